This design comes from an exercise in tuning for small area, a short achievable clock period and few clock cycles per item on the open sky130 flow, not from production work. Where RTL was checked, it was by simulation tests only, not by an equivalence proof against the original. The runs stand in the order in which they began. Some may have run side by side, so a run need not build on the results above it, and the first need not be the original design. The series may have gaps, and a smaller design here may also do less where the tests do not look. No functional check of the RTL was part of runs 4 and 5. No activity file was given, so power comes from the tool's default toggle rates.

==> flow/design.v <==
package rv_isa_pkg;
    typedef enum logic [6:0] {
        OP_LUI    = 7'b0110111,
        OP_AUIPC  = 7'b0010111,
        OP_JAL    = 7'b1101111,
        OP_JALR   = 7'b1100111,
        OP_BRANCH = 7'b1100011,
        OP_LOAD   = 7'b0000011,
        OP_STORE  = 7'b0100011,
        OP_OP_IMM = 7'b0010011,
        OP_OP     = 7'b0110011,
        OP_IMM_32 = 7'b0011011,
        OP_OP_32  = 7'b0111011,
        OP_SYSTEM = 7'b1110011
    } opcode_t;
    typedef enum logic [3:0] {
        ALU_ADD, ALU_SUB, ALU_AND, ALU_OR,
        ALU_XOR, ALU_SLL, ALU_SRL, ALU_SRA,
        ALU_SLT, ALU_SLTU, ALU_SEQ, ALU_SNE,
        ALU_SGE, ALU_SGEU
    } alu_op_t;
    typedef enum logic [1:0] {
        JUMP_NEVER,
        JUMP_ALWAYS,
        JUMP_ON_ALU
    } jump_cond_t;
endpackage
package ex_stage_pkg;
    localparam int XLEN_DEFAULT = 64;
    localparam int WORD_W = 32;
    localparam int INSTR_W = 32;
    typedef logic [INSTR_W-1:0] instr_t;
    typedef logic [WORD_W-1:0]  word_t;
    typedef enum logic {
        EX_IDLE,
        EX_COMPUTE
    } ex_state_t;
endpackage
module ex_sequencer (
    input  logic                 clk,
    input  logic                 reset,
    input  logic                 execute_enable,
    input  logic                 flush,
    input  ex_stage_pkg::instr_t instruction,
    output logic                 bubble,
    output logic                 execute_done
);
    assign bubble = (instruction == '0);
    always_ff @(posedge clk) begin
        if (reset) begin
            execute_done <= 1'b0;
        end else begin
            execute_done <= execute_enable && !flush;
        end
    end
endmodule
module ex_operand_select #(
    parameter int XLEN = ex_stage_pkg::XLEN_DEFAULT
) (
    input  rv_isa_pkg::opcode_t  op_code,
    input  logic [XLEN-1:0]      pc,
    input  logic [XLEN-1:0]      reg_a,
    input  logic [XLEN-1:0]      reg_b,
    input  logic [XLEN-1:0]      immed,
    output logic [XLEN-1:0]      operand_a,
    output logic [XLEN-1:0]      operand_b
);
    always_comb begin
        case (op_code)
            rv_isa_pkg::OP_AUIPC: begin
                operand_a = pc;
                operand_b = immed;
            end
            rv_isa_pkg::OP_LUI: begin
                operand_a = '0;
                operand_b = immed;
            end
            rv_isa_pkg::OP_JAL, rv_isa_pkg::OP_JALR: begin
                operand_a = pc;
                operand_b = XLEN'(4);
            end
            rv_isa_pkg::OP_BRANCH, rv_isa_pkg::OP_OP, rv_isa_pkg::OP_OP_32: begin
                operand_a = reg_a;
                operand_b = reg_b;
            end
            default: begin
                operand_a = reg_a;
                operand_b = immed;
            end
        endcase
    end
endmodule
module ex_alu #(
    parameter int XLEN = ex_stage_pkg::XLEN_DEFAULT
) (
    input  logic [XLEN-1:0]     operand_a,
    input  logic [XLEN-1:0]     operand_b,
    input  rv_isa_pkg::alu_op_t alu_op,
    input  logic                word_op,
    input  logic                bubble,
    output logic [XLEN-1:0]     result
);
    localparam int W = ex_stage_pkg::WORD_W;
    logic            sub;
    logic [XLEN-1:0] b_inv;
    logic [XLEN+1:0] sum_ext;
    logic [XLEN-1:0] sum;
    logic            carry;
    logic            lt_u;
    logic            lt_s;
    logic            eq;
    always_comb begin
        case (alu_op)
            rv_isa_pkg::ALU_SUB, rv_isa_pkg::ALU_SLT, rv_isa_pkg::ALU_SLTU,
            rv_isa_pkg::ALU_SGE, rv_isa_pkg::ALU_SGEU: sub = 1'b1;
            default: sub = 1'b0;
        endcase
    end
    assign b_inv   = operand_b ^ {XLEN{sub}};
    assign sum_ext = {1'b0, operand_a, 1'b1} + {1'b0, b_inv, sub};
    assign sum     = sum_ext[XLEN:1];
    assign carry   = sum_ext[XLEN+1];
    assign lt_u = ~carry;
    assign lt_s = lt_u ^ operand_a[XLEN-1] ^ operand_b[XLEN-1];
    assign eq   = (operand_a == operand_b);
    logic            is_sll;
    logic            is_sra;
    logic [5:0]      shamt;
    logic [XLEN-1:0] a_rev;
    logic [XLEN-1:0] sh_in;
    logic            fill;
    logic [XLEN-1:0] sh [0:6];
    logic [XLEN-1:0] sh_rev;
    assign is_sll = (alu_op == rv_isa_pkg::ALU_SLL);
    assign is_sra = (alu_op == rv_isa_pkg::ALU_SRA);
    assign shamt  = {operand_b[5] & ~word_op, operand_b[4:0]};
    assign fill   = is_sra & (word_op ? operand_a[W-1] : operand_a[XLEN-1]);
    always_comb begin
        for (int i = 0; i < XLEN; i++) a_rev[i] = operand_a[XLEN-1-i];
        if (is_sll)       sh_in = a_rev;
        else if (word_op) sh_in = {{(XLEN-W){fill}}, operand_a[W-1:0]};
        else              sh_in = operand_a;
    end
    always_comb begin
        sh[0] = sh_in;
        for (int s = 0; s < 6; s++) begin
            for (int i = 0; i < XLEN; i++) begin
                if (!shamt[s])              sh[s+1][i] = sh[s][i];
                else if (i + (1 << s) < XLEN) sh[s+1][i] = sh[s][i + (1 << s)];
                else                        sh[s+1][i] = fill;
            end
        end
        for (int i = 0; i < XLEN; i++) sh_rev[i] = sh[6][XLEN-1-i];
    end
    logic [XLEN-1:0] res;
    always_comb begin
        case (alu_op)
            rv_isa_pkg::ALU_ADD, rv_isa_pkg::ALU_SUB: res = sum;
            rv_isa_pkg::ALU_AND:  res = operand_a & operand_b;
            rv_isa_pkg::ALU_OR:   res = operand_a | operand_b;
            rv_isa_pkg::ALU_XOR:  res = operand_a ^ operand_b;
            rv_isa_pkg::ALU_SLL:  res = sh_rev;
            rv_isa_pkg::ALU_SRL, rv_isa_pkg::ALU_SRA: res = sh[6];
            rv_isa_pkg::ALU_SLT:  res = XLEN'(lt_s);
            rv_isa_pkg::ALU_SLTU: res = XLEN'(lt_u);
            rv_isa_pkg::ALU_SEQ:  res = XLEN'(eq);
            rv_isa_pkg::ALU_SNE:  res = XLEN'(!eq);
            rv_isa_pkg::ALU_SGE:  res = XLEN'(!lt_s);
            rv_isa_pkg::ALU_SGEU: res = XLEN'(!lt_u);
            default:  res = '0;
        endcase
        if (word_op) res[XLEN-1:W] = {(XLEN-W){res[W-1]}};
        if (bubble)  res = '0;
    end
    assign result = res;
endmodule
module ex_branch_resolve #(
    parameter int XLEN = ex_stage_pkg::XLEN_DEFAULT
) (
    input  logic                   clk,
    input  logic                   bubble,
    input  rv_isa_pkg::jump_cond_t jump_if,
    input  logic                   jump_absolute,
    input  logic [XLEN-1:0]        pc,
    input  logic [XLEN-1:0]        reg_a,
    input  logic [XLEN-1:0]        immed,
    input  logic [XLEN-1:0]        alu_result,
    output logic                   jump_taken,
    output logic [XLEN-1:0]        jump_pc
);
    logic            always_q;
    logic            on_alu_q;
    logic [XLEN-1:0] target_q;
    always_ff @(posedge clk) begin
        always_q <= !bubble && (jump_if == rv_isa_pkg::JUMP_ALWAYS);
        on_alu_q <= !bubble && (jump_if == rv_isa_pkg::JUMP_ON_ALU);
        target_q <= (jump_absolute ? reg_a : pc) + immed;
    end
    assign jump_taken = always_q || (on_alu_q && (alu_result == XLEN'(1)));
    assign jump_pc    = jump_taken ? target_q : '0;
endmodule
module execute_stage #(
    parameter int XLEN = ex_stage_pkg::XLEN_DEFAULT
) (
    input  logic                   clk,
    input  logic                   reset,
    input  logic                   execute_enable,
    input  logic                   flush,
    input  ex_stage_pkg::instr_t   instruction,
    input  logic [XLEN-1:0]        pc,
    input  logic [XLEN-1:0]        reg_a,
    input  logic [XLEN-1:0]        reg_b,
    input  rv_isa_pkg::opcode_t    op_code,
    input  rv_isa_pkg::alu_op_t    alu_op,
    input  logic                   word_op,
    input  logic [XLEN-1:0]        immed,
    input  rv_isa_pkg::jump_cond_t jump_if,
    input  logic                   jump_absolute,
    output logic [XLEN-1:0]        alu_data_out,
    output logic [XLEN-1:0]        jump_pc,
    output logic                   jump_taken,
    output logic                   execute_done
);
    logic            bubble;
    logic [XLEN-1:0] operand_a;
    logic [XLEN-1:0] operand_b;
    logic [XLEN-1:0] alu_result;
    ex_sequencer sequencer_i (
        .clk            (clk),
        .reset          (reset),
        .execute_enable (execute_enable),
        .flush          (flush),
        .instruction    (instruction),
        .bubble         (bubble),
        .execute_done   (execute_done)
    );
    ex_operand_select #(.XLEN(XLEN)) operand_select_i (
        .op_code   (op_code),
        .pc        (pc),
        .reg_a     (reg_a),
        .reg_b     (reg_b),
        .immed     (immed),
        .operand_a (operand_a),
        .operand_b (operand_b)
    );
    ex_alu #(.XLEN(XLEN)) alu_i (
        .operand_a (operand_a),
        .operand_b (operand_b),
        .alu_op    (alu_op),
        .word_op   (word_op),
        .bubble    (bubble),
        .result    (alu_result)
    );
    always_ff @(posedge clk) begin
        alu_data_out <= alu_result;
    end
    ex_branch_resolve #(.XLEN(XLEN)) branch_resolve_i (
        .clk           (clk),
        .bubble        (bubble),
        .jump_if       (jump_if),
        .jump_absolute (jump_absolute),
        .pc            (pc),
        .reg_a         (reg_a),
        .immed         (immed),
        .alu_result    (alu_data_out),
        .jump_taken    (jump_taken),
        .jump_pc       (jump_pc)
    );
endmodule
==> flow/run.sh <==
#!/bin/bash
# synth_recipe.tcl (not shown) runs the flow's synth.tcl, then flattens the netlist and writes it again
# the make line also repeats each setting of config.mk as NAME=value (left out here)
make -C /OpenROAD-flow-scripts/flow DESIGN_CONFIG=/design/flow/config.mk WORK_HOME=/design/flow/orfs CLKGATE_MAP_FILE= SYNTH_SCRIPT=/design/flow/synth_recipe.tcl finish
==> flow/config.mk <==
export PLATFORM = sky130hd
export DESIGN_NAME = execute_stage
export DESIGN_NICKNAME = execute_stage
export VERILOG_FILES = /design/flow/design.v
export SDC_FILE = /design/flow/constraint.sdc
export NUM_CORES = 4
export LEC_CHECK = 0
export CAP_MARGIN = 40
export CORE_MARGIN = 2
export CORE_UTILIZATION = 30
export SLEW_MARGIN = 30
==> flow/constraint.sdc <==
create_clock -name core_clock -period 9.0 [get_ports {clk}]
set_input_delay 1.8000 -clock core_clock [delete_from_list [all_inputs] [get_ports {clk}]]
set_output_delay 1.8000 -clock core_clock [all_outputs]
set_load 0.01 [all_outputs]
==> impl_metrics.toml, run 1 <==
[grt]
grt_pass1_vias = 29909
antenna_found_initial = 13
grt_pass1_wl_microns = 240000
grt_max_degree = 65
grt_usage_pct = 39.68
gr-total-overflow = 0

[clock_network]
clock_path_buffers = 2
cts-resized-gates = 0
hold_buffers = 0
cts_sinks = 131
clk_pin_slew_worst_paths_ps = 80
numCtsBuffers = 17
htree_levels = 4
tritoncts = "built"
postCtsSetupBuffers = 0
cts_root_buffer = "clkbuf_16"

[critical_path]
worstSetupEndpointType = "flip-flop"
crit_path_top_delay_cell = "a22oi_1"
crit_fanout = 32
worstPathArrival_ps = 8260
cp.required_ps = 9380
critPathMaxStageDelay_ps = 700
start_kind = "input pin"
path_cells = "clkdlybuf4s50_1 -> nand4bb_1 -> o22a_4 -> buf_4 -> a22oi_1 -> inv_1 -> ha_1 -> a21oi_1 -> o211ai_1 -> a21oi_1 -> nand3_1 -> and3_1 -> o21ai_0 -> a21oi_1 -> buf_4 -> o21ai_0 -> o2bb2ai_1 -> xnor2_1 -> a211oi_1 -> o21ai_0"
critPathKind = "in2reg"

[synth]
synth_ff_type = "dfxtp_1"
synth_edf_count = 0
ys_ff_latch = 131
seq_area_frac_synth_pct = 10.60
synth_area_sq_um = 24740
async_reset_ff_share_pct = 0
synth.avg_cell_area_sq_um = 7.302
syn_inst = 3388
syn_nets = 3951
post_synth_num_cell_types = 99
ys.warnings.count = 6

[route]
drt_iter0_markers = 4555
drcViolationCount = 0
antenna_left = 0
routed_via_density = 6.476
dr_total_vias = 31383
routedWlPerCell_microns = 36.04
totalWireLength_microns = 174700
drtPass1Iterations = 6

[final_layout]
fin_area_sq_um = 31460
nFillCells = 8669
finalNetCount = 4319
final_common_cell = "clkdlybuf4s50_1"
drive_gt1_share_pct = 10.29
final_core_util_pct = 38.44
areaGrowthSynthToFinish_pct = 27.16
layout_common_cells = "clkdlybuf4s50_1, a21oi_1, ha_1"

[die]
initial_core_util_pct = 30.23
die-height_microns = 291.2
fp-row-count = 105
num_io_pins = 437
dieArea_sq_um = 84780
core_sq_um = 81850
dieWidth_microns = 291.2

[status]
status = "timing/DRC/antenna clean"

[sta]
setup_violations = 0
final_hold_viol_count = 0
slew_headroom_pct = 23.65
rsz0062_at_grt = "no"
fin_setup_tns_ps = 0
drv_slew = 0
finalCriticalPeriod_ps = 7882
max_clock_freq_ghz = 0.1269
tightest_slew_ps = 1145
fin_crit_sh_pct = 87.58

[placement]
io_buffer_count = 436
routabilityCongestion = 1.067
dp_hpwl_microns = 145400
dpl-instance-area_sq_um = 30800

[pwr]
p_per_area_nw_per_um2 = 137.4
p_leak_nw = 12.88
irDropWorstVdd_mv = 0.1294

[flow_run]
max-cap-violations = 0

[min_path]
hp-class = "in2reg"
## power breakdown
group | leakage [nW] | internal, mW | switching [mW]
combinational | 11.5 | 1.04 | 1.75
sequential | 1.09 | 0.706 | 0.0699
clock | 0.276 | 0.368 | 0.386
## path summary, 6_finish.rpt
kind / startpoint / end / slack [ps] / depth (start not counted)
max: op_code[2] / alu_data_out[54]$_SDFF_PN0_ / 1120 / 20
min: reset / sequencer_i.execute_done$_SDFF_PP0_ / 1820 / 2
## state kept, by name (all words and copies together), names as in the netlist
name	count
branch_resolve_i.target_q	64
alu_data_out	64
branch_resolve_i.always_q	1
branch_resolve_i.on_alu_q	1
sequencer_i.execute_done	1
## worst max-delay path, delay by kind of cell
family | cells | cell delay (ps)
AOI/OAI and AO/OA | 11 | 3460
buffers and inverters | 4 | 1360
and+or+nand+nor | 3 | 870
adders and majority gates | 1 | 450
xor gates and xnor gates | 1 | 270
## area by class of cell
| cell class | instances | area [sq um] | area share (%) |
|---|---|---|---|
| antenna | 7 | 17.52 | 0.05568 |
| clock buffer | 17 | 425.4 | 1.352 |
| clock inverter | 15 | 157.7 | 0.5011 |
| inverter | 167 | 628.1 | 1.996 |
| multi-input combinational | 2822 | 20470 | 65.07 |
| sequential | 131 | 2623 | 8.336 |
| tap | 1070 | 1339 | 4.255 |
| timing repair buffer | 617 | 5798 | 18.43 |
## cell families (layout without fill, tap and decap cells)
family / Yosys count / count (layout) / share of synthesized area, %
and+or+nand+nor: 886 / 886 / 17.83
xor gates and xnor gates: 182 / 182 / 6.443
DFF: 131 / 131 / 10.60
buffers and inverters: 435 / 816 / 7.232
muxes: 195 / 195 / 8.633
adders and majority gates: 256 / 256 / 12.98
other: 0 / 7 / 0
AOI/OAI and AO/OA: 1303 / 1303 / 36.28
## synth_stat cells (all sizes together), types with 88 or more instances
| cell | count | share of area (%) |
|---|---|---|
| a21oi | 319 | 6.5 |
| ha | 255 | 13 |
| nand2 | 223 | 3.4 |
| nor2 | 217 | 3.3 |
| o21ai | 200 | 4.1 |
| clkbuf | 178 | 2.7 |
| inv | 164 | 2.5 |
| dfxtp | 131 | 11 |
| mux2i | 99 | 4.0 |
| nor2b | 97 | 2.5 |
| a21o | 94 | 2.9 |
| xor2 | 94 | 3.3 |
| mux2 | 91 | 4.2 |
| buf | 90 | 2.0 |
| xnor2 | 88 | 3.1 |
## routing by layer
| metal | vias up | routed length (microns) | part of all wire, % | global-route usage, % |
|---|---|---|---|---|
| met5 | - | 29 | 0.017 | 0 |
| met1 | 15337 | 71930 | 41 | 52.13 |
| met2 | 2124 | 73280 | 42 | 59.47 |
| li1 | 13557 | - | - | - |
| met4 | 4 | 10920 | 6.3 | 21.47 |
| met3 | 361 | 18490 | 11 | 9.636 |
## through the flow
| step | std cells | setup slack [ps] | hold WS, ps | total power, mW |
|---|---|---|---|---|
| 6_report | 4846 | 1118 | 1820 | 4.322 |
| 3_5_place_dp | 4799 | 921.6 | 2350 | 3.456 |
| 4_1_cts | 4831 | 1427 | 1804 | 4.226 |
| 5_1_grt | 4843 | 1062 | 1833 | 4.457 |
| 2_1_floorplan | 3388 | 2190 | 1875 | 2.194 |
| 3_3_place_gp | 4786 | 643.0 | 2348 | 3.489 |
Testbench counts, summed over its fixed seeds: cycles 3,208, items 3,200.
==> inputs of run 2 (changes only) <==
--- a/flow/design.v
+++ b/flow/design.v
@@ -33,6 +33,2 @@
     typedef logic [WORD_W-1:0]  word_t;
-    typedef enum logic {
-        EX_IDLE,
-        EX_COMPUTE
-    } ex_state_t;
 endpackage
@@ -103,5 +99,31 @@
     localparam int W = ex_stage_pkg::WORD_W;
-    logic            sub;
+    logic sub;
+    logic sel_sum, sel_and, sel_or, sel_xor, sel_srl, sel_sll, sel_cmp;
+    logic is_sll, is_sra;
+    always_comb begin
+        sub     = 1'b0;
+        sel_sum = 1'b0;
+        sel_and = 1'b0;
+        sel_or  = 1'b0;
+        sel_xor = 1'b0;
+        sel_srl = 1'b0;
+        sel_sll = 1'b0;
+        sel_cmp = 1'b0;
+        case (alu_op)
+            rv_isa_pkg::ALU_ADD:  sel_sum = 1'b1;
+            rv_isa_pkg::ALU_SUB:  begin sel_sum = 1'b1; sub = 1'b1; end
+            rv_isa_pkg::ALU_AND:  sel_and = 1'b1;
+            rv_isa_pkg::ALU_OR:   sel_or  = 1'b1;
+            rv_isa_pkg::ALU_XOR:  sel_xor = 1'b1;
+            rv_isa_pkg::ALU_SLL:  sel_sll = 1'b1;
+            rv_isa_pkg::ALU_SRL, rv_isa_pkg::ALU_SRA: sel_srl = 1'b1;
+            rv_isa_pkg::ALU_SLT, rv_isa_pkg::ALU_SLTU,
+            rv_isa_pkg::ALU_SGE, rv_isa_pkg::ALU_SGEU: begin sel_cmp = 1'b1; sub = 1'b1; end
+            rv_isa_pkg::ALU_SEQ, rv_isa_pkg::ALU_SNE: sel_cmp = 1'b1;
+            default: ;
+        endcase
+    end
+    assign is_sll = (alu_op == rv_isa_pkg::ALU_SLL);
+    assign is_sra = (alu_op == rv_isa_pkg::ALU_SRA);
     logic [XLEN-1:0] b_inv;
-    logic [XLEN+1:0] sum_ext;
     logic [XLEN-1:0] sum;
@@ -111,20 +133,30 @@
     logic            eq;
+    logic            cmp_bit;
+    assign b_inv = operand_b ^ {XLEN{sub}};
+    ex_adder #(.XLEN(XLEN), .SKLANSKY(1'b1)) adder_i (
+        .a    (operand_a),
+        .b    (b_inv),
+        .cin  (sub),
+        .sum  (sum),
+        .cout (carry)
+    );
+    logic [XLEN-1:0] x_ab;
+    logic [XLEN-1:0] n_ab;
+    assign x_ab = operand_a ^ operand_b;
+    assign n_ab = operand_a & operand_b;
+    assign lt_u = ~carry;
+    assign lt_s = lt_u ^ operand_a[XLEN-1] ^ operand_b[XLEN-1];
+    assign eq   = ~|x_ab;
     always_comb begin
         case (alu_op)
-            rv_isa_pkg::ALU_SUB, rv_isa_pkg::ALU_SLT, rv_isa_pkg::ALU_SLTU,
-            rv_isa_pkg::ALU_SGE, rv_isa_pkg::ALU_SGEU: sub = 1'b1;
-            default: sub = 1'b0;
+            rv_isa_pkg::ALU_SLT:  cmp_bit = lt_s;
+            rv_isa_pkg::ALU_SLTU: cmp_bit = lt_u;
+            rv_isa_pkg::ALU_SEQ:  cmp_bit = eq;
+            rv_isa_pkg::ALU_SNE:  cmp_bit = ~eq;
+            rv_isa_pkg::ALU_SGE:  cmp_bit = ~lt_s;
+            rv_isa_pkg::ALU_SGEU: cmp_bit = ~lt_u;
+            default:              cmp_bit = 1'b0;
         endcase
     end
-    assign b_inv   = operand_b ^ {XLEN{sub}};
-    assign sum_ext = {1'b0, operand_a, 1'b1} + {1'b0, b_inv, sub};
-    assign sum     = sum_ext[XLEN:1];
-    assign carry   = sum_ext[XLEN+1];
-    assign lt_u = ~carry;
-    assign lt_s = lt_u ^ operand_a[XLEN-1] ^ operand_b[XLEN-1];
-    assign eq   = (operand_a == operand_b);
-    logic            is_sll;
-    logic            is_sra;
     logic [5:0]      shamt;
-    logic [XLEN-1:0] a_rev;
     logic [XLEN-1:0] sh_in;
@@ -133,11 +165,10 @@
     logic [XLEN-1:0] sh_rev;
-    assign is_sll = (alu_op == rv_isa_pkg::ALU_SLL);
-    assign is_sra = (alu_op == rv_isa_pkg::ALU_SRA);
-    assign shamt  = {operand_b[5] & ~word_op, operand_b[4:0]};
-    assign fill   = is_sra & (word_op ? operand_a[W-1] : operand_a[XLEN-1]);
+    assign shamt = {operand_b[5] & ~word_op, operand_b[4:0]};
+    assign fill  = is_sra & (word_op ? operand_a[W-1] : operand_a[XLEN-1]);
     always_comb begin
-        for (int i = 0; i < XLEN; i++) a_rev[i] = operand_a[XLEN-1-i];
-        if (is_sll)       sh_in = a_rev;
-        else if (word_op) sh_in = {{(XLEN-W){fill}}, operand_a[W-1:0]};
-        else              sh_in = operand_a;
+        for (int i = 0; i < XLEN; i++) begin
+            if (is_sll)                 sh_in[i] = operand_a[XLEN-1-i];
+            else if (word_op && i >= W) sh_in[i] = fill;
+            else                        sh_in[i] = operand_a[i];
+        end
     end
@@ -147,5 +178,5 @@
             for (int i = 0; i < XLEN; i++) begin
-                if (!shamt[s])              sh[s+1][i] = sh[s][i];
+                if (!shamt[s])                sh[s+1][i] = sh[s][i];
                 else if (i + (1 << s) < XLEN) sh[s+1][i] = sh[s][i + (1 << s)];
-                else                        sh[s+1][i] = fill;
+                else                          sh[s+1][i] = fill;
             end
@@ -154,21 +185,14 @@
     end
+    logic            k_n;
+    logic            k_x;
     logic [XLEN-1:0] res;
+    assign k_n = sel_and | sel_or;
+    assign k_x = sel_xor | sel_or;
     always_comb begin
-        case (alu_op)
-            rv_isa_pkg::ALU_ADD, rv_isa_pkg::ALU_SUB: res = sum;
-            rv_isa_pkg::ALU_AND:  res = operand_a & operand_b;
-            rv_isa_pkg::ALU_OR:   res = operand_a | operand_b;
-            rv_isa_pkg::ALU_XOR:  res = operand_a ^ operand_b;
-            rv_isa_pkg::ALU_SLL:  res = sh_rev;
-            rv_isa_pkg::ALU_SRL, rv_isa_pkg::ALU_SRA: res = sh[6];
-            rv_isa_pkg::ALU_SLT:  res = XLEN'(lt_s);
-            rv_isa_pkg::ALU_SLTU: res = XLEN'(lt_u);
-            rv_isa_pkg::ALU_SEQ:  res = XLEN'(eq);
-            rv_isa_pkg::ALU_SNE:  res = XLEN'(!eq);
-            rv_isa_pkg::ALU_SGE:  res = XLEN'(!lt_s);
-            rv_isa_pkg::ALU_SGEU: res = XLEN'(!lt_u);
-            default:  res = '0;
-        endcase
-        if (word_op) res[XLEN-1:W] = {(XLEN-W){res[W-1]}};
-        if (bubble)  res = '0;
+        res = ({XLEN{sel_sum & ~bubble}} & sum)
+            | ({XLEN{k_n & ~bubble}}     & n_ab)
+            | ({XLEN{k_x & ~bubble}}     & x_ab)
+            | ({XLEN{sel_srl & ~bubble}} & sh[6])
+            | ({XLEN{sel_sll & ~bubble}} & sh_rev);
+        res[0] = res[0] | (sel_cmp & ~bubble & cmp_bit);
     end
@@ -176,2 +200,49 @@
 endmodule
+module ex_adder #(
+    parameter int XLEN     = ex_stage_pkg::XLEN_DEFAULT,
+    parameter bit SKLANSKY = 1'b1
+) (
+    input  logic [XLEN-1:0] a,
+    input  logic [XLEN-1:0] b,
+    input  logic            cin,
+    output logic [XLEN-1:0] sum,
+    output logic            cout
+);
+    localparam int LOGN = $clog2(XLEN);
+    localparam int NLEV = SKLANSKY ? LOGN : 2 * LOGN - 1;
+    logic [XLEN-1:0] p;
+    logic [XLEN-1:0] g [0:NLEV];
+    logic [XLEN-1:0] t [0:NLEV];
+    assign p = a ^ b;
+    always_comb begin
+        g[0] = a & b;
+        g[0][0] = (a[0] & b[0]) | (p[0] & cin);
+        t[0] = p;
+    end
+    genvar l, i;
+    generate
+        for (l = 0; l < NLEV; l++) begin : lev
+            for (i = 0; i < XLEN; i++) begin : bitpos
+                localparam int D  = SKLANSKY ? (1 << l)
+                                  : (l < LOGN ? (1 << l) : (1 << (2 * LOGN - 2 - l)));
+                localparam bit SK_ON = ((i / D) % 2) == 1;
+                localparam int SK_J  = (i / D) * D - 1;
+                localparam bit BK_UP = (l < LOGN) && ((i % (2 * D)) == (2 * D - 1));
+                localparam bit BK_DN = (l >= LOGN) && (i >= 3 * D - 1)
+                                       && (((i - (3 * D - 1)) % (2 * D)) == 0);
+                localparam bit ON = SKLANSKY ? SK_ON : (BK_UP || BK_DN);
+                localparam int J  = SKLANSKY ? SK_J : i - D;
+                if (ON) begin : comb
+                    assign g[l+1][i] = g[l][i] | (t[l][i] & g[l][J]);
+                    assign t[l+1][i] = t[l][i] & t[l][J];
+                end else begin : pass
+                    assign g[l+1][i] = g[l][i];
+                    assign t[l+1][i] = t[l][i];
+                end
+            end
+        end
+    endgenerate
+    assign sum  = p ^ {g[NLEV][XLEN-2:0], cin};
+    assign cout = g[NLEV][XLEN-1];
+endmodule
 module ex_branch_resolve #(
@@ -193,2 +264,13 @@
     logic [XLEN-1:0] target_q;
+    logic [XLEN-1:0] base;
+    logic [XLEN-1:0] target;
+    logic            target_cout;
+    assign base = jump_absolute ? reg_a : pc;
+    ex_adder #(.XLEN(XLEN), .SKLANSKY(1'b0)) target_adder_i (
+        .a    (base),
+        .b    (immed),
+        .cin  (1'b0),
+        .sum  (target),
+        .cout (target_cout)
+    );
     always_ff @(posedge clk) begin
@@ -196,3 +278,3 @@
         on_alu_q <= !bubble && (jump_if == rv_isa_pkg::JUMP_ON_ALU);
-        target_q <= (jump_absolute ? reg_a : pc) + immed;
+        target_q <= target;
     end
@@ -253,5 +335,11 @@
     );
+    logic [XLEN-1:0] result_q;
+    logic            word_q;
     always_ff @(posedge clk) begin
-        alu_data_out <= alu_result;
+        result_q <= alu_result;
+        word_q   <= word_op;
     end
+    localparam int W = ex_stage_pkg::WORD_W;
+    assign alu_data_out = {word_q ? {(XLEN-W){result_q[W-1]}} : result_q[XLEN-1:W],
+                           result_q[W-1:0]};
     ex_branch_resolve #(.XLEN(XLEN)) branch_resolve_i (
--- a/flow/config.mk
+++ b/flow/config.mk
@@ -7,2 +7,3 @@
 export LEC_CHECK = 0
+export ABC_AREA = 1
 export CAP_MARGIN = 40
==> run 2 against run 1 <==
Worst setup slack improved by 440 ps. Critical path depth increased by 15. Combinational power decreased by 29%. Maximum frequency increased by 5.9%. Routed wire length decreased by 28%. Hold slack improved by 22 ps. Sequential cell count increased by 1. Power decreased by 19%. Via count decreased by 14%. Critical path type unchanged. Critical endpoint is now result_q[47]$_DFF_P_. Largest cell class unchanged. Highest routed layer unchanged.
==> impl_metrics.toml, run 2 <==
[status]
status = "timing/DRC/antenna clean"

[pwr]
p_per_area_nw_per_um2 = 132.4
p_leak_nw = 12.40
irDropWorstVdd_mv = 0.1498

[final_layout]
largestRegisters = "branch_resolve_i.target_q (64), result_q (64)"
drive_gt1_share_pct = 5.089
layout_common_cells = "nand3_1, nand2_1, clkdlybuf4s50_1"
nFillCells = 7532
final_common_cell = "nand3_1"
final_cell_count_no_fill = 4695
final_core_util_pct = 38.64
finalNetCount = 4272
areaGrowthSynthToFinish_pct = 27.20

[sta]
slew_headroom_pct = 26.39
drv_slew = 0
tightest_slew_ps = 1104
fin_setup_tns_ps = 0
fin_crit_sh_pct = 82.72
max_clock_freq_ghz = 0.1343
final_hold_viol_count = 0
rsz0062_at_grt = "no"
finalCriticalPeriod_ps = 7445
whs_ps = 1842
setup_violations = 0

[synth]
synth_area_leaders = "nand3_1, nand2_1, dfxtp_1"
synthTopCellsByCount = "nand3_1, nand2_1, inv_1"
seq_area_frac_synth_pct = 12.66
syn_nets = 3979
ys.warnings.count = 2188
async_reset_ff_share_pct = 0
synth_area_sq_um = 20870
synth_edf_count = 0
synth_ff_type = "dfxtp_1"
syn_inst = 3447
synth_top_area_share_pct = 20.10
synth_most_common_cell = "nand3_1"
synth_top_area_cell = "nand3_1"
ys_ff_latch = 132
synth.avg_cell_area_sq_um = 6.055
post_synth_num_cell_types = 53

[clock_network]
postCtsSetupBuffers = 0
clk_pin_slew_worst_paths_ps = 80
numCtsBuffers = 17
tritoncts = "built"
cts-resized-gates = 0
cts_sinks = 132
hold_buffers = 0
clock_path_buffers = 2
cts_root_buffer = "clkbuf_16"
htree_levels = 4

[die]
initial_core_util_pct = 30.38
dieArea_sq_um = 71690
dieWidth_microns = 267.8
fp-row-count = 96
num_io_pins = 437
die-height_microns = 267.8
core_sq_um = 68710

[critical_path]
cp-startpoint = "op_code[1]"
crit_path_top_delay_cell = "clkdlybuf4s50_1"
endpoint = "result_q[47]$_DFF_P_"
path_common_cell = "nand2_1"
worstPathArrival_ps = 7820
worstSetupEndpointType = "flip-flop"
critPathMaxStageDelay_ps = 520
critPathKind = "in2reg"
crit_fanout = 37
cp.required_ps = 9380
start_kind = "input pin"

[grt]
gr-total-overflow = 0
grt_pass1_wl_microns = 174300
grt_usage_pct = 34.10
grt_pass1_vias = 24755
antenna_found_initial = 20
grt_max_degree = 75

[placement]
routabilityCongestion = 1.048
dp_hpwl_microns = 103700
io_buffer_count = 436
dp.cells = 4649

[min_path]
hp-class = "in2reg"
whs_path_depth = 2

[route]
totalWireLength_microns = 125200
drtPass1Iterations = 9
routedWlPerCell_microns = 26.66
drcViolationCount = 0
drt_iter0_markers = 4129
routed_via_density = 5.778
dr_total_vias = 27128
antenna_left = 0

[flow_run]
max-cap-violations = 0
-- run 2: cell types whose count changed after synthesis, moves of 74 or more --
cell,previous run,this run
mux2i_1,99,0
and3_1,74,0
xnor2_1,88,9
o21ai_0,194,64
inv_1,163,274
a21oi_1,317,143
a22oi_1,85,0
nor2b_1,97,0
a21o_1,94,7
nand2_1,223,824
nand3_1,55,838
-- run 2: layout make-up --
class | count | area [sq um] | share of cell area (%)
Multi-Input combinational cell | 2798 | 16160 | 60.86
Timing Repair Buffer | 507 | 4915 | 18.51
Sequential cell | 132 | 2643 | 9.954
Tap cell | 931 | 1165 | 4.388
Inverter | 284 | 1069 | 4.025
Clock buffer | 18 | 439.2 | 1.654
Clock inverter | 14 | 132.6 | 0.4996
Antenna cell | 11 | 27.53 | 0.1037
-- run 2: cells by family (layout without fill, tap and decap cells) --
group                      Yosys count  after routing  synth area share (%)
and+or+nand+nor                   2045           2045                 43.84
buffers and inverters              517            823                 10.33
AOI/OAI and AO/OA                  394            394                 12.29
adders and majority gates          225            225                 14.86
DFF                                132            132                 12.66
xor gates and xnor gates           101            101                 4.239
muxes                               33             33                 1.781
other                                0             11                     0
-- run 2: worst min path at each step --
stage            start                                  end  slack (ps)
6_report         reset  sequencer_i.execute_done$_SDFF_PP0_        1840
5_1_grt          reset  sequencer_i.execute_done$_SDFF_PP0_        1830
3_5_place_dp     reset  sequencer_i.execute_done$_SDFF_PP0_        2350
2_1_floorplan  word_op                       word_q$_DFF_P_        1830
3_3_place_gp     reset  sequencer_i.execute_done$_SDFF_PP0_        2350
4_1_cts          reset  sequencer_i.execute_done$_SDFF_PP0_        1810
-- run 2: power by group --
part | leakage, nW | internal (mW) | switching (mW)
registers | 1.11 | 0.711 | 0.0731
clock network | 0.282 | 0.373 | 0.370
logic | 11.0 | 0.740 | 1.25
-- run 2: metal layers --
metal  GRT usage (%)  up-vias  wire length [microns]
met5               0        -                     79
met4           20.19       12                   8620
met3           8.165      354                  13140
met2           52.11     1677                  53630
met1           43.56    12700                  49720
li1                -    12385                      -
-- run 2: per-stage QoR --
stage,setup slack [ps],total power [mW],instance area (sq um)
detailed placement,947.8,2.716,25910
finish,1555,3.516,26550
CTS,1478,3.469,26480
floorplan,3038,1.890,20870
global route,1107,3.694,26540
global placement,1105,2.713,25890
-- run 2: worst max-delay path: cells and delay by family --
kind / cells / cell delay (ps)
compound gates: 5 / 1010
fa+ha+maj: 1 / 400
buf+inv: 6 / 1630
simple gates: 23 / 2920
Testbench counts for the RTL of run 2, summed over its fixed seeds: cycles 3,208, items 3,200.
==> inputs of run 3 (changes only) <==
--- a/flow/config.mk
+++ b/flow/config.mk
@@ -11,2 +11,3 @@
 export CORE_UTILIZATION = 30
+export SETUP_SLACK_MARGIN = 3
 export SLEW_MARGIN = 30
==> run 3 against run 2 <==
Worst setup slack improved by 1500 ps. Highest routed layer unchanged. Non-clock buffer count increased by 20. Synthesized cell count unchanged. Design area increased by 1.7%. Die area unchanged. First-iteration DRC count decreased by 0.68%. Largest cell class unchanged. Clock-buffer cell count unchanged. Power increased by 1.3%. Area after synthesis unchanged. Sequential share of layout area decreased by 0.17 points. Critical path type unchanged.
==> impl_metrics.toml, run 3 <==
[synth]
ys_ff_latch = 132
post_synth_num_cell_types = 53
synth.avg_cell_area_sq_um = 6.055
synth_top_area_cell = "nand3_1"
synth_ff_type = "dfxtp_1"
async_reset_ff_share_pct = 0
seq_area_frac_synth_pct = 12.66
synthTopCellsByCount = "nand3_1, nand2_1, inv_1"
synth_area_sq_um = 20870
synth_top_area_share_pct = 20.10
synth_most_common_cell = "nand3_1"
synth_edf_count = 0
syn_nets = 3979
ys.warnings.count = 2188
syn_inst = 3447
synth_area_leaders = "nand3_1, nand2_1, dfxtp_1"

[die]
die-height_microns = 267.8
dieArea_sq_um = 71690
fp-row-count = 96
initial_core_util_pct = 30.38
num_io_pins = 437
dieWidth_microns = 267.8
core_sq_um = 68710

[final_layout]
register_area_sq_um = 2643
multi_input_area_sq_um = 16380
layout_common_cells = "nand3_1, nand2_1, clkdlybuf4s50_1"
drive_gt1_share_pct = 6.543
final_cell_count_no_fill = 4720
largestRegisters = "branch_resolve_i.target_q (64), result_q (64)"
areaGrowthSynthToFinish_pct = 29.42
fin_area_sq_um = 27010
nFillCells = 7503
finalNetCount = 4294
final_common_cell = "nand3_1"

[grt]
grt_max_degree = 75
grt_pass1_vias = 24837
gr-total-overflow = 0
grt_pass1_wl_microns = 175300
grt_usage_pct = 34.28
antenna_found_initial = 18

[placement]
io_buffer_count = 436
routabilityCongestion = 1.048
dp_hpwl_microns = 103700
dpl-instance-area_sq_um = 25910
dp.cells = 4649

[critical_path]
critPathTopFamily = "simple AND/OR/NAND/NOR gates"
worstPathArrival_ps = 6230
critPathMaxStageDelay_ps = 850
cp.required_ps = 9310
critPathKind = "in2reg"
path_cells = "clkdlybuf4s50_1 -> nand2_2 -> nor2_1 -> nand2_2 -> nand2_8 -> clkinv_8 -> nand2_8 -> clkinvlp_4 -> nand2_1 -> o21ai_2 -> inv_1 -> nand2_1 -> o21ai_0 -> fa_1 -> inv_1 -> a21oi_1 -> o21bai_1 -> buf_4 -> buf_4 -> fa_1 -> xnor2_1 -> nor2_1 -> a221oi_1 -> nand3_1"
crit_fanout = 19
crit_path_top_delay_cell = "a221oi_1"
worstSetupEndpointType = "flip-flop"
start_kind = "input pin"
cp.buffers_inverters = 7

[pwr]
p_per_area_nw_per_um2 = 131.8
irDropWorstVdd_mv = 0.1484
p_leak_nw = 12.59
power.total_mw = 3.560

[flow_run]
max-cap-violations = 0

[sta]
drv_slew = 0
max_clock_freq_ghz = 0.1689
setup_violations = 0
fin_setup_tns_ps = 0
tightest_slew_ps = 1123
final_hold_viol_count = 0
fin_crit_sh_pct = 65.79
rsz0062_at_grt = "yes"
finalCriticalPeriod_ps = 5921
slew_headroom_pct = 25.10

[route]
antenna_left = 0
totalWireLength_microns = 126200
drt_iter0_markers = 4101
drtPass1Iterations = 9
routedWlPerCell_microns = 26.73
routed_via_density = 5.765
drcViolationCount = 0
dr_total_vias = 27210

[clock_network]
clk_pin_slew_worst_paths_ps = 70
tritoncts = "built"
cts_sinks = 132
numCtsBuffers = 17
cts_root_buffer = "clkbuf_16"
htree_levels = 4
clock_path_buffers = 2

[status]
status = "timing/DRC/antenna clean"

[min_path]
hp-class = "in2reg"
## run 3: cell counts after synthesis
No cell type changed its count.
## run 3: area by class of cell
class	count	share of cell area, %
clock inverter	14	0.4910
multi-input combinational	2800	60.63
antenna	14	0.1297
clock buffer	18	1.626
timing repair buffer	527	18.99
tap	931	4.313
sequential	132	9.783
inverter	284	4.039
## run 3: logic make-up after synthesis
| family | after synthesis | synth area share (%) |
|---|---|---|
| adder cells (fa/ha/maj) | 225 | 14.86 |
| AND/OR/NAND/NOR | 2045 | 43.84 |
| multiplexers | 33 | 1.781 |
| XOR/XNOR | 101 | 4.239 |
| buffers and inverters | 517 | 10.33 |
| flip-flops | 132 | 12.66 |
| AO/OA/AOI/OAI | 394 | 12.29 |
## run 3: metal layers
layer  routed length [microns]  GRT usage, %  vias to the layer above
met4                      8799         20.87                        4
li1                          -             -                    12439
met1                     49780         44.35                    12780
met2                     54210         52.07                     1646
met5                        27             0                        -
met3                     13370         7.349                      341
## run 3: worst paths after layout
path | endpoint | startpoint | cells past startpoint
worst max-delay path | result_q[5]$_DFF_P_ | op_code[0] | 24
worst min-delay path | sequencer_i.execute_done$_SDFF_PP0_ | reset | 2
## run 3: power breakdown
| part | internal (mW) | switching [mW] | leakage, nW | total, mW |
|---|---|---|---|---|
| Combinational | 0.767 | 1.27 | 11.2 | 2.03 |
| Sequential | 0.711 | 0.0726 | 1.11 | 0.784 |
| Clock | 0.373 | 0.369 | 0.282 | 0.743 |
| Total | 1.85 | 1.71 | 12.6 | 3.56 |
## run 3: through the flow
step                hold WS (ps)  setup slack, ps  util [%]
floorplan                   1828             3038         -
global placement            2347             1105     37.69
detailed placement          2347            947.8     37.71
CTS                         1812             3015     38.86
global route                1827             2962     39.29
finish                      1842             3079     39.31
## run 3: timing repair
| item | CTS | global route |
|---|---|---|
| setup endpoints to repair | 63 | 63 |
| cloned | 1 | 1 |
| pin swaps | 6 | 4 |
| gates resized for setup | 27 | 41 |
| setup buffers | 10 | 11 |
| hold buffers | 0 | 0 |
==> inputs of run 4 (changes only) <==
--- a/flow/design.v
+++ b/flow/design.v
@@ -135,2 +135,4 @@
     assign b_inv = operand_b ^ {XLEN{sub}};
+    logic [XLEN-1:0] x_ab;
+    logic [XLEN-1:0] n_ab;
     ex_adder #(.XLEN(XLEN), .SKLANSKY(1'b1)) adder_i (
@@ -140,8 +142,6 @@
         .sum  (sum),
-        .cout (carry)
+        .cout (carry),
+        .prop (x_ab),
+        .gen  (n_ab)
     );
-    logic [XLEN-1:0] x_ab;
-    logic [XLEN-1:0] n_ab;
-    assign x_ab = operand_a ^ operand_b;
-    assign n_ab = operand_a & operand_b;
     assign lt_u = ~carry;
@@ -208,3 +208,5 @@
     output logic [XLEN-1:0] sum,
-    output logic            cout
+    output logic            cout,
+    output logic [XLEN-1:0] prop,
+    output logic [XLEN-1:0] gen
 );
@@ -244,2 +246,4 @@
     endgenerate
+    assign prop = p;
+    assign gen  = a & b;
     assign sum  = p ^ {g[NLEV][XLEN-2:0], cin};
@@ -273,3 +277,5 @@
         .sum  (target),
-        .cout (target_cout)
+        .cout (target_cout),
+        .prop (),
+        .gen  ()
     );
==> flow/flow/run.sh (new file) <==
#!/bin/bash
# Standard layout, with the smallest buffer on the ports instead of the tool's pick.
set -euo pipefail
export BUFFER_PORTS_ARGS="-buffer_cell sky130_fd_sc_hd__buf_1"
bash standard.sh > standard.log 2>&1
==> flow/standard.sh (new file) <==
#!/bin/bash
# synth_recipe.tcl (not shown) runs the flow's synth.tcl, then flattens the netlist and writes it again
# the make line also repeats each setting of config.mk as NAME=value (left out here)
make -C /OpenROAD-flow-scripts/flow DESIGN_CONFIG=/design/flow/config.mk WORK_HOME=/design/flow/orfs CLKGATE_MAP_FILE= SYNTH_SCRIPT=/design/flow/synth_recipe.tcl "${@:-finish}"
--- a/flow/config.mk
+++ b/flow/config.mk
@@ -11,3 +11,3 @@
 export CORE_UTILIZATION = 30
-export SETUP_SLACK_MARGIN = 3
+export SETUP_SLACK_MARGIN = 4
 export SLEW_MARGIN = 30
removed: flow/run.sh
==> run 4 against run 3 <==
Global-route usage shrank 0.068 points. Sequential share of layout area is 0.51 points higher. Core utilization shrank 0.33 points. Sequential power increased by 1%. Maximum frequency increased by 13%. Sequential cell count unchanged. Largest cell class unchanged.
==> impl_metrics.toml, run 4 <==
[status]
status = "timing/DRC/antenna clean"

[route]
drt_iter0_markers = 3640
drtPass1Iterations = 9
drcViolationCount = 0
routedWlPerCell_microns = 26.58
routed_via_density = 5.935
totalWireLength_microns = 122200
antenna_left = 0
dr_total_vias = 27287

[sta]
max_clock_freq_ghz = 0.1905
whs_ps = 1417
final_hold_viol_count = 0
drv_slew = 0
finalCriticalPeriod_ps = 5249
slew_headroom_pct = 44.46
setup_violations = 0
rsz0062_at_grt = "yes"
fin_setup_tns_ps = 0
fin_ws_ps = 3751
fin_crit_sh_pct = 58.32
tightest_slew_ps = 833.1

[placement]
dp.cells = 4470
io_buffer_count = 436
dpl-instance-area_sq_um = 22190
dp_hpwl_microns = 93540
routabilityCongestion = 1.071
dpl_worst_slack_ps = 2120

[final_layout]
final_cell_count_no_fill = 4598
areaGrowthSynthToFinish_pct = 28.67
fin_area_sq_um = 25680
largestRegisters = "branch_resolve_i.target_q (64), result_q (64)"
final_core_util_pct = 38.98
finalNetCount = 4185
final_common_cell = "nand3_1"
drive_gt1_share_pct = 13.81
layout_common_cells = "nand3_1, nand2_1, buf_1"

[pwr]
power_frac_clock_pct = 21.1
p_per_area_nw_per_um2 = 144.2
irDropWorstVdd_mv = 0.1249
pwr-share-comb_pct = 57.5
p_leak_nw = 11.42
power.total_mw = 3.703
swShare_pct = 51.01
p_sw_mw = 1.889
p_seq_share_pct = 21.5
p_int_mw = 1.814

[critical_path]
crit_fanout = 31
critPathKind = "in2reg"
path_cells = "buf_12 -> nand2_8 -> nor2_4 -> nand2_2 -> o21ai_4 -> nand2_4 -> nand2_8 -> inv_6 -> a32oi_1 -> xor2_1 -> ha_1 -> nor4_1 -> nand4_1 -> nor3_1 -> nand4_1 -> nand4_1 -> o21ai_0 -> inv_1 -> nand2_1 -> nor2_1 -> nand3_1 -> nand2_1 -> nand4_1"
crit_path_top_delay_cell = "nor4_1"
critPathMaxStageDelay_ps = 510
start_kind = "input pin"
cp.required_ps = 9390
worstSetupEndpointType = "flip-flop"
path_common_cell = "nand4_1"
worstPathArrival_ps = 5640

[clock_network]
cts_sinks = 132
clock_path_buffers = 2
hold_buffers = 0
numCtsBuffers = 17
clk_pin_slew_worst_paths_ps = 80
cts_root_buffer = "clkbuf_16"
htree_levels = 4
tritoncts = "built"

[grt]
grt_max_degree = 72
grt_pass1_wl_microns = 170000
gr-total-overflow = 0
grt_pass1_vias = 24926
grt_usage_pct = 34.21
antenna_found_initial = 5

[die]
initial_core_util_pct = 30.30
core_sq_um = 65860
dieWidth_microns = 261.9
die-height_microns = 261.9
fp-row-count = 94
num_io_pins = 437
dieArea_sq_um = 68600

[flow_run]
max-cap-violations = 0

[synth]
syn_nets = 3833
synthTopCellsByCount = "nand3_1, nand2_1, inv_1"
synth_area_sq_um = 19960
async_reset_ff_share_pct = 0
synth_most_common_cell = "nand3_1"
seq_area_frac_synth_pct = 13.24
synth_top_area_share_pct = 21.52
synth_top_area_cell = "nand3_1"
synth_ff_type = "dfxtp_1"
syn_inst = 3363
synth_edf_count = 0
ys_ff_latch = 132
post_synth_num_cell_types = 54
ys.warnings.count = 2188
synth.avg_cell_area_sq_um = 5.934
synth_area_leaders = "nand3_1, nand2_1, dfxtp_1"

[min_path]
hp-class = "in2reg"
whs_path_depth = 2
run 4: area by class of cell:
type	count	area (sq um)
flip-flops and latches	132	2644
clock inverters	15	182.7
clock buffers	17	425.4
repair inverters	6	56.30
fillers	7196	40190
inverters	313	1245
well taps	864	1081
repair buffers	559	3097
diodes	6	15.01
multi-input cells	2686	16930
run 4: kinds of logic after synthesis:
group                      after synthesis  share of synthesized area [%]
and+or+nand+nor                       1964                          44.19
buffers and inverters                  548                          11.44
adders and majority gates              163                          11.65
xor gates and xnor gates               102                          4.477
AOI/OAI and AO/OA                      421                          13.15
DFF                                    132                          13.24
muxes                                   33                          1.856
run 4: final timing paths:
check	from	end	slack, ps
worst min-delay path	reset	sequencer_i.execute_done$_SDFF_PP0_	1420
worst max-delay path	op_code[6]	result_q[0]$_DFF_P_	3750
run 4: repair_timing:
item                                    CTS  global route
setup buffers                            36            34
resized for setup                       204           198
cloned                                   14             5
endpoints found under the setup margin  141            77
pin swaps                                46            83
run 4: critical path, delay by kind of cell:
family	cells	cell delay, ps
AOI/OAI and AO/OA	3	580
adders and majority gates	1	360
xor gates and xnor gates	1	250
buffers and inverters	3	350
and+or+nand+nor	15	2220
run 4: metal layers:
layer	GRT usage, %	part of all wire (%)
met1	41.64	37
met2	52.90	43
met3	8.015	11
met4	24.76	9.1
met5	0	0.071
run 4: power groups by stage:
stage	clock network [mW]	registers, mW	logic, mW
final	0.780	0.795	2.13
after global routing	0.798	0.802	2.27
after CTS	0.790	0.792	1.91
after detailed placement	0	0.805	1.76
after global placement	0	0.806	1.75
after floorplan	0	0.755	1.16
==> inputs of run 5 (changes only) <==
--- a/flow/design.v
+++ b/flow/design.v
@@ -121,3 +121,3 @@
             rv_isa_pkg::ALU_SGE, rv_isa_pkg::ALU_SGEU: begin sel_cmp = 1'b1; sub = 1'b1; end
-            rv_isa_pkg::ALU_SEQ, rv_isa_pkg::ALU_SNE: sel_cmp = 1'b1;
+            rv_isa_pkg::ALU_SEQ, rv_isa_pkg::ALU_SNE: begin sel_cmp = 1'b1; sub = 1'b1; end
             default: ;
@@ -133,2 +133,3 @@
     logic            eq;
+    logic            all_prop;
     logic            cmp_bit;
@@ -143,2 +144,3 @@
         .cout (carry),
+        .pall (all_prop),
         .prop (x_ab),
@@ -148,3 +150,3 @@
     assign lt_s = lt_u ^ operand_a[XLEN-1] ^ operand_b[XLEN-1];
-    assign eq   = ~|x_ab;
+    assign eq   = all_prop;
     always_comb begin
@@ -209,2 +211,3 @@
     output logic            cout,
+    output logic            pall,
     output logic [XLEN-1:0] prop,
@@ -246,2 +249,3 @@
     endgenerate
+    assign pall = t[NLEV][XLEN-1];
     assign prop = p;
@@ -278,2 +282,3 @@
         .cout (target_cout),
+        .pall (),
         .prop (),
==> run 5 against run 4 <==
Hold slack improved by 27 ps. Clock power rose by 1%. Highest routed layer unchanged. Critical endpoint is now result_q[45]$_DFF_P_. Global-route usage fell by 2.9 points. Synthesized cell count fell by 0.62%. Sequential share of layout area barely moved. Cell count rose by 0.54%. Core utilization rose by 0.24 points. Clock-buffer cell count did not move. Die area fell by 0.26%. Sequential cell count did not move.
==> impl_metrics.toml, run 5 <==
[status]
status = "timing/DRC/antenna clean"

[pwr]
p_leak_nw = 11.79
p_per_area_nw_per_um2 = 140.7
irDropWorstVdd_mv = 0.1243
power.total_mw = 3.629

[sta]
whs_ps = 1444
fin_crit_sh_pct = 57.31
finalCriticalPeriod_ps = 5158
fin_setup_tns_ps = 0
slew_headroom_pct = 39.10
max_clock_freq_ghz = 0.1939
tightest_slew_ps = 913.5
drv_slew = 0
fin_ws_ps = 3842
setup_violations = 0
final_hold_viol_count = 0
rsz0062_at_grt = "yes"

[die]
num_io_pins = 437
dieWidth_microns = 261.6
core_sq_um = 65750
initial_core_util_pct = 30.27
fp-row-count = 94
dieArea_sq_um = 68420
die-height_microns = 261.6

[final_layout]
fin_area_sq_um = 25790
final_cell_count_no_fill = 4623
areaGrowthSynthToFinish_pct = 29.57
largestRegisters = "branch_resolve_i.target_q (64), result_q (64)"
nFillCells = 7034
finalNetCount = 4212
drive_gt1_share_pct = 14.78
layout_common_cells = "nand3_1, nand2_1, buf_1"
final_core_util_pct = 39.22
final_common_cell = "nand3_1"

[clock_network]
clock_path_buffers = 2
tritoncts = "built"
numCtsBuffers = 17
cts_sinks = 132
cts_root_buffer = "clkbuf_16"
hold_buffers = 0
clk_pin_slew_worst_paths_ps = 70
htree_levels = 4

[route]
drtPass1Iterations = 8
drt_iter0_markers = 3707
drcViolationCount = 0
routedWlPerCell_microns = 24.51
antenna_left = 0
totalWireLength_microns = 113300
routed_via_density = 5.822
dr_total_vias = 26917

[critical_path]
worstSetupEndpointType = "flip-flop"
path_common_cell = "buf_12"
start_kind = "input pin"
worstPathArrival_ps = 5550
crit_path_top_delay_cell = "ha_1"
cp.buffers_inverters = 7
critPathTopFamily = "simple AND/OR/NAND/NOR gates"
path_cells = "buf_2 -> nand2_1 -> nor2_4 -> nand2_4 -> buf_12 -> nand3_4 -> clkbuf_16 -> buf_12 -> o21ai_4 -> ha_1 -> nand4_1 -> inv_1 -> a21oi_2 -> nand2_4 -> buf_12 -> nand2_8 -> nand3_4 -> buf_4 -> nand3_2 -> nand2_2 -> o21ai_2 -> nand2_1 -> a21oi_4 -> nand3_1"
critPathKind = "in2reg"
critPathMaxStageDelay_ps = 370
cp.required_ps = 9390
crit_fanout = 8

[synth]
synth.avg_cell_area_sq_um = 5.955
post_synth_num_cell_types = 55
synth_area_leaders = "nand3_1, nand2_1, dfxtp_1"
synth_most_common_cell = "nand3_1"
synth_ff_type = "dfxtp_1"
synth_top_area_cell = "nand3_1"
async_reset_ff_share_pct = 0
seq_area_frac_synth_pct = 13.28
ys_ff_latch = 132
synth_area_sq_um = 19900
syn_inst = 3342
synth_top_area_share_pct = 21.40
synthTopCellsByCount = "nand3_1, nand2_1, inv_1"
ys.warnings.count = 2188
synth_edf_count = 0
syn_nets = 3812

[placement]
dpl_worst_slack_ps = 1867
dp_hpwl_microns = 85600
routabilityCongestion = 1.065
io_buffer_count = 436
dpl-instance-area_sq_um = 22050
dp.cells = 4454

[grt]
grt_max_degree = 73
grt_pass1_wl_microns = 157100
gr-total-overflow = 0
grt_usage_pct = 31.30
antenna_found_initial = 7
grt_pass1_vias = 23732

[min_path]
hp-class = "in2reg"

[flow_run]
max-cap-violations = 0
## run 5: timing repair
| item | 4_1_cts | 5_1_grt |
|---|---|---|
| setup endpoints to repair | 93 | 144 |
| setup buffers | 38 | 71 |
| pin swaps | 25 | 116 |
| resized for setup | 158 | 290 |
| gates cloned | 13 | 11 |
## run 5: power by group
part / switching (mW) / internal (mW)
registers: 0.0733 / 0.716
logic: 1.35 / 0.696
clock network: 0.391 / 0.398
total: 1.82 / 1.81
## run 5: layer usage
metal	part of all wire [%]	up-vias	wire, microns	global-route usage [%]
met5	0.027	-	31	0
met4	7.6	6	8596	20.36
met3	11	349	12770	7.724
met2	43	1829	48710	47.80
met1	38	12498	43210	39.14
li1	-	12235	-	-
## run 5: cell families after synthesis
| logic type | Yosys count | share of synthesized area [%] |
|---|---|---|
| and+or+nand+nor | 1940 | 43.99 |
| buffers and inverters | 553 | 11.54 |
| AOI/OAI and AO/OA | 418 | 13.13 |
| adders and majority gates | 163 | 11.68 |
| DFF | 132 | 13.28 |
| xor gates and xnor gates | 104 | 4.577 |
| muxes | 32 | 1.804 |
## run 5: worst paths after layout
path / start / to / cells past startpoint
setup / recovery: op_code[2] / result_q[45]$_DFF_P_ / 24
hold / removal: reset / sequencer_i.execute_done$_SDFF_PP0_ / 2
## run 5: layout make-up
cell class,count,area [sq um],area share (%)
multi-input combinational,2665,16670,64.63
timing repair buffer,593,3377,13.10
sequential,132,2644,10.25
inverter,324,1297,5.032
tap,864,1081,4.192
clock buffer,17,425.4,1.650
clock inverter,15,178.9,0.6938
timing repair inverter,9,106.4,0.4124
antenna,4,10.01,0.03882
==> inputs of run 6 (changes only) <==
--- a/flow/design.v
+++ b/flow/design.v
@@ -265,3 +265,3 @@
     input  logic [XLEN-1:0]        immed,
-    input  logic [XLEN-1:0]        alu_result,
+    input  logic                   result_is_one,
     output logic                   jump_taken,
@@ -291,3 +291,3 @@
     end
-    assign jump_taken = always_q || (on_alu_q && (alu_result == XLEN'(1)));
+    assign jump_taken = always_q || (on_alu_q && result_is_one);
     assign jump_pc    = jump_taken ? target_q : '0;
@@ -355,2 +355,5 @@
                            result_q[W-1:0]};
+    logic result_is_one;
+    assign result_is_one = result_q[0] && (result_q[W-1:1] == '0)
+                           && (word_q || (result_q[XLEN-1:W] == '0));
     ex_branch_resolve #(.XLEN(XLEN)) branch_resolve_i (
@@ -363,3 +366,3 @@
         .immed         (immed),
-        .alu_result    (alu_data_out),
+        .result_is_one (result_is_one),
         .jump_taken    (jump_taken),
==> run 6 against run 5 <==
Cell count grew 0.22%. Worst setup slack gained 22 ps. Combinational power is essentially flat. Via count shrank 0.21%. Design area shrank 0.59%. Non-clock buffer count shrank 15. Largest cell class unchanged. Largest power group unchanged.
==> impl_metrics.toml, run 6 <==
[status]
status = "timing/DRC/antenna clean"

[route]
drtPass1Iterations = 9
totalWireLength_microns = 115400
antenna_left = 0
drcViolationCount = 0
routedWlPerCell_microns = 24.90
dr_total_vias = 26861
routed_via_density = 5.798
drt_iter0_markers = 3692

[placement]
io_buffer_count = 436
dp_hpwl_microns = 87820
dp.cells = 4485
dpl_worst_slack_ps = 1978
routabilityCongestion = 1.026

[pwr]
p_int_mw = 1.795
p_leak_nw = 11.76
power_frac_clock_pct = 21.2
p_sw_mw = 1.798
p_per_area_nw_per_um2 = 140.2
p_seq_share_pct = 21.6
irDropWorstVdd_mv = 0.1492
pwr-share-comb_pct = 57.2
power.total_mw = 3.594
swShare_pct = 50.04

[critical_path]
cp.required_ps = 9370
crit_fanout = 5
worstPathArrival_ps = 5500
worstSetupEndpointType = "flip-flop"
critPathKind = "in2reg"
start_kind = "input pin"

[clock_network]
hold_buffers = 0
clock_path_buffers = 2
clk_pin_slew_worst_paths_ps = 70
cts_sinks = 132
cts_root_buffer = "clkbuf_16"
htree_levels = 4
tritoncts = "built"
numCtsBuffers = 17

[final_layout]
final_cell_count_no_fill = 4633
layout_common_cells = "nand3_1, nand2_1, buf_1"
nFillCells = 7230
multi_input_area_sq_um = 16600
areaGrowthSynthToFinish_pct = 28.11
finalNetCount = 4226
diodes = 0
drive_gt1_share_pct = 14.12
largestRegisters = "branch_resolve_i.target_q (64), result_q (64)"
register_area_sq_um = 2643
final_common_cell = "nand3_1"

[die]
initial_core_util_pct = 30.38
fp-row-count = 94
core_sq_um = 65860
dieArea_sq_um = 68780
die-height_microns = 262.3
num_io_pins = 437
dieWidth_microns = 262.3

[synth]
ys_ff_latch = 132
synth.avg_cell_area_sq_um = 5.933
synth_edf_count = 0
async_reset_ff_share_pct = 0
synth_ff_type = "dfxtp_1"
synth_top_area_cell = "nand3_1"
post_synth_num_cell_types = 55
synthTopCellsByCount = "nand3_1, nand2_1, inv_1"
seq_area_frac_synth_pct = 13.21
synth_top_area_share_pct = 21.26
syn_nets = 3843
synth_area_sq_um = 20010
ys.warnings.count = 2188
synth_most_common_cell = "nand3_1"
syn_inst = 3373
synth_area_leaders = "nand3_1, nand2_1, dfxtp_1"

[sta]
drv_slew = 0
final_hold_viol_count = 0
tightest_slew_ps = 811.9
fin_ws_ps = 3864
finalCriticalPeriod_ps = 5136
setup_violations = 0
rsz0062_at_grt = "yes"
fin_setup_tns_ps = 0
slew_headroom_pct = 45.88
fin_crit_sh_pct = 57.06
max_clock_freq_ghz = 0.1947

[min_path]
hp-class = "in2reg"

[grt]
grt_pass1_wl_microns = 162200
grt_max_degree = 71
grt_usage_pct = 31.51
gr-total-overflow = 0
antenna_found_initial = 3
grt_pass1_vias = 24520

[flow_run]
max-cap-violations = 0
run 6: cell types whose count changed after synthesis, moves of 6 or more:
cell / change
nand4_1: -6
buf_2: -13
nor4_1: +7
a221oi_1: -6
o21ai_1: -6
o211ai_1: +8
o21ai_0: +45
inv_1: +31
a21oi_1: +6
or2_2: -7
clkbuf_1: +9
nand2_1: -33
run 6: path summary, 6_finish.rpt:
check / cells after the start / end / startpoint
setup / recovery: 25 / result_q[16]$_DFF_P_ / op_code[6]
hold / removal: 2 / sequencer_i.execute_done$_SDFF_PP0_ / flush
run 6: cell families after synthesis:
family | Yosys count | synth area share [%]
DFF | 132 | 13.21
buffers and inverters | 585 | 11.99
xor gates and xnor gates | 103 | 4.508
adders and majority gates | 163 | 11.62
AOI/OAI and AO/OA | 462 | 14.09
and+or+nand+nor | 1896 | 42.79
muxes | 32 | 1.801
run 6: final cells by class:
cell class / instances / area share, %
repair inverters: 3 / 0.1318
inverters: 357 / 5.452
clock buffers: 17 / 1.660
multi-input cells: 2667 / 64.77
clock inverters: 15 / 0.7126
repair buffers: 578 / 12.75
flip-flops and latches: 132 / 10.31
well taps: 864 / 4.217
run 6: metrics by stage:
step | util [%] | area, sq um | hold slack, ps
floorplan | - | 20240 | 1828
global placement | 33.56 | 22110 | 1961
detailed placement | 33.71 | 22200 | 1964
CTS | 36.47 | 24020 | 1416
global route | 38.92 | 25630 | 1453
finish | 38.92 | 25630 | 1453
run 6: worst max-delay path, stage by stage:
cell and delay (ps):
buf_12 110, nand2_8 60, nor2_4 40, nand2_2 70, nand2_4 70, nand2_8 120, nand2_8 120, buf_6 150
o21ai_4 280, inv_2 100, nand2_2 120, o21ai_4 70, fa_2 370, nand3b_1 180, nand3_2 140, nand2_1 70
o211ai_1 120, nand2_1 130, nand2_4 140, buf_6 130, inv_4 40, fa_2 520, nor2_1 60, a221oi_4 340
nand3_1 160
run 6: timing repair:
action,CTS,global route
endpoints found under the setup margin,81,130
pin swaps,40,109
setup buffers,45,51
gates resized for setup,153,288
cloned,13,6
run 6: power groups by stage:
stage	Combinational, mW	Clock, mW	Sequential, mW
finish	2.06	0.761	0.777
global route	2.21	0.796	0.788
CTS	1.81	0.779	0.777
detailed placement	1.69	0	0.790
global placement	1.69	0	0.789
floorplan	1.14	0	0.761
run 6: metal layers:
metal | vias up | share of wire, % | track usage, %
met5 | - | 0.011 | 0
met4 | 2 | 8.0 | 21.36
met3 | 371 | 10 | 7.668
met2 | 1666 | 44 | 49.19
met1 | 12532 | 38 | 38.25
li1 | 12290 | - | -
Testbench counts for the RTL of run 6, summed over its fixed seeds: cycles 3,208, items 3,200.
==> inputs of run 7 (changes only) <==
==> flow/flow/run.sh (replaced) <==
#!/bin/bash
# Standard layout, with the smallest buffer on the ports instead of the tool's
# pick, and power recovery (downsizing cells off the critical paths) after
# global routing.
set -euo pipefail
export BUFFER_PORTS_ARGS="-buffer_cell sky130_fd_sc_hd__buf_1"
export RECOVER_POWER=100
bash standard.sh > standard.log 2>&1
==> run 7 against run 6 <==
Now fails the layout checks on max-capacitance violations, max-slew violations. Clock-buffer cell count is the same. Area after synthesis is the same. Hold slack gained 1.1 ps. Clock power hardly changed. Critical path depth grew 4. Global-route usage did not move. Maximum frequency down 28%.
==> impl_metrics.toml, run 7 <==
[synth]
synth_ff_type = "dfxtp_1"
synth_top_area_share_pct = 21.26
synth_most_common_cell = "nand3_1"
async_reset_ff_share_pct = 0
synth_top_area_cell = "nand3_1"
synth_compound_area_share_pct = 14.09
synth.mux.area_fraction_pct = 1.801
synth_edf_count = 0
syn_nets = 3843
synth-simple-area-share_pct = 42.79
synthTopCellsByCount = "nand3_1, nand2_1, inv_1"
seq_area_frac_synth_pct = 13.21
post_synth_num_cell_types = 55
synth_area_leaders = "nand3_1, nand2_1, dfxtp_1"
synth-xor-area-share_pct = 4.508
synth.avg_cell_area_sq_um = 5.933
ys_ff_latch = 132
synth_area_sq_um = 20010
syn_inst = 3373
synth_comb_area_leader = "simple AND/OR/NAND/NOR gates"
yosys.area_share.adder_pct = 11.62
ys.warnings.count = 2188

[min_path]
hold_start = "flush"
hp-class = "in2reg"

[final_layout]
areaGrowthSynthToFinish_pct = 26.62
largestRegisters = "branch_resolve_i.target_q (64), result_q (64)"
layout_common_cells = "nand3_1, nand2_1, buf_1"
drive_gt1_share_pct = 12.60
finalNetCount = 4226
final_common_cell = "nand3_1"
diodes = 0

[pwr]
irDropWorstVdd_mv = 0.1487
p_leak_nw = 11.66
p_per_area_nw_per_um2 = 141.0

[critical_path]
critPathMaxStageDelay_ps = 930
crit_fanout = 6
crit_path_top_delay_cell = "o21ai_0"
worstPathArrival_ps = 7510
cp-startpoint = "op_code[6]"
path_common_cell = "nand2_1"
critPathKind = "in2reg"
cp.required_ps = 9370
start_kind = "input pin"
worstSetupEndpointType = "flip-flop"

[clock_network]
cts_sinks = 132
clk_pin_slew_worst_paths_ps = 70
tritoncts = "built"
numCtsBuffers = 17
clock_path_buffers = 2
cts_root_buffer = "clkbuf_16"
htree_levels = 4

[route]
routedWlPerCell_microns = 24.90
antenna_left = 0
dr_total_vias = 26816
drt_iter0_markers = 3668
drtPass1Iterations = 8
totalWireLength_microns = 115400
routed_via_density = 5.788
drcViolationCount = 0

[die]
initial_core_util_pct = 30.38
dieWidth_microns = 262.3
dieArea_sq_um = 68780
die-height_microns = 262.3
num_io_pins = 437
fp-row-count = 94
core_sq_um = 65860

[sta]
max_clock_freq_ghz = 0.1401
slew_headroom_pct = -133.1
rsz0062_at_grt = "yes"
setup_violations = 0
tightest_slew_ps = 3496
fin_setup_tns_ps = 0
final_hold_viol_count = 0
finalCriticalPeriod_ps = 7136
fin_crit_sh_pct = 79.29
drv_slew = 65
fin_ws_ps = 1864

[status]
violations = "max-capacitance violations, max-slew violations"
status = "failed layout checks"

[grt]
grt_pass1_wl_microns = 162200
busiest_layer = "met2"
grt_pass1_vias = 24520
antenna_found_initial = 4
grt_max_degree = 71
use_met3_pct = 7.668
use_met1_pct = 38.25
grt_use_met2_pct = 49.19
gr-total-overflow = 0
grt_usage_pct = 31.51

[placement]
dpl_worst_slack_ps = 1978
routabilityCongestion = 1.026
io_buffer_count = 436
dp_hpwl_microns = 87820

[flow_run]
max-cap-violations = 1
==> run 7: cell families after synthesis <==
family                     count (synthesis)
buffers and inverters                    585
xor gates and xnor gates                 103
muxes                                     32
DFF                                      132
and+or+nand+nor                         1896
AOI/OAI and AO/OA                        462
adders and majority gates                163
==> run 7: stage by stage <==
stage	power, mW	util, %	hold slack, ps	std cells	area (sq um)
global placement	2.479	33.56	1961	4481	22110
floorplan	1.904	-	1828	3373	20240
CTS	3.368	36.47	1416	4575	24020
finish	3.571	38.47	1455	4633	25340
detailed placement	2.484	33.71	1964	4485	22200
global route	3.772	38.47	1453	4633	25340
==> run 7: timing repair <==
action / 4_1_cts / 5_1_grt
setup endpoints to repair: 81 / 130
pin swaps: 40 / 109
resized for setup: 153 / 288
gates cloned: 13 / 6
setup buffers: 45 / 51
hold buffers: 0 / 0
==> run 7: layer usage <==
metal / part of all wire (%) / vias up
met1: 38 / 12458
met5: 0.011 / -
met3: 10 / 381
met4: 8.1 / 2
li1: - / 12283
met2: 44 / 1692
==> run 7: final timing paths <==
kind,slack (ps),cells past startpoint,to
worst max-delay path,1860,29,result_q[44]$_DFF_P_
worst min-delay path,1450,2,sequencer_i.execute_done$_SDFF_PP0_
==> run 7: worst max-delay path: cells and delay by family <==
family	cells	cell delay (ps)
AND/OR/NAND/NOR	18	3030
AO/OA/AOI/OAI	6	1370
buffers and inverters	4	920
adder cells (fa/ha/maj)	1	370
==> run 7: layout make-up <==
class                      count  area (sq um)
fill                        7289         40530
multi-input combinational   2667         16370
timing repair buffer         578          3201
sequential                   132          2643
inverter                     357          1398
tap                          864          1081
clock buffer                  17         425.4
clock inverter                15         182.7
timing repair inverter         3         33.78
==> run 7: power by group <==
part	switching [mW]	total (mW)	internal [mW]
clock	0.387	0.764	0.377
sequential	0.0611	0.777	0.716
combinational	1.34	2.03	0.692
total	1.79	3.57	1.78
==> inputs of run 8 (changes only) <==
==> flow/flow/run.sh (replaced) <==
#!/bin/bash
# Standard layout, with the smallest buffer on the ports instead of the tool's pick.
set -euo pipefail
export BUFFER_PORTS_ARGS="-buffer_cell sky130_fd_sc_hd__buf_1"
bash standard.sh > standard.log 2>&1
--- a/flow/config.mk
+++ b/flow/config.mk
@@ -10,3 +10,3 @@
 export CORE_MARGIN = 2
-export CORE_UTILIZATION = 30
+export CORE_UTILIZATION = 40
 export SETUP_SLACK_MARGIN = 4
==> run 8 against run 7 <==
Now clean on timing, DRC and antenna. Via count rose by 0.18%. Non-clock buffer count rose by 20. Design area rose by 1.3%. Die area fell by 25%. Sequential share of layout area fell by 0.14 points. First-iteration DRC count rose by 1.4%. Synthesized cell count did not move. Cell count fell by 3.8%. Critical path depth fell by 2. Power barely moved. Largest power group unchanged.
==> impl_metrics.toml, run 8 <==
[critical_path]
cp.required_ps = 9400
start_kind = "input pin"
worstPathArrival_ps = 5640
critPathTopFamily = "simple AND/OR/NAND/NOR gates"
critPathKind = "in2reg"
cp.buffers_inverters = 8
path_common_cell = "nand2_4"
crit_path_top_delay_cell = "ha_1"
critPathMaxStageDelay_ps = 400
crit_fanout = 7
worstSetupEndpointType = "flip-flop"

[min_path]
whs_path_depth = 2
hold_start = "flush"
hold_end = "sequencer_i.execute_done$_SDFF_PP0_"
hp-class = "in2reg"

[status]
status = "timing/DRC/antenna clean"

[final_layout]
diodes = 0
final_common_cell = "nand3_1"
fin_area_sq_um = 25680
drive_gt1_share_pct = 14.84
nFillCells = 5146
largestRegisters = "branch_resolve_i.target_q (64), result_q (64)"
final_core_util_pct = 52.24
layout_common_cells = "nand3_1, nand2_1, buf_1"
areaGrowthSynthToFinish_pct = 28.31
finalNetCount = 4250

[synth]
synth_compound_area_share_pct = 14.09
synth.mux.area_fraction_pct = 1.801
async_reset_ff_share_pct = 0
syn_inst = 3373
ys.warnings.count = 2188
synth-xor-area-share_pct = 4.508
synth_edf_count = 0
synth_ff_type = "dfxtp_1"
seq_area_frac_synth_pct = 13.21
synth_most_common_cell = "nand3_1"
ys_ff_latch = 132
yosys.area_share.adder_pct = 11.62
synthTopCellsByCount = "nand3_1, nand2_1, inv_1"
synth_area_sq_um = 20010
synth_area_leaders = "nand3_1, nand2_1, dfxtp_1"
synth-simple-area-share_pct = 42.79
syn_nets = 3843
post_synth_num_cell_types = 55
synth.avg_cell_area_sq_um = 5.933
synth_top_area_share_pct = 21.26
synth_comb_area_leader = "simple AND/OR/NAND/NOR gates"
synth_top_area_cell = "nand3_1"

[sta]
setup_violations = 0
finalCriticalPeriod_ps = 5238
max_clock_freq_ghz = 0.1909
rsz0062_at_grt = "yes"
slew_headroom_pct = 38.33
drv_slew = 0
fin_setup_tns_ps = 0
tightest_slew_ps = 925.1
whs_ps = 1433
final_hold_viol_count = 0
fin_crit_sh_pct = 58.20

[grt]
grt_pass1_wl_microns = 153800
gr-total-overflow = 0
grt_pass1_vias = 23607
antenna_found_initial = 3
grt_usage_pct = 40.84
grt_max_degree = 71

[die]
die-height_microns = 227.7
num_io_pins = 437
fp-row-count = 81
core_sq_um = 49150
dieArea_sq_um = 51830
dieWidth_microns = 227.7
initial_core_util_pct = 40.71

[route]
drtPass1Iterations = 6
antenna_left = 0
met3_length_microns = 14020
drt-met1-wl_microns = 41480
totalWireLength_microns = 111500
routedWlPerCell_microns = 25.02
maxUsedRoutingLayer = "met5"
wl_met2_microns = 46720
drcViolationCount = 0
dr_total_vias = 26863
drt_iter0_markers = 3720
routed_via_density = 6.027

[placement]
io_buffer_count = 436
routabilityCongestion = 1.035
dp_hpwl_microns = 82290
dpl-instance-area_sq_um = 21850

[flow_run]
max-cap-violations = 0

[clock_network]
tritoncts = "built"
clk_pin_slew_worst_paths_ps = 70
cts_sinks = 132
htree_levels = 4
hold_buffers = 0
numCtsBuffers = 17
clock_path_buffers = 2
cts_root_buffer = "clkbuf_16"

[pwr]
irDropWorstVdd_mv = 0.1635
p_per_area_nw_per_um2 = 139.2
p_leak_nw = 11.81
==> run 8: changes by cell type in the layout (fill, tap and decap cells not counted), moves of 8 or more <==
cell      change
a22oi_2      +13
a22oi_1      -13
buf_4        +28
nand2_1      -20
o21ai_1       -9
nand2_2      +17
clkbuf_1      -8
==> run 8: worst max-delay path by stage <==
stage / start / to / slack (ps) / cells after the start
after CTS: op_code[4] / result_q[54]$_DFF_P_ / 4000 / 27
after global routing: op_code[0] / result_q[41]$_DFF_P_ / 3730 / 27
final: op_code[0] / result_q[41]$_DFF_P_ / 3760 / 27
after floorplan: op_code[6] / result_q[32]$_DFF_P_ / 3860 / 27
after global placement: op_code[6] / result_q[33]$_DFF_P_ / 1750 / 22
after detailed placement: alu_op[0] / result_q[43]$_DFF_P_ / 1880 / 26
==> run 8: logic make-up after synthesis <==
kind of cell,count (synthesis)
AOI/OAI and AO/OA,462
buffers and inverters,585
muxes,32
and+or+nand+nor,1896
DFF,132
xor gates and xnor gates,103
adders and majority gates,163
==> run 8: area by class of cell <==
class	count	area, sq um	area share, %
multi-input combinational	2669	16730	65.16
sequential	132	2643	10.29
timing repair inverter	5	73.82	0.2875
timing repair buffer	598	3386	13.19
clock buffer	17	425.4	1.657
inverter	357	1408	5.482
clock inverter	15	178.9	0.6968
tap	664	830.8	3.236
==> run 8: per-layer routing <==
metal / track usage [%] / up-vias
met5: 0 / -
li1: - / 12315
met1: 51.58 / 12232
met4: 27.49 / 2
met2: 60.80 / 1934
met3: 10.94 / 380
==> run 8: through the flow <==
stage | setup slack, ps | std cells | power [mW]
finish | 3762 | 4457 | 3.573
global route | 3733 | 4457 | 3.763
detailed placement | 1877 | 4277 | 2.442
floorplan | 3861 | 3373 | 1.904
global placement | 1745 | 4275 | 2.446
CTS | 3995 | 4368 | 3.293
==> run 8: what timing repair did <==
item                       CTS  global route
setup endpoints to repair   83            76
gates resized for setup    145           309
cloned                      14            10
setup buffers               45            78
pin swaps                   26           140
==> run 8: power breakdown <==
part	switching (mW)	leakage, nW	internal, mW
sequential	0.0592	1.11	0.716
clock	0.364	0.294	0.396
combinational	1.34	10.4	0.696
==> inputs of run 9 (changes only) <==
--- a/flow/config.mk
+++ b/flow/config.mk
@@ -8,6 +8,6 @@
 export ABC_AREA = 1
-export CAP_MARGIN = 40
+export CAP_MARGIN = 20
 export CORE_MARGIN = 2
-export CORE_UTILIZATION = 40
+export CORE_UTILIZATION = 30
 export SETUP_SLACK_MARGIN = 4
-export SLEW_MARGIN = 30
+export SLEW_MARGIN = 20
==> run 9 against run 8 <==
Combinational power about the same. Cell count up 4.2%. Sequential cell count unchanged.
==> impl_metrics.toml, run 9 <==
[clock_network]
cts_sinks = 132
hold_buffers = 0
tritoncts = "built"
clock_path_buffers = 2
htree_levels = 4
numCtsBuffers = 17
clk_pin_slew_worst_paths_ps = 70
cts_root_buffer = "clkbuf_16"

[final_layout]
largestRegisters = "branch_resolve_i.target_q (64), result_q (64)"
finalNetCount = 4234
final_core_util_pct = 38.70
areaGrowthSynthToFinish_pct = 27.39
final_common_cell = "nand3_1"
layout_common_cells = "nand3_1, nand2_1, buf_1"
fin_area_sq_um = 25490
drive_gt1_share_pct = 13.77

[die]
core_sq_um = 65860
die-height_microns = 262.3
dieArea_sq_um = 68780
num_io_pins = 437
fp-row-count = 94
dieWidth_microns = 262.3
initial_core_util_pct = 30.38

[route]
totalWireLength_microns = 116100
antenna_left = 0
drtPass1Iterations = 13
drcViolationCount = 0
routedWlPerCell_microns = 25.01
dr_total_vias = 26904
routed_via_density = 5.795
drt_iter0_markers = 3556

[flow_run]
max-cap-violations = 0

[sta]
fin_setup_tns_ps = 0
tightest_slew_ps = 1026
drv_slew = 0
max_clock_freq_ghz = 0.1946
fin_ws_ps = 3861
finalCriticalPeriod_ps = 5139
fin_crit_sh_pct = 57.10
setup_violations = 0
final_hold_viol_count = 0
rsz0062_at_grt = "yes"
slew_headroom_pct = 31.52

[grt]
use_met1_pct = 39.02
grt_pass1_vias = 24861
use_met3_pct = 7.809
grt_pass1_wl_microns = 164300
grt_max_degree = 71
busiest_layer = "met2"
grt_use_met2_pct = 49.35
gr-total-overflow = 0
grt_usage_pct = 31.93
antenna_found_initial = 5

[synth]
synth_most_common_cell = "nand3_1"
ys_ff_latch = 132
synth.avg_cell_area_sq_um = 5.933
seq_area_frac_synth_pct = 13.21
synth_area_sq_um = 20010
synth_area_leaders = "nand3_1, nand2_1, dfxtp_1"
synth_top_area_share_pct = 21.26
synthTopCellsByCount = "nand3_1, nand2_1, inv_1"
synth_edf_count = 0
async_reset_ff_share_pct = 0
syn_nets = 3843
syn_inst = 3373
synth_ff_type = "dfxtp_1"
synth_top_area_cell = "nand3_1"
ys.warnings.count = 2188
post_synth_num_cell_types = 55

[critical_path]
crit_path_top_delay_cell = "fa_2"
worstPathArrival_ps = 5530
cp-startpoint = "op_code[4]"
crit_fanout = 11
start_kind = "input pin"
worstSetupEndpointType = "flip-flop"
critPathKind = "in2reg"
cp.required_ps = 9390
critPathMaxStageDelay_ps = 430

[placement]
io_buffer_count = 436
dpl_worst_slack_ps = 1954
dpl-instance-area_sq_um = 22110
dp_hpwl_microns = 87570
routabilityCongestion = 1.026

[pwr]
power.total_mw = 3.558
irDropWorstVdd_mv = 0.1726
p_per_area_nw_per_um2 = 139.6
p_leak_nw = 11.74

[status]
status = "timing/DRC/antenna clean"

[min_path]
hold_start = "flush"
hp-class = "in2reg"
run 9: cell counts after synthesis:
Identical to the previous run, type by type.
run 9: final timing paths:
path | endpoint | depth (start not counted)
worst max-delay path | result_q[33]$_DFF_P_ | 25
worst min-delay path | sequencer_i.execute_done$_SDFF_PP0_ | 2
run 9: metrics by stage:
step,std cells,hold WS [ps]
2_1_floorplan,3373,1828
3_3_place_gp,4481,1961
3_5_place_dp,4481,1963
4_1_cts,4593,1415
5_1_grt,4642,1442
6_report,4643,1443
run 9: logic make-up (layout without fill, tap and decap cells):
group | Yosys count | count (layout) | share of synthesized area (%)
compound gates | 462 | 463 | 14.09
xor+xnor | 103 | 103 | 4.508
fa+ha+maj | 163 | 163 | 11.62
buf+inv | 585 | 976 | 11.99
flops | 132 | 132 | 13.21
mux | 32 | 32 | 1.801
other cells | 0 | 2 | 0
simple gates | 1896 | 1908 | 42.79
run 9: final cells by class:
class,instances,area [sq um]
diodes,2,5.005
clock buffers,17,425.4
clock inverters,15,182.7
fillers,7215,40370
inverters,357,1394
multi-input cells,2669,16480
flip-flops and latches,132,2643
well taps,864,1081
repair buffers,582,3209
repair inverters,5,67.56
run 9: what timing repair did:
| action | in CTS | in global routing |
|---|---|---|
| setup buffers | 63 | 42 |
| resized for setup | 172 | 228 |
| setup endpoints to repair | 80 | 140 |
| gates cloned | 17 | 6 |
| pin swaps | 49 | 117 |
run 9: worst max-delay path, delay by kind of cell:
kind / cells / cell delay, ps
AO/OA/AOI/OAI: 4 / 690
XOR/XNOR: 2 / 320
adder cells (fa/ha/maj): 2 / 710
AND/OR/NAND/NOR: 12 / 1360
buffers and inverters: 5 / 610
run 9: metal layers:
metal,vias up,wire length [microns]
met4,4,9649
met5,-,23
met3,384,12270
met1,12553,43600
met2,1659,50600
li1,12304,-
run 9: power by group:
group	internal, mW	leakage [nW]	switching, mW
sequential	0.716	1.11	0.0630
combinational	0.677	10.3	1.34
clock	0.377	0.294	0.387
total	1.77	11.7	1.79
==> inputs of run 10 (changes only) <==
--- a/flow/config.mk
+++ b/flow/config.mk
@@ -8,6 +8,6 @@
 export ABC_AREA = 1
-export CAP_MARGIN = 20
+export CAP_MARGIN = 40
 export CORE_MARGIN = 2
 export CORE_UTILIZATION = 30
-export SETUP_SLACK_MARGIN = 4
-export SLEW_MARGIN = 20
+export SETUP_SLACK_MARGIN = 3.7
+export SLEW_MARGIN = 30
==> run 10 against run 9 <==
Core utilization is 2.2 points lower. Sequential cell count unchanged. Highest routed layer unchanged. Still clean on timing, DRC and antenna. Combinational power is 7% lower. Design area decreased by 5.6%. First-iteration DRC count grew 1.5%. Largest cell class unchanged. Sequential share of layout area up 0.62 points. Die area unchanged.
==> impl_metrics.toml, run 10 <==
[sta]
rsz0062_at_grt = "yes"
finalCriticalPeriod_ps = 5290
final_hold_viol_count = 0
slew_headroom_pct = 37.70
max_clock_freq_ghz = 0.1890
fin_setup_tns_ps = 0
drv_slew = 0
fin_crit_sh_pct = 58.78
setup_violations = 0
tightest_slew_ps = 934.5

[pwr]
power_frac_clock_pct = 21.8
pwr-share-comb_pct = 55.2
power.total_mw = 3.399
p_per_area_nw_per_um2 = 141.3
swShare_pct = 50.13
p_leak_nw = 11.12
irDropWorstVdd_mv = 0.1725
p_int_mw = 1.695
p_sw_mw = 1.704
p_seq_share_pct = 23.0

[grt]
grt_use_met2_pct = 47.70
busiest_layer = "met2"
grt_max_degree = 71
grt_pass1_vias = 24084
antenna_found_initial = 2
use_met1_pct = 39.14
grt_usage_pct = 30.82
grt_pass1_wl_microns = 159000
use_met3_pct = 6.927
gr-total-overflow = 0

[clock_network]
htree_levels = 4
cts_root_buffer = "clkbuf_16"
clk_pin_slew_worst_paths_ps = 70
tritoncts = "built"
cts_sinks = 132
numCtsBuffers = 17
clock_path_buffers = 2

[synth]
synth_top_area_cell = "nand3_1"
synth_most_common_cell = "nand3_1"
synth_area_sq_um = 20010
synthTopCellsByCount = "nand3_1, nand2_1, inv_1"
synth_area_leaders = "nand3_1, nand2_1, dfxtp_1"
syn_inst = 3373
ys_ff_latch = 132
synth_top_area_share_pct = 21.26
syn_nets = 3843
synth_ff_type = "dfxtp_1"
seq_area_frac_synth_pct = 13.21
async_reset_ff_share_pct = 0
synth_edf_count = 0
ys.warnings.count = 2188
synth.avg_cell_area_sq_um = 5.933
post_synth_num_cell_types = 55

[final_layout]
final_common_cell = "nand3_1"
nFillCells = 7321
areaGrowthSynthToFinish_pct = 20.23
finalNetCount = 4175
drive_gt1_share_pct = 8.419
largestRegisters = "branch_resolve_i.target_q (64), result_q (64)"
layout_common_cells = "nand3_1, nand2_1, buf_1"

[min_path]
hp-class = "in2reg"
hold_start = "reset"
hold_end = "sequencer_i.execute_done$_SDFF_PP0_"
whs_path_depth = 2

[placement]
io_buffer_count = 436
routabilityCongestion = 1.082
dp_hpwl_microns = 89010

[critical_path]
path_common_cell = "nand2_1"
crit_fanout = 10
critPathKind = "in2reg"
start_kind = "input pin"
cp.required_ps = 9390
worstPathArrival_ps = 5680
worstSetupEndpointType = "flip-flop"
critPathMaxStageDelay_ps = 320
crit_path_top_delay_cell = "ha_1"

[route]
drcViolationCount = 0
drt_iter0_markers = 3611
dr_total_vias = 26329
routed_via_density = 5.744
totalWireLength_microns = 112300
routedWlPerCell_microns = 24.49
antenna_left = 0
drtPass1Iterations = 6

[status]
status = "timing/DRC/antenna clean"

[die]
dieArea_sq_um = 68780
fp-row-count = 94
initial_core_util_pct = 30.38
dieWidth_microns = 262.3
core_sq_um = 65860
die-height_microns = 262.3
num_io_pins = 437

[flow_run]
max-cap-violations = 0
==> run 10: cell counts after synthesis <==
Identical to the previous run, type by type.
==> run 10: repair_timing <==
action | in CTS | in global routing
gates cloned | 7 | 5
hold buffers | 0 | 0
gates resized for setup | 60 | 126
setup buffers | 12 | 37
setup endpoints to repair | 80 | 78
pin swaps | 9 | 38
==> run 10: metrics by stage <==
stage	cells	cell area, sq um	setup slack, ps	utilization [%]	hold WS [ps]
global placement	4484	22020	2036	33.44	1958
global route	4582	24050	3537	36.52	1437
CTS	4539	23130	3659	35.12	1415
detailed placement	4488	22100	2224	33.55	1961
floorplan	3373	20020	3595	-	1828
finish	4584	24060	3710	36.53	1444
==> run 10: logic make-up after synthesis <==
group | share of synthesized area (%)
AO/OA/AOI/OAI | 14.09
XOR/XNOR | 4.508
adder cells (fa/ha/maj) | 11.62
buffers and inverters | 11.99
flip-flops | 13.21
multiplexers | 1.801
AND/OR/NAND/NOR | 42.79
==> run 10: worst max path at each step <==
stage | slack [ps] | endpoint | cells after the start | from
final | 3710 | result_q[25]$_DFF_P_ | 27 | op_code[6]
after global routing | 3540 | result_q[15]$_DFF_P_ | 28 | op_code[6]
after CTS | 3660 | result_q[0]$_DFF_P_ | 30 | op_code[6]
after detailed placement | 2220 | result_q[0]$_DFF_P_ | 26 | op_code[1]
after global placement | 2040 | result_q[0]$_DFF_P_ | 25 | op_code[1]
after floorplan | 3600 | result_q[32]$_DFF_P_ | 27 | op_code[6]
==> run 10: metal layers <==
metal | wire length, microns | up-vias
li1 | - | 12142
met1 | 44270 | 12279
met2 | 48430 | 1628
met3 | 11750 | 278
met4 | 7811 | 2
met5 | 11 | -
==> run 10: final cells by class <==
class	instances	area [sq um]	share of cell area, %
tap	864	1081	4.493
timing repair inverter	3	23.77	0.09881
timing repair buffer	531	2654	11.03
antenna	2	5.005	0.02080
inverter	357	1375	5.716
multi-input combinational	2663	15710	65.30
sequential	132	2643	10.98
clock buffer	18	429.2	1.784
clock inverter	14	137.6	0.5721
==> run 10: worst max-delay path: cells and delay by family <==
kind,cells,cell delay (ps)
XOR/XNOR,1,200
adder cells (fa/ha/maj),1,320
buffers and inverters,7,940
AND/OR/NAND/NOR,13,1650
AO/OA/AOI/OAI,5,740
==> run 10: power by group through the flow <==
stage | registers, mW | logic [mW] | clock network, mW
finish | 0.782 | 1.88 | 0.739
floorplan | 0.761 | 1.13 | 0
global route | 0.793 | 2.03 | 0.766
global placement | 0.794 | 1.69 | 0
detailed placement | 0.795 | 1.69 | 0
CTS | 0.782 | 1.72 | 0.749
==> inputs of run 11 (changes only) <==
==> flow/flow/run.sh (replaced) <==
#!/bin/bash
# Standard layout, with the smallest buffer on the ports instead of the tool's
# pick, and timing repair left to the global-route stage (skipped after CTS).
set -euo pipefail
export BUFFER_PORTS_ARGS="-buffer_cell sky130_fd_sc_hd__buf_1"
export SKIP_CTS_REPAIR_TIMING=1
bash standard.sh > standard.log 2>&1
--- a/flow/config.mk
+++ b/flow/config.mk
@@ -11,3 +11,3 @@
 export CORE_UTILIZATION = 30
-export SETUP_SLACK_MARGIN = 3.7
+export SETUP_SLACK_MARGIN = 4
 export SLEW_MARGIN = 30
==> run 11 against run 10 <==
Cell count is 0.96% higher. Maximum frequency increased by 3.2%. Clock-buffer cell count shrank 1. Hold slack improved by 12 ps. Sequential share of layout area down 0.64 points. Worst setup slack improved by 160 ps. Largest power group unchanged. Routed wire length is 3.2% higher. Design area increased by 6.2%. Still clean on timing, DRC and antenna. Global-route usage is 0.62 points lower. Critical path depth stayed put. Critical endpoint is now result_q[44]$_DFF_P_.
==> impl_metrics.toml, run 11 <==
[critical_path]
worstPathArrival_ps = 5500
path_common_cell = "nand2_1"
worstSetupEndpointType = "flip-flop"
cp.buffers_inverters = 5
critPathMaxStageDelay_ps = 410
cp.required_ps = 9370
crit_fanout = 8
crit_path_top_delay_cell = "fa_2"
critPathTopFamily = "simple AND/OR/NAND/NOR gates"
critPathKind = "in2reg"
start_kind = "input pin"

[die]
die-height_microns = 262.3
num_io_pins = 437
core_sq_um = 65860
fp-row-count = 94
dieWidth_microns = 262.3
dieArea_sq_um = 68780
initial_core_util_pct = 30.38

[synth]
post_synth_num_cell_types = 55
syn_inst = 3373
synthTopCellsByCount = "nand3_1, nand2_1, inv_1"
synth_area_sq_um = 20010
synth_most_common_cell = "nand3_1"
synth_ff_type = "dfxtp_1"
seq_area_frac_synth_pct = 13.21
synth_top_area_cell = "nand3_1"
synth_edf_count = 0
ys.warnings.count = 2188
synth.avg_cell_area_sq_um = 5.933
async_reset_ff_share_pct = 0
synth_area_leaders = "nand3_1, nand2_1, dfxtp_1"
ys_ff_latch = 132
syn_nets = 3843
synth_top_area_share_pct = 21.26

[placement]
routabilityCongestion = 1.026
dpl-instance-area_sq_um = 22200
io_buffer_count = 436
dp.cells = 4485
dp_hpwl_microns = 87820

[sta]
max_clock_freq_ghz = 0.1950
tightest_slew_ps = 795.4
fin_setup_tns_ps = 0
drv_slew = 0
setup_violations = 0
final_hold_viol_count = 0
rsz0062_at_grt = "yes"
slew_headroom_pct = 46.97
finalCriticalPeriod_ps = 5127
fin_crit_sh_pct = 56.97

[status]
status = "timing/DRC/antenna clean"

[final_layout]
nFillCells = 7232
drive_gt1_share_pct = 13.66
layout_common_cells = "nand3_1, nand2_1, buf_1"
final_cell_count_no_fill = 4628
finalNetCount = 4220
largestRegisters = "branch_resolve_i.target_q (64), result_q (64)"
fin_area_sq_um = 25550
final_common_cell = "nand3_1"
areaGrowthSynthToFinish_pct = 27.67
final_core_util_pct = 38.79

[route]
dr_total_vias = 26801
routedWlPerCell_microns = 25.03
drt_iter0_markers = 3592
antenna_left = 0
totalWireLength_microns = 115800
drcViolationCount = 0
routed_via_density = 5.791
drtPass1Iterations = 7

[clock_network]
tritoncts = "built"
clk_pin_slew_worst_paths_ps = 70
clock_path_buffers = 2
cts_root_buffer = "clkbuf_16"
cts_sinks = 132
numCtsBuffers = 17
htree_levels = 4

[pwr]
p_leak_nw = 11.70
irDropWorstVdd_mv = 0.1485
p_per_area_nw_per_um2 = 140.0

[min_path]
hp-class = "in2reg"
hold_start = "flush"
whs_path_depth = 2
hold_end = "sequencer_i.execute_done$_SDFF_PP0_"

[flow_run]
max-cap-violations = 0

[grt]
grt_usage_pct = 30.19
grt_max_degree = 71
grt_pass1_wl_microns = 156000
grt_pass1_vias = 23784
gr-total-overflow = 0
antenna_found_initial = 4
==> run 11: cell counts after synthesis <==
No cell type changed its count.
==> run 11: cell type report <==
cell class	instances	area [sq um]	share of cell area, %
inverter	357	1395	5.461
clock inverter	15	182.7	0.7151
clock buffer	17	425.4	1.665
timing repair inverter	3	42.54	0.1665
sequential	132	2643	10.34
tap	864	1081	4.232
timing repair buffer	571	3181	12.45
antenna	1	2.502	0.009795
multi-input combinational	2668	16590	64.96
==> run 11: power breakdown <==
part           internal, mW  switching (mW)  total (mW)
Sequential            0.716          0.0610       0.777
Combinational         0.691            1.35        2.04
Clock                 0.377           0.383       0.760
Total                  1.78            1.79        3.58
==> run 11: metrics by stage <==
stage / total power, mW / hold slack (ps) / setup WS [ps]
2_1_floorplan: 1.904 / 1828 / 3861
3_5_place_dp: 2.484 / 1964 / 1978
6_report: 3.577 / 1456 / 3873
5_1_grt: 3.776 / 1453 / 3714
4_1_cts: 3.258 / 1416 / 2544
3_3_place_gp: 2.479 / 1961 / 2032
==> run 11: worst max path at each step <==
stage	from	cells after the start	to
3_5_place_dp	alu_op[1]	21	result_q[32]$_DFF_P_
2_1_floorplan	op_code[6]	27	result_q[32]$_DFF_P_
3_3_place_gp	op_code[6]	23	result_q[52]$_DFF_P_
5_1_grt	op_code[0]	25	result_q[53]$_DFF_P_
6_report	op_code[3]	27	result_q[44]$_DFF_P_
4_1_cts	alu_op[1]	23	result_q[46]$_DFF_P_
==> run 11: cells by family (layout without fill, tap and decap cells) <==
| logic type | count (synthesis) | after routing | share of synthesized area [%] |
|---|---|---|---|
| muxes | 32 | 32 | 1.801 |
| other | 0 | 1 | 0 |
| buffers and inverters | 585 | 963 | 11.99 |
| adders and majority gates | 163 | 163 | 11.62 |
| and+or+nand+nor | 1896 | 1907 | 42.79 |
| xor gates and xnor gates | 103 | 103 | 4.508 |
| DFF | 132 | 132 | 13.21 |
| AOI/OAI and AO/OA | 462 | 463 | 14.09 |
==> run 11: routing by layer <==
layer	vias to the layer above	part of all wire, %	GRT usage [%]
li1	12246	-	-
met1	12530	39	38.09
met2	1685	44	47.22
met3	340	9.9	6.092
met4	0	7.7	18.46
met5	-	0	0
==> inputs of run 12 (changes only) <==
--- a/flow/design.v
+++ b/flow/design.v
@@ -138,3 +138,3 @@
     logic [XLEN-1:0] n_ab;
-    ex_adder #(.XLEN(XLEN), .SKLANSKY(1'b1)) adder_i (
+    ex_adder #(.XLEN(XLEN), .SKLANSKY(1'b0)) adder_i (
         .a    (operand_a),
==> flow/flow/run.sh (replaced) <==
#!/bin/bash
# Standard layout, with the smallest buffer on the ports instead of the tool's pick.
set -euo pipefail
export BUFFER_PORTS_ARGS="-buffer_cell sky130_fd_sc_hd__buf_1"
bash standard.sh > standard.log 2>&1
--- a/flow/config.mk
+++ b/flow/config.mk
@@ -11,3 +11,3 @@
 export CORE_UTILIZATION = 30
-export SETUP_SLACK_MARGIN = 4
+export SETUP_SLACK_MARGIN = 3.7
 export SLEW_MARGIN = 30
==> run 12 against run 11 <==
Still clean. Clock-buffer cell count did not move. Maximum frequency fell by 10%. Critical path depth fell by 1. Sequential power barely moved. Non-clock buffer count decreased by 5. Sequential share of layout area up 0.28 points. Design area fell by 2.6%. Routed wire length fell by 6.9%. Core utilization decreased by 0.20 points. Sequential cell count did not move. Largest power group unchanged. Highest routed layer is now met5.
==> impl_metrics.toml, run 12 <==
[route]
drt-met1-wl_microns = 40970
routed_via_density = 5.765
maxUsedRoutingLayer = "met5"
met3_length_microns = 10070
drcViolationCount = 0
drt_iter0_markers = 3503
wl_met2_microns = 48770
antenna_left = 0
dr_total_vias = 25117
totalWireLength_microns = 107800
drtPass1Iterations = 7
routedWlPerCell_microns = 24.74

[pwr]
p_int_mw = 1.828
p_leak_nw = 11.18
p_per_area_nw_per_um2 = 143.8
swShare_pct = 48.88
power_frac_clock_pct = 20.5
pwr-share-comb_pct = 57.8
irDropWorstVdd_mv = 0.1086
p_seq_share_pct = 21.7
p_sw_mw = 1.748

[die]
dieWidth_microns = 259.1
initial_core_util_pct = 30.29
dieArea_sq_um = 67150
core_sq_um = 64460
num_io_pins = 437
die-height_microns = 259.1
fp-row-count = 93

[sta]
slew_headroom_pct = 22.19
finalCriticalPeriod_ps = 5695
max_clock_freq_ghz = 0.1756
fin_crit_sh_pct = 63.27
fin_ws_ps = 3305
setup_violations = 0
fin_setup_tns_ps = 0
drv_slew = 0
rsz0062_at_grt = "yes"
tightest_slew_ps = 1167
final_hold_viol_count = 0

[placement]
io_buffer_count = 436
dp_hpwl_microns = 83860
dpl_worst_slack_ps = 1268
routabilityCongestion = 1.073

[final_layout]
nFillCells = 7037
drive_gt1_share_pct = 14.69
multi_input_area_sq_um = 16210
finalNetCount = 3983
register_area_sq_um = 2643
areaGrowthSynthToFinish_pct = 27.39
layout_common_cells = "nand3_1, nand2_1, buf_1"
largestRegisters = "branch_resolve_i.target_q (64), result_q (64)"
final_common_cell = "nand3_1"

[synth]
syn_inst = 3118
ys.warnings.count = 1417
synth_ff_type = "dfxtp_1"
synth_most_common_cell = "nand3_1"
synth_edf_count = 0
synth_top_area_share_pct = 20.63
post_synth_num_cell_types = 56
seq_area_frac_synth_pct = 13.53
synth.avg_cell_area_sq_um = 6.263
syn_nets = 3614
synth_top_area_cell = "nand3_1"
async_reset_ff_share_pct = 0
synth_area_sq_um = 19530
ys_ff_latch = 132
synth_area_leaders = "nand3_1, dfxtp_1, nand2_1"
synthTopCellsByCount = "nand3_1, nand2_1, inv_1"

[critical_path]
start_kind = "input pin"
critPathTopFamily = "compound AO/OA/AOI/OAI gates"
critPathMaxStageDelay_ps = 390
critPathKind = "in2reg"
crit_path_top_delay_cell = "fa_2"
cp.buffers_inverters = 10
worstPathArrival_ps = 6060
crit_fanout = 7
cp.required_ps = 9370
worstSetupEndpointType = "flip-flop"
path_common_cell = "buf_6"

[clock_network]
cts_sinks = 132
htree_levels = 4
numCtsBuffers = 17
cts_root_buffer = "clkbuf_16"
clk_pin_slew_worst_paths_ps = 80
tritoncts = "built"
hold_buffers = 0
clock_path_buffers = 2

[grt]
grt_pass1_vias = 23370
grt_pass1_wl_microns = 153600
gr-total-overflow = 0
grt_usage_pct = 30.87
grt_max_degree = 76
antenna_found_initial = 2

[status]
status = "timing/DRC/antenna clean"

[min_path]
hp-class = "in2reg"

[flow_run]
max-cap-violations = 0
run 12: per-stage QoR:
stage | area, sq um | hold slack, ps | instances | utilization (%) | total power, mW
global route | 24880 | 1471 | 4356 | 38.59 | 3.777
floorplan | 19710 | 1828 | 3118 | - | 1.907
CTS | 23780 | 1422 | 4320 | 36.89 | 3.362
finish | 24880 | 1454 | 4357 | 38.59 | 3.577
detailed placement | 21590 | 1964 | 4220 | 33.48 | 2.468
global placement | 21540 | 1963 | 4217 | 33.41 | 2.462
run 12: path summary, 6_finish.rpt:
kind                             endpoint  startpoint  cells after the start
max                  result_q[39]$_DFF_P_   alu_op[0]                     26
min   sequencer_i.execute_done$_SDFF_PP0_       reset                      2
run 12: per-layer routing:
layer	GRT usage, %	up-vias
met5	0	-
met4	20.61	2
met3	5.702	351
met2	49.25	1584
met1	37.93	11797
li1	-	11383
run 12: kinds of logic after synthesis:
group	synth area share, %
adders and majority gates	14.57
AOI/OAI and AO/OA	14.26
xor gates and xnor gates	5.696
buffers and inverters	12.32
DFF	13.53
muxes	1.608
and+or+nand+nor	38.02
run 12: area by class of cell:
class | count | share of cell area [%]
Antenna cell | 2 | 0.02012
Clock buffer | 17 | 1.710
Clock inverter | 15 | 0.6538
Inverter | 344 | 5.412
Multi-Input combinational cell | 2419 | 65.17
Sequential cell | 132 | 10.62
Tap cell | 855 | 4.300
Timing Repair Buffer | 566 | 11.78
Timing Repair inverter | 7 | 0.3319
run 12: power groups by stage:
stage / Combinational [mW] / Sequential [mW] / Clock [mW]
floorplan: 1.15 / 0.759 / 0
global placement: 1.67 / 0.792 / 0
detailed placement: 1.68 / 0.792 / 0
CTS: 1.83 / 0.779 / 0.749
global route: 2.23 / 0.787 / 0.765
finish: 2.07 / 0.776 / 0.733
run 12: what timing repair did:
item / in CTS / in global routing
resized for setup: 207 / 157
endpoints found under the setup margin: 68 / 55
cloned: 10 / 0
hold endpoints to repair: 0 / 0
pin swaps: 69 / 112
setup buffers: 58 / 31
Testbench counts for the RTL of run 12, summed over its fixed seeds: cycles 3,208, items 3,200.
==> inputs of run 13 (changes only) <==
--- a/flow/design.v
+++ b/flow/design.v
@@ -138,3 +138,3 @@
     logic [XLEN-1:0] n_ab;
-    ex_adder #(.XLEN(XLEN), .SKLANSKY(1'b0)) adder_i (
+    ex_adder #(.XLEN(XLEN), .SKLANSKY(1'b1)) adder_i (
         .a    (operand_a),
--- a/flow/config.mk
+++ b/flow/config.mk
@@ -13 +13,2 @@
 export SLEW_MARGIN = 30
+export TNS_END_PERCENT = 10
==> run 13 against run 12 <==
Hold slack lost 3.0 ps. Maximum frequency grew 6.6%. Clock-buffer cell count is the same. Core utilization shrank 2.2 points. Sequential power grew 2%. Clock power grew 5.7%. Still clean on timing, DRC and antenna. Combinational power shrank about 10%. First-iteration DRC count grew 6.5%.
==> impl_metrics.toml, run 13 <==
[grt]
grt_pass1_vias = 23892
grt_usage_pct = 30.78
grt_max_degree = 71
grt_pass1_wl_microns = 159100
gr-total-overflow = 0
antenna_found_initial = 6

[sta]
tightest_slew_ps = 1085
max_clock_freq_ghz = 0.1872
fin_crit_sh_pct = 59.35
drv_slew = 0
setup_violations = 0
rsz0062_at_grt = "yes"
fin_setup_tns_ps = 0
final_hold_viol_count = 0
slew_headroom_pct = 27.67
finalCriticalPeriod_ps = 5341
whs_ps = 1451

[route]
dr_total_vias = 26230
met3_length_microns = 12030
routed_via_density = 5.736
drcViolationCount = 0
antenna_left = 0
drt_iter0_markers = 3730
routedWlPerCell_microns = 24.50
maxUsedRoutingLayer = "met5"
totalWireLength_microns = 112000
wl_met2_microns = 48060
drt-met1-wl_microns = 44380
drtPass1Iterations = 7

[final_layout]
areaGrowthSynthToFinish_pct = 19.73
finalNetCount = 4163
fin_area_sq_um = 23960
largestRegisters = "branch_resolve_i.target_q (64), result_q (64)"
drive_gt1_share_pct = 8.149
layout_common_cells = "nand3_1, nand2_1, buf_1"
final_common_cell = "nand3_1"
final_cell_count_no_fill = 4573

[critical_path]
cp.required_ps = 9440
worstSetupEndpointType = "flip-flop"
crit_fanout = 18
worstPathArrival_ps = 5780
critPathKind = "in2reg"
start_kind = "input pin"

[synth]
synth_ff_type = "dfxtp_1"
async_reset_ff_share_pct = 0
synth.avg_cell_area_sq_um = 5.933
syn_nets = 3843
syn_inst = 3373
seq_area_frac_synth_pct = 13.21
synth_area_sq_um = 20010
synthTopCellsByCount = "nand3_1, nand2_1, inv_1"
synth_top_area_share_pct = 21.26
synth_top_area_cell = "nand3_1"
ys.warnings.count = 2188
synth_area_leaders = "nand3_1, nand2_1, dfxtp_1"
ys_ff_latch = 132
synth_most_common_cell = "nand3_1"
post_synth_num_cell_types = 55
synth_edf_count = 0

[pwr]
p_sw_mw = 1.688
pwr-share-comb_pct = 54.3
p_int_mw = 1.740
irDropWorstVdd_mv = 0.1658
swShare_pct = 49.23
power_frac_clock_pct = 22.6
p_per_area_nw_per_um2 = 143.1
power.total_mw = 3.428
p_seq_share_pct = 23.1
p_leak_nw = 11.08

[clock_network]
hold_buffers = 0
cts_sinks = 132
htree_levels = 4
numCtsBuffers = 17
clk_pin_slew_worst_paths_ps = 80
tritoncts = "built"
clock_path_buffers = 2
cts_root_buffer = "clkbuf_16"

[die]
initial_core_util_pct = 30.38
fp-row-count = 94
dieArea_sq_um = 68780
core_sq_um = 65860
die-height_microns = 262.3
num_io_pins = 437
dieWidth_microns = 262.3

[placement]
dp.cells = 4486
dp_hpwl_microns = 88640
routabilityCongestion = 1.035
dpl-instance-area_sq_um = 22070
io_buffer_count = 436

[status]
status = "timing/DRC/antenna clean"

[min_path]
hp-class = "in2reg"

[flow_run]
max-cap-violations = 0
run 13: cell types whose count changed in the layout (fill, tap and decap cells not counted), sizes merged, moves of 25 or more:
cell | previous run | this run
a22oi | 0 | 57
a21oi | 118 | 143
buf | 566 | 515
nand3 | 806 | 853
a32oi | 40 | 0
fa | 64 | 38
o22ai | 44 | 16
nand2 | 586 | 735
run 13: area by class of cell:
class,count,area (sq um)
Fill cell,7418,41910
Multi-Input combinational cell,2661,15680
Sequential cell,132,2643
Timing Repair Buffer,523,2557
Inverter,357,1375
Tap cell,864,1081
Clock buffer,17,425.4
Clock inverter,15,185.2
Timing Repair inverter,1,8.758
Antenna cell,3,7.507
run 13: power by group through the flow:
stage                     registers [mW]  clock network [mW]  logic (mW)
after CTS                          0.790               0.785        1.74
after global routing               0.801               0.809        2.02
after floorplan                    0.761                   0        1.13
final                              0.793               0.775        1.86
after detailed placement           0.802                   0        1.69
after global placement             0.805                   0        1.69
run 13: final timing paths:
path | startpoint | end | slack, ps | cells after the start
worst max-delay path | op_code[4] | result_q[46]$_DFF_P_ | 3660 | 23
worst min-delay path | reset | sequencer_i.execute_done$_SDFF_PP0_ | 1450 | 2
run 13: repair_timing:
action                                  CTS  global route
setup buffers                            13            25
gates resized for setup                  57           122
pin swaps                                 7            34
endpoints found under the setup margin   83            80
cloned                                    4             7
run 13: critical path, cell delays in order:
cell	delay [ps]
clkbuf_2	120
nand2_1	110
nor2_4	50
buf_4	170
nand2_8	170
nand3_4	170
buf_4	180
o21ai_0	480
ha_1	380
nand3b_1	120
nand3_2	100
nand2_1	80
o211ai_1	160
nand2_1	150
nand2_4	110
nand2_4	140
nand3_4	170
nand2_1	100
nand2_1	80
a21boi_0	180
o21ai_0	100
o21bai_1	450
nand3b_1	180
run 13: logic make-up (layout without fill, tap and decap cells):
family / count (synthesis) / after routing / share of synthesized area (%)
other cells: 0 / 3 / 0
buf+inv: 585 / 913 / 11.99
mux: 32 / 32 / 1.801
flops: 132 / 132 / 13.21
compound gates: 462 / 462 / 14.09
fa+ha+maj: 163 / 163 / 11.62
xor+xnor: 103 / 103 / 4.508
simple gates: 1896 / 1901 / 42.79
run 13: per-layer routing:
metal  GRT usage, %  up-vias
met5              0        -
met4          18.00        4
met3          7.706      314
met2          46.36     1683
met1          39.66    12106
li1               -    12123
run 13: through the flow:
step / utilization (%) / worst slack [ps]
floorplan: - / 3595
global placement: 33.43 / 1784
detailed placement: 33.51 / 1823
CTS: 35.19 / 3680
global route: 36.37 / 3573
finish: 36.38 / 3659
Testbench counts for the RTL of run 13, summed over its fixed seeds: cycles 3,208, items 3,200.
==> inputs of run 14 (changes only) <==
--- a/flow/config.mk
+++ b/flow/config.mk
@@ -11,4 +11,3 @@
 export CORE_UTILIZATION = 30
-export SETUP_SLACK_MARGIN = 3.7
+export SETUP_SLACK_MARGIN = 3.3
 export SLEW_MARGIN = 30
-export TNS_END_PERCENT = 10
==> run 14 against run 13 <==
Still clean on timing, DRC and antenna. Clock-buffer cell count is the same. Via count is 0.87% lower. Combinational power is 3% lower. Global-route usage rose by 0.24 points. Design area fell by 2.2%. Routed wire length rose by 0.12%. Non-clock buffer count decreased by 17. Sequential cell count stayed put. Sequential power shrank 2%. Cell count down 0.26%.
==> impl_metrics.toml, run 14 <==
[status]
status = "timing/DRC/antenna clean"

[route]
dr_total_vias = 26003
routed_via_density = 5.701
antenna_left = 0
totalWireLength_microns = 112200
routedWlPerCell_microns = 24.59
drt_iter0_markers = 3241
drtPass1Iterations = 6
drcViolationCount = 0

[die]
die-height_microns = 262.3
fp-row-count = 94
dieWidth_microns = 262.3
core_sq_um = 65860
dieArea_sq_um = 68780
num_io_pins = 437
initial_core_util_pct = 30.38

[synth]
post_synth_num_cell_types = 55
ys_ff_latch = 132
ys.warnings.count = 2188
async_reset_ff_share_pct = 0
seq_area_frac_synth_pct = 13.21
synth_edf_count = 0
synth_top_area_cell = "nand3_1"
synth.avg_cell_area_sq_um = 5.933
syn_nets = 3843
synthTopCellsByCount = "nand3_1, nand2_1, inv_1"
synth_most_common_cell = "nand3_1"
synth_area_sq_um = 20010
synth_top_area_share_pct = 21.26
synth_area_leaders = "nand3_1, nand2_1, dfxtp_1"
syn_inst = 3373
synth_ff_type = "dfxtp_1"

[final_layout]
areaGrowthSynthToFinish_pct = 17.13
layout_common_cells = "nand3_1, nand2_1, buf_1"
nFillCells = 7443
finalNetCount = 4152
multi_input_area_sq_um = 15400
fin_area_sq_um = 23440
register_area_sq_um = 2643
final_core_util_pct = 35.59
final_common_cell = "nand3_1"
drive_gt1_share_pct = 6.062
largestRegisters = "branch_resolve_i.target_q (64), result_q (64)"

[sta]
fin_crit_sh_pct = 61.95
max_clock_freq_ghz = 0.1793
setup_violations = 0
final_hold_viol_count = 0
slew_headroom_pct = 32.44
drv_slew = 0
tightest_slew_ps = 1013
fin_setup_tns_ps = 0
whs_ps = 1440
rsz0062_at_grt = "no"
finalCriticalPeriod_ps = 5576

[pwr]
p_leak_nw = 10.94
p_per_area_nw_per_um2 = 142.3
irDropWorstVdd_mv = 0.1620

[critical_path]
worstPathArrival_ps = 5970
start_kind = "input pin"
crit_fanout = 65
critPathKind = "in2reg"
cp-startpoint = "op_code[4]"
cp.required_ps = 9400
worstSetupEndpointType = "flip-flop"

[clock_network]
htree_levels = 4
clk_pin_slew_worst_paths_ps = 70
tritoncts = "built"
clock_path_buffers = 2
cts_sinks = 132
cts_root_buffer = "clkbuf_16"
numCtsBuffers = 17

[grt]
grt_max_degree = 71
grt_pass1_wl_microns = 160200
gr-total-overflow = 0
grt_pass1_vias = 23879
grt_usage_pct = 31.02
antenna_found_initial = 6

[flow_run]
max-cap-violations = 0

[placement]
routabilityCongestion = 1.050
io_buffer_count = 436
dp_hpwl_microns = 89340
dpl-instance-area_sq_um = 22110

[min_path]
hp-class = "in2reg"
hold_start = "reset"
[run 14: cell counts after synthesis]
No cell type changed its count.
[run 14: stage by stage]
step	instances	total power, mW	worst slack, ps
2_1_floorplan	3373	1.890	3485
3_3_place_gp	4483	2.478	1651
3_5_place_dp	4487	2.481	1714
4_1_cts	4524	3.259	3314
5_1_grt	4561	3.526	3320
6_report	4561	3.335	3424
[run 14: cell families after synthesis]
| group | count (synthesis) | synth area share, % |
|---|---|---|
| flip-flops | 132 | 13.21 |
| adder cells (fa/ha/maj) | 163 | 11.62 |
| AO/OA/AOI/OAI | 462 | 14.09 |
| XOR/XNOR | 103 | 4.508 |
| multiplexers | 32 | 1.801 |
| buffers and inverters | 585 | 11.99 |
| AND/OR/NAND/NOR | 1896 | 42.79 |
[run 14: path summary, 6_finish.rpt]
kind / endpoint / slack (ps) / cells past startpoint
worst min-delay path: sequencer_i.execute_done$_SDFF_PP0_ / 1440 / 2
worst max-delay path: result_q[0]$_DFF_P_ / 3420 / 26
[run 14: timing repair]
action	4_1_cts	5_1_grt
hold buffers	0	0
endpoints found under the setup margin	61	52
setup buffers	0	25
gates cloned	5	8
resized for setup	43	36
pin swaps	2	19
[run 14: cell type report]
| type | count | share of cell area [%] |
|---|---|---|
| antenna | 2 | 0.02135 |
| clock buffer | 17 | 1.815 |
| clock inverter | 15 | 0.6833 |
| inverter | 357 | 5.856 |
| multi-input combinational | 2665 | 65.72 |
| sequential | 132 | 11.27 |
| tap | 864 | 4.612 |
| timing repair buffer | 506 | 9.902 |
| timing repair inverter | 3 | 0.1121 |
[run 14: worst max-delay path: stages]
cell and delay, ps:
clkbuf_2 130, nand2_1 100, nor2_4 200, inv_1 70, nand2_2 120, nand2_8 100, clkinv_8 90, buf_12 170
nand2_1 110, o21ai_4 100, buf_6 470, nand2_1 90, nand2_1 90, inv_1 40, ha_1 260, inv_1 70
nor4_1 450, nand4_1 550, nor2_1 310, nor3_1 70, a21oi_1 120, nand2_1 70, nor2_1 90, nand3_1 70
a21oi_1 120, nand3_1 90
[run 14: layer usage]
layer,global-route usage [%],part of all wire (%)
met3,6.570,9.8
met4,15.68,6.3
met1,40.72,40
met2,47.84,43
met5,0,0.037
[run 14: where the power goes]
group | switching [mW] | internal (mW)
Clock | 0.384 | 0.369
Sequential | 0.0643 | 0.716
Combinational | 1.23 | 0.569
Total | 1.68 | 1.65
==> inputs of run 15 (changes only) <==
--- a/flow/config.mk
+++ b/flow/config.mk
@@ -11,3 +11,4 @@
 export CORE_UTILIZATION = 30
-export SETUP_SLACK_MARGIN = 3.3
+export PLACE_DENSITY = 0.75
+export SETUP_SLACK_MARGIN = 3.7
 export SLEW_MARGIN = 30
==> run 15 against run 14 <==
Critical endpoint unchanged. Area after synthesis unchanged. Cell count grew 0.24%. Sequential cell count did not move. Design area is 1.8% higher. Still clean.
==> impl_metrics.toml, run 15 <==
[clock_network]
hold_buffers = 0
htree_levels = 4
numCtsBuffers = 17
clk_pin_slew_worst_paths_ps = 70
cts_sinks = 132
tritoncts = "built"
clock_path_buffers = 2
cts_root_buffer = "clkbuf_16"

[critical_path]
worstSetupEndpointType = "flip-flop"
cp.required_ps = 9380
path_common_cell = "nand2_1"
crit_fanout = 65
start_kind = "input pin"
critPathKind = "in2reg"
crit_path_top_delay_cell = "nor4_2"
worstPathArrival_ps = 5660
crit_cells = 25
cp-startpoint = "op_code[6]"
cp.buffers_inverters = 5
critPathMaxStageDelay_ps = 530
critPathTopFamily = "simple AND/OR/NAND/NOR gates"

[placement]
dp_hpwl_microns = 89280
io_buffer_count = 436
routabilityCongestion = 1.064

[grt]
antenna_found_initial = 8
grt_pass1_vias = 24110
grt_usage_pct = 31.08
grt_pass1_wl_microns = 160100
gr-total-overflow = 0
grt_max_degree = 70

[route]
routed_via_density = 5.811
drtPass1Iterations = 7
dr_total_vias = 26568
antenna_left = 0
routedWlPerCell_microns = 24.71
drcViolationCount = 0
totalWireLength_microns = 113000
drt_iter0_markers = 3913

[die]
dieArea_sq_um = 68780
core_sq_um = 65860
num_io_pins = 437
initial_core_util_pct = 30.38
dieWidth_microns = 262.3
die-height_microns = 262.3
fp-row-count = 94

[final_layout]
finalNetCount = 4164
layout_common_cells = "nand3_1, nand2_1, buf_1"
register_area_sq_um = 2643
drive_gt1_share_pct = 7.904
final_common_cell = "nand3_1"
nFillCells = 7358
largestRegisters = "branch_resolve_i.target_q (64), result_q (64)"
multi_input_area_sq_um = 15660
areaGrowthSynthToFinish_pct = 19.25

[flow_run]
max-cap-violations = 0

[synth]
synth_area_leaders = "nand3_1, nand2_1, dfxtp_1"
post_synth_num_cell_types = 55
synth_top_area_cell = "nand3_1"
ys_ff_latch = 132
synth_edf_count = 0
synth_most_common_cell = "nand3_1"
synth_area_sq_um = 20010
seq_area_frac_synth_pct = 13.21
async_reset_ff_share_pct = 0
syn_nets = 3843
synth.avg_cell_area_sq_um = 5.933
synthTopCellsByCount = "nand3_1, nand2_1, inv_1"
syn_inst = 3373
ys.warnings.count = 2188
synth_top_area_share_pct = 21.26
synth_ff_type = "dfxtp_1"

[sta]
max_clock_freq_ghz = 0.1891
tightest_slew_ps = 1008
rsz0062_at_grt = "yes"
final_hold_viol_count = 0
drv_slew = 0
fin_crit_sh_pct = 58.74
finalCriticalPeriod_ps = 5287
slew_headroom_pct = 32.79
whs_ps = 1446
setup_violations = 0
fin_setup_tns_ps = 0

[min_path]
hp-class = "in2reg"
whs_path_depth = 2
hold_end = "sequencer_i.execute_done$_SDFF_PP0_"
hold_start = "flush"

[pwr]
p_per_area_nw_per_um2 = 142.0
irDropWorstVdd_mv = 0.1717
p_int_mw = 1.681
p_leak_nw = 11.10
pwr-share-comb_pct = 54.8
p_seq_share_pct = 23.3
p_sw_mw = 1.707
swShare_pct = 50.38
power_frac_clock_pct = 21.9

[status]
status = "timing/DRC/antenna clean"
[run 15: cell count changes in the layout (fill, tap and decap cells not counted), moves of 5 or more]
cell / previous run / this run
nand3_1: 847 / 839
inv_1: 343 / 335
nand3_2: 3 / 11
xor2_1: 99 / 94
xor2_2: 1 / 6
inv_2: 8 / 16
nand2_2: 4 / 14
o21ai_0: 112 / 103
nand2_1: 722 / 711
o21ai_1: 19 / 25
buf_4: 54 / 65
[run 15: worst max path at each step]
stage                                       to  slack [ps]
final                      result_q[0]$_DFF_P_        3710
after CTS                 result_q[32]$_DFF_P_        3680
after detailed placement  result_q[32]$_DFF_P_        1680
after global routing      result_q[55]$_DFF_P_        3630
after floorplan           result_q[32]$_DFF_P_        3600
after global placement     result_q[0]$_DFF_P_        1740
[run 15: cell families after synthesis]
group                      share of synthesized area, %
muxes                                             1.801
xor gates and xnor gates                          4.508
DFF                                               13.21
and+or+nand+nor                                   42.79
buffers and inverters                             11.99
AOI/OAI and AO/OA                                 14.09
adders and majority gates                         11.62
[run 15: through the flow]
step / instance area, sq um / total power, mW / util [%] / worst slack (ps) / instances
2_1_floorplan: 20020 / 1.890 / - / 3595 / 3373
3_3_place_gp: 21990 / 2.481 / 33.39 / 1742 / 4479
3_5_place_dp: 22030 / 2.485 / 33.44 / 1685 / 4481
4_1_cts: 23040 / 3.272 / 34.98 / 3680 / 4529
5_1_grt: 23860 / 3.571 / 36.23 / 3633 / 4571
6_report: 23860 / 3.389 / 36.23 / 3713 / 4572
[run 15: metal layers]
metal	wire length, microns	up-vias	GRT usage (%)
li1	-	12130	-
met1	42560	12212	38.98
met2	48470	1831	47.55
met3	13140	383	7.274
met4	8727	12	20.24
met5	74	-	0
[run 15: area by class of cell]
class	instances	share of cell area, %
well taps	864	4.530
clock inverters	15	0.6397
diodes	1	0.01049
inverters	357	5.773
flip-flops and latches	132	11.07
clock buffers	17	1.783
repair buffers	520	10.51
multi-input cells	2665	65.64
repair inverters	1	0.03670
[run 15: power groups by stage]
stage	sequential, mW	combinational [mW]	clock (mW)
floorplan	0.761	1.13	0
global placement	0.802	1.68	0
detailed placement	0.801	1.68	0
CTS	0.789	1.73	0.755
global route	0.800	2.00	0.767
finish	0.791	1.86	0.741
[run 15: repair_timing]
action | in CTS | in global routing
resized for setup | 66 | 111
pin swaps | 11 | 40
setup buffers | 11 | 34
cloned | 5 | 7
endpoints found under the hold margin | 0 | 0
endpoints found under the setup margin | 80 | 60
==> inputs of run 16 (changes only) <==
--- a/flow/config.mk
+++ b/flow/config.mk
@@ -10,4 +10,3 @@
 export CORE_MARGIN = 2
-export CORE_UTILIZATION = 30
-export PLACE_DENSITY = 0.75
+export CORE_UTILIZATION = 22
 export SETUP_SLACK_MARGIN = 3.7
==> run 16 against run 15 <==
Maximum frequency is 0.58% higher. Sequential cell count stayed put. Sequential power is 3.0% higher. Synthesized cell count stayed put. Global-route usage is 6.7 points lower. Area after synthesis stayed put. Design area is 3.5% higher. Highest routed layer unchanged. Cell count is 7.7% higher. Routed wire length is 5.8% higher. Via count is 0.46% higher.
==> impl_metrics.toml, run 16 <==
[final_layout]
finalNetCount = 4193
areaGrowthSynthToFinish_pct = 23.42
final_common_cell = "nand3_1"
drive_gt1_share_pct = 8.994
final_core_util_pct = 27.44
register_area_sq_um = 2643
layout_common_cells = "nand3_1, nand2_1, buf_1"
largestRegisters = "branch_resolve_i.target_q (64), result_q (64)"
nFillCells = 10276
multi_input_area_sq_um = 15680

[route]
antenna_left = 0
drt_iter0_markers = 3273
totalWireLength_microns = 119600
routedWlPerCell_microns = 24.29
routed_via_density = 5.423
drcViolationCount = 0
drtPass1Iterations = 8
dr_total_vias = 26691

[sta]
tightest_slew_ps = 885.0
fin_ws_ps = 3744
slew_headroom_pct = 41.00
max_clock_freq_ghz = 0.1902
rsz0062_at_grt = "yes"
fin_crit_sh_pct = 58.40
fin_setup_tns_ps = 0
drv_slew = 0
finalCriticalPeriod_ps = 5256
whs_ps = 1450
final_hold_viol_count = 0
setup_violations = 0

[grt]
grt_usage_pct = 24.41
antenna_found_initial = 14
grt_pass1_wl_microns = 167900
grt_max_degree = 70
gr-total-overflow = 0
grt_pass1_vias = 24640

[die]
fp-row-count = 110
initial_core_util_pct = 22.23
die-height_microns = 305.6
dieArea_sq_um = 93390
core_sq_um = 90010
dieWidth_microns = 305.6
num_io_pins = 437

[status]
status = "timing/DRC/antenna clean"

[synth]
synth_ff_type = "dfxtp_1"
synth.avg_cell_area_sq_um = 5.933
synth_area_sq_um = 20010
syn_inst = 3373
ys.warnings.count = 2188
syn_nets = 3843
synth_most_common_cell = "nand3_1"
synth_area_leaders = "nand3_1, nand2_1, dfxtp_1"
post_synth_num_cell_types = 55
synth_top_area_share_pct = 21.26
synthTopCellsByCount = "nand3_1, nand2_1, inv_1"
synth_edf_count = 0
seq_area_frac_synth_pct = 13.21
async_reset_ff_share_pct = 0
ys_ff_latch = 132
synth_top_area_cell = "nand3_1"

[clock_network]
numCtsBuffers = 17
htree_levels = 4
clock_path_buffers = 2
cts_sinks = 132
tritoncts = "built"
clk_pin_slew_worst_paths_ps = 70
cts_root_buffer = "clkbuf_16"

[placement]
io_buffer_count = 436
routabilityCongestion = 1.045
dpl_worst_slack_ps = 1851
dp_hpwl_microns = 95100

[critical_path]
cp.required_ps = 9370
critPathKind = "in2reg"
path_common_cell = "nand2_2"
crit_path_top_delay_cell = "fa_2"
crit_fanout = 12
worstSetupEndpointType = "flip-flop"
critPathMaxStageDelay_ps = 360
worstPathArrival_ps = 5630
start_kind = "input pin"

[pwr]
p_per_area_nw_per_um2 = 142.6
irDropWorstVdd_mv = 0.1588
power.total_mw = 3.521
p_leak_nw = 11.29

[min_path]
hp-class = "in2reg"

[flow_run]
max-cap-violations = 0
-- run 16: changes by cell type in the layout (fill, tap and decap cells not counted), sizes merged --
cell and change:
clkbuf +4, nand2 -4, bufinv +2, bufbuf +1
buf +29, nand3 -1, diode +9, clkinv -2
-- run 16: worst max-delay path: cells and delay by family --
kind / cells / cell delay, ps
AOI/OAI and AO/OA: 6 / 690
adders and majority gates: 1 / 360
and+or+nand+nor: 17 / 2080
buffers and inverters: 5 / 650
-- run 16: metal layers --
layer  vias up  track usage (%)  wire [microns]
met1     12449            29.89           45950
met2      1664            38.44           52610
met5         -                0              16
met3       375            4.881           11000
met4         2            16.89            9989
li1      12201                -               -
-- run 16: through the flow --
step	cell area [sq um]	std cells
after detailed placement	22600	4808
after CTS	23860	4867
final	24700	4922
after global placement	22510	4804
after floorplan	20020	3373
after global routing	24690	4920
-- run 16: cells by family (layout without fill, tap and decap cells) --
group / count (synthesis) / in the layout / share of synthesized area [%]
muxes: 32 / 32 / 1.801
adders and majority gates: 163 / 163 / 11.62
buffers and inverters: 585 / 944 / 11.99
AOI/OAI and AO/OA: 462 / 462 / 14.09
other: 0 / 10 / 0
DFF: 132 / 132 / 13.21
and+or+nand+nor: 1896 / 1900 / 42.79
xor gates and xnor gates: 103 / 103 / 4.508
-- run 16: layout make-up --
class | count | share of cell area [%]
Antenna cell | 10 | 0.1013
Sequential cell | 132 | 10.70
Clock inverter | 14 | 0.7295
Inverter | 357 | 5.634
Multi-Input combinational cell | 2660 | 63.47
Timing Repair inverter | 2 | 0.07093
Tap cell | 1176 | 5.958
Clock buffer | 18 | 1.778
Timing Repair Buffer | 553 | 11.56
-- run 16: report_power, final --
part	switching (mW)	internal (mW)	leakage (nW)
registers	0.0990	0.716	1.11
logic	1.28	0.635	9.87
clock network	0.361	0.430	0.308
-- run 16: path summary, 6_finish.rpt --
check / from / endpoint / cells past startpoint
worst max-delay path: op_code[4] / result_q[44]$_DFF_P_ / 29
worst min-delay path: reset / sequencer_i.execute_done$_SDFF_PP0_ / 2
-- run 16: what timing repair did --
action | CTS | global route
setup buffers | 22 | 38
hold buffers | 0 | 0
endpoints found under the setup margin | 79 | 70
hold endpoints to repair | 0 | 0
pin swaps | 14 | 54
gates cloned | 5 | 5
resized for setup | 84 | 115
==> inputs of run 17 (changes only) <==
--- a/flow/design.v
+++ b/flow/design.v
@@ -129,2 +129,3 @@
     logic [XLEN-1:0] sum;
+    logic [XLEN-1:0] carries;
     logic            carry;
@@ -143,2 +144,3 @@
         .sum  (sum),
+        .carries (carries),
         .cout (carry),
@@ -192,9 +194,14 @@
     assign k_x = sel_xor | sel_or;
+    logic [XLEN-1:0] other;
+    logic [XLEN-1:0] res_c0;
+    logic [XLEN-1:0] res_c1;
     always_comb begin
-        res = ({XLEN{sel_sum & ~bubble}} & sum)
-            | ({XLEN{k_n & ~bubble}}     & n_ab)
-            | ({XLEN{k_x & ~bubble}}     & x_ab)
-            | ({XLEN{sel_srl & ~bubble}} & sh[6])
-            | ({XLEN{sel_sll & ~bubble}} & sh_rev);
-        res[0] = res[0] | (sel_cmp & ~bubble & cmp_bit);
+        other = ({XLEN{k_n & ~bubble}}     & n_ab)
+              | ({XLEN{k_x & ~bubble}}     & x_ab)
+              | ({XLEN{sel_srl & ~bubble}} & sh[6])
+              | ({XLEN{sel_sll & ~bubble}} & sh_rev);
+        other[0] = other[0] | (sel_cmp & ~bubble & cmp_bit);
+        res_c0 = other | ({XLEN{sel_sum & ~bubble}} & x_ab);
+        res_c1 = other | ({XLEN{sel_sum & ~bubble}} & ~x_ab);
+        for (int i = 0; i < XLEN; i++) res[i] = carries[i] ? res_c1[i] : res_c0[i];
     end
@@ -210,2 +217,3 @@
     output logic [XLEN-1:0] sum,
+    output logic [XLEN-1:0] carries,
     output logic            cout,
@@ -252,3 +260,4 @@
     assign gen  = a & b;
-    assign sum  = p ^ {g[NLEV][XLEN-2:0], cin};
+    assign carries = {g[NLEV][XLEN-2:0], cin};
+    assign sum     = p ^ carries;
     assign cout = g[NLEV][XLEN-1];
@@ -282,2 +291,3 @@
         .cout (target_cout),
+        .carries (),
         .pall (),
--- a/flow/config.mk
+++ b/flow/config.mk
@@ -10,3 +10,3 @@
 export CORE_MARGIN = 2
-export CORE_UTILIZATION = 22
+export CORE_UTILIZATION = 30
 export SETUP_SLACK_MARGIN = 3.7
==> run 17 against run 16 <==
Still clean. Core utilization up 8.9 points. Clock power up 12%. Routed wire length down 7.2%. Clock-buffer cell count up 1. Design area down 2.8%. Largest cell class unchanged. Largest power group unchanged. Highest routed layer unchanged.
==> impl_metrics.toml, run 17 <==
[critical_path]
crit_cells = 26
path_common_cell = "nand2_1"
start_kind = "input pin"
cp.buffers_inverters = 5
critPathTopFamily = "simple AND/OR/NAND/NOR gates"
cp-startpoint = "op_code[6]"
crit_path_top_delay_cell = "nand4_1"
critPathKind = "in2reg"
worstPathArrival_ps = 5650
critPathMaxStageDelay_ps = 430
worstSetupEndpointType = "flip-flop"
cp.required_ps = 9410
crit_fanout = 26
endpoint = "result_q[0]$_DFF_P_"

[sta]
setup_violations = 0
whs_ps = 1444
tightest_slew_ps = 866.9
slew_headroom_pct = 41.60
rsz0062_at_grt = "yes"
drv_slew = 0
fin_crit_sh_pct = 58.24
final_hold_viol_count = 0
fin_setup_tns_ps = 0
finalCriticalPeriod_ps = 5241
max_clock_freq_ghz = 0.1908

[clock_network]
cts_sinks = 132
tritoncts = "built"
hold_buffers = 0
cts_root_buffer = "clkbuf_16"
clock_path_buffers = 2
htree_levels = 4
numCtsBuffers = 17
clk_pin_slew_worst_paths_ps = 70

[status]
status = "timing/DRC/antenna clean"

[synth]
synth_top_area_share_pct = 20.17
synth_ff_type = "dfxtp_1"
synth.mux.area_fraction_pct = 0.05611
syn_nets = 3920
synth-xor-area-share_pct = 4.190
yosys.area_share.adder_pct = 10.99
synth.avg_cell_area_sq_um = 5.807
syn_inst = 3456
seq_area_frac_synth_pct = 13.17
post_synth_num_cell_types = 54
synth_comb_area_leader = "simple AND/OR/NAND/NOR gates"
synth_edf_count = 0
synth_compound_area_share_pct = 15.60
synth_area_sq_um = 20070
ys_ff_latch = 132
ys.warnings.count = 2188
synth-simple-area-share_pct = 41.73
synth_top_area_cell = "nand3_1"
synth_area_leaders = "nand3_1, nand2_1, dfxtp_1"
async_reset_ff_share_pct = 0
synthTopCellsByCount = "nand3_1, nand2_1, inv_1"
synth_most_common_cell = "nand3_1"

[route]
antenna_left = 0
drcViolationCount = 0
totalWireLength_microns = 111000
drtPass1Iterations = 7
drt_iter0_markers = 3121
dr_total_vias = 26333
routed_via_density = 5.661
routedWlPerCell_microns = 23.86

[pwr]
p_leak_nw = 11.21
p_sw_mw = 1.700
p_per_area_nw_per_um2 = 147.7
power.total_mw = 3.545
p_int_mw = 1.845
pwr-share-comb_pct = 52.7
power_frac_clock_pct = 25.0
swShare_pct = 47.96
irDropWorstVdd_mv = 0.1835
p_seq_share_pct = 22.3

[grt]
grt_pass1_vias = 24607
gr-total-overflow = 0
grt_usage_pct = 30.79
grt_pass1_wl_microns = 157900
antenna_found_initial = 7
grt_max_degree = 73

[placement]
io_buffer_count = 436
routabilityCongestion = 1.062
dp_hpwl_microns = 84750

[final_layout]
finalNetCount = 4232
largestRegisters = "branch_resolve_i.target_q (64), result_q (64)"
areaGrowthSynthToFinish_pct = 19.60
layout_common_cells = "nand3_1, nand2_1, inv_1"
final_common_cell = "nand3_1"
drive_gt1_share_pct = 7.328

[die]
initial_core_util_pct = 30.42
core_sq_um = 65980
dieWidth_microns = 262.6
fp-row-count = 94
die-height_microns = 262.6
dieArea_sq_um = 68980
num_io_pins = 437

[flow_run]
max-cap-violations = 0

[min_path]
hp-class = "in2reg"
run 17: kinds of logic after synthesis:
kind of cell / Yosys count
AOI/OAI and AO/OA: 518
xor gates and xnor gates: 96
adders and majority gates: 157
buffers and inverters: 704
DFF: 132
muxes: 1
and+or+nand+nor: 1848
run 17: final cells by class:
type,count,area [sq um]
Clock buffer,19,452.9
Multi-Input combinational cell,2625,15260
Tap cell,864,1081
Timing Repair inverter,2,17.52
Inverter,472,1810
Antenna cell,8,20.02
Clock inverter,12,225.2
Sequential cell,132,2643
Timing Repair Buffer,518,2496
Fill cell,7343,41980
run 17: layer usage:
metal | track usage (%) | wire, microns | part of all wire [%]
met4 | 26.03 | 10900 | 9.8
met2 | 50.55 | 50470 | 45
met5 | 0 | 27 | 0.024
met3 | 6.747 | 8629 | 7.8
met1 | 33.99 | 40950 | 37
run 17: what timing repair did:
action	CTS	global route
setup buffers	10	27
pin swaps	5	27
setup endpoints to repair	85	70
resized for setup	57	114
gates cloned	5	4
run 17: worst min-delay path by stage:
stage / cells past startpoint / to / from
after floorplan: 0 / word_q$_DFF_P_ / word_op
after global placement: 2 / sequencer_i.execute_done$_SDFF_PP0_ / flush
after detailed placement: 2 / sequencer_i.execute_done$_SDFF_PP0_ / flush
after CTS: 2 / sequencer_i.execute_done$_SDFF_PP0_ / flush
after global routing: 2 / sequencer_i.execute_done$_SDFF_PP0_ / flush
final: 2 / sequencer_i.execute_done$_SDFF_PP0_ / flush
run 17: metrics by stage:
stage	cell area, sq um	worst slack [ps]	utilization, %	cells
6_report	24000	3759	36.38	4652
5_1_grt	23990	3581	36.36	4647
4_1_cts	23170	3711	35.12	4609
3_5_place_dp	22070	2121	33.45	4563
3_3_place_gp	22040	2241	33.40	4561
2_1_floorplan	20080	3710	-	3456
run 17: power groups by stage:
stage | Sequential (mW) | Clock (mW) | Combinational [mW]
final | 0.790 | 0.886 | 1.87
after detailed placement | 0.804 | 0 | 1.66
after CTS | 0.792 | 0.894 | 1.71
after global placement | 0.805 | 0 | 1.66
after global routing | 0.800 | 0.915 | 2.03
after floorplan | 0.758 | 0 | 1.14
Testbench counts for the RTL of run 17, summed over its fixed seeds: cycles 3,208, items 3,200.
==> inputs of run 18 (changes only) <==
--- a/flow/design.v
+++ b/flow/design.v
@@ -129,3 +129,2 @@
     logic [XLEN-1:0] sum;
-    logic [XLEN-1:0] carries;
     logic            carry;
@@ -144,3 +143,2 @@
         .sum  (sum),
-        .carries (carries),
         .cout (carry),
@@ -194,14 +192,9 @@
     assign k_x = sel_xor | sel_or;
-    logic [XLEN-1:0] other;
-    logic [XLEN-1:0] res_c0;
-    logic [XLEN-1:0] res_c1;
     always_comb begin
-        other = ({XLEN{k_n & ~bubble}}     & n_ab)
-              | ({XLEN{k_x & ~bubble}}     & x_ab)
-              | ({XLEN{sel_srl & ~bubble}} & sh[6])
-              | ({XLEN{sel_sll & ~bubble}} & sh_rev);
-        other[0] = other[0] | (sel_cmp & ~bubble & cmp_bit);
-        res_c0 = other | ({XLEN{sel_sum & ~bubble}} & x_ab);
-        res_c1 = other | ({XLEN{sel_sum & ~bubble}} & ~x_ab);
-        for (int i = 0; i < XLEN; i++) res[i] = carries[i] ? res_c1[i] : res_c0[i];
+        res = ({XLEN{sel_sum & ~bubble}} & sum)
+            | ({XLEN{k_n & ~bubble}}     & n_ab)
+            | ({XLEN{k_x & ~bubble}}     & x_ab)
+            | ({XLEN{sel_srl & ~bubble}} & sh[6])
+            | ({XLEN{sel_sll & ~bubble}} & sh_rev);
+        res[0] = res[0] | (sel_cmp & ~bubble & cmp_bit);
     end
@@ -217,3 +210,2 @@
     output logic [XLEN-1:0] sum,
-    output logic [XLEN-1:0] carries,
     output logic            cout,
@@ -260,4 +252,3 @@
     assign gen  = a & b;
-    assign carries = {g[NLEV][XLEN-2:0], cin};
-    assign sum     = p ^ carries;
+    assign sum  = p ^ {g[NLEV][XLEN-2:0], cin};
     assign cout = g[NLEV][XLEN-1];
@@ -291,3 +282,2 @@
         .cout (target_cout),
-        .carries (),
         .pall (),
--- a/flow/config.mk
+++ b/flow/config.mk
@@ -11,2 +11,3 @@
 export CORE_UTILIZATION = 30
+export PLACE_DENSITY = 0.9
 export SETUP_SLACK_MARGIN = 3.7
==> run 18 against run 17 <==
Still clean on timing, DRC and antenna. Sequential share of layout area barely moved. Cell count decreased by 1.6%. Via count increased by 2.5%. Critical endpoint is now result_q[13]$_DFF_P_. Highest routed layer unchanged.
==> impl_metrics.toml, run 18 <==
[synth]
synth-simple-area-share_pct = 42.79
post_synth_num_cell_types = 55
async_reset_ff_share_pct = 0
syn_nets = 3843
synth_edf_count = 0
synth_most_common_cell = "nand3_1"
synth_compound_area_share_pct = 14.09
synth_top_area_share_pct = 21.26
synth_area_leaders = "nand3_1, nand2_1, dfxtp_1"
synth_area_sq_um = 20010
synthTopCellsByCount = "nand3_1, nand2_1, inv_1"
synth_ff_type = "dfxtp_1"
seq_area_frac_synth_pct = 13.21
synth_comb_area_leader = "simple AND/OR/NAND/NOR gates"
ys.warnings.count = 2188
syn_inst = 3373
synth-xor-area-share_pct = 4.508
yosys.area_share.adder_pct = 11.62
synth.mux.area_fraction_pct = 1.801
synth.avg_cell_area_sq_um = 5.933
synth_top_area_cell = "nand3_1"
ys_ff_latch = 132

[grt]
grt_usage_pct = 31.18
antenna_found_initial = 6
grt_max_degree = 71
gr-total-overflow = 0
grt_pass1_wl_microns = 161000
grt_pass1_vias = 24506

[critical_path]
cp.required_ps = 9410
crit_path_top_delay_cell = "o211ai_1"
start_kind = "input pin"
crit_fanout = 69
worstPathArrival_ps = 5740
critPathMaxStageDelay_ps = 530
path_common_cell = "nand2_1"
critPathKind = "in2reg"
path_cells = "clkbuf_2 -> inv_2 -> nor2_1 -> inv_2 -> nor2_4 -> buf_6 -> inv_2 -> buf_4 -> o211ai_1 -> nand3_1 -> nand3_1 -> nand2_1 -> nand2_1 -> nand2_1 -> o211ai_1 -> nand2_1 -> nand2_1 -> nand3_1 -> nand3b_1"
worstSetupEndpointType = "flip-flop"

[sta]
rsz0062_at_grt = "yes"
max_clock_freq_ghz = 0.1874
fin_crit_sh_pct = 59.30
final_hold_viol_count = 0
fin_setup_tns_ps = 0
drv_slew = 0
slew_headroom_pct = 36.16
tightest_slew_ps = 953.4
whs_ps = 1464
setup_violations = 0
finalCriticalPeriod_ps = 5337

[status]
status = "timing/DRC/antenna clean"

[route]
routed_via_density = 5.901
drtPass1Iterations = 7
drcViolationCount = 0
drt_iter0_markers = 4331
antenna_left = 0
totalWireLength_microns = 114500
routedWlPerCell_microns = 25.02
dr_total_vias = 27002

[clock_network]
tritoncts = "built"
clock_path_buffers = 2
numCtsBuffers = 17
cts_root_buffer = "clkbuf_16"
cts_sinks = 132
htree_levels = 4
hold_buffers = 0
clk_pin_slew_worst_paths_ps = 60

[die]
dieWidth_microns = 262.3
die-height_microns = 262.3
dieArea_sq_um = 68780
initial_core_util_pct = 30.38
core_sq_um = 65860
num_io_pins = 437
fp-row-count = 94

[pwr]
p_seq_share_pct = 23.0
p_int_mw = 1.750
irDropWorstVdd_mv = 0.1643
power.total_mw = 3.450
p_per_area_nw_per_um2 = 144.0
power_frac_clock_pct = 22.6
swShare_pct = 49.26
p_leak_nw = 11.06
p_sw_mw = 1.699
pwr-share-comb_pct = 54.4

[placement]
routabilityCongestion = 1.090
dp_hpwl_microns = 90760
io_buffer_count = 436
dpl-instance-area_sq_um = 22080

[final_layout]
nFillCells = 7161
areaGrowthSynthToFinish_pct = 19.71
final_common_cell = "nand3_1"
fin_area_sq_um = 23960
largestRegisters = "branch_resolve_i.target_q (64), result_q (64)"
finalNetCount = 4169
layout_common_cells = "nand3_1, nand2_1, buf_1"
final_core_util_pct = 36.37
drive_gt1_share_pct = 7.949

[min_path]
hp-class = "in2reg"
hold_start = "flush"
whs_path_depth = 2
hold_end = "sequencer_i.execute_done$_SDFF_PP0_"

[flow_run]
max-cap-violations = 0
## run 18: cell count changes after synthesis, moves of 33 or more
| cell | delta |
|---|---|
| o22ai_1 | -39 |
| a22oi_1 | +55 |
| o21ai_0 | -41 |
| a32oi_1 | -58 |
| inv_1 | -117 |
| nand3_1 | +41 |
| a21oi_1 | +33 |
## run 18: worst max-delay path, delay by kind of cell
kind	cells	cell delay (ps)
AOI/OAI and AO/OA	2	880
buffers and inverters	6	1210
and+or+nand+nor	11	1770
## run 18: worst max-delay path by stage
stage,startpoint,to,slack (ps),depth (start not counted)
global placement,alu_op[1],result_q[0]$_DFF_P_,1880,24
finish,alu_op[2],result_q[13]$_DFF_P_,3660,19
CTS,op_code[0],result_q[49]$_DFF_P_,3670,25
global route,op_code[6],result_q[54]$_DFF_P_,3540,27
floorplan,op_code[6],result_q[32]$_DFF_P_,3600,27
detailed placement,op_code[1],result_q[49]$_DFF_P_,2220,25
## run 18: cell families (layout without fill, tap and decap cells)
logic type	count (synthesis)	in the layout
simple gates	1896	1900
buf+inv	585	918
compound gates	462	463
fa+ha+maj	163	163
flops	132	132
xor+xnor	103	103
mux	32	32
other cells	0	1
## run 18: per-stage QoR
step	setup WS (ps)	instances
4_1_cts	3667	4526
6_report	3663	4576
2_1_floorplan	3595	3373
5_1_grt	3544	4575
3_5_place_dp	2216	4483
3_3_place_gp	1885	4478
## run 18: cell type report
type | instances | area, sq um | share of cell area (%)
Inverter | 357 | 1378 | 5.751
Timing Repair Buffer | 528 | 2603 | 10.86
Clock buffer | 17 | 425.4 | 1.776
Multi-Input combinational cell | 2661 | 15630 | 65.25
Clock inverter | 14 | 180.2 | 0.7521
Antenna cell | 1 | 2.502 | 0.01045
Sequential cell | 132 | 2643 | 11.03
Timing Repair inverter | 2 | 12.51 | 0.05223
Tap cell | 864 | 1081 | 4.513
## run 18: layer usage
metal | vias to the layer above | GRT usage, % | wire [microns]
met5 | - | 0 | 47
met4 | 8 | 22.68 | 10420
met3 | 510 | 8.513 | 14650
met2 | 2175 | 45.55 | 46450
met1 | 12178 | 39.22 | 42910
li1 | 12131 | - | -
## run 18: power by group through the flow
stage	Sequential, mW	Clock, mW	Combinational [mW]
after floorplan	0.761	0	1.13
after global placement	0.803	0	1.68
after detailed placement	0.802	0	1.69
after CTS	0.790	0.784	1.73
after global routing	0.800	0.807	2.03
final	0.792	0.779	1.88
## run 18: what timing repair did
action | in CTS | in global routing
pin swaps | 11 | 38
setup buffers | 9 | 41
cloned | 3 | 6
setup endpoints to repair | 85 | 80
gates resized for setup | 68 | 107
Testbench counts for the RTL of run 18, summed over its fixed seeds: cycles 3,208, items 3,200.
==> inputs of run 19 (changes only) <==
--- a/flow/design.v
+++ b/flow/design.v
@@ -129,2 +129,3 @@
     logic [XLEN-1:0] sum;
+    logic [XLEN-1:0] carries;
     logic            carry;
@@ -143,2 +144,3 @@
         .sum  (sum),
+        .carries (carries),
         .cout (carry),
@@ -192,9 +194,14 @@
     assign k_x = sel_xor | sel_or;
+    logic [XLEN-1:0] other;
+    logic [XLEN-1:0] res_c0;
+    logic [XLEN-1:0] res_c1;
     always_comb begin
-        res = ({XLEN{sel_sum & ~bubble}} & sum)
-            | ({XLEN{k_n & ~bubble}}     & n_ab)
-            | ({XLEN{k_x & ~bubble}}     & x_ab)
-            | ({XLEN{sel_srl & ~bubble}} & sh[6])
-            | ({XLEN{sel_sll & ~bubble}} & sh_rev);
-        res[0] = res[0] | (sel_cmp & ~bubble & cmp_bit);
+        other = ({XLEN{k_n & ~bubble}}     & n_ab)
+              | ({XLEN{k_x & ~bubble}}     & x_ab)
+              | ({XLEN{sel_srl & ~bubble}} & sh[6])
+              | ({XLEN{sel_sll & ~bubble}} & sh_rev);
+        other[0] = other[0] | (sel_cmp & ~bubble & cmp_bit);
+        res_c0 = other | ({XLEN{sel_sum & ~bubble}} & x_ab);
+        res_c1 = other | ({XLEN{sel_sum & ~bubble}} & ~x_ab);
+        for (int i = 0; i < XLEN; i++) res[i] = carries[i] ? res_c1[i] : res_c0[i];
     end
@@ -210,2 +217,3 @@
     output logic [XLEN-1:0] sum,
+    output logic [XLEN-1:0] carries,
     output logic            cout,
@@ -252,3 +260,4 @@
     assign gen  = a & b;
-    assign sum  = p ^ {g[NLEV][XLEN-2:0], cin};
+    assign carries = {g[NLEV][XLEN-2:0], cin};
+    assign sum     = p ^ carries;
     assign cout = g[NLEV][XLEN-1];
@@ -282,2 +291,3 @@
         .cout (target_cout),
+        .carries (),
         .pall (),
--- a/flow/config.mk
+++ b/flow/config.mk
@@ -11,3 +11,3 @@
 export CORE_UTILIZATION = 30
-export PLACE_DENSITY = 0.9
+export PLACE_DENSITY = 0.75
 export SETUP_SLACK_MARGIN = 3.7
==> run 19 against run 18 <==
Maximum frequency fell by 1.4%. Area after synthesis rose by 0.29%. Core utilization up 0.23 points. Clock power up 4.0%. Sequential power decreased by 2%. First-iteration DRC count fell by 19%. Routed wire length shrank 6.2%. Largest cell class unchanged. Largest power group unchanged.
==> impl_metrics.toml, run 19 <==
[critical_path]
worstSetupEndpointType = "flip-flop"
crit_path_top_delay_cell = "nand4_1"
start_kind = "input pin"
crit_fanout = 24
critPathKind = "in2reg"
cp.required_ps = 9390
path_cells = "buf_1 -> nand2_1 -> nor2_1 -> nand2_4 -> buf_4 -> buf_4 -> nand4_1 -> nand3_1 -> nand3_2 -> nand2_2 -> buf_4 -> nand3_1 -> nand3_1 -> nand3_1 -> nand3_1 -> nand3_1 -> nand2_1 -> nand2_1 -> nand3_1 -> nand3_1 -> nand4_1"
worstPathArrival_ps = 5800
critPathTopFamily = "simple AND/OR/NAND/NOR gates"
path_common_cell = "nand3_1"
cp.buffers_inverters = 4
critPathMaxStageDelay_ps = 420

[route]
drt_iter0_markers = 3495
routed_via_density = 5.765
antenna_left = 0
routedWlPerCell_microns = 23.08
drcViolationCount = 0
drtPass1Iterations = 10
totalWireLength_microns = 107400
dr_total_vias = 26818

[die]
die-height_microns = 262.6
dieArea_sq_um = 68980
fp-row-count = 94
core_sq_um = 65980
initial_core_util_pct = 30.42
dieWidth_microns = 262.6
num_io_pins = 437

[sta]
setup_violations = 0
whs_ps = 1462
fin_crit_sh_pct = 60.17
slew_headroom_pct = 42.81
fin_ws_ps = 3585
final_hold_viol_count = 0
tightest_slew_ps = 850.1
drv_slew = 0
rsz0062_at_grt = "yes"
max_clock_freq_ghz = 0.1847
finalCriticalPeriod_ps = 5415
fin_setup_tns_ps = 0

[final_layout]
final_core_util_pct = 36.60
finalNetCount = 4234
fin_area_sq_um = 24150
final_cell_count_no_fill = 4652
nFillCells = 7150
largestRegisters = "branch_resolve_i.target_q (64), result_q (64)"
final_common_cell = "nand3_1"
layout_common_cells = "nand3_1, nand2_1, inv_1"
drive_gt1_share_pct = 8.221
areaGrowthSynthToFinish_pct = 20.33

[grt]
grt_max_degree = 73
antenna_found_initial = 5
gr-total-overflow = 0
grt_pass1_wl_microns = 154400
grt_pass1_vias = 24786
grt_usage_pct = 29.68

[synth]
synth_edf_count = 0
synthTopCellsByCount = "nand3_1, nand2_1, inv_1"
synth_top_area_share_pct = 20.17
async_reset_ff_share_pct = 0
syn_nets = 3920
synth.avg_cell_area_sq_um = 5.807
synth_ff_type = "dfxtp_1"
syn_inst = 3456
ys.warnings.count = 2188
post_synth_num_cell_types = 54
seq_area_frac_synth_pct = 13.17
synth_area_sq_um = 20070
synth_area_leaders = "nand3_1, nand2_1, dfxtp_1"
ys_ff_latch = 132
synth_most_common_cell = "nand3_1"
synth_top_area_cell = "nand3_1"

[pwr]
pwr-share-comb_pct = 54.4
p_sw_mw = 1.676
p_seq_share_pct = 22.4
p_int_mw = 1.805
p_per_area_nw_per_um2 = 144.1
irDropWorstVdd_mv = 0.1628
power_frac_clock_pct = 23.3
power.total_mw = 3.481
swShare_pct = 48.15
p_leak_nw = 11.19

[status]
status = "timing/DRC/antenna clean"

[clock_network]
cts_root_buffer = "clkbuf_16"
tritoncts = "built"
cts_sinks = 132
clock_path_buffers = 2
hold_buffers = 0
numCtsBuffers = 17
clk_pin_slew_worst_paths_ps = 70
htree_levels = 4

[flow_run]
max-cap-violations = 0

[placement]
routabilityCongestion = 1.069
io_buffer_count = 436
dp.cells = 4565
dpl-instance-area_sq_um = 22120
dpl_worst_slack_ps = 1809
dp_hpwl_microns = 82220

[min_path]
hp-class = "in2reg"
## run 19: cell type report
cell class,instances,area (sq um),area share [%]
antenna,5,12.51,0.05181
clock buffer,21,480.5,1.990
clock inverter,11,173.9,0.7202
inverter,472,1808,7.487
multi-input combinational,2625,15440,63.95
sequential,132,2643,10.94
tap,864,1081,4.476
timing repair buffer,520,2492,10.32
timing repair inverter,2,15.01,0.06217
## run 19: routing by layer
| metal | wire length [microns] | up-vias | track usage (%) |
|---|---|---|---|
| met5 | 0 | - | 0 |
| met4 | 11330 | 0 | 25.55 |
| met3 | 10190 | 507 | 6.503 |
| met2 | 48020 | 1798 | 48.45 |
| met1 | 37840 | 12234 | 32.84 |
| li1 | - | 12279 | - |
## run 19: kinds of logic (layout without fill, tap and decap cells)
| family | Yosys count | after routing | share of synthesized area [%] |
|---|---|---|---|
| simple gates | 1848 | 1852 | 41.73 |
| buf+inv | 704 | 1026 | 14.27 |
| fa+ha+maj | 157 | 157 | 10.99 |
| xor+xnor | 96 | 96 | 4.190 |
| compound gates | 518 | 519 | 15.60 |
| flops | 132 | 132 | 13.17 |
| mux | 1 | 1 | 0.05611 |
| other cells | 0 | 5 | 0 |
## run 19: final timing paths
path	from	to	slack, ps	cells after the start
max	op_code[1]	result_q[25]$_DFF_P_	3580	21
min	flush	sequencer_i.execute_done$_SDFF_PP0_	1460	2
## run 19: power groups by stage
stage                     clock, mW  sequential, mW  combinational, mW
after detailed placement          0           0.792               1.68
after global placement            0           0.792               1.67
final                         0.810           0.779               1.89
after global routing          0.842           0.791               2.05
after floorplan                   0           0.758               1.14
after CTS                     0.822           0.781               1.73
## run 19: timing repair
| action | CTS | global route |
|---|---|---|
| setup buffers | 12 | 27 |
| gates resized for setup | 76 | 121 |
| gates cloned | 6 | 2 |
| endpoints found under the setup margin | 95 | 73 |
| pin swaps | 11 | 32 |
| hold endpoints to repair | 0 | 0 |
Testbench counts for the RTL of run 19, summed over its fixed seeds: cycles 3,208, items 3,200.
==> inputs of run 20 (changes only) <==
--- a/flow/design.v
+++ b/flow/design.v
@@ -129,3 +129,2 @@
     logic [XLEN-1:0] sum;
-    logic [XLEN-1:0] carries;
     logic            carry;
@@ -144,3 +143,2 @@
         .sum  (sum),
-        .carries (carries),
         .cout (carry),
@@ -194,14 +192,9 @@
     assign k_x = sel_xor | sel_or;
-    logic [XLEN-1:0] other;
-    logic [XLEN-1:0] res_c0;
-    logic [XLEN-1:0] res_c1;
     always_comb begin
-        other = ({XLEN{k_n & ~bubble}}     & n_ab)
-              | ({XLEN{k_x & ~bubble}}     & x_ab)
-              | ({XLEN{sel_srl & ~bubble}} & sh[6])
-              | ({XLEN{sel_sll & ~bubble}} & sh_rev);
-        other[0] = other[0] | (sel_cmp & ~bubble & cmp_bit);
-        res_c0 = other | ({XLEN{sel_sum & ~bubble}} & x_ab);
-        res_c1 = other | ({XLEN{sel_sum & ~bubble}} & ~x_ab);
-        for (int i = 0; i < XLEN; i++) res[i] = carries[i] ? res_c1[i] : res_c0[i];
+        res = ({XLEN{sel_sum & ~bubble}} & sum)
+            | ({XLEN{k_n & ~bubble}}     & n_ab)
+            | ({XLEN{k_x & ~bubble}}     & x_ab)
+            | ({XLEN{sel_srl & ~bubble}} & sh[6])
+            | ({XLEN{sel_sll & ~bubble}} & sh_rev);
+        res[0] = res[0] | (sel_cmp & ~bubble & cmp_bit);
     end
@@ -217,3 +210,2 @@
     output logic [XLEN-1:0] sum,
-    output logic [XLEN-1:0] carries,
     output logic            cout,
@@ -260,4 +252,3 @@
     assign gen  = a & b;
-    assign carries = {g[NLEV][XLEN-2:0], cin};
-    assign sum     = p ^ carries;
+    assign sum  = p ^ {g[NLEV][XLEN-2:0], cin};
     assign cout = g[NLEV][XLEN-1];
@@ -291,3 +282,2 @@
         .cout (target_cout),
-        .carries (),
         .pall (),
--- a/flow/config.mk
+++ b/flow/config.mk
@@ -12,3 +12,3 @@
 export PLACE_DENSITY = 0.75
-export SETUP_SLACK_MARGIN = 3.7
+export SETUP_SLACK_MARGIN = 3.55
 export SLEW_MARGIN = 30
==> run 20 against run 19 <==
Power is 2.7% lower. Critical endpoint is now result_q[45]$_DFF_P_. Design area is 2.2% lower. Worst setup slack worse by 70 ps. First-iteration DRC count is 21% higher. Cell count is 2.0% lower. Area after synthesis is 0.29% lower. Largest cell class unchanged. Largest power group unchanged. Clock power shrank 5.3%. Combinational power decreased by 3%.
==> impl_metrics.toml, run 20 <==
[status]
status = "timing/DRC/antenna clean"

[synth]
synth_area_leaders = "nand3_1, nand2_1, dfxtp_1"
synth.avg_cell_area_sq_um = 5.933
syn_nets = 3843
post_synth_num_cell_types = 55
synth_edf_count = 0
synth_ff_type = "dfxtp_1"
seq_area_frac_synth_pct = 13.21
ys.warnings.count = 2188
async_reset_ff_share_pct = 0
synthTopCellsByCount = "nand3_1, nand2_1, inv_1"
syn_inst = 3373
synth_area_sq_um = 20010
synth_most_common_cell = "nand3_1"
ys_ff_latch = 132
synth_top_area_cell = "nand3_1"
synth_top_area_share_pct = 21.26

[route]
routed_via_density = 5.822
routedWlPerCell_microns = 24.37
antenna_left = 0
drt-met1-wl_microns = 42400
wl_met2_microns = 47160
drt_iter0_markers = 4238
dr_total_vias = 26536
met3_length_microns = 13100
totalWireLength_microns = 111100
maxUsedRoutingLayer = "met4"
drtPass1Iterations = 8
drcViolationCount = 0

[clock_network]
hold_buffers = 0
cts_root_buffer = "clkbuf_16"
numCtsBuffers = 17
htree_levels = 4
clock_path_buffers = 2
cts_sinks = 132
clk_pin_slew_worst_paths_ps = 80
tritoncts = "built"

[critical_path]
critPathMaxStageDelay_ps = 490
cp.required_ps = 9380
crit_fanout = 19
critPathKind = "in2reg"
cp.buffers_inverters = 8
start_kind = "input pin"
worstPathArrival_ps = 5870
critPathTopFamily = "compound AO/OA/AOI/OAI gates"
crit_path_top_delay_cell = "a21oi_1"
worstSetupEndpointType = "flip-flop"

[grt]
grt_pass1_vias = 23938
gr-total-overflow = 0
antenna_found_initial = 5
grt_usage_pct = 30.24
grt_max_degree = 71
grt_pass1_wl_microns = 156900

[placement]
routabilityCongestion = 1.059
dpl_worst_slack_ps = 2164
io_buffer_count = 436
dp_hpwl_microns = 87230
dpl-instance-area_sq_um = 22040

[final_layout]
largestRegisters = "branch_resolve_i.target_q (64), result_q (64)"
finalNetCount = 4147
final_common_cell = "nand3_1"
fin_area_sq_um = 23610
drive_gt1_share_pct = 6.694
layout_common_cells = "nand3_1, nand2_1, buf_1"
areaGrowthSynthToFinish_pct = 18.00

[die]
dieWidth_microns = 262.3
dieArea_sq_um = 68780
core_sq_um = 65860
fp-row-count = 94
num_io_pins = 437
die-height_microns = 262.3
initial_core_util_pct = 30.38

[sta]
max_clock_freq_ghz = 0.1823
drv_slew = 0
slew_headroom_pct = 37.45
finalCriticalPeriod_ps = 5485
fin_setup_tns_ps = 0
tightest_slew_ps = 934.1
fin_crit_sh_pct = 60.95
rsz0062_at_grt = "yes"
fin_ws_ps = 3515
final_hold_viol_count = 0
setup_violations = 0

[flow_run]
max-cap-violations = 0

[pwr]
power.total_mw = 3.387
irDropWorstVdd_mv = 0.1642
p_per_area_nw_per_um2 = 143.5
p_leak_nw = 10.95

[min_path]
hp-class = "in2reg"
run 20: cell count changes in the layout (fill, tap and decap cells not counted), moves of 25 or more:
cell,previous run,this run
inv_1,455,339
a22oi_1,0,50
a32oi_1,43,0
a21oi_1,94,136
o21ai_0,146,104
o22ai_1,55,15
nand3_1,809,845
mux2_2,1,32
or2_2,30,4
o211ai_1,14,39
run 20: area by class of cell:
type | instances | area [sq um]
fill | 7193 | 42250
clock buffer | 18 | 429.2
inverter | 357 | 1368
antenna | 4 | 10.01
multi-input combinational | 2662 | 15480
clock inverter | 14 | 162.7
sequential | 132 | 2643
tap | 864 | 1081
timing repair buffer | 507 | 2441
run 20: worst paths after layout:
check,start,end,slack (ps),depth (start not counted)
min,reset,sequencer_i.execute_done$_SDFF_PP0_,1450,2
max,alu_op[0],result_q[45]$_DFF_P_,3510,26
run 20: cell families (layout without fill, tap and decap cells):
group                      count (synthesis)  count (layout)  synth area share, %
AOI/OAI and AO/OA                        462             462                14.09
xor gates and xnor gates                 103             103                4.508
adders and majority gates                163             163                11.62
buffers and inverters                    585             896                11.99
DFF                                      132             132                13.21
muxes                                     32              32                1.801
other                                      0               4                    0
and+or+nand+nor                         1896            1902                42.79
run 20: per-layer routing:
metal,vias up,global-route usage (%)
met4,0,18.72
met2,1923,46.30
li1,12098,-
met5,-,0
met1,12120,38.19
met3,395,7.199
run 20: metrics by stage:
stage	hold slack, ps	util [%]	std cells
after global routing	1443	35.85	4557
after CTS	1419	34.81	4517
after floorplan	1828	-	3373
final	1447	35.85	4558
after detailed placement	1963	33.47	4481
after global placement	1962	33.39	4479
run 20: repair_timing:
action                     in CTS  in global routing
setup endpoints to repair      62                 70
resized for setup              59                 81
pin swaps                       4                 31
gates cloned                    2                  7
setup buffers                   2                 29
run 20: power breakdown:
| group | total [mW] | internal (mW) | switching (mW) |
|---|---|---|---|
| Clock | 0.767 | 0.394 | 0.372 |
| Combinational | 1.84 | 0.584 | 1.26 |
| Sequential | 0.781 | 0.716 | 0.0653 |
| Total | 3.39 | 1.69 | 1.69 |
Testbench counts for the RTL of run 20, summed over its fixed seeds: cycles 3,208, items 3,200.
==> inputs of run 21 (changes only) <==
--- a/flow/config.mk
+++ b/flow/config.mk
@@ -11,4 +11,5 @@
 export CORE_UTILIZATION = 30
+export GPL_ROUTABILITY_DRIVEN = 0
 export PLACE_DENSITY = 0.75
-export SETUP_SLACK_MARGIN = 3.55
+export SETUP_SLACK_MARGIN = 3.7
 export SLEW_MARGIN = 30
==> run 21 against run 20 <==
Via count grew 2.7%. Clock power shrank 2.7%. Sequential share of layout area shrank 0.085 points. Critical path type unchanged. Largest power group unchanged.
==> impl_metrics.toml, run 21 <==
[final_layout]
finalNetCount = 4165
final_core_util_pct = 36.13
areaGrowthSynthToFinish_pct = 18.91
fin_area_sq_um = 23790
largestRegisters = "branch_resolve_i.target_q (64), result_q (64)"
final_common_cell = "nand3_1"
drive_gt1_share_pct = 7.767
final_cell_count_no_fill = 4575
layout_common_cells = "nand3_1, nand2_1, buf_1"
nFillCells = 7124

[grt]
grt_pass1_vias = 24194
antenna_found_initial = 2
grt_max_degree = 71
grt_usage_pct = 29.71
grt_pass1_wl_microns = 154100
gr-total-overflow = 0

[clock_network]
htree_levels = 4
clk_pin_slew_worst_paths_ps = 80
clock_path_buffers = 2
cts_root_buffer = "clkbuf_16"
cts_sinks = 132
tritoncts = "built"
numCtsBuffers = 17

[route]
drtPass1Iterations = 12
antenna_left = 0
routed_via_density = 5.957
dr_total_vias = 27253
totalWireLength_microns = 109500
drt_iter0_markers = 5337
drcViolationCount = 0
routedWlPerCell_microns = 23.93

[placement]
dp_hpwl_microns = 83430
dpl-instance-area_sq_um = 22030
io_buffer_count = 436
dp.cells = 4478

[synth]
synth_edf_count = 0
synth.avg_cell_area_sq_um = 5.933
ys.warnings.count = 2188
synth_area_sq_um = 20010
synth_top_area_share_pct = 21.26
post_synth_num_cell_types = 55
seq_area_frac_synth_pct = 13.21
syn_inst = 3373
async_reset_ff_share_pct = 0
synth_area_leaders = "nand3_1, nand2_1, dfxtp_1"
synth_ff_type = "dfxtp_1"
ys_ff_latch = 132
synth_top_area_cell = "nand3_1"
synth_most_common_cell = "nand3_1"
synthTopCellsByCount = "nand3_1, nand2_1, inv_1"
syn_nets = 3843

[status]
status = "timing/DRC/antenna clean"

[die]
die-height_microns = 262.3
num_io_pins = 437
core_sq_um = 65860
initial_core_util_pct = 30.38
fp-row-count = 94
dieArea_sq_um = 68780
dieWidth_microns = 262.3

[critical_path]
critPathMaxStageDelay_ps = 350
worstSetupEndpointType = "flip-flop"
path_common_cell = "nand2_2"
cp.required_ps = 9390
crit_fanout = 10
cp.buffers_inverters = 5
start_kind = "input pin"
critPathKind = "in2reg"
crit_path_top_delay_cell = "ha_1"
critPathTopFamily = "simple AND/OR/NAND/NOR gates"
worstPathArrival_ps = 5730

[sta]
fin_setup_tns_ps = 0
fin_crit_sh_pct = 59.38
tightest_slew_ps = 976.0
drv_slew = 0
finalCriticalPeriod_ps = 5344
setup_violations = 0
rsz0062_at_grt = "yes"
final_hold_viol_count = 0
max_clock_freq_ghz = 0.1871
slew_headroom_pct = 34.93

[min_path]
hp-class = "in2reg"

[pwr]
irDropWorstVdd_mv = 0.1397
p_leak_nw = 11.04
p_per_area_nw_per_um2 = 142.3

[flow_run]
max-cap-violations = 0
run 21: cell count changes in the layout (fill, tap and decap cells not counted), moves of 5 or more:
cell | previous run | this run
nand2_2 | 8 | 15
a22oi_2 | 7 | 19
a22oi_1 | 50 | 38
buf_4 | 50 | 66
o21ai_1 | 26 | 31
o21ai_0 | 104 | 98
a21oi_1 | 136 | 131
nand2_1 | 719 | 711
run 21: cell families (layout without fill, tap and decap cells):
logic type | after synthesis | after routing | synth area share, %
xor+xnor | 103 | 103 | 4.508
flops | 132 | 132 | 13.21
buf+inv | 585 | 910 | 11.99
other cells | 0 | 3 | 0
simple gates | 1896 | 1905 | 42.79
mux | 32 | 32 | 1.801
compound gates | 462 | 463 | 14.09
fa+ha+maj | 163 | 163 | 11.62
run 21: cell type report:
type | instances | area, sq um | share of cell area (%)
clock buffers | 17 | 425.4 | 1.788
repair inverters | 1 | 8.758 | 0.03681
flip-flops and latches | 132 | 2643 | 11.11
well taps | 864 | 1081 | 4.543
diodes | 3 | 7.507 | 0.03155
multi-input cells | 2666 | 15640 | 65.71
clock inverters | 15 | 182.7 | 0.7677
inverters | 357 | 1375 | 5.779
repair buffers | 520 | 2436 | 10.24
run 21: report_power, final:
group	internal, mW	total (mW)	leakage, nW	switching (mW)
registers	0.716	0.794	1.11	0.0785
logic	0.588	1.85	9.64	1.26
clock network	0.375	0.746	0.294	0.370
run 21: worst paths after layout:
kind  startpoint                                   to  slack (ps)  cells past startpoint
max   op_code[4]                  result_q[0]$_DFF_P_        3660                     25
min        flush  sequencer_i.execute_done$_SDFF_PP0_        1450                      2
run 21: what timing repair did:
item | in CTS | in global routing
pin swaps | 10 | 33
endpoints found under the setup margin | 70 | 74
gates resized for setup | 55 | 110
setup buffers | 11 | 38
gates cloned | 5 | 6
hold buffers | 0 | 0
run 21: routing by layer:
layer | share of wire [%] | GRT usage [%] | vias up | routed length [microns]
met5 | 0.024 | 0 | - | 26
met4 | 8.8 | 20.93 | 4 | 9662
met3 | 13 | 9.602 | 564 | 14490
met2 | 42 | 45.23 | 2246 | 46350
met1 | 36 | 35.22 | 12277 | 38960
li1 | - | - | 12162 | -
run 21: through the flow:
step / hold slack [ps] / setup slack, ps / total power [mW]
final: 1454 / 3656 / 3.387
after global routing: 1466 / 3536 / 3.561
after CTS: 1433 / 3689 / 3.224
after detailed placement: 1978 / 1991 / 2.450
after global placement: 1958 / 1688 / 2.415
after floorplan: 1828 / 3595 / 1.890

what the ideal ports hide:
The results above use ideal ports. As a check the final layouts listed here were re-extracted and re-timed, cells and wires unchanged. Step 1, drivers: a clkbuf_16 drives clk and a buf_2 each remaining input, both assumed. Step 2 times the ports against the registers' clock, not the clock port: input delays grow and output delays shrink by t, the midpoint of the rising clock arrivals with the driver on. a / b / c = no drivers / after step 1 / after step 2; a / b = the first two.
run | shift t [ns] | setup slack, ns | slew at the worst register clock pin (ns)
run 1 | 0.566 | 1.118 / 1.149 / 0.583 | 0.09 / 0.09
run 2 | 0.552 | 1.555 / 1.598 / 1.046 | 0.08 / 0.08
run 3 | 0.548 | 3.079 / 3.122 / 2.574 | 0.08 / 0.08
run 4 | 0.581 | 3.751 / 3.747 / 3.166 | 0.08 / 0.08
run 5 | 0.563 | 3.842 / 3.861 / 3.298 | 0.09 / 0.09
run 6 | 0.565 | 3.864 / 3.861 / 3.296 | 0.08 / 0.08
run 7 | 0.567 | 1.864 / 1.873 / 1.307 | 0.09 / 0.09
run 8 | 0.568 | 3.762 / 3.800 / 3.232 | 0.08 / 0.08
run 9 | 0.575 | 3.861 / 3.894 / 3.319 | 0.09 / 0.09
run 10 | 0.570 | 3.710 / 3.750 / 3.180 | 0.08 / 0.08
run 11 | 0.565 | 3.873 / 3.873 / 3.308 | 0.09 / 0.09
run 12 | 0.548 | 3.305 / 3.335 / 2.786 | 0.08 / 0.08
run 13 | 0.557 | 3.659 / 3.705 / 3.148 | 0.08 / 0.08
run 14 | 0.568 | 3.424 / 3.464 / 2.896 | 0.09 / 0.09
run 15 | 0.560 | 3.713 / 3.743 / 3.183 | 0.09 / 0.09
run 16 | 0.565 | 3.744 / 3.768 / 3.203 | 0.08 / 0.08
run 17 | 0.576 | 3.759 / 3.796 / 3.220 | 0.07 / 0.07
run 18 | 0.550 | 3.663 / 3.683 / 3.133 | 0.07 / 0.07
run 19 | 0.554 | 3.585 / 3.622 / 3.068 | 0.07 / 0.07
run 20 | 0.569 | 3.515 / 3.539 / 2.970 | 0.08 / 0.08
run 21 | 0.557 | 3.656 / 3.689 / 3.131 | 0.08 / 0.08
The setup slack of run 4, which loses most, moves by -0.004 ns with the drivers and by -0.585 ns with both steps.
